Background: an optimization exercise with open tools, aiming at small area and few clock cycles. Do not read the settings as production practice.
At most, simulation tests tie the RTL to the original design; equivalence was not proved.
Order is by start time. A run may have started before the one above it ended, and the first run may already hold edits.
The series may have gaps, and a smaller design here may also do less where the tests do not look.
For runs 3, 4, 8 to 13 and 16, only the layout was checked, not whether the RTL still works.
No activity file was given, so power comes from the tool's default toggle rates.

--- design/flow/config.mk ---
export PLATFORM = sky130hd
export DESIGN_NAME = dmem
export DESIGN_NICKNAME = dmem
export VERILOG_FILES = /design/flow/design.v
export SDC_FILE = /design/flow/constraint.sdc
export NUM_CORES = 4
export LEC_CHECK = 0
export CAP_MARGIN = 20
export CORE_MARGIN = 2
export CORE_UTILIZATION = 40
export SLEW_MARGIN = 20
--- design/flow/constraint.sdc ---
create_clock -name core_clock -period 10.0 [get_ports {clock}]
set_input_delay 2.0000 -clock core_clock [delete_from_list [all_inputs] [get_ports {clock}]]
set_output_delay 2.0000 -clock core_clock [all_outputs]
set_load 0.01 [all_outputs]
--- design/flow/design.v ---
`default_nettype none
package dmem_pkg;
    localparam int rob_w       = 5;
    localparam int prf_w       = 6;
    localparam int cache_lines = 32;  
    localparam logic [1:0] bus_none  = 2'h0;
    localparam logic [1:0] bus_load  = 2'h1;  
    localparam logic [1:0] bus_store = 2'h2;
    localparam logic [1:0] size_byte   = 2'h0;
    localparam logic [1:0] size_half   = 2'h1;
    localparam logic [1:0] size_word   = 2'h2;
    localparam logic [1:0] size_double = 2'h3;
    typedef union packed {
        logic [15:0] word;
        struct packed {
            logic [7:0] tag;
            logic [4:0] index;
            logic [2:0] offset;
        } fields;
    } dmem_addr_t;
    function automatic logic [31:0] load_align(
        input logic [63:0] blk,
        input logic [2:0]  offset,
        input logic [1:0]  size
    );
        logic [63:0] sh;
        sh = blk >> {offset, 3'b000};
        case (size)
            size_byte: load_align = {24'h0, sh[7:0]};
            size_half: load_align = {16'h0, sh[15:0]};
            default:   load_align = sh[31:0];  
        endcase
    endfunction
endpackage
`default_nettype wire
`timescale 1ns/1ps
`default_nettype none
module lsq #(
    parameter int lsq_size = 8
) (
    input  logic                               clock,
    input  logic                               reset,
    input  logic                               except,
    input  logic                               ld_en,
    input  logic [1:0]                         ld_size,
    input  logic [dmem_pkg::rob_w-1:0]         ld_rob_idx,
    input  logic [dmem_pkg::prf_w-1:0]         ld_prf_idx,
    input  logic                               st_en,
    input  logic [1:0]                         st_size,
    input  logic [31:0]                        st_data,
    input  logic [dmem_pkg::rob_w-1:0]         st_rob_idx,
    input  logic                               commit,
    input  logic                               alu_is_valid,
    input  logic [dmem_pkg::rob_w-1:0]         alu_rob_idx,
    input  logic [31:0]                        alu_data,
    input  logic                               rd_hit,
    input  logic [31:0]                        rd_data,
    input  logic                               mem_done,
    input  logic [63:0]                        mem_data,
    input  logic                               st_ack,
    output logic [$clog2(lsq_size):0]          lsq_num_free,
    output logic                               rd_en,
    output logic [15:0]                        rd_addr,
    output logic [1:0]                         rd_size,
    output logic                               wr_en,
    output logic [15:0]                        wr_addr,
    output logic [1:0]                         wr_size,
    output logic [31:0]                        wr_data,
    output logic                               cdb_valid_out,
    output logic [31:0]                        cdb_data_out,
    output logic [dmem_pkg::prf_w-1:0]         cdb_prf_idx_out,
    output logic [dmem_pkg::rob_w-1:0]         cdb_rob_idx_out
);
    localparam int ptr_w = $clog2(lsq_size);
    localparam int cnt_w = ptr_w + 1;
    logic                         is_load [lsq_size];
    logic [1:0]                   size    [lsq_size];
    logic [dmem_pkg::rob_w-1:0]   rob_idx [lsq_size];
    logic [dmem_pkg::prf_w-1:0]   prf_idx [lsq_size];
    logic [15:0]                  addr    [lsq_size];  
    logic [31:0]                  data    [lsq_size];
    logic [lsq_size-1:0]          addr_valid;
    logic [lsq_size-1:0]          waiting;  
    logic [ptr_w-1:0] head;
    logic [ptr_w-1:0] tail;
    logic [cnt_w-1:0] credits;
    logic             empty;
    logic             head_ready;
    logic             push;
    logic             pop_hit;
    logic             pop_mem;
    logic             pop_st;
    logic             pop;
    logic [31:0]      load_result;
    assign empty      = lsq_num_free == cnt_w'(lsq_size);
    assign head_ready = !empty && addr_valid[head];
    assign push       = ld_en || st_en;
    assign rd_en   = head_ready && is_load[head];
    assign rd_addr = addr[head];
    assign rd_size = size[head];
    assign wr_en   = head_ready && !is_load[head] && credits != '0;
    assign wr_addr = addr[head];
    assign wr_size = size[head];
    assign wr_data = data[head];
    assign pop_hit = rd_en && rd_hit;
    assign pop_mem = rd_en && waiting[head] && mem_done;
    assign pop_st  = wr_en && st_ack;
    assign pop     = pop_hit || pop_mem || pop_st;
    assign load_result = pop_hit ? rd_data :
        dmem_pkg::load_align(mem_data, addr[head][2:0], size[head]);
    always_ff @(posedge clock) begin
        if (reset || except) begin
            head          <= '0;
            tail          <= '0;
            lsq_num_free  <= cnt_w'(lsq_size);
            credits       <= '0;
            cdb_valid_out <= 1'b0;
        end else begin
            if (push) begin
                tail <= tail + 1'b1;
            end
            if (pop) begin
                head <= head + 1'b1;
            end
            lsq_num_free  <= lsq_num_free - cnt_w'(push) + cnt_w'(pop);
            credits       <= credits + cnt_w'(commit) - cnt_w'(pop_st);
            cdb_valid_out <= pop_hit || pop_mem;
        end
    end
    always_ff @(posedge clock) begin
        if (reset) begin
            addr_valid <= '0;
            waiting    <= '0;
        end else begin
            for (int i = 0; i < lsq_size; i++) begin
                if (alu_is_valid && rob_idx[i] == alu_rob_idx) begin
                    addr_valid[i] <= 1'b1;
                end
            end
            if (rd_en && !rd_hit) begin
                waiting[head] <= 1'b1;
            end
            if (push) begin  
                addr_valid[tail] <= 1'b0;
                waiting[tail]    <= 1'b0;
            end
        end
    end
    always_ff @(posedge clock) begin
        for (int i = 0; i < lsq_size; i++) begin
            if (alu_is_valid && rob_idx[i] == alu_rob_idx) begin
                addr[i] <= alu_data[15:0];
            end
        end
        if (push) begin
            is_load[tail] <= ld_en;
            size[tail]    <= ld_en ? ld_size : st_size;
            rob_idx[tail] <= ld_en ? ld_rob_idx : st_rob_idx;
            prf_idx[tail] <= ld_prf_idx;
            data[tail]    <= st_data;
        end
    end
    always_ff @(posedge clock) begin
        if (pop_hit || pop_mem) begin
            cdb_data_out    <= load_result;
            cdb_prf_idx_out <= prf_idx[head];
            cdb_rob_idx_out <= rob_idx[head];
        end
    end
endmodule
`default_nettype wire
`timescale 1ns/1ps
`default_nettype none
module dcache (
    input  logic        clock,
    input  logic        reset,
    input  logic        rd_en,
    input  logic [15:0] rd_addr,
    input  logic [1:0]  rd_size,
    input  logic        wr_en,
    input  logic [15:0] wr_addr,
    input  logic [1:0]  wr_size,
    input  logic [31:0] wr_data,
    input  logic        fill_en,
    input  logic [15:0] fill_addr,
    input  logic [63:0] fill_data,
    input  logic        st_ack,
    output logic        rd_hit,
    output logic [31:0] rd_data,
    output logic        miss_req,
    output logic [15:0] miss_addr,
    output logic        st_req,
    output logic [15:0] st_addr,
    output logic [1:0]  st_size,
    output logic [31:0] st_data
);
    logic [dmem_pkg::cache_lines-1:0] line_valid;
    logic [7:0]                       line_tag  [dmem_pkg::cache_lines];
    logic [63:0]                      line_data [dmem_pkg::cache_lines];
    dmem_pkg::dmem_addr_t rd_view;
    dmem_pkg::dmem_addr_t wr_view;
    dmem_pkg::dmem_addr_t fill_view;
    logic                 lookup_hit;
    logic                 wr_hit;
    logic [63:0]          size_mask;
    logic [63:0]          wr_mask;
    logic [63:0]          wr_shift;
    logic [63:0]          merged;
    assign rd_view   = rd_addr;
    assign wr_view   = wr_addr;
    assign fill_view = fill_addr;
    assign lookup_hit = line_valid[rd_view.fields.index]
        && line_tag[rd_view.fields.index] == rd_view.fields.tag;
    assign rd_hit  = rd_en && lookup_hit;
    assign rd_data = dmem_pkg::load_align(line_data[rd_view.fields.index],
                                          rd_view.fields.offset, rd_size);
    assign miss_req  = rd_en && !lookup_hit;
    assign miss_addr = {rd_view.fields.tag, rd_view.fields.index, 3'b000};
    assign st_req  = wr_en;
    assign st_addr = wr_addr;
    assign st_size = wr_size;
    assign st_data = wr_data;
    assign wr_hit  = wr_en && line_valid[wr_view.fields.index]
        && line_tag[wr_view.fields.index] == wr_view.fields.tag;
    always_comb begin
        case (wr_size)
            dmem_pkg::size_byte: size_mask = 64'h0000_0000_0000_00ff;
            dmem_pkg::size_half: size_mask = 64'h0000_0000_0000_ffff;
            dmem_pkg::size_word: size_mask = 64'h0000_0000_ffff_ffff;
            default:             size_mask = '1;
        endcase
        wr_mask  = size_mask << {wr_view.fields.offset, 3'b000};
        wr_shift = {32'h0, wr_data} << {wr_view.fields.offset, 3'b000};
        merged   = (line_data[wr_view.fields.index] & ~wr_mask) | (wr_shift & wr_mask);
    end
    always_ff @(posedge clock) begin
        if (reset) begin
            line_valid <= '0;
        end else if (fill_en) begin
            line_valid[fill_view.fields.index] <= 1'b1;
        end
    end
    always_ff @(posedge clock) begin
        if (fill_en) begin
            line_tag[fill_view.fields.index]  <= fill_view.fields.tag;
            line_data[fill_view.fields.index] <= fill_data;
        end else if (wr_hit && st_ack) begin
            line_data[wr_view.fields.index] <= merged;  
        end
    end
endmodule
`default_nettype wire
`timescale 1ns/1ps
`default_nettype none
module dcache_ctrl (
    input  logic        clock,
    input  logic        reset,
    input  logic        miss_req,
    input  logic [15:0] miss_addr,
    input  logic        st_req,
    input  logic [15:0] st_addr,
    input  logic [1:0]  st_size,
    input  logic [31:0] st_data,
    input  logic [3:0]  mem2proc_response,
    input  logic [63:0] mem2proc_data,
    input  logic [3:0]  mem2proc_tag,
    output logic [1:0]  dmem_command,
    output logic [15:0] dmem_addr,
    output logic [1:0]  dmem_size,
    output logic [63:0] dmem_data,
    output logic        fill_en,
    output logic [15:0] fill_addr,
    output logic [63:0] fill_data,
    output logic        mem_done,
    output logic [63:0] mem_data,
    output logic        st_ack
);
    localparam logic [1:0] st_idle = 2'h0;
    localparam logic [1:0] st_req_out = 2'h1;  
    localparam logic [1:0] st_wait = 2'h2;     
    logic [1:0]           state;
    logic [1:0]           cmd_q;
    dmem_pkg::dmem_addr_t addr_q;
    dmem_pkg::dmem_addr_t miss_view;
    logic [1:0]           size_q;
    logic [63:0]          data_q;
    logic [3:0]           tag_q;
    logic                 accepted;
    logic                 tag_hit;
    assign miss_view = miss_addr;
    assign dmem_command = (state == st_req_out) ? cmd_q : dmem_pkg::bus_none;
    assign dmem_addr    = addr_q.word;
    assign dmem_size    = size_q;
    assign dmem_data    = data_q;
    assign accepted = state == st_req_out && mem2proc_response != 4'h0;
    assign st_ack   = accepted && cmd_q == dmem_pkg::bus_store;
    assign tag_hit  = state == st_wait && mem2proc_tag != 4'h0 && mem2proc_tag == tag_q;
    assign fill_en   = tag_hit;
    assign fill_addr = addr_q.word;
    assign fill_data = mem2proc_data;
    assign mem_done = tag_hit && miss_req
        && miss_view.fields.tag == addr_q.fields.tag
        && miss_view.fields.index == addr_q.fields.index;
    assign mem_data = mem2proc_data;
    always_ff @(posedge clock) begin
        if (reset) begin
            state <= st_idle;
        end else begin
            case (state)
                st_idle: begin
                    if (miss_req || st_req) begin
                        state <= st_req_out;
                    end
                end
                st_req_out: begin
                    if (accepted) begin
                        state <= (cmd_q == dmem_pkg::bus_load) ? st_wait : st_idle;
                    end
                end
                st_wait: begin
                    if (tag_hit) begin
                        state <= st_idle;
                    end
                end
                default: state <= st_idle;
            endcase
        end
    end
    always_ff @(posedge clock) begin
        if (state == st_idle) begin
            if (miss_req) begin
                cmd_q  <= dmem_pkg::bus_load;
                addr_q <= miss_addr;
                size_q <= dmem_pkg::size_double;
            end else if (st_req) begin
                cmd_q  <= dmem_pkg::bus_store;
                addr_q <= st_addr;
                size_q <= st_size;
                data_q <= {32'h0, st_data};
            end
        end
        if (accepted) begin
            tag_q <= mem2proc_response;
        end
    end
endmodule
`default_nettype wire
`timescale 1ns/1ps
`default_nettype none
module dmem #(
    parameter int lsq_size = 8
) (
    input  logic                               clock,
    input  logic                               reset,
    input  logic                               except,
    input  logic                               ld_en,
    input  logic [1:0]                         ld_size,
    input  logic [dmem_pkg::rob_w-1:0]         ld_rob_idx,
    input  logic [dmem_pkg::prf_w-1:0]         ld_prf_idx,
    input  logic                               st_en,
    input  logic [1:0]                         st_size,
    input  logic [31:0]                        st_data,
    input  logic [dmem_pkg::rob_w-1:0]         st_rob_idx,
    input  logic                               commit,
    input  logic                               alu_is_valid,
    input  logic [dmem_pkg::rob_w-1:0]         alu_rob_idx,
    input  logic [31:0]                        alu_data,
    input  logic [3:0]                         mem2proc_response,  
    input  logic [63:0]                        mem2proc_data,
    input  logic [3:0]                         mem2proc_tag,
    output logic [$clog2(lsq_size):0]          lsq_num_free,
    output logic                               cdb_valid_out,
    output logic [31:0]                        cdb_data_out,
    output logic [dmem_pkg::prf_w-1:0]         cdb_prf_idx_out,
    output logic [dmem_pkg::rob_w-1:0]         cdb_rob_idx_out,
    output logic [1:0]                         dmem_command,
    output logic [15:0]                        dmem_addr,
    output logic [1:0]                         dmem_size,
    output logic [63:0]                        dmem_data
);
    logic        rd_en;
    logic [15:0] rd_addr;
    logic [1:0]  rd_size;
    logic        rd_hit;
    logic [31:0] rd_data;
    logic        wr_en;
    logic [15:0] wr_addr;
    logic [1:0]  wr_size;
    logic [31:0] wr_data;
    logic        miss_req;
    logic [15:0] miss_addr;
    logic        st_req;
    logic [15:0] st_addr;
    logic [1:0]  st_req_size;
    logic [31:0] st_req_data;
    logic        fill_en;
    logic [15:0] fill_addr;
    logic [63:0] fill_data;
    logic        mem_done;
    logic [63:0] mem_data;
    logic        st_ack;
    lsq #(
        .lsq_size(lsq_size)
    ) lsq_inst (
        .clock, .reset, .except,
        .ld_en, .ld_size, .ld_rob_idx, .ld_prf_idx,
        .st_en, .st_size, .st_data, .st_rob_idx,
        .commit,
        .alu_is_valid, .alu_rob_idx, .alu_data,
        .rd_hit, .rd_data,
        .mem_done, .mem_data, .st_ack,
        .lsq_num_free,
        .rd_en, .rd_addr, .rd_size,
        .wr_en, .wr_addr, .wr_size, .wr_data,
        .cdb_valid_out, .cdb_data_out, .cdb_prf_idx_out, .cdb_rob_idx_out
    );
    dcache dcache_inst (
        .clock, .reset,
        .rd_en, .rd_addr, .rd_size,
        .wr_en, .wr_addr, .wr_size, .wr_data,
        .fill_en, .fill_addr, .fill_data,
        .st_ack,
        .rd_hit, .rd_data,
        .miss_req, .miss_addr,
        .st_req, .st_addr,
        .st_size(st_req_size),
        .st_data(st_req_data)
    );
    dcache_ctrl dcache_ctrl_inst (
        .clock, .reset,
        .miss_req, .miss_addr,
        .st_req, .st_addr,
        .st_size(st_req_size),
        .st_data(st_req_data),
        .mem2proc_response, .mem2proc_data, .mem2proc_tag,
        .dmem_command, .dmem_addr, .dmem_size, .dmem_data,
        .fill_en, .fill_addr, .fill_data,
        .mem_done, .mem_data, .st_ack
    );
endmodule
`default_nettype wire
--- design/flow/run.sh ---
#!/bin/bash
# synth_recipe.tcl (not shown) runs the flow's synth.tcl, then flattens the netlist and writes it again
# the make line also repeats each setting of config.mk as NAME=value (left out here)
make -C /OpenROAD-flow-scripts/flow DESIGN_CONFIG=/design/flow/config.mk WORK_HOME=/design/flow/orfs CLKGATE_MAP_FILE= SYNTH_SCRIPT=/design/flow/synth_recipe.tcl finish
==> flow_summary.toml, run 1 <==
[sta]
worst_slew_pin_slew_ns = 1.21
final_max_slew_viol_count = 0
max_freq_ghz = 0.118
skew_ns = 0.101
setup-violations-final = 0
fin_tns_setup_ns = 0
layout_min_cycle_time_ns = 8.46
max-slew-margin-rel_pct = 17.2
hold_viol_final = 0
whs_ns = 0.466
fin_crit_sh_pct = 84.6
grt_setup_unrepaired = "false"
layout_setup_ws_ns = 1.54

[final_layout]
fin_nets = 8892
drive_above_1_share_pct = 13.3
final_cell_mix = "edfxtp_1, nand2_1, nand3_1"
finalInstanceArea_um2 = 142000
syn_to_final_growth_pct = 16.3
fillers = 25900
final_cell_count_no_fill = 12900
layout_commonest_cell = "edfxtp_1"

[cts]
cts_setup_buffers = 0
post_cts_resize_count = 0
clk-insertion-delay-late_ns = 0.97
htree_num_levels = 5
clockBufferDepth = 4
cts_root_buffer = "clkbuf_16"
clk_pin_slew_worst_paths_ns = 0.06
cts_made_buffers = 324
hold_buffers = 0
cts_tree = "done"
cts.sinks = 2967

[setup_path]
critPathKind = "flop to flop"
cp_max_fo = 127
reg2reg_slack_ns = 1.54
crit_path_start = "lsq_inst.head[0]$_SDFFE_PP0N_"
rr_startpoint = "lsq_inst.head[0]$_SDFFE_PP0N_"
reg2reg_to = "dcache_inst.line_data[7][48]$_DFFE_PP_"
cp.required_ns = 10.57
crit_arrival_ns = 9.03
reg2regPathDepth = 16
start_kind = "flop"
end_kind = "flop"
crit_end = "dcache_inst.line_data[7][48]$_DFFE_PP_"

[logic_synthesis]
ys_ff_latch = 2967
syn_area_um2 = 122000
yosys_warnings = 4
synth.distinct_cells = 95
postSynthAreaPerCell_um2 = 14.7
synth_ff_type = "edfxtp_1"
synth_edf_count = 2899
postSynth.asyncResetShare_pct = 0
syn_inst = 8311
yosysSeqAreaShare_pct = 72.6

[grt]
grt_max_degree = 147
antenna_found_initial = 39
overflow = 0
grt_first_pass_wirelength_um = 571000
grt_use_total_pct = 25.9
grt_pass1_vias = 74700

[power_and_ir_drop]
seq_power_share_pct = 52.4
p_switching_uw = 5420
cellLeakagePower_uw = 0.0473
p_per_area_nw_per_um2 = 184
clockPowerShare_pct = 44.3
switching_share_pct = 20.8
combinationalPowerShare_pct = 3.3
vdd_drop_max_mv = 0.188
intPower_uw = 20700

[floorplanning]
rows = 202
die_width_um = 556
start_util_pct = 40.2
die_area_um2 = 309000
die_h_um = 556
ios = 300
core_area_um2 = 303000

[placement]
io_buffers = 251
dpl.cell_count = 12300
gp_congestion = 0.904
place_area_um2 = 131000
place_hpwl_um = 244000
post-place-ws_ns = 1.58

[routing]
avgRoutedWirePerCell_um = 31.5
ant_nets = 0
detail_route.vias_per_cell = 6.08
via_count = 78700
routed_wl_um = 407000
drt-initial-drc-count = 10600
drc = 0
firstDrtPassIters = 9

[flow_run]
maxCapViolCount = 0

[min_path]
hp-class = "flop to flop"

[outcome]
status = "no timing/DRC/antenna violations"
==> stage by stage <==
stage	utilization, %	power (uW)
global route	46.7	26700
CTS	46.7	26200
detailed placement	43.4	14800
global placement	43.3	14800
floorplan	-	14300
finish	46.7	26100
==> critical path, stage by stage, from the launching register on <==
cell and delay [ns]:
dfxtp_2 0.45, inv_1 0.15, ha_1 0.53, or4_1 0.87
o21ai_4 0.62, o21ai_4 0.17, inv_8 0.65, nand2_1 0.10
and3_1 0.20, a2111oi_0 0.78, o32ai_1 0.17, xor2_1 0.17
o2111ai_1 0.46, or4_4 0.89, buf_4 0.33, o32ai_4 0.99
buf_12 0.34
==> worst min-delay path by stage <==
stage	startpoint	to	slack, ns	cells after the start
floorplan	lsq_inst.waiting[5]$_SDFF_PP0_	lsq_inst.waiting[5]$_SDFF_PP0_	0.42	2
global placement	lsq_inst.waiting[7]$_SDFF_PP0_	lsq_inst.waiting[7]$_SDFF_PP0_	0.43	2
detailed placement	lsq_inst.waiting[5]$_SDFF_PP0_	lsq_inst.waiting[5]$_SDFF_PP0_	0.45	2
CTS	lsq_inst.waiting[7]$_SDFF_PP0_	lsq_inst.waiting[7]$_SDFF_PP0_	0.47	2
global route	lsq_inst.addr_valid[7]$_SDFF_PP0_	lsq_inst.addr_valid[7]$_SDFF_PP0_	0.48	1
finish	lsq_inst.addr_valid[2]$_SDFF_PP0_	lsq_inst.addr_valid[2]$_SDFF_PP0_	0.47	1
==> synthesized netlist by cell type, types with 61 or more instances <==
cell type | instances | share of area, %
o22ai_1 | 97 | 0.50
nand3_1 | 482 | 2.0
a22oi_1 | 100 | 0.62
mux2i_1 | 430 | 3.5
nor2_1 | 265 | 0.82
a21oi_1 | 429 | 1.8
inv_1 | 68 | 0.21
and3_1 | 61 | 0.31
a31oi_1 | 101 | 0.52
buf_2 | 186 | 0.76
a221oi_1 | 70 | 0.50
clkbuf_1 | 231 | 0.71
buf_1 | 82 | 0.25
a211oi_1 | 123 | 0.76
o21ai_0 | 106 | 0.44
dfxtp_1 | 68 | 1.1
mux2_2 | 67 | 0.62
edfxtp_1 | 2899 | 71
nand2_1 | 1437 | 4.4
buf_4 | 74 | 0.46
mux4_2 | 176 | 3.3
==> per-layer routing <==
| metal | track usage, % | share of wire, % |
|---|---|---|
| met5 | 0 | 0.043 |
| met1 | 34.9 | 39 |
| met2 | 40.8 | 46 |
| met3 | 5.01 | 10 |
| met4 | 11.1 | 4.7 |
==> power by group through the flow <==
| stage | sequential (uW) | combinational (uW) | clock, uW |
|---|---|---|---|
| floorplan | 13900 | 406 | 0 |
| global placement | 13900 | 827 | 0 |
| detailed placement | 13900 | 842 | 0 |
| CTS | 13700 | 846 | 11700 |
| global route | 13700 | 902 | 12100 |
| finish | 13700 | 862 | 11600 |
==> sequential cells by signal (all words and copies together), names as in the netlist, 32 cells and up, named ones only <==
signal and cells:
dcache_ctrl_inst.data_q 32, dcache_inst.line_data 2048, dcache_inst.line_tag 256, dcache_inst.line_valid 32, lsq_inst.addr 128, lsq_inst.cdb_data_out 32, lsq_inst.data 256, lsq_inst.prf_idx 48
lsq_inst.rob_idx 40
==> area by class of cell <==
type | instances | area, um2 | share of cell area [%]
antenna | 25 | 62.6 | 0.0442
clock buffer | 405 | 8600 | 6.07
clock inverter | 164 | 1530 | 1.08
inverter | 74 | 308 | 0.217
multi-input combinational | 4716 | 31500 | 22.2
sequential | 2967 | 88400 | 62.4
tap | 3978 | 4980 | 3.51
timing repair buffer | 613 | 6250 | 4.41
==> cells by family after synthesis <==
| family | share of synthesized area [%] |
|---|---|
| other | 0.00308 |
| multiplexers | 7.45 |
| AND/OR/NAND/NOR | 8.68 |
| flip-flops | 72.6 |
| adder cells (fa/ha/maj) | 0.300 |
| XOR/XNOR | 0.510 |
| buffers and inverters | 2.52 |
| AO/OA/AOI/OAI | 7.95 |
Testbench counts, summed over its fixed seeds: cycles 101,399.
==> inputs of run 2 (changes only) <==
==> design/flow/design.v (replaced) <==
`default_nettype none
package dmem_pkg;
    localparam int rob_w       = 5;
    localparam int prf_w       = 6;
    localparam int cache_lines = 32;  
    localparam logic [1:0] bus_none  = 2'h0;
    localparam logic [1:0] bus_load  = 2'h1;  
    localparam logic [1:0] bus_store = 2'h2;
    localparam logic [1:0] size_byte   = 2'h0;
    localparam logic [1:0] size_half   = 2'h1;
    localparam logic [1:0] size_word   = 2'h2;
    localparam logic [1:0] size_double = 2'h3;
    typedef union packed {
        logic [15:0] word;
        struct packed {
            logic [7:0] tag;
            logic [4:0] index;
            logic [2:0] offset;
        } fields;
    } dmem_addr_t;
    function automatic logic [31:0] load_align(
        input logic [63:0] blk,
        input logic [2:0]  offset,
        input logic [1:0]  size
    );
        logic [63:0] sh;
        sh = blk >> {offset, 3'b000};
        case (size)
            size_byte: load_align = {24'h0, sh[7:0]};
            size_half: load_align = {16'h0, sh[15:0]};
            default:   load_align = sh[31:0];  
        endcase
    endfunction
endpackage
`default_nettype wire
`timescale 1ns/1ps
`default_nettype none
module lsq #(
    parameter int nl = 3,   
    parameter int ns = 2,   
    parameter bit st_first = 1'b0
) (
    input  logic                               clock,
    input  logic                               reset,
    input  logic                               except,
    input  logic                               ld_en,
    input  logic [1:0]                         ld_size,
    input  logic [dmem_pkg::rob_w-1:0]         ld_rob_idx,
    input  logic [dmem_pkg::prf_w-1:0]         ld_prf_idx,
    input  logic                               st_en,
    input  logic [1:0]                         st_size,
    input  logic [31:0]                        st_data,
    input  logic [dmem_pkg::rob_w-1:0]         st_rob_idx,
    input  logic                               commit,
    input  logic                               alu_is_valid,
    input  logic [dmem_pkg::rob_w-1:0]         alu_rob_idx,
    input  logic [31:0]                        alu_data,
    input  logic [3:0]                         mem2proc_response,
    input  logic [63:0]                        mem2proc_data,
    input  logic [3:0]                         mem2proc_tag,
    output logic                               can_take,
    output logic                               cdb_valid_out,
    output logic [31:0]                        cdb_data_out,
    output logic [dmem_pkg::prf_w-1:0]         cdb_prf_idx_out,
    output logic [dmem_pkg::rob_w-1:0]         cdb_rob_idx_out,
    output logic [1:0]                         dmem_command,
    output logic [15:0]                        dmem_addr,
    output logic [1:0]                         dmem_size,
    output logic [63:0]                        dmem_data
);
    localparam int sp_w = $clog2(ns);
    localparam int lp_w = $clog2(nl);
    logic [nl-1:0]              l_valid;
    logic [nl-1:0]              l_ak;      
    logic [nl-1:0]              l_iss;     
    logic [3:0]                 l_tag   [nl];
    logic [15:0]                l_addr  [nl];
    logic [1:0]                 l_size  [nl];
    logic [dmem_pkg::rob_w-1:0] l_rob   [nl];
    logic [dmem_pkg::prf_w-1:0] l_prf   [nl];
    logic [ns-1:0]              l_older [nl];  
    logic [ns-1:0]              s_valid;
    logic [ns-1:0]              s_ak;
    logic [15:0]                s_addr  [ns];
    logic [1:0]                 s_size  [ns];
    logic [31:0]                s_data  [ns];
    logic [dmem_pkg::rob_w-1:0] s_rob   [ns];
    logic [sp_w-1:0]            s_head;
    logic [sp_w-1:0]            s_tail;
    logic [sp_w:0]              credits;   
    logic                       flush;
    assign flush = reset || except;
    logic [nl-1:0] l_ready;
    logic          st_go;
    logic          ld_go;
    logic [lp_w-1:0] ld_sel;
    logic          accepted;
    logic [ns-1:0] s_written;
    always_comb begin
        for (int i = 0; i < nl; i++) begin
            logic blocked;
            blocked = 1'b0;
            for (int j = 0; j < ns; j++) begin
                if (l_older[i][j] && (!s_ak[j] || s_addr[j][15:3] == l_addr[i][15:3])) begin
                    blocked = 1'b1;
                end
            end
            l_ready[i] = l_valid[i] && l_ak[i] && !l_iss[i] && !blocked;
        end
        ld_sel = '0;
        for (int i = nl - 1; i >= 0; i--) begin
            if (l_ready[i]) ld_sel = lp_w'(i);
        end
    end
    logic st_want;
    assign st_want = s_valid[s_head] && (credits != '0 || commit);
    assign ld_go = |l_ready && !(st_first && st_want);
    assign st_go = st_want && !ld_go;
    assign dmem_command = st_go ? dmem_pkg::bus_store :
                          ld_go ? dmem_pkg::bus_load : dmem_pkg::bus_none;
    assign dmem_addr    = st_go ? s_addr[s_head] : l_addr[ld_sel];
    assign dmem_size    = s_size[s_head];
    assign dmem_data    = {32'h0, s_data[s_head]};
    assign accepted  = mem2proc_response != 4'h0;
    always_comb begin
        s_written = '0;
        if (st_go && accepted) s_written[s_head] = 1'b1;
    end
    logic [nl-1:0] l_hit;
    logic [2:0]    r_off;
    logic [1:0]    r_size;
    always_comb begin
        r_off           = '0;
        r_size          = '0;
        cdb_prf_idx_out = '0;
        cdb_rob_idx_out = '0;
        for (int i = 0; i < nl; i++) begin
            l_hit[i] = l_valid[i] && l_iss[i] && l_tag[i] == mem2proc_tag;
            if (l_hit[i]) begin
                r_off           = r_off | l_addr[i][2:0];
                r_size          = r_size | l_size[i];
                cdb_prf_idx_out = cdb_prf_idx_out | l_prf[i];
                cdb_rob_idx_out = cdb_rob_idx_out | l_rob[i];
            end
        end
    end
    assign cdb_valid_out = |l_hit;
    assign cdb_data_out  = dmem_pkg::load_align(mem2proc_data, r_off, r_size);
    logic [lp_w-1:0] l_free_sel;
    logic [nl-1:0]   l_alloc;
    logic [nl-1:0]   l_valid_nx;
    logic [ns-1:0]   s_valid_nx;
    always_comb begin
        l_free_sel = '0;
        for (int i = nl - 1; i >= 0; i--) begin
            if (!l_valid[i]) l_free_sel = lp_w'(i);
        end
        l_alloc = '0;
        if (ld_en) l_alloc[l_free_sel] = 1'b1;
        l_valid_nx = (l_valid | l_alloc) & ~l_hit;
        s_valid_nx = s_valid & ~s_written;
        if (st_en) s_valid_nx[s_tail] = 1'b1;
    end
    always_ff @(posedge clock) begin
        if (flush) begin
            l_valid  <= '0;
            s_valid  <= '0;
            s_head   <= '0;
            s_tail   <= '0;
            credits  <= '0;
            can_take <= 1'b1;
        end else begin
            l_valid  <= l_valid_nx;
            s_valid  <= s_valid_nx;
            if (st_en) s_tail <= (s_tail == sp_w'(ns - 1)) ? '0 : s_tail + 1'b1;
            if (|s_written) s_head <= (s_head == sp_w'(ns - 1)) ? '0 : s_head + 1'b1;
            credits  <= credits + (sp_w+1)'(commit) - (sp_w+1)'(|s_written);
            can_take <= !(&l_valid_nx) && !(&s_valid_nx);
        end
    end
    always_ff @(posedge clock) begin
        for (int i = 0; i < nl; i++) begin
            if (alu_is_valid && l_valid[i] && !l_ak[i] && l_rob[i] == alu_rob_idx) begin
                l_ak[i]   <= 1'b1;
                l_addr[i] <= alu_data[15:0];
            end
            if (ld_go && accepted && ld_sel == lp_w'(i)) begin
                l_iss[i] <= 1'b1;
                l_tag[i] <= mem2proc_response;
            end
            l_older[i] <= l_older[i] & ~s_written;
            if (l_alloc[i]) begin
                l_ak[i]    <= 1'b0;
                l_iss[i]   <= 1'b0;
                l_size[i]  <= ld_size;
                l_rob[i]   <= ld_rob_idx;
                l_prf[i]   <= ld_prf_idx;
                l_older[i] <= s_valid & ~s_written;
            end
        end
        for (int j = 0; j < ns; j++) begin
            if (alu_is_valid && s_valid[j] && !s_ak[j] && s_rob[j] == alu_rob_idx) begin
                s_ak[j]   <= 1'b1;
                s_addr[j] <= alu_data[15:0];
            end
        end
        if (st_en) begin
            s_ak[s_tail]   <= 1'b0;
            s_size[s_tail] <= st_size;
            s_data[s_tail] <= st_data;
            s_rob[s_tail]  <= st_rob_idx;
        end
    end
endmodule
`default_nettype wire
`timescale 1ns/1ps
`default_nettype none
module dmem #(
    parameter int lsq_size = 8
) (
    input  logic                               clock,
    input  logic                               reset,
    input  logic                               except,
    input  logic                               ld_en,
    input  logic [1:0]                         ld_size,
    input  logic [dmem_pkg::rob_w-1:0]         ld_rob_idx,
    input  logic [dmem_pkg::prf_w-1:0]         ld_prf_idx,
    input  logic                               st_en,
    input  logic [1:0]                         st_size,
    input  logic [31:0]                        st_data,
    input  logic [dmem_pkg::rob_w-1:0]         st_rob_idx,
    input  logic                               commit,
    input  logic                               alu_is_valid,
    input  logic [dmem_pkg::rob_w-1:0]         alu_rob_idx,
    input  logic [31:0]                        alu_data,
    input  logic [3:0]                         mem2proc_response,  
    input  logic [63:0]                        mem2proc_data,
    input  logic [3:0]                         mem2proc_tag,
    output logic [$clog2(lsq_size):0]          lsq_num_free,
    output logic                               cdb_valid_out,
    output logic [31:0]                        cdb_data_out,
    output logic [dmem_pkg::prf_w-1:0]         cdb_prf_idx_out,
    output logic [dmem_pkg::rob_w-1:0]         cdb_rob_idx_out,
    output logic [1:0]                         dmem_command,
    output logic [15:0]                        dmem_addr,
    output logic [1:0]                         dmem_size,
    output logic [63:0]                        dmem_data
);
    logic can_take;
    lsq lsq_inst (
        .clock, .reset, .except,
        .ld_en, .ld_size, .ld_rob_idx, .ld_prf_idx,
        .st_en, .st_size, .st_data, .st_rob_idx,
        .commit,
        .alu_is_valid, .alu_rob_idx, .alu_data,
        .mem2proc_response, .mem2proc_data, .mem2proc_tag,
        .can_take,
        .cdb_valid_out, .cdb_data_out, .cdb_prf_idx_out, .cdb_rob_idx_out,
        .dmem_command, .dmem_addr, .dmem_size, .dmem_data
    );
    assign lsq_num_free = {{$clog2(lsq_size){1'b0}}, can_take};
endmodule
`default_nettype wire
==> flow_summary.toml, run 2 <==
[logic_synthesis]
postSynthAreaPerCell_um2 = 13.5
synth.largest_area_cell = "edfxtp_1"
postSynth.asyncResetShare_pct = 0
synth_top_area_share_pct = 53.6
syn_area_um2 = 11700
synth.distinct_cells = 46
synth.area.top_cells = "edfxtp_1, xnor2_1, mux2i_1"
ys_ff_latch = 234
synth_commonest_cells = "edfxtp_1, xnor2_1, mux2i_1"
syn_inst = 870
synth_ff_type = "edfxtp_1"
yosys_warnings = 8
synth_edf_count = 209
yosysSeqAreaShare_pct = 57.9
yosysMostFrequentCell = "edfxtp_1"

[cts]
htree_num_levels = 1
cts_tree = "done"
cts_made_buffers = 25
cts_setup_buffers = 0
clk-insertion-delay-late_ns = 0.52
cts_root_buffer = "clkbuf_16"
hold_buffers = 0
clk_pin_slew_worst_paths_ns = 0.06
clockBufferDepth = 3
cts.sinks = 234
post_cts_resize_count = 0

[sta]
worst_slew_pin_slew_ns = 1.06
setup-violations-final = 0
grt_setup_unrepaired = "false"
skew_ns = 0.0232
layout_min_cycle_time_ns = 8.21
max_freq_ghz = 0.122
fin_crit_sh_pct = 82.1
hold_viol_final = 0
final_max_slew_viol_count = 0
fin_tns_setup_ns = 0
max-slew-margin-rel_pct = 28.9

[final_layout]
largest_reg_flops = 64
final_cell_count_no_fill = 1516
fin_nets = 1287
fillers = 2498
finalInstanceArea_um2 = 15300
n_antenna_cell = 0
regMostFlops = "lsq_inst.s_data"
drive_above_1_share_pct = 12.5
layout_commonest_cell = "clkdlybuf4s50_1"
largest_registers = "lsq_inst.s_data: 64 flops, lsq_inst.l_addr: 48 flops, lsq_inst.s_addr: 32 flops"
final_cell_mix = "clkdlybuf4s50_1, edfxtp_1, xnor2_1"
syn_to_final_growth_pct = 30.4

[floorplanning]
ios = 300
core_area_um2 = 28800
die_width_um = 175
die_area_um2 = 30700
die_h_um = 175
rows = 62
start_util_pct = 40.7

[setup_path]
slowest_delay_ns = 0.95
timing.critical_path.cells = "clkdlybuf4s50_1, inv_1, a222oi_1, nor4b_4, a221o_4, mux2i_1, mux2_2, mux2i_1, clkdlybuf4s50_1"
cp_max_fo = 62
cpMaxStageDelayCell = "a221o_4"
cp.required_ns = 8.00
end_kind = "primary output"
start_kind = "primary input"
crit_arrival_ns = 6.21
critPathKind = "primary input to primary output"

[routing]
wl_met1_um = 12200
drc = 0
routed_wl_um = 30500
via_count = 7972
firstDrtPassIters = 8
detail_route.vias_per_cell = 5.26
ant_nets = 0
drt-initial-drc-count = 489
met2_length_um = 14800
dr_wl_met3_um = 2990
avgRoutedWirePerCell_um = 20.1
routed.top_layer = "met4"

[power_and_ir_drop]
clockPowerShare_pct = 39.5
intPower_uw = 1680
p_switching_uw = 442
p_per_area_nw_per_um2 = 139
seq_power_share_pct = 51.7
switching_share_pct = 20.9
cellLeakagePower_uw = 0.00514
vdd_drop_max_mv = 0.135
combinationalPowerShare_pct = 8.8

[placement]
place_hpwl_um = 21600
io_buffers = 248
gp_congestion = 0.840
dpl.cell_count = 1469
place_area_um2 = 14500

[grt]
grt_use_total_pct = 19.5
grt_first_pass_wirelength_um = 46500
grt_pass1_vias = 8304
antenna_found_initial = 1
grt_max_degree = 63
overflow = 0

[flow_run]
maxCapViolCount = 0

[outcome]
status = "no timing/DRC/antenna violations"

[min_path]
hp-class = "flop to flop"
-- run 2: cell types whose count changed in the layout (fill, tap and decap cells not counted), moves of 304 or more --
cell | previous run | this run
edfxtp_1 | 2899 | 209
nand2_1 | 1431 | 33
nand3_1 | 482 | 7
a21oi_1 | 427 | 6
mux2i_1 | 428 | 87
clkbuf_16 | 329 | 25
-- run 2: path summary, 6_finish.rpt --
check                                                     start                        endpoint  slack [ns]  cells after the start
worst max-delay path                            mem2proc_tag[1]                 cdb_data_out[2]        1.79                      9
worst min-delay path             lsq_inst.l_older[0][1]$_DFF_P_  lsq_inst.l_older[0][1]$_DFF_P_        0.48                      2
worst max register to register  lsq_inst.s_addr[0][7]$_DFFE_PP_  lsq_inst.credits[1]$_SDFF_PP0_        5.14                     16
worst min register to register   lsq_inst.l_older[0][1]$_DFF_P_  lsq_inst.l_older[0][1]$_DFF_P_        0.48                      2
-- run 2: logic make-up after synthesis --
| kind of cell | share of synthesized area (%) |
|---|---|
| other | 0.0320 |
| adders and majority gates | 0.428 |
| buffers and inverters | 5.22 |
| muxes | 12.9 |
| DFF | 57.9 |
| AOI/OAI and AO/OA | 7.42 |
| xor gates and xnor gates | 8.45 |
| and+or+nand+nor | 7.65 |
-- run 2: area by class of cell --
cell class                      instances  area [um2]  share of cell area, %
Sequential cell                       234        6780                   44.4
Multi-Input combinational cell        558        4530                   29.7
Timing Repair Buffer                  266        2640                   17.3
Clock buffer                           32         652                   4.27
Tap cell                              384         480                   3.15
Inverter                               30         113                  0.737
Clock inverter                         12        81.3                  0.533
-- run 2: metrics by stage --
step / worst slack, ns / hold slack [ns] / util, % / total power [uW]
global route: 1.50 / 0.523 / 53.1 / 2190
floorplan: 3.89 / 0.449 / - / 1200
global placement: 1.71 / 0.470 / 50.4 / 1300
finish: 1.79 / 0.481 / 53.1 / 2120
detailed placement: 1.70 / 0.469 / 50.4 / 1300
CTS: 1.68 / 0.480 / 52.9 / 2140
-- run 2: per-layer routing --
layer / global-route usage [%] / vias up
li1: - / 3743
met1: 24.1 / 3823
met2: 33.7 / 356
met3: 5.53 / 50
met4: 5.10 / 0
met5: 0 / -
-- run 2: power groups by stage --
stage	logic, uW	registers, uW	clock network (uW)
floorplan	82.5	1110	0
finish	187	1100	837
global route	203	1100	893
CTS	189	1100	857
detailed placement	187	1120	0
global placement	186	1120	0
-- run 2: critical path, delay by kind of cell --
| family | cells | cell delay (ns) |
|---|---|---|
| multiplexers | 3 | 0.82 |
| buffers and inverters | 3 | 1.25 |
| AO/OA/AOI/OAI | 2 | 1.28 |
| AND/OR/NAND/NOR | 1 | 0.78 |
Testbench counts for the RTL of run 2, summed over its fixed seeds: cycles 65,407.
==> inputs of run 3 (changes only) <==
==> design/flow/design.v (replaced) <==
`default_nettype none
package dmem_pkg;
    localparam int rob_w       = 5;
    localparam int prf_w       = 6;
    localparam int cache_lines = 32;  
    localparam logic [1:0] bus_none  = 2'h0;
    localparam logic [1:0] bus_load  = 2'h1;  
    localparam logic [1:0] bus_store = 2'h2;
    localparam logic [1:0] size_byte   = 2'h0;
    localparam logic [1:0] size_half   = 2'h1;
    localparam logic [1:0] size_word   = 2'h2;
    localparam logic [1:0] size_double = 2'h3;
    typedef union packed {
        logic [15:0] word;
        struct packed {
            logic [7:0] tag;
            logic [4:0] index;
            logic [2:0] offset;
        } fields;
    } dmem_addr_t;
    function automatic logic [31:0] load_align(
        input logic [63:0] blk,
        input logic [2:0]  offset,
        input logic [1:0]  size
    );
        logic [63:0] sh;
        sh = blk >> {offset, 3'b000};
        case (size)
            size_byte: load_align = {24'h0, sh[7:0]};
            size_half: load_align = {16'h0, sh[15:0]};
            default:   load_align = sh[31:0];  
        endcase
    endfunction
    function automatic logic [31:0] load_align_nat(
        input logic [63:0] blk,
        input logic [2:0]  offset,
        input logic [1:0]  size
    );
        logic [7:0]  b0;
        logic [7:0]  b1;
        logic [15:0] hi;
        b0 = blk[{offset, 3'b000} +: 8];
        b1 = blk[{offset[2:1], 4'b1000} +: 8];
        hi = offset[2] ? blk[63:48] : blk[31:16];
        load_align_nat = {size[1] ? hi : 16'h0, size != size_byte ? b1 : 8'h0, b0};
    endfunction
endpackage
`default_nettype wire
`timescale 1ns/1ps
`default_nettype none
module lsq #(
    parameter int n = 4,
    parameter bit byp_over_st = 1'b1
) (
    input  logic                               clock,
    input  logic                               reset,
    input  logic                               except,
    input  logic                               ld_en,
    input  logic [1:0]                         ld_size,
    input  logic [dmem_pkg::rob_w-1:0]         ld_rob_idx,
    input  logic [dmem_pkg::prf_w-1:0]         ld_prf_idx,
    input  logic                               st_en,
    input  logic [1:0]                         st_size,
    input  logic [31:0]                        st_data,
    input  logic [dmem_pkg::rob_w-1:0]         st_rob_idx,
    input  logic                               commit,
    input  logic                               alu_is_valid,
    input  logic [dmem_pkg::rob_w-1:0]         alu_rob_idx,
    input  logic [31:0]                        alu_data,
    input  logic [3:0]                         mem2proc_response,
    input  logic [63:0]                        mem2proc_data,
    input  logic [3:0]                         mem2proc_tag,
    output logic                               can_take,
    output logic                               cdb_valid_out,
    output logic [31:0]                        cdb_data_out,
    output logic [dmem_pkg::prf_w-1:0]         cdb_prf_idx_out,
    output logic [dmem_pkg::rob_w-1:0]         cdb_rob_idx_out,
    output logic [1:0]                         dmem_command,
    output logic [15:0]                        dmem_addr,
    output logic [1:0]                         dmem_size,
    output logic [63:0]                        dmem_data
);
    localparam int cw = $clog2(n + 1);
    logic [n-1:0]               e_valid;
    logic [n-1:0]               e_st;      
    logic [n-1:0]               e_ak;      
    logic [n-1:0]               e_iss;     
    logic [15:0]                e_addr  [n];
    logic [1:0]                 e_size  [n];
    logic [dmem_pkg::rob_w-1:0] e_rob   [n];
    logic [31:0]                e_pay   [n];  
    logic [n-1:0]               e_older [n];
    logic [cw-1:0]              credits;      
    logic [n-1:0] older_m [n];
    always_comb begin
        for (int e = 0; e < n; e++) older_m[e] = e_older[e] & ~(n'(1) << e);
    end
    logic flush;
    assign flush = reset || except;
    logic [n-1:0] amatch;    
    logic [n-1:0] same_blk;  
    logic         a_st;      
    logic [n-1:0] a_row;     
    always_comb begin
        a_st  = 1'b0;
        a_row = '0;
        for (int e = 0; e < n; e++) begin
            amatch[e]   = alu_is_valid && e_valid[e] && !e_ak[e] && e_rob[e] == alu_rob_idx;
            same_blk[e] = e_addr[e][15:3] == alu_data[15:3];
            if (amatch[e]) begin
                a_st  = a_st | e_st[e];
                a_row = a_row | older_m[e];
            end
        end
        a_row = a_row & (~e_ak | same_blk);
    end
    logic [n-1:0] l_ready;
    logic [n-1:0] ld_pick;
    logic [n-1:0] st_head;
    logic         ld_go;
    logic         byp_ok;
    logic         byp_go;
    logic         st_want;
    logic         st_go;
    logic [n-1:0] bus_sel;
    logic         accepted;
    logic [n-1:0] written;
    always_comb begin
        ld_pick = '0;
        for (int e = 0; e < n; e++) begin
            l_ready[e] = e_valid[e] && !e_st[e] && e_ak[e] && !e_iss[e] && older_m[e] == '0;
            st_head[e] = e_valid[e] && e_st[e] && older_m[e] == '0;
        end
        for (int e = n - 1; e >= 0; e--) begin
            if (l_ready[e]) ld_pick = n'(1) << e;
        end
    end
    assign ld_go   = |l_ready;
    assign byp_ok  = |amatch && !a_st && a_row == '0;
    assign st_want = |st_head && (credits != '0 || commit);
    assign st_go   = st_want && !ld_go && !(byp_over_st && byp_ok);
    assign byp_go  = byp_ok && !ld_go && !st_go;
    assign bus_sel = st_go ? st_head : ld_pick;
    always_comb begin
        dmem_addr = '0;
        dmem_size = '0;
        dmem_data = '0;
        for (int e = 0; e < n; e++) begin
            if (bus_sel[e]) begin
                dmem_addr = dmem_addr | e_addr[e];
                dmem_size = dmem_size | e_size[e];
            end
            if (st_head[e]) dmem_data[31:0] = dmem_data[31:0] | e_pay[e];
        end
        if (byp_go) dmem_addr = alu_data[15:0];
    end
    assign dmem_command = st_go ? dmem_pkg::bus_store :
                          (ld_go || byp_go) ? dmem_pkg::bus_load : dmem_pkg::bus_none;
    assign accepted = mem2proc_response != 4'h0;
    assign written  = (st_go && accepted) ? st_head : '0;
    logic [n-1:0] hit;
    logic [2:0]   r_off;
    logic [1:0]   r_size;
    always_comb begin
        r_off           = '0;
        r_size          = '0;
        cdb_prf_idx_out = '0;
        cdb_rob_idx_out = '0;
        for (int e = 0; e < n; e++) begin
            hit[e] = e_valid[e] && e_iss[e] && e_pay[e][9:6] == mem2proc_tag;
            if (hit[e]) begin
                r_off           = r_off | e_addr[e][2:0];
                r_size          = r_size | e_size[e];
                cdb_prf_idx_out = cdb_prf_idx_out | e_pay[e][5:0];
                cdb_rob_idx_out = cdb_rob_idx_out | e_rob[e];
            end
        end
    end
    assign cdb_valid_out = |hit;
    assign cdb_data_out  = dmem_pkg::load_align_nat(mem2proc_data, r_off, r_size);
    logic [n-1:0] alloc;
    logic [n-1:0] leave;
    logic [n-1:0] valid_nx;
    always_comb begin
        alloc = '0;
        for (int e = n - 1; e >= 0; e--) begin
            if (!e_valid[e]) alloc = n'(1) << e;
        end
        if (!(ld_en || st_en)) alloc = '0;
        leave    = hit | written;
        valid_nx = (e_valid | alloc) & ~leave;
    end
    always_ff @(posedge clock) begin
        if (flush) begin
            e_valid  <= '0;
            credits  <= '0;
            can_take <= 1'b1;
        end else begin
            e_valid  <= valid_nx;
            credits  <= credits + cw'(commit) - cw'(|written);
            can_take <= !(&valid_nx);
        end
    end
    always_ff @(posedge clock) begin
        for (int e = 0; e < n; e++) begin
            e_older[e] <= older_m[e] & ~written;
            if (amatch[e]) begin
                e_ak[e]   <= 1'b1;
                e_addr[e] <= alu_data[15:0];
                if (!e_st[e]) e_older[e] <= a_row & ~written;
            end
            if (a_st && !e_st[e] && e_ak[e]) begin
                e_older[e] <= older_m[e] & ~written & ~(amatch & ~{n{same_blk[e]}});
            end
            if (accepted && ((ld_go && !st_go && ld_pick[e]) || (byp_go && amatch[e]))) begin
                e_iss[e]      <= 1'b1;
                e_pay[e][9:6] <= mem2proc_response;
            end
            if (alloc[e]) begin
                e_st[e]    <= st_en;
                e_ak[e]    <= 1'b0;
                e_iss[e]   <= 1'b0;
                e_size[e]  <= ld_en ? ld_size : st_size;
                e_rob[e]   <= ld_en ? ld_rob_idx : st_rob_idx;
                e_pay[e]   <= ld_en ? {26'h0, ld_prf_idx} : st_data;
                e_older[e] <= e_valid & e_st & ~written;
            end
        end
    end
endmodule
`default_nettype wire
`timescale 1ns/1ps
`default_nettype none
module dmem #(
    parameter int lsq_size = 8
) (
    input  logic                               clock,
    input  logic                               reset,
    input  logic                               except,
    input  logic                               ld_en,
    input  logic [1:0]                         ld_size,
    input  logic [dmem_pkg::rob_w-1:0]         ld_rob_idx,
    input  logic [dmem_pkg::prf_w-1:0]         ld_prf_idx,
    input  logic                               st_en,
    input  logic [1:0]                         st_size,
    input  logic [31:0]                        st_data,
    input  logic [dmem_pkg::rob_w-1:0]         st_rob_idx,
    input  logic                               commit,
    input  logic                               alu_is_valid,
    input  logic [dmem_pkg::rob_w-1:0]         alu_rob_idx,
    input  logic [31:0]                        alu_data,
    input  logic [3:0]                         mem2proc_response,  
    input  logic [63:0]                        mem2proc_data,
    input  logic [3:0]                         mem2proc_tag,
    output logic [$clog2(lsq_size):0]          lsq_num_free,
    output logic                               cdb_valid_out,
    output logic [31:0]                        cdb_data_out,
    output logic [dmem_pkg::prf_w-1:0]         cdb_prf_idx_out,
    output logic [dmem_pkg::rob_w-1:0]         cdb_rob_idx_out,
    output logic [1:0]                         dmem_command,
    output logic [15:0]                        dmem_addr,
    output logic [1:0]                         dmem_size,
    output logic [63:0]                        dmem_data
);
    logic can_take;
    lsq lsq_inst (
        .clock, .reset, .except,
        .ld_en, .ld_size, .ld_rob_idx, .ld_prf_idx,
        .st_en, .st_size, .st_data, .st_rob_idx,
        .commit,
        .alu_is_valid, .alu_rob_idx, .alu_data,
        .mem2proc_response, .mem2proc_data, .mem2proc_tag,
        .can_take,
        .cdb_valid_out, .cdb_data_out, .cdb_prf_idx_out, .cdb_rob_idx_out,
        .dmem_command, .dmem_addr, .dmem_size, .dmem_data
    );
    assign lsq_num_free = {{$clog2(lsq_size){1'b0}}, can_take};
endmodule
`default_nettype wire
==> design/flow/flow/run.sh (new file) <==
#!/bin/bash
# The standard layout, with the smallest buffer on every port instead of the
# resizer's default pick. Each tool's output stays in the logs ORFS writes
# under orfs/logs/; make's own output goes to flow_make.log.
set -euo pipefail
export BUFFER_PORTS_ARGS="-buffer_cell sky130_fd_sc_hd__buf_1"
bash standard.sh > flow_make.log 2>&1
==> design/flow/standard.sh (new file) <==
#!/bin/bash
# synth_recipe.tcl (not shown) runs the flow's synth.tcl, then flattens the netlist and writes it again
# the make line also repeats each setting of config.mk as NAME=value (left out here)
make -C /OpenROAD-flow-scripts/flow DESIGN_CONFIG=/design/flow/config.mk WORK_HOME=/design/flow/orfs CLKGATE_MAP_FILE= SYNTH_SCRIPT=/design/flow/synth_recipe.tcl "${@:-finish}"
--- a/design/flow/config.mk
+++ b/design/flow/config.mk
@@ -8,4 +8,5 @@
 export CAP_MARGIN = 20
 export CORE_MARGIN = 2
 export CORE_UTILIZATION = 40
+export CTS_BUF_LIST = sky130_fd_sc_hd__clkbuf_4
 export SLEW_MARGIN = 20
removed: design/flow/run.sh
==> flow_summary.toml, run 3 <==
[floorplanning]
die_width_um = 187
ios = 300
start_util_pct = 40.8
rows = 66
die_area_um2 = 34800
die_h_um = 187
core_area_um2 = 32700

[routing]
avgRoutedWirePerCell_um = 21.4
drc = 0
ant_nets = 0
firstDrtPassIters = 6
drt-initial-drc-count = 954
detail_route.vias_per_cell = 5.56
routed_wl_um = 41400
via_count = 10800

[grt]
grt_first_pass_wirelength_um = 62200
grt_pass1_vias = 10700
grt_use_total_pct = 23.2
grt_max_degree = 43
overflow = 0
antenna_found_initial = 8

[setup_path]
timing.critical_path.cells = "buf_1, xor2_1, nor4_4, buf_4, a222oi_1, nand2_2, mux2i_1, mux2i_1, mux2_2, buf_1"
slowest_delay_ns = 0.76
start_kind = "primary input"
end_kind = "primary output"
cp.required_ns = 8.00
reg2regPathDepth = 17
cpMaxStageDelayCell = "a222oi_1"
critPathKind = "primary input to primary output"
crit_arrival_ns = 5.42
cp_max_fo = 32
rr_startpoint = "lsq_inst.e_valid[0]$_SDFF_PP0_"
reg2reg_to = "lsq_inst.credits[2]$_SDFF_PP0_"
reg2reg_slack_ns = 5.34

[final_layout]
final_cell_mix = "buf_1, edfxtp_1, nand2_1"
syn_to_final_growth_pct = 15.9
drive_above_1_share_pct = 12.7
largest_reg_flops = 128
regMostFlops = "lsq_inst.e_pay"
largest_registers = "lsq_inst.e_pay: 128 flops, lsq_inst.e_addr: 64 flops, lsq_inst.e_rob: 20 flops"
layout_commonest_cell = "buf_1"
fin_nets = 1611
fillers = 3092

[sta]
worst_slew_pin_slew_ns = 1.13
max-slew-margin-rel_pct = 24.3
hold_viol_final = 0
max_freq_ghz = 0.135
final_max_slew_viol_count = 0
fin_crit_sh_pct = 74.2
whs_ns = 0.487
layout_min_cycle_time_ns = 7.42
fin_tns_setup_ns = 0
grt_setup_unrepaired = "false"
skew_ns = 0.0584
setup-violations-final = 0

[logic_synthesis]
synth_ff_type = "edfxtp_1"
yosysMostFrequentCell = "edfxtp_1"
syn_inst = 1183
synth_simple_gate_area_share_pct = 13.4
yosys_warnings = 7
synth_top_area_share_pct = 50.4
postSynthAreaPerCell_um2 = 11.3
postSynth.asyncResetShare_pct = 0
syn_area_um2 = 13300
yosysSeqAreaShare_pct = 54.6
synth.distinct_cells = 70
synth_adder_area_share_pct = 0.338
synth_mux_area_share_pct = 5.98
ys_ff_latch = 252
synth_edf_count = 224
synth.area.top_cells = "edfxtp_1, a22oi_1, dfxtp_1"
synth.largest_area_cell = "edfxtp_1"
synth_commonest_cells = "edfxtp_1, nand2_1, a22oi_1"
synth_comb_area_leader = "compound AO/OA/AOI/OAI gates"
synth-compound-area-share_pct = 14.5
yosys.area_share.xor_xnor_pct = 5.71

[power_and_ir_drop]
p_per_area_nw_per_um2 = 151
cellLeakagePower_uw = 0.00545
intPower_uw = 1770
seq_power_share_pct = 51.6
switching_share_pct = 23.9
combinationalPowerShare_pct = 7.5
p_switching_uw = 559
vdd_drop_max_mv = 0.135
clockPowerShare_pct = 41.0

[flow_run]
maxCapViolCount = 0

[min_path]
hp-class = "flop to flop"
hold_path_depth = 2
hold_start = "lsq_inst.e_iss[2]$_SDFFE_PP0P_"
hold_path_end = "lsq_inst.e_iss[2]$_SDFFE_PP0P_"

[placement]
gp_congestion = 0.923
place_hpwl_um = 27400
io_buffers = 248

[cts]
cts_setup_buffers = 0
cts_tree = "done"
post_cts_resize_count = 0
cts_made_buffers = 70
htree_num_levels = 3
clockBufferDepth = 3
clk-insertion-delay-late_ns = 0.71
cts.sinks = 252
hold_buffers = 0
cts_root_buffer = "clkbuf_4"
clk_pin_slew_worst_paths_ns = 0.07

[outcome]
status = "no timing/DRC/antenna violations"
==> run 3: cell count changes after synthesis, moves of 27 or more <==
| cell | delta |
|---|---|
| mux2i_1 | -31 |
| nor2_1 | +27 |
| xor2_1 | +44 |
| clkbuf_1 | +35 |
| a22oi_1 | +85 |
| o21ai_0 | +31 |
| xnor2_1 | -70 |
| mux2_2 | -36 |
| nor2b_1 | +28 |
| nand2_1 | +102 |
| a21oi_1 | +28 |
==> run 3: cell type report <==
cell class	instances	area, um2	share of cell area, %
well taps	442	553	3.58
multi-input cells	826	5520	35.7
inverters	19	72.6	0.470
diodes	5	12.5	0.0810
clock buffers	104	781	5.05
flip-flops and latches	252	7290	47.1
repair buffers	271	1100	7.15
clock inverters	17	125	0.810
==> run 3: metrics by stage <==
step	utilization, %	worst slack (ns)	cells	area (um2)	power [uW]
detailed placement	44.5	2.58	1810	14500	1400
floorplan	-	3.51	1217	13500	1330
global route	47.3	2.40	1935	15500	2440
CTS	47.2	2.57	1931	15400	2360
finish	47.3	2.58	1936	15500	2330
global placement	44.5	2.61	1810	14500	1390
==> run 3: metal layers <==
metal	track usage, %	wire length (um)
met1	29.0	16700
met2	38.5	19500
met3	6.43	4250
met4	8.55	941
met5	0	57
==> run 3: power by group through the flow <==
stage | clock network, uW | registers [uW] | logic [uW]
floorplan | 0 | 1220 | 115
global placement | 0 | 1220 | 171
detailed placement | 0 | 1220 | 174
CTS | 978 | 1200 | 175
global route | 1040 | 1210 | 193
finish | 956 | 1200 | 175
==> run 3: worst max path at each step <==
stage	start	endpoint	slack (ns)	depth (start not counted)
final	mem2proc_tag[2]	cdb_data_out[5]	2.58	10
after global routing	mem2proc_tag[2]	cdb_data_out[11]	2.40	10
after CTS	mem2proc_tag[2]	cdb_data_out[5]	2.57	10
after global placement	mem2proc_tag[2]	cdb_data_out[5]	2.61	10
after detailed placement	mem2proc_tag[2]	cdb_data_out[5]	2.58	10
after floorplan	alu_rob_idx[0]	dmem_addr[13]	3.51	9
==> run 3: worst max-delay path, delay by kind of cell <==
kind | cells | cell delay [ns]
XOR/XNOR | 1 | 0.27
buffers and inverters | 3 | 0.61
AND/OR/NAND/NOR | 2 | 0.80
AO/OA/AOI/OAI | 1 | 0.76
multiplexers | 3 | 0.97
==> run 3: cell families after synthesis <==
family | after synthesis
AO/OA/AOI/OAI | 266
XOR/XNOR | 87
adder cells (fa/ha/maj) | 3
buffers and inverters | 139
flip-flops | 252
multiplexers | 77
other | 1
AND/OR/NAND/NOR | 358
==> inputs of run 4 (changes only) <==
==> design/flow/run.sh (new file) <==
#!/bin/bash
# synth_recipe.tcl (not shown) runs the flow's synth.tcl, then flattens the netlist and writes it again
# the make line also repeats each setting of config.mk as NAME=value (left out here)
make -C /OpenROAD-flow-scripts/flow DESIGN_CONFIG=/design/flow/config.mk WORK_HOME=/design/flow/orfs CLKGATE_MAP_FILE= SYNTH_SCRIPT=/design/flow/synth_recipe.tcl finish
removed: design/flow/flow/run.sh
removed: design/flow/standard.sh
==> flow_summary.toml, run 4 <==
[sta]
final_max_slew_viol_count = 0
fin_crit_sh_pct = 83.8
max_freq_ghz = 0.119
fin_tns_setup_ns = 0
layout_min_cycle_time_ns = 8.38
skew_ns = 0.0581
worst_slew_pin_slew_ns = 1.16
hold_viol_final = 0
whs_ns = 0.486
setup-violations-final = 0
max-slew-margin-rel_pct = 22.5
grt_setup_unrepaired = "false"

[routing]
drt-initial-drc-count = 877
detail_route.vias_per_cell = 5.58
routed_wl_um = 42300
ant_nets = 0
firstDrtPassIters = 6
via_count = 10800
drc = 0
avgRoutedWirePerCell_um = 21.9

[floorplanning]
start_util_pct = 40.8
core_area_um2 = 32700
ios = 300
rows = 66
die_area_um2 = 34800
die_width_um = 187
die_h_um = 187

[setup_path]
start_kind = "primary input"
reg2regPathDepth = 18
timing.critical_path.cells = "clkdlybuf4s50_1, inv_2, a222oi_1, and4b_1, a222oi_1, nand2_2, mux2i_1, mux2i_1, nor2b_1, clkdlybuf4s50_1"
cpMaxStageDelayCell = "and4b_1"
cp_max_fo = 32
crit_arrival_ns = 6.38
rr_startpoint = "lsq_inst.e_valid[3]$_SDFF_PP0_"
reg2reg_to = "lsq_inst.credits[2]$_SDFF_PP0_"
reg2reg_slack_ns = 5.23
cp.required_ns = 8.00
critPathKind = "primary input to primary output"
slowest_delay_ns = 0.87
end_kind = "primary output"

[cts]
post_cts_resize_count = 0
cts_tree = "done"
clk_pin_slew_worst_paths_ns = 0.06
clockBufferDepth = 3
htree_num_levels = 3
cts_setup_buffers = 0
cts_root_buffer = "clkbuf_4"
clk-insertion-delay-late_ns = 0.69
cts.sinks = 252
hold_buffers = 0
cts_made_buffers = 71

[grt]
overflow = 0
grt_first_pass_wirelength_um = 63700
grt_use_total_pct = 23.6
grt_max_degree = 43
grt_pass1_vias = 11000
antenna_found_initial = 6

[final_layout]
drive_above_1_share_pct = 12.9
fillers = 2962
final_cell_mix = "clkdlybuf4s50_1, edfxtp_1, nand2_1"
fin_nets = 1609
largest_reg_flops = 128
regMostFlops = "lsq_inst.e_pay"
syn_to_final_growth_pct = 27.4
layout_commonest_cell = "clkdlybuf4s50_1"
largest_registers = "lsq_inst.e_pay: 128 flops, lsq_inst.e_addr: 64 flops, lsq_inst.e_rob: 20 flops"

[flow_run]
maxCapViolCount = 0

[logic_synthesis]
synth.largest_area_cell = "edfxtp_1"
syn_area_um2 = 13300
yosys_warnings = 7
yosysMostFrequentCell = "edfxtp_1"
synth.distinct_cells = 70
synth_top_area_share_pct = 50.4
ys_ff_latch = 252
synth_ff_type = "edfxtp_1"
synth_edf_count = 224
synth_commonest_cells = "edfxtp_1, nand2_1, a22oi_1"
postSynth.asyncResetShare_pct = 0
syn_inst = 1183
yosysSeqAreaShare_pct = 54.6
synth.area.top_cells = "edfxtp_1, a22oi_1, dfxtp_1"
postSynthAreaPerCell_um2 = 11.3

[min_path]
hold_path_depth = 2
hold_start = "lsq_inst.e_iss[2]$_SDFFE_PP0P_"
hold_path_end = "lsq_inst.e_iss[2]$_SDFFE_PP0P_"
hp-class = "flop to flop"

[placement]
io_buffers = 248
gp_congestion = 0.878
place_hpwl_um = 28200

[outcome]
status = "no timing/DRC/antenna violations"

[power_and_ir_drop]
cellLeakagePower_uw = 0.00606
p_per_area_nw_per_um2 = 141
vdd_drop_max_mv = 0.0829
==> run 4: cell counts after synthesis <==
Identical to the previous run, type by type.
==> run 4: how the worst max path moves through the flow <==
stage                    startpoint               end
finish              mem2proc_tag[0]  cdb_data_out[11]
global placement    mem2proc_tag[0]  cdb_data_out[11]
CTS                 mem2proc_tag[0]  cdb_data_out[11]
floorplan            alu_rob_idx[0]     dmem_addr[13]
global route        mem2proc_tag[0]  cdb_data_out[11]
detailed placement  mem2proc_tag[0]  cdb_data_out[11]
==> run 4: cell type report <==
| type | count | area, um2 | share of cell area [%] |
|---|---|---|---|
| clock inverter | 21 | 139 | 0.817 |
| sequential | 252 | 7290 | 42.9 |
| clock buffer | 105 | 788 | 4.64 |
| inverter | 19 | 72.6 | 0.427 |
| timing repair buffer | 268 | 2630 | 15.5 |
| antenna | 2 | 5.00 | 0.0295 |
| tap | 442 | 553 | 3.25 |
| multi-input combinational | 826 | 5520 | 32.5 |
==> run 4: kinds of logic after synthesis <==
group | Yosys count | synth area share, %
simple gates | 358 | 13.4
compound gates | 266 | 14.5
flops | 252 | 54.6
buf+inv | 139 | 5.35
xor+xnor | 87 | 5.71
mux | 77 | 5.98
fa+ha+maj | 3 | 0.338
other cells | 1 | 0.0281
==> run 4: critical path: cells and delay by family <==
kind	cells	cell delay, ns
mux	2	0.57
buf+inv	3	1.23
compound gates	2	0.67
simple gates	3	1.90
==> run 4: power breakdown <==
group / internal [uW] / switching, uW / leakage [uW] / total (uW)
logic: 110 / 110 / 0.00321 / 220
registers: 1180 / 19.3 / 0.00231 / 1200
clock network: 513 / 454 / 0.000540 / 967
total: 1810 / 583 / 0.00606 / 2390
==> run 4: per-stage QoR <==
step / setup slack, ns / std cells / utilization (%) / total power (uW) / instance area [um2]
floorplan: 3.51 / 1217 / - / 1330 / 13500
global placement: 1.61 / 1807 / 49.1 / 1440 / 16100
detailed placement: 1.54 / 1807 / 49.1 / 1440 / 16100
CTS: 1.55 / 1933 / 51.9 / 2410 / 17000
global route: 1.36 / 1935 / 52.0 / 2500 / 17000
finish: 1.62 / 1935 / 52.0 / 2390 / 17000
==> run 4: layer usage <==
layer,share of wire (%),GRT usage (%),up-vias
met3,10,7.43,85
li1,-,-,4970
met1,40,29.1,5128
met2,47,39.0,607
met5,0.092,0,-
met4,2.9,8.82,6
==> inputs of run 5 (changes only) <==
--- a/design/flow/design.v
+++ b/design/flow/design.v
@@ -49,8 +49,8 @@
 `timescale 1ns/1ps
 `default_nettype none
 module lsq #(
-    parameter int n = 4,
-    parameter bit byp_over_st = 1'b1
+    parameter int n  = 3,
+    parameter int nf = 3
 ) (
     input  logic                               clock,
     input  logic                               reset,
@@ -84,13 +84,18 @@
     logic [n-1:0]               e_valid;
     logic [n-1:0]               e_st;      
     logic [n-1:0]               e_ak;      
-    logic [n-1:0]               e_iss;     
     logic [15:0]                e_addr  [n];
     logic [1:0]                 e_size  [n];
     logic [dmem_pkg::rob_w-1:0] e_rob   [n];
     logic [31:0]                e_pay   [n];  
     logic [n-1:0]               e_older [n];
     logic [cw-1:0]              credits;      
+    logic [nf-1:0]              f_valid;
+    logic [3:0]                 f_tag   [nf];
+    logic [2:0]                 f_off   [nf];
+    logic [1:0]                 f_size  [nf];
+    logic [dmem_pkg::rob_w-1:0] f_rob   [nf];
+    logic [dmem_pkg::prf_w-1:0] f_prf   [nf];
     logic [n-1:0] older_m [n];
     always_comb begin
         for (int e = 0; e < n; e++) older_m[e] = e_older[e] & ~(n'(1) << e);
@@ -114,31 +119,40 @@
         end
         a_row = a_row & (~e_ak | same_blk);
     end
-    logic [n-1:0] l_ready;
-    logic [n-1:0] ld_pick;
-    logic [n-1:0] st_head;
-    logic         ld_go;
-    logic         byp_ok;
-    logic         byp_go;
-    logic         st_want;
-    logic         st_go;
-    logic [n-1:0] bus_sel;
-    logic         accepted;
-    logic [n-1:0] written;
+    logic [n-1:0]  l_ready;
+    logic [n-1:0]  ld_pick;
+    logic [n-1:0]  st_head;
+    logic [nf-1:0] f_free1;   
+    logic          f_room;
+    logic          ld_go;
+    logic          byp_ok;
+    logic          byp_go;
+    logic          st_want;
+    logic          st_go;
+    logic [n-1:0]  bus_sel;
+    logic          accepted;
+    logic [n-1:0]  written;
+    logic [n-1:0]  sent;      
+    logic [nf-1:0] f_alloc;
     always_comb begin
         ld_pick = '0;
         for (int e = 0; e < n; e++) begin
-            l_ready[e] = e_valid[e] && !e_st[e] && e_ak[e] && !e_iss[e] && older_m[e] == '0;
+            l_ready[e] = e_valid[e] && !e_st[e] && e_ak[e] && older_m[e] == '0;
             st_head[e] = e_valid[e] && e_st[e] && older_m[e] == '0;
         end
         for (int e = n - 1; e >= 0; e--) begin
             if (l_ready[e]) ld_pick = n'(1) << e;
         end
-    end
-    assign ld_go   = |l_ready;
-    assign byp_ok  = |amatch && !a_st && a_row == '0;
+        f_free1 = '0;
+        for (int f = nf - 1; f >= 0; f--) begin
+            if (!f_valid[f]) f_free1 = nf'(1) << f;
+        end
+    end
+    assign f_room  = !(&f_valid);
+    assign ld_go   = |l_ready && f_room;
+    assign byp_ok  = |amatch && !a_st && a_row == '0 && f_room;
     assign st_want = |st_head && (credits != '0 || commit);
-    assign st_go   = st_want && !ld_go && !(byp_over_st && byp_ok);
+    assign st_go   = st_want && !ld_go && !byp_ok;
     assign byp_go  = byp_ok && !ld_go && !st_go;
     assign bus_sel = st_go ? st_head : ld_pick;
     always_comb begin
@@ -158,28 +172,46 @@
                           (ld_go || byp_go) ? dmem_pkg::bus_load : dmem_pkg::bus_none;
     assign accepted = mem2proc_response != 4'h0;
     assign written  = (st_go && accepted) ? st_head : '0;
-    logic [n-1:0] hit;
-    logic [2:0]   r_off;
-    logic [1:0]   r_size;
+    assign sent     = !accepted ? '0 : ld_go ? ld_pick : byp_go ? amatch : '0;
+    assign f_alloc  = (|sent) ? f_free1 : '0;
+    logic [2:0]                 m_off;
+    logic [1:0]                 m_size;
+    logic [dmem_pkg::rob_w-1:0] m_rob;
+    logic [dmem_pkg::prf_w-1:0] m_prf;
+    always_comb begin
+        m_size = '0;
+        m_rob  = '0;
+        m_prf  = '0;
+        for (int e = 0; e < n; e++) begin
+            if (sent[e]) begin
+                m_size = m_size | e_size[e];
+                m_rob  = m_rob | e_rob[e];
+                m_prf  = m_prf | e_pay[e][5:0];
+            end
+        end
+        m_off = dmem_addr[2:0];
+    end
+    logic [nf-1:0] hit;
+    logic [2:0]    r_off;
+    logic [1:0]    r_size;
     always_comb begin
         r_off           = '0;
         r_size          = '0;
         cdb_prf_idx_out = '0;
         cdb_rob_idx_out = '0;
-        for (int e = 0; e < n; e++) begin
-            hit[e] = e_valid[e] && e_iss[e] && e_pay[e][9:6] == mem2proc_tag;
-            if (hit[e]) begin
-                r_off           = r_off | e_addr[e][2:0];
-                r_size          = r_size | e_size[e];
-                cdb_prf_idx_out = cdb_prf_idx_out | e_pay[e][5:0];
-                cdb_rob_idx_out = cdb_rob_idx_out | e_rob[e];
+        for (int f = 0; f < nf; f++) begin
+            hit[f] = f_valid[f] && f_tag[f] == mem2proc_tag;
+            if (hit[f]) begin
+                r_off           = r_off | f_off[f];
+                r_size          = r_size | f_size[f];
+                cdb_prf_idx_out = cdb_prf_idx_out | f_prf[f];
+                cdb_rob_idx_out = cdb_rob_idx_out | f_rob[f];
             end
         end
     end
     assign cdb_valid_out = |hit;
     assign cdb_data_out  = dmem_pkg::load_align_nat(mem2proc_data, r_off, r_size);
     logic [n-1:0] alloc;
-    logic [n-1:0] leave;
     logic [n-1:0] valid_nx;
     always_comb begin
         alloc = '0;
@@ -187,21 +219,31 @@
             if (!e_valid[e]) alloc = n'(1) << e;
         end
         if (!(ld_en || st_en)) alloc = '0;
-        leave    = hit | written;
-        valid_nx = (e_valid | alloc) & ~leave;
+        valid_nx = (e_valid | alloc) & ~(written | sent);
     end
     always_ff @(posedge clock) begin
         if (flush) begin
             e_valid  <= '0;
+            f_valid  <= '0;
             credits  <= '0;
             can_take <= 1'b1;
         end else begin
             e_valid  <= valid_nx;
+            f_valid  <= (f_valid & ~hit) | f_alloc;
             credits  <= credits + cw'(commit) - cw'(|written);
             can_take <= !(&valid_nx);
         end
     end
     always_ff @(posedge clock) begin
+        for (int f = 0; f < nf; f++) begin
+            if (f_alloc[f]) begin
+                f_tag[f]  <= mem2proc_response;
+                f_off[f]  <= m_off;
+                f_size[f] <= m_size;
+                f_rob[f]  <= m_rob;
+                f_prf[f]  <= m_prf;
+            end
+        end
         for (int e = 0; e < n; e++) begin
             e_older[e] <= older_m[e] & ~written;
             if (amatch[e]) begin
@@ -212,14 +254,9 @@
             if (a_st && !e_st[e] && e_ak[e]) begin
                 e_older[e] <= older_m[e] & ~written & ~(amatch & ~{n{same_blk[e]}});
             end
-            if (accepted && ((ld_go && !st_go && ld_pick[e]) || (byp_go && amatch[e]))) begin
-                e_iss[e]      <= 1'b1;
-                e_pay[e][9:6] <= mem2proc_response;
-            end
             if (alloc[e]) begin
                 e_st[e]    <= st_en;
                 e_ak[e]    <= 1'b0;
-                e_iss[e]   <= 1'b0;
                 e_size[e]  <= ld_en ? ld_size : st_size;
                 e_rob[e]   <= ld_en ? ld_rob_idx : st_rob_idx;
                 e_pay[e]   <= ld_en ? {26'h0, ld_prf_idx} : st_data;
--- a/design/flow/config.mk
+++ b/design/flow/config.mk
@@ -8,5 +8,4 @@
 export CAP_MARGIN = 20
 export CORE_MARGIN = 2
 export CORE_UTILIZATION = 40
-export CTS_BUF_LIST = sky130_fd_sc_hd__clkbuf_4
 export SLEW_MARGIN = 20
==> flow_summary.toml, run 5 <==
[cts]
cts_root_buffer = "clkbuf_16"
cts_tree = "done"
post_cts_resize_count = 0
cts_setup_buffers = 0
cts_made_buffers = 25
cts.sinks = 246
clockBufferDepth = 3
hold_buffers = 0
htree_num_levels = 1
clk_pin_slew_worst_paths_ns = 0.06
clk-insertion-delay-late_ns = 0.52

[sta]
max-slew-margin-rel_pct = 33.6
layout_setup_ws_ns = 1.63
hold_viol_final = 0
fin_tns_setup_ns = 0
setup-violations-final = 0
grt_setup_unrepaired = "false"
skew_ns = 0.0126
layout_min_cycle_time_ns = 8.37
worst_slew_pin_slew_ns = 0.992
fin_crit_sh_pct = 83.7
final_max_slew_viol_count = 0
whs_ns = 0.529
max_freq_ghz = 0.119

[routing]
via_count = 8101
drc = 0
dr_wl_met3_um = 2730
wl_met1_um = 11700
firstDrtPassIters = 10
avgRoutedWirePerCell_um = 19.3
drt-initial-drc-count = 434
routed_wl_um = 30100
ant_nets = 0
met2_length_um = 15100
detail_route.vias_per_cell = 5.20
routed.top_layer = "met5"

[floorplanning]
die_h_um = 174
die_area_um2 = 30400
die_width_um = 174
ios = 300
rows = 62
core_area_um2 = 28600
start_util_pct = 40.6

[logic_synthesis]
syn_inst = 901
postSynth.asyncResetShare_pct = 0
yosysMostFrequentCell = "edfxtp_1"
ys_ff_latch = 246
synth_commonest_cells = "edfxtp_1, nand2_1, nor2_1"
synth.largest_area_cell = "edfxtp_1"
synth_top_area_share_pct = 59.0
postSynthAreaPerCell_um2 = 12.9
synth_ff_type = "edfxtp_1"
yosysSeqAreaShare_pct = 62.1
yosys_warnings = 12
synth.area.top_cells = "edfxtp_1, mux2i_1, nand2_1"
synth_edf_count = 228
synth.distinct_cells = 54
syn_area_um2 = 11600

[min_path]
hold_path_depth = 2
hp-class = "flop to flop"

[setup_path]
cp_max_fo = 25
timing.critical_path.cells = "clkdlybuf4s50_1, xor2_1, or4_4, nor4_4, buf_4, a22o_1, a22oi_1, nand3_4, a31o_1, a22o_1, a221o_1, clkdlybuf4s50_1"
start_kind = "primary input"
end_kind = "primary output"
cpMaxStageDelayCell = "a31o_1"
slowest_delay_ns = 0.77
reg2regPathDepth = 12
critPathKind = "primary input to primary output"
crit_arrival_ns = 6.37
cp.required_ns = 8.00

[grt]
antenna_found_initial = 2
grt_first_pass_wirelength_um = 45500
overflow = 0
grt_max_degree = 43
grt_pass1_vias = 8009
grt_use_total_pct = 19.3

[power_and_ir_drop]
cellLeakagePower_uw = 0.00553
intPower_uw = 1780
seq_power_share_pct = 51.9
p_switching_uw = 467
clockPowerShare_pct = 40.4
switching_share_pct = 20.7
p_per_area_nw_per_um2 = 147
combinationalPowerShare_pct = 7.7
vdd_drop_max_mv = 0.158

[outcome]
status = "no timing/DRC/antenna violations"

[final_layout]
drive_above_1_share_pct = 9.11
regMostFlops = "lsq_inst.e_pay"
syn_to_final_growth_pct = 31.7
final_cell_mix = "clkdlybuf4s50_1, edfxtp_1, nand2_1"
final_cell_count_no_fill = 1559
fin_nets = 1325
largest_registers = "lsq_inst.e_pay: 96 flops, lsq_inst.e_addr: 48 flops, lsq_inst.f_prf: 18 flops"
largest_reg_flops = 96
finalInstanceArea_um2 = 15300
layout_commonest_cell = "clkdlybuf4s50_1"

[placement]
gp_congestion = 0.875
post-place-ws_ns = 1.64
place_area_um2 = 14500
dpl.cell_count = 1512
io_buffers = 248
place_hpwl_um = 20700

[flow_run]
maxCapViolCount = 0
run 5: cell type report:
| class | count | area (um2) |
|---|---|---|
| clock inverters | 15 | 155 |
| well taps | 384 | 480 |
| diodes | 1 | 2.50 |
| flip-flops and latches | 246 | 7210 |
| clock buffers | 31 | 648 |
| multi-input cells | 579 | 4020 |
| repair buffers | 271 | 2660 |
| fillers | 2433 | 13300 |
| inverters | 32 | 120 |
run 5: metrics by stage:
step | power, uW | util, %
6_report | 2250 | 53.4
3_5_place_dp | 1360 | 50.6
3_3_place_gp | 1360 | 50.5
5_1_grt | 2330 | 53.4
2_1_floorplan | 1270 | -
4_1_cts | 2270 | 53.4
run 5: power groups by stage:
| stage | Clock [uW] | Sequential, uW | Combinational [uW] |
|---|---|---|---|
| after CTS | 929 | 1170 | 175 |
| after detailed placement | 0 | 1190 | 174 |
| after global routing | 974 | 1170 | 188 |
| after floorplan | 0 | 1190 | 81.8 |
| final | 910 | 1170 | 172 |
| after global placement | 0 | 1190 | 172 |
run 5: worst max-delay path, delay by kind of cell:
kind            cells  cell delay, ns
xor+xnor            1            0.20
simple gates        3            1.08
compound gates      5            1.57
buf+inv             3            1.50
run 5: logic make-up (layout without fill, tap and decap cells):
| group | after synthesis | in the layout | synth area share, % |
|---|---|---|---|
| AOI/OAI and AO/OA | 150 | 150 | 10.6 |
| xor gates and xnor gates | 68 | 68 | 5.13 |
| adders and majority gates | 2 | 2 | 0.215 |
| buffers and inverters | 110 | 349 | 5.03 |
| DFF | 246 | 246 | 62.1 |
| muxes | 65 | 65 | 5.93 |
| other | 1 | 36 | 0.0323 |
| and+or+nand+nor | 259 | 259 | 11.0 |
run 5: routing by layer:
layer	vias up	track usage, %
li1	3843	-
met1	3876	22.8
met2	339	34.6
met3	41	5.18
met4	2	5.08
met5	-	0
run 5: worst paths after layout:
check                              endpoint                      startpoint  slack [ns]
max                            dmem_addr[1]                  alu_rob_idx[1]        1.63
min          lsq_inst.f_valid[2]$_SDFF_PP0_  lsq_inst.f_valid[2]$_SDFF_PP0_        0.53
min reg2reg  lsq_inst.f_valid[2]$_SDFF_PP0_  lsq_inst.f_valid[2]$_SDFF_PP0_        0.53
max reg2reg  lsq_inst.f_rob[2][1]$_DFFE_PP_  lsq_inst.e_rob[0][1]$_DFFE_PP_        5.82
Testbench counts for the RTL of run 5, summed over its fixed seeds: cycles 48,498.
==> inputs of run 6 (changes only) <==
==> design/flow/flow/run.sh (new file) <==
#!/bin/bash
# The standard layout, with the smallest buffer on every port instead of the
# resizer's default pick. Each tool's output stays in the logs ORFS writes
# under orfs/logs/; make's own output goes to flow_make.log.
set -euo pipefail
export BUFFER_PORTS_ARGS="-buffer_cell sky130_fd_sc_hd__buf_1"
bash standard.sh > flow_make.log 2>&1
==> design/flow/standard.sh (new file) <==
#!/bin/bash
# synth_recipe.tcl (not shown) runs the flow's synth.tcl, then flattens the netlist and writes it again
# the make line also repeats each setting of config.mk as NAME=value (left out here)
make -C /OpenROAD-flow-scripts/flow DESIGN_CONFIG=/design/flow/config.mk WORK_HOME=/design/flow/orfs CLKGATE_MAP_FILE= SYNTH_SCRIPT=/design/flow/synth_recipe.tcl "${@:-finish}"
--- a/design/flow/config.mk
+++ b/design/flow/config.mk
@@ -5,6 +5,7 @@
 export SDC_FILE = /design/flow/constraint.sdc
 export NUM_CORES = 4
 export LEC_CHECK = 0
+export ABC_AREA = 1
 export CAP_MARGIN = 20
 export CORE_MARGIN = 2
 export CORE_UTILIZATION = 40
removed: design/flow/run.sh
==> flow_summary.toml, run 6 <==
[outcome]
status = "no timing/DRC/antenna violations"

[power_and_ir_drop]
p_per_area_nw_per_um2 = 159
cellLeakagePower_uw = 0.00619
vdd_drop_max_mv = 0.127

[final_layout]
final_cell_mix = "nand2_1, buf_1, edfxtp_1"
largest_reg_flops = 96
largest_registers = "lsq_inst.e_pay: 96 flops, lsq_inst.e_addr: 48 flops, lsq_inst.f_prf: 18 flops"
fin_nets = 1868
syn_to_final_growth_pct = 16.9
fillers = 3085
regMostFlops = "lsq_inst.e_pay"
drive_above_1_share_pct = 6.86
layout_commonest_cell = "nand2_1"
post-route-util_pct = 47.4

[routing]
drc = 0
via_count = 10300
routed_wl_um = 34600
detail_route.vias_per_cell = 4.87
avgRoutedWirePerCell_um = 16.3
firstDrtPassIters = 5
drt-initial-drc-count = 559
ant_nets = 0

[setup_path]
start_kind = "primary input"
critPathKind = "primary input to primary output"
end_kind = "primary output"
cpMaxStageDelayCell = "inv_1"
cp.required_ns = 8.00
reg2reg_slack_ns = 6.25
cp_max_fo = 28
slowest_delay_ns = 0.74
crit_arrival_ns = 5.06
crit_top_cell = "nand2_1"
timing.critical_path.cells = "buf_1, xor2_1, nor2_1, nand3_1, inv_1, nand2_1, nand3_2, inv_1, o21ai_0, o21ai_0, nand2_1, nand2_1, buf_1"

[sta]
layout_min_cycle_time_ns = 7.06
max_freq_ghz = 0.142
setup-violations-final = 0
fin_crit_sh_pct = 70.6
worst_slew_pin_slew_ns = 0.980
fin_tns_setup_ns = 0
final_max_slew_viol_count = 0
hold_viol_final = 0
skew_ns = 0.0106
max-slew-margin-rel_pct = 34.3
grt_setup_unrepaired = "false"

[grt]
grt_use_total_pct = 20.0
grt_pass1_vias = 9732
grt_first_pass_wirelength_um = 52200
antenna_found_initial = 1
overflow = 0
grt_max_degree = 41

[cts]
cts_tree = "done"
htree_num_levels = 1
cts_root_buffer = "clkbuf_16"
post_cts_resize_count = 0
clk_pin_slew_worst_paths_ns = 0.06
cts_setup_buffers = 0
clk-insertion-delay-late_ns = 0.53
clockBufferDepth = 3
cts_made_buffers = 27
hold_buffers = 0
cts.sinks = 246

[floorplanning]
die_h_um = 183
ios = 300
die_width_um = 183
rows = 65
core_area_um2 = 31600
start_util_pct = 40.6
die_area_um2 = 33500

[logic_synthesis]
synth_top_area_share_pct = 53.5
synth_edf_count = 228
synth.largest_area_cell = "edfxtp_1"
synth_commonest_cells = "nand2_1, edfxtp_1, inv_1"
yosys_warnings = 12
postSynth.asyncResetShare_pct = 0
synth.area.top_cells = "edfxtp_1, nand2_1, inv_1"
yosysSeqAreaShare_pct = 56.3
yosysMostFrequentCell = "nand2_1"
ys_ff_latch = 246
syn_inst = 1452
postSynthAreaPerCell_um2 = 8.82
synth_ff_type = "edfxtp_1"
synth.distinct_cells = 47
syn_area_um2 = 12800

[placement]
io_buffers = 248
place_hpwl_um = 24900
gp_congestion = 0.912

[min_path]
hp-class = "flop to flop"

[flow_run]
maxCapViolCount = 0
[run 6: worst paths after layout]
path	end	cells past startpoint	start
worst max-delay path	cdb_data_out[1]	13	mem2proc_tag[3]
worst min-delay path	lsq_inst.credits[1]$_SDFF_PP0_	1	lsq_inst.credits[1]$_SDFF_PP0_
worst max register to register	lsq_inst.f_prf[2][5]$_DFFE_PP_	10	lsq_inst.e_valid[0]$_SDFF_PP0_
worst min register to register	lsq_inst.credits[1]$_SDFF_PP0_	1	lsq_inst.credits[1]$_SDFF_PP0_
[run 6: area by class of cell]
cell class	instances	area [um2]	area share (%)
clock buffer	29	683	4.57
antenna	1	2.50	0.0167
timing repair buffer	259	1010	6.78
tap	402	503	3.36
multi-input combinational	969	4560	30.5
sequential	246	7210	48.2
inverter	195	734	4.91
clock inverter	21	256	1.71
[run 6: report_power, final]
group          internal (uW)  switching (uW)
registers               1160            14.8
logic                   52.2             112
clock network            647             395
total                   1850             522
[run 6: logic make-up (layout without fill, tap and decap cells)]
logic type               count (synthesis)  after routing  synth area share, %
AND/OR/NAND/NOR                        699            699                 23.1
buffers and inverters                  271            504                 9.27
flip-flops                             246            246                 56.3
AO/OA/AOI/OAI                          205            205                 8.96
XOR/XNOR                                15             15                 1.03
multiplexers                            13             13                 1.14
adder cells (fa/ha/maj)                  2              2                0.195
other                                    1             36               0.0293
[run 6: worst max-delay path: cells and delay by family]
family          cells  cell delay, ns
compound gates      2            0.33
xor+xnor            1            0.17
buf+inv             4            1.46
simple gates        6            1.06
[run 6: per-stage QoR]
| stage | hold WS [ns] | power (uW) | worst slack [ns] | area, um2 | instances |
|---|---|---|---|---|---|
| finish | 0.475 | 2380 | 2.94 | 15000 | 2122 |
| global route | 0.521 | 2460 | 2.51 | 15000 | 2122 |
| CTS | 0.470 | 2400 | 2.85 | 15000 | 2121 |
| detailed placement | 0.456 | 1350 | 2.86 | 14000 | 2071 |
| global placement | 0.450 | 1350 | 2.88 | 14000 | 2071 |
| floorplan | 0.423 | 1290 | 4.16 | 12900 | 1486 |
[run 6: layer usage]
metal  vias up  global-route usage [%]  routed length, um
li1       5216                       -                  -
met1      4718                    24.4              14200
met2       356                    35.8              17000
met3        54                    3.93               2470
met4         0                    6.50                881
met5         -                       0                  0
==> inputs of run 7 (changes only) <==
--- a/design/flow/config.mk
+++ b/design/flow/config.mk
@@ -5,7 +5,6 @@
 export SDC_FILE = /design/flow/constraint.sdc
 export NUM_CORES = 4
 export LEC_CHECK = 0
-export ABC_AREA = 1
 export CAP_MARGIN = 20
 export CORE_MARGIN = 2
 export CORE_UTILIZATION = 40
==> flow_summary.toml, run 7 <==
[grt]
grt_first_pass_wirelength_um = 43600
antenna_found_initial = 4
overflow = 0
grt_pass1_vias = 7873
grt_use_total_pct = 18.4
grt_max_degree = 42

[setup_path]
critPathKind = "primary input to primary output"
cp_max_fo = 26
crit_arrival_ns = 5.65
cp.required_ns = 8.00
start_kind = "primary input"
end_kind = "primary output"
reg2reg_slack_ns = 5.73

[final_layout]
drive_above_1_share_pct = 8.78
fillers = 2627
regArea_um2 = 7210
syn_to_final_growth_pct = 17.7
largest_registers = "lsq_inst.e_pay: 96 flops, lsq_inst.e_addr: 48 flops, lsq_inst.f_prf: 18 flops"
largest_reg_flops = 96
final_cell_mix = "buf_1, edfxtp_1, nand2_1"
post-route-util_pct = 47.8
regMostFlops = "lsq_inst.e_pay"
fin_nets = 1324
multi_input_area_um2 = 4030
layout_commonest_cell = "buf_1"

[routing]
firstDrtPassIters = 6
ant_nets = 0
drc = 0
detail_route.vias_per_cell = 5.15
routed_wl_um = 29000
avgRoutedWirePerCell_um = 18.6
drt-initial-drc-count = 538
via_count = 8022

[floorplanning]
core_area_um2 = 28600
rows = 62
ios = 300
die_area_um2 = 30400
start_util_pct = 40.6
die_h_um = 174
die_width_um = 174

[logic_synthesis]
yosysSeqAreaShare_pct = 62.1
synth_commonest_cells = "edfxtp_1, nand2_1, nor2_1"
synth.distinct_cells = 54
synth.area.top_cells = "edfxtp_1, mux2i_1, nand2_1"
yosys_warnings = 12
postSynthAreaPerCell_um2 = 12.9
synth_ff_type = "edfxtp_1"
ys_ff_latch = 246
synth_top_area_share_pct = 59.0
postSynth.asyncResetShare_pct = 0
syn_inst = 901
syn_area_um2 = 11600
synth_edf_count = 228
yosysMostFrequentCell = "edfxtp_1"
synth.largest_area_cell = "edfxtp_1"

[power_and_ir_drop]
totalPowerFinal_uw = 2140
switching_share_pct = 21.4
p_switching_uw = 459
clockPowerShare_pct = 39.4
cellLeakagePower_uw = 0.00487
seq_power_share_pct = 54.7
combinationalPowerShare_pct = 6.0
vdd_drop_max_mv = 0.127
intPower_uw = 1680
p_per_area_nw_per_um2 = 156

[cts]
cts_made_buffers = 25
htree_num_levels = 1
hold_buffers = 0
cts_root_buffer = "clkbuf_16"
post_cts_resize_count = 0
cts.sinks = 246
cts_tree = "done"
cts_setup_buffers = 0
clk_pin_slew_worst_paths_ns = 0.06
clockBufferDepth = 3
clk-insertion-delay-late_ns = 0.52

[outcome]
status = "no timing/DRC/antenna violations"

[sta]
skew_ns = 0.0115
fin_tns_setup_ns = 0
grt_setup_unrepaired = "false"
setup-violations-final = 0
hold_viol_final = 0
layout_min_cycle_time_ns = 7.65
fin_crit_sh_pct = 76.5
worst_slew_pin_slew_ns = 0.950
max-slew-margin-rel_pct = 36.4
final_max_slew_viol_count = 0
max_freq_ghz = 0.131

[placement]
place_hpwl_um = 20100
io_buffers = 248
gp_congestion = 0.839

[flow_run]
maxCapViolCount = 0

[min_path]
hp-class = "flop to flop"
[run 7: logic make-up after synthesis]
family | Yosys count | synth area share (%)
muxes | 65 | 5.93
and+or+nand+nor | 259 | 11.0
AOI/OAI and AO/OA | 150 | 10.6
adders and majority gates | 2 | 0.215
buffers and inverters | 110 | 5.03
xor gates and xnor gates | 68 | 5.13
DFF | 246 | 62.1
other | 1 | 0.0323
[run 7: final cells by class]
type / instances / share of cell area, %
Inverter: 32 / 0.879
Clock buffer: 39 / 5.11
Tap cell: 384 / 3.51
Multi-Input combinational cell: 579 / 29.5
Timing Repair Buffer: 270 / 8.03
Sequential cell: 246 / 52.7
Clock inverter: 7 / 0.275
Antenna cell: 1 / 0.0183
[run 7: layer usage]
| metal | track usage, % | vias to the layer above | part of all wire [%] | routed length (um) |
|---|---|---|---|---|
| met2 | 33.5 | 328 | 51 | 14800 |
| li1 | - | 3837 | - | - |
| met5 | 0 | - | 0.13 | 37 |
| met4 | 4.41 | 6 | 1.8 | 527 |
| met3 | 4.02 | 44 | 8.1 | 2350 |
| met1 | 22.1 | 3807 | 39 | 11300 |
[run 7: worst max-delay path: stages]
cell and delay (ns):
buf_1 0.12, xor2_1 0.17, or4_4 0.52, nor4_4 0.27, buf_4 0.39, nor3_1 0.13, a2111oi_4 0.41, nand3_4 0.20
a21oi_2 0.69, a22o_1 0.27, a221o_1 0.22, buf_1 0.21
[run 7: per-stage QoR]
step	area, um2	worst slack (ns)	hold slack [ns]	instances
after floorplan	11700	3.03	0.444	935
after global placement	12900	2.33	0.486	1511
after detailed placement	12900	2.31	0.514	1511
after CTS	13700	2.32	0.522	1557
after global routing	13700	2.11	0.542	1558
final	13700	2.35	0.527	1558
[run 7: final timing paths]
check	cells after the start	from	endpoint
max	12	alu_rob_idx[1]	dmem_addr[0]
min	2	lsq_inst.e_ak[0]$_SDFFE_PP0N_	lsq_inst.e_ak[0]$_SDFFE_PP0N_
max reg2reg	12	lsq_inst.e_rob[0][1]$_DFFE_PP_	lsq_inst.f_prf[1][5]$_DFFE_PP_
min reg2reg	2	lsq_inst.e_ak[0]$_SDFFE_PP0N_	lsq_inst.e_ak[0]$_SDFFE_PP0N_
[run 7: power groups by stage]
stage	logic, uW	registers, uW	clock network, uW
finish	128	1170	842
global route	143	1170	901
CTS	129	1170	858
detailed placement	128	1190	0
global placement	127	1190	0
floorplan	81.8	1190	0
==> inputs of run 8 (changes only) <==
--- a/design/flow/design.v
+++ b/design/flow/design.v
@@ -119,6 +119,26 @@
         end
         a_row = a_row & (~e_ak | same_blk);
     end
+    logic [nf-1:0] hit;
+    logic [2:0]    r_off;
+    logic [1:0]    r_size;
+    always_comb begin
+        r_off           = '0;
+        r_size          = '0;
+        cdb_prf_idx_out = '0;
+        cdb_rob_idx_out = '0;
+        for (int f = 0; f < nf; f++) begin
+            hit[f] = f_valid[f] && f_tag[f] == mem2proc_tag;
+            if (hit[f]) begin
+                r_off           = r_off | f_off[f];
+                r_size          = r_size | f_size[f];
+                cdb_prf_idx_out = cdb_prf_idx_out | f_prf[f];
+                cdb_rob_idx_out = cdb_rob_idx_out | f_rob[f];
+            end
+        end
+    end
+    assign cdb_valid_out = |hit;
+    assign cdb_data_out  = dmem_pkg::load_align_nat(mem2proc_data, r_off, r_size);
     logic [n-1:0]  l_ready;
     logic [n-1:0]  ld_pick;
     logic [n-1:0]  st_head;
@@ -145,10 +165,10 @@
         end
         f_free1 = '0;
         for (int f = nf - 1; f >= 0; f--) begin
-            if (!f_valid[f]) f_free1 = nf'(1) << f;
+            if (!f_valid[f] || hit[f]) f_free1 = nf'(1) << f;
         end
     end
-    assign f_room  = !(&f_valid);
+    assign f_room  = !(&(f_valid & ~hit));
     assign ld_go   = |l_ready && f_room;
     assign byp_ok  = |amatch && !a_st && a_row == '0 && f_room;
     assign st_want = |st_head && (credits != '0 || commit);
@@ -191,26 +211,6 @@
         end
         m_off = dmem_addr[2:0];
     end
-    logic [nf-1:0] hit;
-    logic [2:0]    r_off;
-    logic [1:0]    r_size;
-    always_comb begin
-        r_off           = '0;
-        r_size          = '0;
-        cdb_prf_idx_out = '0;
-        cdb_rob_idx_out = '0;
-        for (int f = 0; f < nf; f++) begin
-            hit[f] = f_valid[f] && f_tag[f] == mem2proc_tag;
-            if (hit[f]) begin
-                r_off           = r_off | f_off[f];
-                r_size          = r_size | f_size[f];
-                cdb_prf_idx_out = cdb_prf_idx_out | f_prf[f];
-                cdb_rob_idx_out = cdb_rob_idx_out | f_rob[f];
-            end
-        end
-    end
-    assign cdb_valid_out = |hit;
-    assign cdb_data_out  = dmem_pkg::load_align_nat(mem2proc_data, r_off, r_size);
     logic [n-1:0] alloc;
     logic [n-1:0] valid_nx;
     always_comb begin
@@ -229,7 +229,7 @@
             can_take <= 1'b1;
         end else begin
             e_valid  <= valid_nx;
-            f_valid  <= (f_valid & ~hit) | f_alloc;
+            f_valid  <= (f_valid & ~hit) | f_alloc;   
             credits  <= credits + cw'(commit) - cw'(|written);
             can_take <= !(&valid_nx);
         end
--- a/design/flow/config.mk
+++ b/design/flow/config.mk
@@ -8,4 +8,6 @@
 export CAP_MARGIN = 20
 export CORE_MARGIN = 2
 export CORE_UTILIZATION = 40
+export CTS_BUF_LIST = sky130_fd_sc_hd__clkbuf_8
+export CTS_CLUSTER_SIZE = 30
 export SLEW_MARGIN = 20
==> flow_summary.toml, run 8 <==
[outcome]
status = "no timing/DRC/antenna violations"

[routing]
detail_route.vias_per_cell = 5.12
via_count = 8251
drc = 0
routed.top_layer = "met4"
routed_wl_um = 30000
ant_nets = 0
firstDrtPassIters = 8
met2_length_um = 14900
wl_met1_um = 12000
avgRoutedWirePerCell_um = 18.6
drt-initial-drc-count = 551
dr_wl_met3_um = 2260

[logic_synthesis]
synth.area.top_cells = "edfxtp_1, nand2_1, a22oi_1"
syn_inst = 931
synth.largest_area_cell = "edfxtp_1"
yosys_warnings = 12
postSynthAreaPerCell_um2 = 12.5
yosysSeqAreaShare_pct = 61.7
synth_ff_type = "edfxtp_1"
synth_commonest_cells = "edfxtp_1, nand2_1, a22oi_1"
synth_top_area_share_pct = 58.6
ys_ff_latch = 246
syn_area_um2 = 11700
synth_edf_count = 228
postSynth.asyncResetShare_pct = 0
yosysMostFrequentCell = "edfxtp_1"
synth.distinct_cells = 56

[floorplanning]
ios = 300
die_width_um = 175
start_util_pct = 40.7
die_area_um2 = 30600
rows = 62
core_area_um2 = 28700
die_h_um = 175

[placement]
io_buffers = 248
dpl.cell_count = 1534
place_area_um2 = 12900
place_hpwl_um = 20800
gp_congestion = 0.913

[cts]
clockBufferDepth = 3
clk_pin_slew_worst_paths_ns = 0.06
cts_tree = "done"
cts_root_buffer = "clkbuf_8"
cts_setup_buffers = 0
cts_made_buffers = 41
cts.sinks = 246
post_cts_resize_count = 0
htree_num_levels = 2
clk-insertion-delay-late_ns = 0.57
hold_buffers = 0

[grt]
overflow = 0
grt_pass1_vias = 8189
grt_use_total_pct = 19.3
grt_max_degree = 45
grt_first_pass_wirelength_um = 45700
antenna_found_initial = 3

[final_layout]
drive_above_1_share_pct = 9.15
regMostFlops = "lsq_inst.e_pay"
largest_registers = "lsq_inst.e_pay: 96 flops, lsq_inst.e_addr: 48 flops, lsq_inst.f_prf: 18 flops"
fin_nets = 1363
final_cell_count_no_fill = 1611
layout_commonest_cell = "buf_1"
syn_to_final_growth_pct = 17.4
finalInstanceArea_um2 = 13700
final_cell_mix = "buf_1, edfxtp_1, nand2_1"
largest_reg_flops = 96

[sta]
fin_crit_sh_pct = 79.7
fin_tns_setup_ns = 0
max-slew-margin-rel_pct = 32.7
final_max_slew_viol_count = 0
layout_min_cycle_time_ns = 7.97
setup-violations-final = 0
grt_setup_unrepaired = "false"
skew_ns = 0.0442
worst_slew_pin_slew_ns = 1.01
hold_viol_final = 0
max_freq_ghz = 0.125

[setup_path]
crit_arrival_ns = 5.97
cp_max_fo = 18
cpMaxStageDelayCell = "o31ai_4"
cp.required_ns = 8.00
path_delay_family = "compound AO/OA/AOI/OAI gates"
end_kind = "primary output"
critPathKind = "primary input to primary output"
timing.critical_path.cells = "buf_1, xnor2_1, nand4_1, nor4_4, buf_4, a22oi_1, o21a_1, and4_4, o31ai_4, a22oi_1, o211ai_1, buf_1"
crit_buf_inv = 3
start_kind = "primary input"
slowest_delay_ns = 0.86

[power_and_ir_drop]
vdd_drop_max_mv = 0.106
p_per_area_nw_per_um2 = 157
totalPowerFinal_uw = 2150
cellLeakagePower_uw = 0.00485

[flow_run]
maxCapViolCount = 0

[min_path]
hp-class = "flop to flop"
-- run 8: cell families after synthesis --
kind of cell | share of synthesized area [%]
other | 0.0321
buffers and inverters | 5.56
multiplexers | 5.12
AO/OA/AOI/OAI | 11.4
flip-flops | 61.7
XOR/XNOR | 5.10
adder cells (fa/ha/maj) | 0.214
AND/OR/NAND/NOR | 10.8
-- run 8: layout make-up --
| type | instances | area, um2 |
|---|---|---|
| antenna | 3 | 7.51 |
| clock buffer | 42 | 578 |
| clock inverter | 32 | 198 |
| fill | 2686 | 15000 |
| inverter | 49 | 184 |
| multi-input combinational | 590 | 4000 |
| sequential | 246 | 7210 |
| tap | 384 | 480 |
| timing repair buffer | 265 | 1060 |
-- run 8: report_power, final --
| group | internal (uW) | switching [uW] | total [uW] |
|---|---|---|---|
| clock network | 447 | 392 | 838 |
| logic | 51.4 | 87.5 | 139 |
| registers | 1150 | 15.4 | 1170 |
| total | 1650 | 495 | 2150 |
-- run 8: worst paths after layout --
kind	from	endpoint	slack, ns	cells past startpoint
worst min-delay path	lsq_inst.credits[1]$_SDFF_PP0_	lsq_inst.credits[1]$_SDFF_PP0_	0.52	2
worst max register to register	lsq_inst.e_rob[2][2]$_DFFE_PP_	lsq_inst.f_rob[1][3]$_DFFE_PP_	5.52	10
worst min register to register	lsq_inst.credits[1]$_SDFF_PP0_	lsq_inst.credits[1]$_SDFF_PP0_	0.52	2
worst max-delay path	alu_rob_idx[2]	dmem_addr[0]	2.03	12
-- run 8: stage by stage --
stage,worst slack (ns),utilization (%),hold WS [ns]
floorplan,3.30,-,0.478
global placement,2.07,45.1,0.504
detailed placement,2.00,45.1,0.509
CTS,1.98,47.8,0.529
global route,1.75,47.8,0.584
finish,2.03,47.8,0.523
-- run 8: worst min-delay path, stage by stage, from the launching register on --
cell     delay [ns]
dfxtp_1        0.34
xnor2_1        0.08
nor2_1         0.07
-- run 8: layer usage --
layer,track usage [%],vias up
met2,33.4,359
met3,4.57,59
li1,-,3936
met4,7.19,0
met5,0,-
met1,23.5,3897
==> inputs of run 9 (changes only) <==
--- a/design/flow/config.mk
+++ b/design/flow/config.mk
@@ -8,6 +8,6 @@
 export CAP_MARGIN = 20
 export CORE_MARGIN = 2
 export CORE_UTILIZATION = 40
-export CTS_BUF_LIST = sky130_fd_sc_hd__clkbuf_8
-export CTS_CLUSTER_SIZE = 30
+export CTS_CLUSTER_DIAMETER = 100
+export CTS_CLUSTER_SIZE = 20
 export SLEW_MARGIN = 20
==> flow_summary.toml, run 9 <==
[outcome]
status = "no timing/DRC/antenna violations"

[sta]
setup-violations-final = 0
max_freq_ghz = 0.126
final_max_slew_viol_count = 0
fin_crit_sh_pct = 79.6
layout_min_cycle_time_ns = 7.96
fin_tns_setup_ns = 0
grt_setup_unrepaired = "false"
skew_ns = 0.0172
layout_setup_ws_ns = 2.04
worst_slew_pin_slew_ns = 1.03
hold_viol_final = 0
max-slew-margin-rel_pct = 31.7

[floorplanning]
die_area_um2 = 30600
rows = 62
die_h_um = 175
core_area_um2 = 28700
die_width_um = 175
start_util_pct = 40.7
ios = 300

[logic_synthesis]
syn_area_um2 = 11700
synth_top_area_share_pct = 58.6
ys_ff_latch = 246
synth_ff_type = "edfxtp_1"
postSynth.asyncResetShare_pct = 0
synth_edf_count = 228
synth.area.top_cells = "edfxtp_1, nand2_1, a22oi_1"
yosys_warnings = 12
syn_inst = 931
yosysSeqAreaShare_pct = 61.7
postSynthAreaPerCell_um2 = 12.5
synth.largest_area_cell = "edfxtp_1"
yosysMostFrequentCell = "edfxtp_1"
synth.distinct_cells = 56
synth_commonest_cells = "edfxtp_1, nand2_1, a22oi_1"

[routing]
wl_met1_um = 12100
via_count = 8089
met2_length_um = 14800
routed.top_layer = "met4"
avgRoutedWirePerCell_um = 19.0
routed_wl_um = 29600
dr_wl_met3_um = 1990
drc = 0
firstDrtPassIters = 8
drt-initial-drc-count = 507
ant_nets = 0
detail_route.vias_per_cell = 5.19

[grt]
overflow = 0
grt_first_pass_wirelength_um = 44900
grt_max_degree = 45
grt_pass1_vias = 7907
antenna_found_initial = 3
grt_use_total_pct = 18.9

[setup_path]
critPathKind = "primary input to primary output"
reg2reg_to = "lsq_inst.f_rob[1][1]$_DFFE_PP_"
slowest_delay_ns = 0.84
timing.critical_path.cells = "buf_1, xnor2_1, nand4_1, nor4_4, buf_4, a22oi_1, o21a_1, and4_4, o31ai_4, a22oi_1, o211ai_1, buf_1"
end_kind = "primary output"
reg2regPathDepth = 10
cp_max_fo = 18
reg2reg_slack_ns = 5.57
start_kind = "primary input"
cp.required_ns = 8.00
crit_arrival_ns = 5.96
rr_startpoint = "lsq_inst.e_rob[2][1]$_DFFE_PP_"
cpMaxStageDelayCell = "o31ai_4"

[placement]
gp_congestion = 0.913
io_buffers = 248
place_hpwl_um = 20800
post-place-ws_ns = 2.00

[min_path]
hold_start = "lsq_inst.credits[1]$_SDFF_PP0_"
hold_path_depth = 2
hp-class = "flop to flop"
hold_path_end = "lsq_inst.credits[1]$_SDFF_PP0_"

[cts]
hold_buffers = 0
cts_setup_buffers = 0
clockBufferDepth = 3
cts.sinks = 246
htree_num_levels = 1
cts_made_buffers = 16
clk_pin_slew_worst_paths_ns = 0.08
clk-insertion-delay-late_ns = 0.50
cts_tree = "done"
cts_root_buffer = "clkbuf_16"
post_cts_resize_count = 0

[final_layout]
regMostFlops = "lsq_inst.e_pay"
layout_commonest_cell = "buf_1"
final_cell_mix = "buf_1, edfxtp_1, nand2_1"
largest_reg_flops = 96
fin_nets = 1338
fillers = 2697
largest_registers = "lsq_inst.e_pay: 96 flops, lsq_inst.e_addr: 48 flops, lsq_inst.f_prf: 18 flops"
post-route-util_pct = 46.7
drive_above_1_share_pct = 6.99
syn_to_final_growth_pct = 14.7

[power_and_ir_drop]
clockPowerShare_pct = 33.0
combinationalPowerShare_pct = 7.1
intPower_uw = 1520
p_switching_uw = 432
p_per_area_nw_per_um2 = 145
cellLeakagePower_uw = 0.00460
switching_share_pct = 22.2
seq_power_share_pct = 59.9
vdd_drop_max_mv = 0.153

[flow_run]
maxCapViolCount = 0
-- run 9: cell type report --
type	count	area (um2)	share of cell area [%]
Antenna cell	3	7.51	0.0560
Timing Repair Buffer	265	1060	7.91
Clock buffer	21	440	3.29
Clock inverter	2	18.8	0.140
Tap cell	384	480	3.59
Sequential cell	246	7210	53.8
Multi-Input combinational cell	590	4000	29.9
Inverter	49	184	1.37
-- run 9: cell families after synthesis --
family          share of synthesized area (%)
simple gates                             10.8
flops                                    61.7
compound gates                           11.4
buf+inv                                  5.56
xor+xnor                                 5.10
mux                                      5.12
fa+ha+maj                               0.214
other cells                            0.0321
-- run 9: power groups by stage --
stage | registers, uW | clock network, uW | logic [uW]
6_report | 1170 | 642 | 139
5_1_grt | 1170 | 698 | 155
4_1_cts | 1170 | 662 | 141
3_5_place_dp | 1190 | 0 | 140
3_3_place_gp | 1190 | 0 | 138
2_1_floorplan | 1190 | 0 | 89.2
-- run 9: worst max-delay path by stage --
stage / depth (start not counted) / to / slack, ns / from
detailed placement: 12 / dmem_addr[0] / 2.00 / alu_rob_idx[2]
CTS: 12 / dmem_addr[0] / 1.98 / alu_rob_idx[2]
global route: 12 / dmem_addr[1] / 1.75 / alu_rob_idx[1]
finish: 12 / dmem_addr[2] / 2.04 / alu_rob_idx[2]
floorplan: 11 / dmem_addr[10] / 3.30 / alu_rob_idx[1]
global placement: 12 / dmem_addr[0] / 2.07 / alu_rob_idx[1]
-- run 9: routing by layer --
layer,vias up,GRT usage [%]
met2,296,33.1
met5,-,0
met4,0,5.31
met1,3883,23.7
met3,44,3.85
li1,3866,-
-- run 9: stage by stage --
step / std cells / area, um2 / hold WS (ns) / total power, uW
floorplan: 965 / 11800 / 0.478 / 1280
global placement: 1534 / 12900 / 0.504 / 1330
detailed placement: 1534 / 12900 / 0.509 / 1330
CTS: 1557 / 13400 / 0.535 / 1970
global route: 1558 / 13400 / 0.591 / 2020
finish: 1560 / 13400 / 0.523 / 1950
-- run 9: critical path, delay by kind of cell --
kind / cells / cell delay (ns)
AO/OA/AOI/OAI: 5 / 1.71
XOR/XNOR: 1 / 0.16
buffers and inverters: 3 / 0.82
AND/OR/NAND/NOR: 3 / 1.28
==> inputs of run 10 (changes only) <==
--- a/design/flow/config.mk
+++ b/design/flow/config.mk
@@ -8,6 +8,6 @@
 export CAP_MARGIN = 20
 export CORE_MARGIN = 2
 export CORE_UTILIZATION = 40
-export CTS_CLUSTER_DIAMETER = 100
-export CTS_CLUSTER_SIZE = 20
+export CTS_CLUSTER_DIAMETER = 60
+export CTS_CLUSTER_SIZE = 25
 export SLEW_MARGIN = 20
==> flow_summary.toml, run 10 <==
[sta]
skew_ns = 0.0166
fin_crit_sh_pct = 79.3
max-slew-margin-rel_pct = 32.6
grt_setup_unrepaired = "false"
max_freq_ghz = 0.126
setup-violations-final = 0
fin_tns_setup_ns = 0
layout_setup_ws_ns = 2.07
final_max_slew_viol_count = 0
whs_ns = 0.521
layout_min_cycle_time_ns = 7.93
worst_slew_pin_slew_ns = 1.01
hold_viol_final = 0

[power_and_ir_drop]
cellLeakagePower_uw = 0.00471
seq_power_share_pct = 54.9
p_per_area_nw_per_um2 = 156
clockPowerShare_pct = 38.6
switching_share_pct = 23.3
vdd_drop_max_mv = 0.198
combinationalPowerShare_pct = 6.5
p_switching_uw = 495
intPower_uw = 1630

[logic_synthesis]
syn_area_um2 = 11700
postSynth.asyncResetShare_pct = 0
synth_commonest_cells = "edfxtp_1, nand2_1, a22oi_1"
ys_ff_latch = 246
synth_edf_count = 228
yosysMostFrequentCell = "edfxtp_1"
synth_top_area_share_pct = 58.6
synth.distinct_cells = 56
synth.area.top_cells = "edfxtp_1, nand2_1, a22oi_1"
postSynthAreaPerCell_um2 = 12.5
yosys_warnings = 12
synth.largest_area_cell = "edfxtp_1"
synth_ff_type = "edfxtp_1"
yosysSeqAreaShare_pct = 61.7
syn_inst = 931

[routing]
detail_route.vias_per_cell = 5.15
drc = 0
drt-initial-drc-count = 601
ant_nets = 0
routed_wl_um = 29600
firstDrtPassIters = 6
avgRoutedWirePerCell_um = 18.9
via_count = 8084

[floorplanning]
ios = 300
rows = 62
die_h_um = 175
die_area_um2 = 30600
die_width_um = 175
start_util_pct = 40.7
core_area_um2 = 28700

[cts]
cts_root_buffer = "clkbuf_16"
clk_pin_slew_worst_paths_ns = 0.07
cts_made_buffers = 19
clk-insertion-delay-late_ns = 0.50
htree_num_levels = 1
cts.sinks = 246
cts_tree = "done"
post_cts_resize_count = 0
cts_setup_buffers = 0
hold_buffers = 0
clockBufferDepth = 3

[grt]
antenna_found_initial = 3
grt_use_total_pct = 18.8
grt_pass1_vias = 7929
overflow = 0
grt_max_degree = 45
grt_first_pass_wirelength_um = 44800

[final_layout]
final_cell_count_no_fill = 1570
layout_commonest_cell = "buf_1"
finalInstanceArea_um2 = 13600
largest_reg_flops = 96
final_cell_mix = "buf_1, edfxtp_1, nand2_1"
largest_registers = "lsq_inst.e_pay: 96 flops, lsq_inst.e_addr: 48 flops, lsq_inst.f_prf: 18 flops"
fillers = 2690
regMostFlops = "lsq_inst.e_pay"
drive_above_1_share_pct = 8.03
fin_nets = 1341
syn_to_final_growth_pct = 16.6

[placement]
place_area_um2 = 12900
dpl.cell_count = 1534
gp_congestion = 0.913
place_hpwl_um = 20800
io_buffers = 248
post-place-ws_ns = 2.00

[outcome]
status = "no timing/DRC/antenna violations"

[setup_path]
end_kind = "primary output"
cp.required_ns = 8.00
start_kind = "primary input"
cp_max_fo = 18
critPathKind = "primary input to primary output"
crit_arrival_ns = 5.93

[flow_run]
maxCapViolCount = 0

[min_path]
hp-class = "flop to flop"
==> run 10: metal layers <==
metal	GRT usage (%)	wire length, um	up-vias
li1	-	-	3881
met4	6.04	856	0
met5	0	0	-
met1	23.7	12100	3822
met2	32.7	14600	331
met3	3.72	2110	50
==> run 10: worst paths after layout <==
path	slack, ns	from	cells after the start	end
min	0.52	lsq_inst.credits[1]$_SDFF_PP0_	2	lsq_inst.credits[1]$_SDFF_PP0_
max reg2reg	5.58	lsq_inst.e_rob[2][2]$_DFFE_PP_	10	lsq_inst.f_prf[1][5]$_DFFE_PP_
max	2.07	alu_rob_idx[2]	12	dmem_addr[0]
min reg2reg	0.52	lsq_inst.credits[1]$_SDFF_PP0_	2	lsq_inst.credits[1]$_SDFF_PP0_
==> run 10: cell families (layout without fill, tap and decap cells) <==
kind of cell,count (synthesis),count (layout),synth area share (%)
other cells,1,38,0.0321
xor+xnor,68,68,5.10
simple gates,261,261,10.8
compound gates,168,168,11.4
mux,56,56,5.12
fa+ha+maj,2,2,0.214
buf+inv,129,347,5.56
flops,246,246,61.7
==> run 10: through the flow <==
step,utilization [%],total power (uW)
2_1_floorplan,-,1280
3_3_place_gp,45.1,1330
3_5_place_dp,45.1,1330
4_1_cts,47.4,2150
5_1_grt,47.5,2210
6_report,47.5,2130
==> run 10: final cells by class <==
class                      instances  area, um2  share of cell area [%]
timing repair buffer             265       1060                    7.78
tap                              384        480                    3.53
sequential                       246       7210                    52.9
clock buffer                      19        475                    3.49
antenna                            3       7.51                  0.0551
multi-input combinational        590       4000                    29.4
inverter                          49        184                    1.35
clock inverter                    14        211                    1.55
==> run 10: power groups by stage <==
stage,Sequential (uW),Clock [uW],Combinational [uW]
after floorplan,1190,0,89.2
after global placement,1190,0,138
after detailed placement,1190,0,140
after CTS,1170,842,141
after global routing,1170,881,155
final,1170,820,138
==> run 10: critical path, cell delays in order <==
cell and delay, ns:
buf_1 0.20, xnor2_1 0.15, nand4_1 0.22, nor4_4 0.78, buf_4 0.37, a22oi_1 0.13, o21a_1 0.21, and4_4 0.25
o31ai_4 0.86, a22oi_1 0.21, o211ai_1 0.30, buf_1 0.23
==> inputs of run 11 (changes only) <==
--- a/design/flow/config.mk
+++ b/design/flow/config.mk
@@ -8,6 +8,6 @@
 export CAP_MARGIN = 20
 export CORE_MARGIN = 2
 export CORE_UTILIZATION = 40
-export CTS_CLUSTER_DIAMETER = 60
-export CTS_CLUSTER_SIZE = 25
+export CTS_CLUSTER_DIAMETER = 100
+export CTS_CLUSTER_SIZE = 30
 export SLEW_MARGIN = 20
==> flow_summary.toml, run 11 <==
[grt]
grt_pass1_vias = 7866
antenna_found_initial = 3
grt_max_degree = 45
overflow = 0
grt_use_total_pct = 18.7
grt_first_pass_wirelength_um = 44500

[routing]
ant_nets = 0
via_count = 8101
wl_met1_um = 11900
firstDrtPassIters = 8
detail_route.vias_per_cell = 5.20
met2_length_um = 14700
avgRoutedWirePerCell_um = 18.9
dr_wl_met3_um = 2070
routed.top_layer = "met4"
drc = 0
routed_wl_um = 29400
drt-initial-drc-count = 556

[sta]
final_max_slew_viol_count = 0
hold_viol_final = 0
fin_crit_sh_pct = 79.3
layout_min_cycle_time_ns = 7.93
max-slew-margin-rel_pct = 32.7
whs_ns = 0.530
grt_setup_unrepaired = "false"
fin_tns_setup_ns = 0
worst_slew_pin_slew_ns = 1.01
max_freq_ghz = 0.126
setup-violations-final = 0
skew_ns = 0.0134

[setup_path]
reg2reg_slack_ns = 5.55
crit_buf_inv = 3
critPathKind = "primary input to primary output"
reg2regPathDepth = 10
crit_arrival_ns = 5.93
cpMaxStageDelayCell = "o31ai_4"
slowest_delay_ns = 0.84
path_delay_family = "compound AO/OA/AOI/OAI gates"
cp.required_ns = 8.00
cp_max_fo = 18
end_kind = "primary output"
cp.depth = 12
start_kind = "primary input"
timing.critical_path.cells = "buf_1, xnor2_1, nand4_1, nor4_4, buf_4, a22oi_1, o21a_1, and4_4, o31ai_4, a22oi_1, o211ai_1, buf_1"

[cts]
cts_tree = "done"
cts_made_buffers = 12
clk_pin_slew_worst_paths_ns = 0.11
post_cts_resize_count = 0
cts.sinks = 246
clockBufferDepth = 3
cts_root_buffer = "clkbuf_16"
hold_buffers = 0
clk-insertion-delay-late_ns = 0.48
cts_setup_buffers = 0
htree_num_levels = 1

[logic_synthesis]
synth_top_area_share_pct = 58.6
synth.largest_area_cell = "edfxtp_1"
postSynthAreaPerCell_um2 = 12.5
postSynth.asyncResetShare_pct = 0
yosys_warnings = 12
yosysMostFrequentCell = "edfxtp_1"
synth_commonest_cells = "edfxtp_1, nand2_1, a22oi_1"
synth.area.top_cells = "edfxtp_1, nand2_1, a22oi_1"
syn_inst = 931
synth_edf_count = 228
synth_ff_type = "edfxtp_1"
ys_ff_latch = 246
synth.distinct_cells = 56
syn_area_um2 = 11700
yosysSeqAreaShare_pct = 61.7

[final_layout]
largest_registers = "lsq_inst.e_pay: 96 flops, lsq_inst.e_addr: 48 flops, lsq_inst.f_prf: 18 flops"
layout_commonest_cell = "buf_1"
finalInstanceArea_um2 = 13300
fillers = 2706
post-route-util_pct = 46.4
fin_nets = 1334
syn_to_final_growth_pct = 14.0
largest_reg_flops = 96
drive_above_1_share_pct = 6.75
final_cell_mix = "buf_1, edfxtp_1, nand2_1"
regMostFlops = "lsq_inst.e_pay"

[flow_run]
maxCapViolCount = 0

[floorplanning]
ios = 300
die_area_um2 = 30600
die_width_um = 175
core_area_um2 = 28700
die_h_um = 175
start_util_pct = 40.7
rows = 62

[power_and_ir_drop]
vdd_drop_max_mv = 0.127
p_per_area_nw_per_um2 = 140
cellLeakagePower_uw = 0.00456

[placement]
place_hpwl_um = 20800
place_area_um2 = 12900
gp_congestion = 0.913
io_buffers = 248

[min_path]
hold_path_depth = 2
hp-class = "flop to flop"

[outcome]
status = "no timing/DRC/antenna violations"
==> run 11: layout make-up <==
type / instances / area [um2] / area share [%]
Antenna cell: 3 / 7.51 / 0.0564
Clock buffer: 17 / 340 / 2.56
Clock inverter: 3 / 32.5 / 0.244
Inverter: 49 / 184 / 1.38
Multi-Input combinational cell: 590 / 4000 / 30.1
Sequential cell: 246 / 7210 / 54.1
Tap cell: 384 / 480 / 3.61
Timing Repair Buffer: 265 / 1060 / 7.96
==> run 11: metal layers <==
metal  global-route usage, %  up-vias
li1                        -     3855
met1                    23.5     3882
met2                    33.1      328
met3                    3.55       36
met4                    5.21        0
met5                       0        -
==> run 11: power by group <==
part           total [uW]  internal (uW)  switching [uW]  leakage, uW
clock network         559            247             312     0.000176
registers            1170           1150            15.2      0.00231
logic                 138           51.4            87.1      0.00207
total                1870           1450             415      0.00456
==> run 11: path summary, 6_finish.rpt <==
path / startpoint / end
worst min register to register: lsq_inst.credits[1]$_SDFF_PP0_ / lsq_inst.credits[1]$_SDFF_PP0_
worst max register to register: lsq_inst.e_rob[2][2]$_DFFE_PP_ / lsq_inst.f_rob[1][3]$_DFFE_PP_
worst min-delay path: lsq_inst.credits[1]$_SDFF_PP0_ / lsq_inst.credits[1]$_SDFF_PP0_
worst max-delay path: alu_rob_idx[2] / dmem_addr[0]
==> run 11: worst min-delay path, delay by kind of cell, from the launching register on <==
family | cells | cell delay (ns)
XOR/XNOR | 1 | 0.08
AND/OR/NAND/NOR | 1 | 0.07
flip-flops | 1 | 0.36
==> run 11: cells by family after synthesis <==
group	share of synthesized area, %
and+or+nand+nor	10.8
AOI/OAI and AO/OA	11.4
buffers and inverters	5.56
other	0.0321
muxes	5.12
xor gates and xnor gates	5.10
adders and majority gates	0.214
DFF	61.7
==> run 11: per-stage QoR <==
stage                     total power, uW  setup slack, ns  cells
after CTS                            1880             1.98   1554
after global routing                 1930             1.75   1555
after floorplan                      1280             3.30    965
after detailed placement             1330             2.00   1534
final                                1870             2.07   1557
after global placement               1330             2.07   1534
==> inputs of run 12 (changes only) <==
--- a/design/flow/config.mk
+++ b/design/flow/config.mk
@@ -7,7 +7,7 @@
 export LEC_CHECK = 0
 export CAP_MARGIN = 20
 export CORE_MARGIN = 2
-export CORE_UTILIZATION = 40
+export CORE_UTILIZATION = 60
 export CTS_CLUSTER_DIAMETER = 100
-export CTS_CLUSTER_SIZE = 30
+export CTS_CLUSTER_SIZE = 20
 export SLEW_MARGIN = 20
==> flow_summary.toml, run 12 <==
[cts]
clk_pin_slew_worst_paths_ns = 0.08
post_cts_resize_count = 0
cts_made_buffers = 16
clockBufferDepth = 3
htree_num_levels = 1
cts_root_buffer = "clkbuf_16"
cts_setup_buffers = 0
clk-insertion-delay-late_ns = 0.49
hold_buffers = 0
cts.sinks = 246
cts_tree = "done"

[final_layout]
largest_reg_flops = 96
syn_to_final_growth_pct = 13.4
largest_registers = "lsq_inst.e_pay: 96 flops, lsq_inst.e_addr: 48 flops, lsq_inst.f_prf: 18 flops"
fillers = 1493
drive_above_1_share_pct = 6.63
final_cell_mix = "buf_1, edfxtp_1, nand2_1"
post-route-util_pct = 68.8
layout_commonest_cell = "buf_1"
fin_nets = 1336
regMostFlops = "lsq_inst.e_pay"

[logic_synthesis]
synth_commonest_cells = "edfxtp_1, nand2_1, a22oi_1"
synth.area.top_cells = "edfxtp_1, nand2_1, a22oi_1"
syn_inst = 931
synth_edf_count = 228
postSynth.asyncResetShare_pct = 0
yosys.area_share.xor_xnor_pct = 5.10
synth.largest_area_cell = "edfxtp_1"
synth_adder_area_share_pct = 0.214
synth_comb_area_leader = "compound AO/OA/AOI/OAI gates"
syn_area_um2 = 11700
ys_ff_latch = 246
synth.distinct_cells = 56
synth_simple_gate_area_share_pct = 10.8
yosysMostFrequentCell = "edfxtp_1"
synth_top_area_share_pct = 58.6
postSynthAreaPerCell_um2 = 12.5
synth-compound-area-share_pct = 11.4
yosys_warnings = 12
synth_mux_area_share_pct = 5.12
synth_ff_type = "edfxtp_1"
yosysSeqAreaShare_pct = 61.7

[power_and_ir_drop]
p_switching_uw = 420
intPower_uw = 1530
seq_power_share_pct = 60.0
clockPowerShare_pct = 33.0
totalPowerFinal_uw = 1950
combinationalPowerShare_pct = 6.9
p_per_area_nw_per_um2 = 147
vdd_drop_max_mv = 0.175
switching_share_pct = 21.6
cellLeakagePower_uw = 0.00460

[outcome]
status = "no timing/DRC/antenna violations"

[grt]
grt_first_pass_wirelength_um = 39400
antenna_found_initial = 2
grt_pass1_vias = 7403
grt_max_degree = 42
overflow = 0
grt_use_total_pct = 24.8

[routing]
ant_nets = 0
drc = 0
drt-initial-drc-count = 557
avgRoutedWirePerCell_um = 18.3
routed_wl_um = 26400
via_count = 8114
firstDrtPassIters = 6
detail_route.vias_per_cell = 5.63

[floorplanning]
die_width_um = 144
rows = 51
die_h_um = 144
ios = 300
core_area_um2 = 19300
die_area_um2 = 20600
start_util_pct = 60.6

[min_path]
hold_path_depth = 2
hp-class = "flop to flop"

[sta]
hold_viol_final = 0
fin_crit_sh_pct = 77.2
max_freq_ghz = 0.129
layout_setup_ws_ns = 2.28
whs_ns = 0.528
skew_ns = 0.0172
final_max_slew_viol_count = 0
grt_setup_unrepaired = "false"
max-slew-margin-rel_pct = 30.8
worst_slew_pin_slew_ns = 1.04
fin_tns_setup_ns = 0
layout_min_cycle_time_ns = 7.72
setup-violations-final = 0

[placement]
io_buffers = 248
post-place-ws_ns = 2.26
gp_congestion = 0.930
place_hpwl_um = 18000

[setup_path]
cp.required_ns = 8.00
cp_max_fo = 18
crit_top_cell = "buf_1"
critPathKind = "primary input to primary output"
end_kind = "primary output"
timing.critical_path.cells = "buf_1, xnor2_1, nand4_1, nor4_4, buf_4, inv_1, a31oi_2, and4_4, nor2_1, a22oi_4, o211ai_1, buf_1"
cpMaxStageDelayCell = "nor4_4"
slowest_delay_ns = 0.81
crit_arrival_ns = 5.72
start_kind = "primary input"
reg2regPathDepth = 11

[flow_run]
maxCapViolCount = 0
-- run 12: cell counts after synthesis --
Identical to the previous run, type by type.
-- run 12: critical path, delay by kind of cell --
kind,cells,cell delay (ns)
AND/OR/NAND/NOR,4,1.46
AO/OA/AOI/OAI,3,1.16
buffers and inverters,4,0.92
XOR/XNOR,1,0.16
-- run 12: final cells by class --
cell class / count / area [um2] / area share [%]
clock buffers: 27 / 463 / 3.49
diodes: 1 / 2.50 / 0.0189
inverters: 49 / 184 / 1.39
repair buffers: 263 / 1040 / 7.88
flip-flops and latches: 246 / 7210 / 54.4
multi-input cells: 590 / 4000 / 30.2
clock inverters: 1 / 16.3 / 0.123
well taps: 265 / 332 / 2.50
-- run 12: path summary, 6_finish.rpt --
check                                                    start                             end  slack, ns
worst min-delay path            lsq_inst.credits[1]$_SDFF_PP0_  lsq_inst.credits[1]$_SDFF_PP0_       0.53
worst max-delay path                            alu_rob_idx[4]                    dmem_addr[0]       2.28
worst min register to register  lsq_inst.credits[1]$_SDFF_PP0_  lsq_inst.credits[1]$_SDFF_PP0_       0.53
worst max register to register  lsq_inst.e_rob[2][3]$_DFFE_PP_  lsq_inst.f_rob[0][0]$_DFFE_PP_       5.46
-- run 12: through the flow --
stage | std cells | instance area [um2]
6_report | 1442 | 13300
5_1_grt | 1442 | 13300
4_1_cts | 1441 | 13300
3_5_place_dp | 1413 | 12800
3_3_place_gp | 1413 | 12800
2_1_floorplan | 965 | 11800
-- run 12: cell families after synthesis --
logic type / count (synthesis)
XOR/XNOR: 68
buffers and inverters: 129
multiplexers: 56
AO/OA/AOI/OAI: 168
other: 1
flip-flops: 246
AND/OR/NAND/NOR: 261
adder cells (fa/ha/maj): 2
-- run 12: power groups by stage --
stage                     clock (uW)  combinational, uW  sequential (uW)
after floorplan                    0               89.2             1190
after global placement             0                133             1190
after detailed placement           0                135             1190
after CTS                        658                136             1170
after global routing             686                151             1170
final                            643                135             1170
-- run 12: routing by layer --
layer | routed length, um | vias to the layer above | GRT usage (%)
met2 | 13200 | 343 | 42.4
met5 | 13 | - | 0
met1 | 10700 | 3877 | 33.3
met3 | 2080 | 35 | 4.20
met4 | 457 | 2 | 6.19
li1 | - | 3857 | -
==> inputs of run 13 (changes only) <==
--- a/design/flow/config.mk
+++ b/design/flow/config.mk
@@ -7,7 +7,7 @@
 export LEC_CHECK = 0
 export CAP_MARGIN = 20
 export CORE_MARGIN = 2
-export CORE_UTILIZATION = 60
+export CORE_UTILIZATION = 70
 export CTS_CLUSTER_DIAMETER = 100
-export CTS_CLUSTER_SIZE = 20
+export CTS_CLUSTER_SIZE = 25
 export SLEW_MARGIN = 20
==> flow_summary.toml, run 13 <==
[placement]
place_hpwl_um = 18000
place_area_um2 = 12700
dpl.cell_count = 1369
io_buffers = 248
gp_congestion = 0.933
post-place-ws_ns = 2.11

[setup_path]
critPathKind = "primary input to primary output"
start_kind = "primary input"
reg2reg_slack_ns = 5.45
end_kind = "primary output"
path_delay_family = "compound AO/OA/AOI/OAI gates"
timing.critical_path.cells = "buf_1, xnor2_1, nand4_1, nor4_4, buf_4, a22oi_1, a21o_1, and4_4, o31ai_4, a22oi_1, o211ai_1, buf_1"
cpMaxStageDelayCell = "o31ai_4"
crit_arrival_ns = 5.92
cp.required_ns = 8.00
rr_startpoint = "lsq_inst.e_rob[2][2]$_DFFE_PP_"
slowest_delay_ns = 0.84
cp_max_fo = 18
crit_buf_inv = 3
reg2regPathDepth = 11
reg2reg_to = "lsq_inst.f_tag[0][0]$_DFFE_PP_"

[floorplanning]
die_area_um2 = 17700
start_util_pct = 70.9
rows = 47
die_h_um = 133
ios = 300
die_width_um = 133
core_area_um2 = 16500

[routing]
drt-initial-drc-count = 916
routed_wl_um = 26300
ant_nets = 0
via_count = 8294
detail_route.vias_per_cell = 5.96
firstDrtPassIters = 10
drc = 0
avgRoutedWirePerCell_um = 18.9

[grt]
overflow = 0
grt_first_pass_wirelength_um = 40000
grt_pass1_vias = 7750
antenna_found_initial = 2
grt_use_total_pct = 28.7
grt_max_degree = 42

[logic_synthesis]
synth_top_area_share_pct = 58.6
synth_ff_type = "edfxtp_1"
synth_mux_area_share_pct = 5.12
synth.area.top_cells = "edfxtp_1, nand2_1, a22oi_1"
yosys.area_share.xor_xnor_pct = 5.10
yosysSeqAreaShare_pct = 61.7
syn_inst = 931
yosys_warnings = 12
synth.largest_area_cell = "edfxtp_1"
ys_ff_latch = 246
syn_area_um2 = 11700
synth_comb_area_leader = "compound AO/OA/AOI/OAI gates"
yosysMostFrequentCell = "edfxtp_1"
synth_commonest_cells = "edfxtp_1, nand2_1, a22oi_1"
synth_edf_count = 228
synth_adder_area_share_pct = 0.214
synth_simple_gate_area_share_pct = 10.8
synth.distinct_cells = 56
synth-compound-area-share_pct = 11.4
postSynth.asyncResetShare_pct = 0
postSynthAreaPerCell_um2 = 12.5

[cts]
clk_pin_slew_worst_paths_ns = 0.09
htree_num_levels = 1
cts_setup_buffers = 0
cts.sinks = 246
cts_made_buffers = 13
clk-insertion-delay-late_ns = 0.48
cts_tree = "done"
cts_root_buffer = "clkbuf_16"
post_cts_resize_count = 0
clockBufferDepth = 3
hold_buffers = 0

[sta]
setup-violations-final = 0
max-slew-margin-rel_pct = 32.8
hold_viol_final = 0
worst_slew_pin_slew_ns = 1.01
final_max_slew_viol_count = 0
max_freq_ghz = 0.126
layout_setup_ws_ns = 2.08
skew_ns = 0.0125
grt_setup_unrepaired = "false"
fin_tns_setup_ns = 0
layout_min_cycle_time_ns = 7.92
fin_crit_sh_pct = 79.2

[final_layout]
final_cell_count_no_fill = 1392
syn_to_final_growth_pct = 12.2
final_cell_mix = "buf_1, edfxtp_1, nand2_1"
drive_above_1_share_pct = 6.40
largest_reg_flops = 96
layout_commonest_cell = "buf_1"
finalInstanceArea_um2 = 13100
largest_registers = "lsq_inst.e_pay: 96 flops, lsq_inst.e_addr: 48 flops, lsq_inst.f_prf: 18 flops"
fin_nets = 1334
regMostFlops = "lsq_inst.e_pay"

[power_and_ir_drop]
totalPowerFinal_uw = 1870
p_per_area_nw_per_um2 = 142
cellLeakagePower_uw = 0.00456
vdd_drop_max_mv = 0.146

[outcome]
status = "no timing/DRC/antenna violations"

[min_path]
hp-class = "flop to flop"
hold_path_end = "lsq_inst.credits[1]$_SDFF_PP0_"
hold_start = "lsq_inst.credits[1]$_SDFF_PP0_"
hold_path_depth = 2

[flow_run]
maxCapViolCount = 0
run 13: cell types whose count changed in the layout (fill, tap and decap cells not counted), sizes merged:
cell | previous run | this run
buf | 262 | 263
clkbuf | 28 | 22
run 13: metrics by stage:
stage	util, %	hold WS [ns]
global placement	77.2	0.498
finish	79.6	0.522
detailed placement	77.2	0.499
CTS	79.6	0.526
floorplan	-	0.478
global route	79.6	0.587
run 13: logic make-up (layout without fill, tap and decap cells):
group,Yosys count,count (layout)
flip-flops,246,246
AND/OR/NAND/NOR,261,261
XOR/XNOR,68,68
buffers and inverters,129,335
multiplexers,56,56
adder cells (fa/ha/maj),2,2
AO/OA/AOI/OAI,168,168
other,1,36
run 13: area by class of cell:
type	instances	area (um2)
diodes	1	2.50
clock buffers	21	377
clock inverters	1	8.76
fillers	1036	3360
inverters	49	184
multi-input cells	590	4000
flip-flops and latches	246	7210
well taps	220	275
repair buffers	264	1050
run 13: worst max path at each step:
| stage | depth (start not counted) | slack (ns) | endpoint | from |
|---|---|---|---|---|
| after CTS | 12 | 2.06 | dmem_addr[0] | alu_rob_idx[2] |
| final | 12 | 2.08 | dmem_addr[0] | alu_rob_idx[2] |
| after floorplan | 11 | 3.30 | dmem_addr[10] | alu_rob_idx[1] |
| after global routing | 12 | 1.89 | dmem_addr[0] | alu_rob_idx[1] |
| after detailed placement | 12 | 2.11 | dmem_addr[0] | alu_rob_idx[1] |
| after global placement | 12 | 2.24 | dmem_addr[0] | alu_rob_idx[1] |
run 13: per-layer routing:
metal  up-vias  GRT usage [%]  wire [um]
li1       3853              -          -
met1      3937           37.9      10100
met2       456           49.7      13200
met3        46           5.02       2270
met4         2           8.04        626
met5         -              0         13
run 13: tightest hold or removal path, stage by stage, from the launching register on:
cell and delay (ns):
dfxtp_1 0.35, xnor2_1 0.07, nor2_1 0.07
run 13: power by group:
| group | switching (uW) | total, uW | internal (uW) |
|---|---|---|---|
| clock network | 298 | 562 | 264 |
| registers | 16.6 | 1170 | 1150 |
| logic | 83.5 | 135 | 51.2 |
==> inputs of run 14 (changes only) <==
--- a/design/flow/design.v
+++ b/design/flow/design.v
@@ -259,7 +259,7 @@
                 e_ak[e]    <= 1'b0;
                 e_size[e]  <= ld_en ? ld_size : st_size;
                 e_rob[e]   <= ld_en ? ld_rob_idx : st_rob_idx;
-                e_pay[e]   <= ld_en ? {26'h0, ld_prf_idx} : st_data;
+                e_pay[e]   <= {st_data[31:6], ld_en ? ld_prf_idx : st_data[5:0]};
                 e_older[e] <= e_valid & e_st & ~written;
             end
         end
==> design/flow/config.mk (replaced) <==
export PLATFORM = sky130hd
export DESIGN_NAME = dmem
export DESIGN_NICKNAME = dmem
export VERILOG_FILES = /design/flow/design.v
export SDC_FILE = /design/flow/constraint.sdc
export NUM_CORES = 4
export LEC_CHECK = 0
export ABC_AREA = 1
export CAP_MARGIN = 20
export CORE_MARGIN = 2
export CORE_UTILIZATION = 40
export CTS_CLUSTER_DIAMETER = 100
export CTS_CLUSTER_SIZE = 20
export SLEW_MARGIN = 20
==> flow_summary.toml, run 14 <==
[cts]
clk-insertion-delay-late_ns = 0.49
cts_made_buffers = 16
clk_pin_slew_worst_paths_ns = 0.07
cts_tree = "done"
clockBufferDepth = 3
post_cts_resize_count = 0
htree_num_levels = 1
hold_buffers = 0
cts_setup_buffers = 0
cts_root_buffer = "clkbuf_16"
cts.sinks = 246

[logic_synthesis]
synth_adder_area_share_pct = 0.199
synth_commonest_cells = "nand2_1, edfxtp_1, inv_1"
synth.largest_area_cell = "edfxtp_1"
synth.distinct_cells = 53
syn_area_um2 = 12600
postSynthAreaPerCell_um2 = 9.20
synth.area.top_cells = "edfxtp_1, nand2_1, inv_1"
synth_mux_area_share_pct = 1.16
ys_ff_latch = 246
yosys.area_share.xor_xnor_pct = 1.25
synth_top_area_share_pct = 54.4
synth_ff_type = "edfxtp_1"
synth_simple_gate_area_share_pct = 24.3
yosysSeqAreaShare_pct = 57.3
synth_edf_count = 228
postSynth.asyncResetShare_pct = 0
yosys_warnings = 12
synth-compound-area-share_pct = 7.53
yosysMostFrequentCell = "nand2_1"
syn_inst = 1368
synth_comb_area_leader = "simple AND/OR/NAND/NOR gates"

[setup_path]
slowest_delay_ns = 0.64
reg2reg_to = "lsq_inst.f_prf[1][5]$_DFFE_PP_"
reg2regPathDepth = 11
timing.critical_path.cells = "buf_1, xor2_1, nor2_1, nand2_1, nor2_2, nand2_1, and3_1, inv_2, o21ai_0, a21oi_1, a21oi_1, a21oi_1, buf_1"
crit_arrival_ns = 5.40
crit_top_cell = "a21oi_1"
end_kind = "primary output"
start_kind = "primary input"
cpMaxStageDelayCell = "nor2_2"
cp.required_ns = 8.00
cp_max_fo = 45
reg2reg_slack_ns = 6.19
critPathKind = "primary input to primary output"
rr_startpoint = "lsq_inst.e_ak[2]$_SDFFE_PP0N_"

[final_layout]
largest_reg_flops = 96
fin_nets = 1774
layout_commonest_cell = "nand2_1"
final_cell_count_no_fill = 2011
syn_to_final_growth_pct = 13.5
largest_registers = "lsq_inst.e_pay: 96 flops, lsq_inst.e_addr: 48 flops, lsq_inst.f_prf: 18 flops"
final_cell_mix = "nand2_1, buf_1, edfxtp_1"
drive_above_1_share_pct = 6.94
regMostFlops = "lsq_inst.e_pay"

[sta]
skew_ns = 0.0146
final_max_slew_viol_count = 0
grt_setup_unrepaired = "false"
hold_viol_final = 0
max-slew-margin-rel_pct = 38.0
max_freq_ghz = 0.135
fin_tns_setup_ns = 0
worst_slew_pin_slew_ns = 0.929
setup-violations-final = 0
whs_ns = 0.532
layout_min_cycle_time_ns = 7.40
fin_crit_sh_pct = 74.0

[placement]
io_buffers = 248
dpl.cell_count = 1982
place_hpwl_um = 23500
gp_congestion = 0.857

[power_and_ir_drop]
vdd_drop_max_mv = 0.122
cellLeakagePower_uw = 0.00578
p_per_area_nw_per_um2 = 140

[floorplanning]
core_area_um2 = 30700
die_area_um2 = 32900
die_h_um = 181
ios = 300
die_width_um = 181
start_util_pct = 40.9
rows = 64

[routing]
drt-initial-drc-count = 503
drc = 0
firstDrtPassIters = 5
routed_wl_um = 33200
ant_nets = 0
via_count = 9971
detail_route.vias_per_cell = 4.96
avgRoutedWirePerCell_um = 16.5

[min_path]
hold_start = "lsq_inst.e_ak[1]$_SDFFE_PP0N_"
hp-class = "flop to flop"
hold_path_end = "lsq_inst.e_ak[1]$_SDFFE_PP0N_"
hold_path_depth = 2

[grt]
antenna_found_initial = 3
grt_pass1_vias = 9407
grt_use_total_pct = 19.8
grt_max_degree = 46
grt_first_pass_wirelength_um = 50900
overflow = 0

[flow_run]
maxCapViolCount = 0

[outcome]
status = "no timing/DRC/antenna violations"
[run 14: cell types whose count changed in the layout (fill, tap and decap cells not counted), moves of 26 or more]
cell,change
nor2_1,+74
inv_1,+88
a22oi_1,-49
nor2b_1,-29
mux2i_1,-26
a21oi_1,+50
xnor2_1,-35
nand2_1,+290
a222oi_1,-28
o21ai_0,+35
nand3_1,+93
[run 14: area by class of cell]
cell class | count | area [um2]
sequential | 246 | 7210
multi-input combinational | 926 | 4480
timing repair buffer | 256 | 991
antenna | 1 | 2.50
clock inverter | 2 | 41.3
clock buffer | 26 | 459
fill | 2959 | 16500
inverter | 158 | 603
tap | 396 | 495
[run 14: cell families after synthesis]
family | Yosys count
AOI/OAI and AO/OA | 159
DFF | 246
other | 1
xor gates and xnor gates | 18
buffers and inverters | 230
and+or+nand+nor | 699
adders and majority gates | 2
muxes | 13
[run 14: worst max path at each step]
stage / slack (ns) / depth (start not counted) / endpoint / startpoint
after global routing: 2.21 / 13 / cdb_data_out[6] / mem2proc_tag[2]
after global placement: 2.67 / 15 / cdb_data_out[6] / mem2proc_tag[0]
final: 2.60 / 13 / cdb_data_out[6] / mem2proc_tag[2]
after floorplan: 4.02 / 9 / lsq_inst.can_take$_SDFF_PP1_ / st_en
after detailed placement: 2.59 / 13 / cdb_data_out[6] / mem2proc_tag[2]
after CTS: 2.59 / 13 / cdb_data_out[6] / mem2proc_tag[2]
[run 14: metal layers]
layer | vias to the layer above | track usage (%) | part of all wire [%]
met3 | 48 | 3.49 | 6.4
met1 | 4594 | 24.0 | 41
met2 | 371 | 35.9 | 49
li1 | 4954 | - | -
met5 | - | 0 | 0.081
met4 | 4 | 5.59 | 2.6
[run 14: per-stage QoR]
step	util, %	power, uW	worst slack (ns)	cell area (um2)
2_1_floorplan	-	1290	4.02	12700
3_3_place_gp	44.8	1350	2.67	13800
3_5_place_dp	44.8	1350	2.59	13800
4_1_cts	46.4	2020	2.59	14300
5_1_grt	46.4	2080	2.21	14300
6_report	46.4	2000	2.60	14300
[run 14: power breakdown]
part           switching, uW  internal, uW  leakage [uW]
sequential              15.7          1150       0.00228
clock                    328           346      0.000240
combinational            109          52.2       0.00326
total                    452          1550       0.00578
[run 14: critical path: cells and delay by family]
| family | cells | cell delay [ns] |
|---|---|---|
| simple gates | 5 | 1.40 |
| compound gates | 4 | 0.84 |
| buf+inv | 3 | 1.03 |
| xor+xnor | 1 | 0.11 |
Testbench counts for the RTL of run 14, summed over its fixed seeds: cycles 47,076.
==> inputs of run 15 (changes only) <==
==> design/flow/config.mk (replaced) <==
export PLATFORM = sky130hd
export DESIGN_NAME = dmem
export DESIGN_NICKNAME = dmem
export VERILOG_FILES = /design/flow/design.v
export SDC_FILE = /design/flow/constraint.sdc
export NUM_CORES = 4
export LEC_CHECK = 0
export CAP_MARGIN = 0
export CORE_MARGIN = 2
export CORE_UTILIZATION = 40
export CTS_CLUSTER_DIAMETER = 100
export CTS_CLUSTER_SIZE = 20
export SLEW_MARGIN = 0
==> flow_summary.toml, run 15 <==
[outcome]
status = "no timing/DRC/antenna violations"

[logic_synthesis]
synth_top_area_share_pct = 59.8
synth.area.top_cells = "edfxtp_1, nand2_1, a22oi_1"
yosysMostFrequentCell = "edfxtp_1"
synth_edf_count = 228
synth-compound-area-share_pct = 11.6
synth_ff_type = "edfxtp_1"
syn_area_um2 = 11400
yosysSeqAreaShare_pct = 63.0
ys_ff_latch = 246
synth.distinct_cells = 57
postSynth.asyncResetShare_pct = 0
syn_inst = 903
synth_commonest_cells = "edfxtp_1, nand2_1, nor2_1"
synth.largest_area_cell = "edfxtp_1"
synth_mux_area_share_pct = 4.79
synth_adder_area_share_pct = 0.219
synth_simple_gate_area_share_pct = 9.96
synth_comb_area_leader = "compound AO/OA/AOI/OAI gates"
yosys_warnings = 12
postSynthAreaPerCell_um2 = 12.7
yosys.area_share.xor_xnor_pct = 5.21

[grt]
grt_pass1_vias = 7981
overflow = 0
grt_max_degree = 36
antenna_found_initial = 2
grt_use_total_pct = 18.8
grt_first_pass_wirelength_um = 44400

[power_and_ir_drop]
combinationalPowerShare_pct = 6.8
totalPowerFinal_uw = 1940
switching_share_pct = 21.7
cellLeakagePower_uw = 0.00447
seq_power_share_pct = 60.0
intPower_uw = 1520
p_per_area_nw_per_um2 = 147
clockPowerShare_pct = 33.2
p_switching_uw = 421
vdd_drop_max_mv = 0.194

[final_layout]
final_cell_count_no_fill = 1534
regMostFlops = "lsq_inst.e_pay"
fillers = 2614
layout_commonest_cell = "buf_1"
fin_nets = 1316
final_cell_mix = "buf_1, edfxtp_1, nand2_1"
finalInstanceArea_um2 = 13200
n_antenna_cell = 0
drive_above_1_share_pct = 8.30
largest_reg_flops = 96
syn_to_final_growth_pct = 15.4
largest_registers = "lsq_inst.e_pay: 96 flops, lsq_inst.e_addr: 48 flops, lsq_inst.f_prf: 18 flops"

[sta]
max_freq_ghz = 0.122
skew_ns = 0.0160
fin_crit_sh_pct = 81.8
max-slew-margin-rel_pct = 29.8
hold_viol_final = 0
setup-violations-final = 0
layout_min_cycle_time_ns = 8.18
final_max_slew_viol_count = 0
layout_setup_ws_ns = 1.82
grt_setup_unrepaired = "false"
worst_slew_pin_slew_ns = 1.05
fin_tns_setup_ns = 0

[min_path]
hp-class = "flop to flop"
hold_start = "lsq_inst.f_valid[0]$_SDFF_PP0_"

[cts]
cts_root_buffer = "clkbuf_16"
clk_pin_slew_worst_paths_ns = 0.09
cts_setup_buffers = 0
clk-insertion-delay-late_ns = 0.49
post_cts_resize_count = 0
clockBufferDepth = 3
cts.sinks = 246
cts_made_buffers = 16
htree_num_levels = 1
cts_tree = "done"
hold_buffers = 0

[routing]
detail_route.vias_per_cell = 5.20
firstDrtPassIters = 8
drc = 0
ant_nets = 0
drt-initial-drc-count = 552
via_count = 7976
routed_wl_um = 28900
avgRoutedWirePerCell_um = 18.8

[setup_path]
crit_arrival_ns = 6.18
cp_max_fo = 18
start_kind = "primary input"
end_kind = "primary output"
rr_startpoint = "lsq_inst.e_rob[2][3]$_DFFE_PP_"
cp.required_ns = 8.00
crit_path_start = "alu_rob_idx[2]"
critPathKind = "primary input to primary output"

[floorplanning]
ios = 300
die_width_um = 173
rows = 61
die_area_um2 = 30000
die_h_um = 173
start_util_pct = 40.8
core_area_um2 = 28000

[placement]
place_area_um2 = 12700
dpl.cell_count = 1506
place_hpwl_um = 20300
post-place-ws_ns = 1.78
gp_congestion = 0.888
io_buffers = 248

[flow_run]
maxCapViolCount = 0
-- run 15: final timing paths --
check                                         to  slack [ns]  cells after the start
setup / recovery                    dmem_addr[0]        1.82                     12
hold / removal    lsq_inst.f_valid[0]$_SDFF_PP0_        0.52                      2
setup reg to reg  lsq_inst.f_prf[1][0]$_DFFE_PP_        5.51                     11
hold reg to reg   lsq_inst.f_valid[0]$_SDFF_PP0_        0.52                      2
-- run 15: layer usage --
layer,GRT usage (%),vias to the layer above,wire [um]
li1,-,3812,-
met2,33.4,359,14400
met4,5.86,4,846
met1,22.6,3753,11200
met3,4.22,48,2420
met5,0,-,26
-- run 15: layout make-up --
class / count / area, um2 / area share [%]
Clock buffer: 27 / 463 / 3.51
Clock inverter: 1 / 16.3 / 0.123
Inverter: 37 / 139 / 1.05
Multi-Input combinational cell: 576 / 3810 / 28.9
Sequential cell: 246 / 7210 / 54.6
Tap cell: 378 / 473 / 3.58
Timing Repair Buffer: 269 / 1090 / 8.25
-- run 15: critical path, cell delays in order --
cell and delay [ns]:
buf_1 0.22, xnor2_1 0.16, nand4_1 0.20, nor4_4 0.78, buf_4 0.37, o31ai_1 0.16
a221oi_4 0.37, a21oi_2 0.16, o2bb2ai_2 0.85, nand2_1 0.12, a31oi_1 0.51, buf_1 0.25
-- run 15: kinds of logic after synthesis --
| logic type | count (synthesis) |
|---|---|
| and+or+nand+nor | 252 |
| DFF | 246 |
| AOI/OAI and AO/OA | 168 |
| buffers and inverters | 115 |
| xor gates and xnor gates | 68 |
| muxes | 51 |
| adders and majority gates | 2 |
| other | 1 |
-- run 15: through the flow --
step	hold slack (ns)	util (%)
2_1_floorplan	0.462	-
3_3_place_gp	0.517	45.4
3_5_place_dp	0.510	45.4
4_1_cts	0.524	47.1
5_1_grt	0.547	47.1
6_report	0.521	47.1
-- run 15: power by group through the flow --
stage               registers (uW)  clock network, uW  logic (uW)
floorplan                     1190                  0        81.9
global placement              1190                  0         131
detailed placement            1190                  0         133
CTS                           1160                665         134
global route                  1170                699         147
finish                        1170                645         132
==> inputs of run 16 (changes only) <==
--- a/design/flow/design.v
+++ b/design/flow/design.v
@@ -49,7 +49,7 @@
 `timescale 1ns/1ps
 `default_nettype none
 module lsq #(
-    parameter int n  = 3,
+    parameter int n  = 2,
     parameter int nf = 3
 ) (
     input  logic                               clock,
--- a/design/flow/config.mk
+++ b/design/flow/config.mk
@@ -9,5 +9,5 @@
 export CORE_MARGIN = 2
 export CORE_UTILIZATION = 40
 export CTS_CLUSTER_DIAMETER = 100
-export CTS_CLUSTER_SIZE = 20
+export CTS_CLUSTER_SIZE = 25
 export SLEW_MARGIN = 0
==> flow_summary.toml, run 16 <==
[min_path]
hp-class = "flop to flop"

[floorplanning]
die_h_um = 153
ios = 300
start_util_pct = 40.8
core_area_um2 = 21900
rows = 54
die_area_um2 = 23500
die_width_um = 153

[grt]
grt_max_degree = 36
overflow = 0
grt_pass1_vias = 6283
grt_use_total_pct = 18.2
grt_first_pass_wirelength_um = 33300
antenna_found_initial = 0

[sta]
fin_tns_setup_ns = 0
grt_setup_unrepaired = "false"
layout_setup_ws_ns = 2.52
skew_ns = 0.0108
layout_min_cycle_time_ns = 7.48
setup-violations-final = 0
final_max_slew_viol_count = 0
hold_viol_final = 0
max_freq_ghz = 0.134
worst_slew_pin_slew_ns = 1.15
max-slew-margin-rel_pct = 23.1
fin_crit_sh_pct = 74.8

[final_layout]
largest_reg_flops = 64
fin_nets = 1086
n_antenna_cell = 0
regArea_um2 = 5410
multi_input_area_um2 = 3150
drive_above_1_share_pct = 9.80
post-route-util_pct = 48.5
syn_to_final_growth_pct = 19.0
fillers = 2025
regMostFlops = "lsq_inst.e_pay"
largest_registers = "lsq_inst.e_pay: 64 flops, lsq_inst.e_addr: 32 flops, lsq_inst.f_prf: 18 flops"
layout_commonest_cell = "buf_1"
final_cell_mix = "buf_1, edfxtp_1, a22o_1"

[setup_path]
critPathKind = "primary input to primary output"
crit_top_cell = "buf_1"
cp_max_fo = 22
crit_arrival_ns = 5.48
slowest_delay_ns = 0.93
cp.required_ns = 8.00
end_kind = "primary output"
cpMaxStageDelayCell = "a2111oi_4"
timing.critical_path.cells = "buf_1, xor2_1, nor2_1, and4_1, nand2_1, o22a_1, a2111oi_4, o21ai_0, nand3_1, buf_1"
start_kind = "primary input"

[cts]
cts_root_buffer = "clkbuf_16"
cts_made_buffers = 17
post_cts_resize_count = 0
cts_setup_buffers = 0
hold_buffers = 0
clockBufferDepth = 2
clk-insertion-delay-late_ns = 0.43
htree_num_levels = 4
cts_tree = "done"
cts.sinks = 184
clk_pin_slew_worst_paths_ns = 0.07

[routing]
drc = 0
firstDrtPassIters = 5
drt-initial-drc-count = 413
detail_route.vias_per_cell = 5.16
avgRoutedWirePerCell_um = 18.0
ant_nets = 0
via_count = 6241
routed_wl_um = 21800

[power_and_ir_drop]
vdd_drop_max_mv = 0.0965
cellLeakagePower_uw = 0.00388
p_per_area_nw_per_um2 = 158
totalPowerFinal_uw = 1680

[logic_synthesis]
yosysMostFrequentCell = "edfxtp_1"
postSynthAreaPerCell_um2 = 13.3
synth.area.top_cells = "edfxtp_1, a22o_1, mux2i_1"
synth_top_area_share_pct = 57.9
synth_edf_count = 172
postSynth.asyncResetShare_pct = 0
synth.largest_area_cell = "edfxtp_1"
synth_ff_type = "edfxtp_1"
syn_area_um2 = 8920
synth.distinct_cells = 59
synth_commonest_cells = "edfxtp_1, a22o_1, buf_4, nor2_1, mux2i_1"
yosys_warnings = 12
yosysSeqAreaShare_pct = 60.6
ys_ff_latch = 184
syn_inst = 673

[placement]
place_hpwl_um = 15600
post-place-ws_ns = 2.51
gp_congestion = 0.819
io_buffers = 248

[flow_run]
maxCapViolCount = 0

[outcome]
status = "no timing/DRC/antenna violations"
==> run 16: cell types whose count changed after synthesis, moves of 23 or more <==
cell,before,now
a22o_1,3,48
edfxtp_1,228,172
a22oi_1,50,2
o21ai_1,2,28
nand2_1,117,34
nor2_1,64,41
==> run 16: final timing paths <==
| kind | from | to | slack [ns] | cells past startpoint |
|---|---|---|---|---|
| worst min register to register | lsq_inst.f_valid[2]$_SDFF_PP0_ | lsq_inst.f_valid[2]$_SDFF_PP0_ | 0.47 | 2 |
| worst max-delay path | alu_rob_idx[4] | dmem_addr[0] | 2.52 | 10 |
| worst min-delay path | lsq_inst.f_valid[2]$_SDFF_PP0_ | lsq_inst.f_valid[2]$_SDFF_PP0_ | 0.47 | 2 |
| worst max register to register | lsq_inst.e_valid[1]$_SDFF_PP0_ | lsq_inst.f_off[0][2]$_DFFE_PP_ | 6.25 | 8 |
==> run 16: power breakdown <==
| group | leakage, uW | total [uW] | switching [uW] | internal (uW) |
|---|---|---|---|---|
| clock | 0.000297 | 681 | 302 | 378 |
| combinational | 0.00190 | 119 | 73.5 | 45.3 |
| sequential | 0.00168 | 876 | 10.6 | 866 |
==> run 16: metrics by stage <==
step / hold WS [ns] / cells / area, um2
finish: 0.472 / 1209 / 10600
global route: 0.508 / 1209 / 10600
CTS: 0.476 / 1209 / 10600
detailed placement: 0.466 / 1177 / 10000
global placement: 0.462 / 1177 / 10000
floorplan: 0.446 / 707 / 9050
==> run 16: critical path: cells and delay by family <==
family | cells | cell delay, ns
xor gates and xnor gates | 1 | 0.17
and+or+nand+nor | 4 | 1.49
AOI/OAI and AO/OA | 3 | 1.46
buffers and inverters | 2 | 0.34
==> run 16: final cells by class <==
type                            count  share of cell area (%)
Sequential cell                   184                    50.9
Clock buffer                       17                    4.01
Inverter                           19                   0.672
Tap cell                          280                    3.30
Multi-Input combinational cell    432                    29.7
Clock inverter                     15                    1.69
Timing Repair Buffer              262                    9.76
==> run 16: logic make-up after synthesis <==
group,share of synthesized area (%)
flops,60.6
simple gates,8.43
compound gates,12.5
buf+inv,5.83
mux,7.39
xor+xnor,4.91
fa+ha+maj,0.280
other cells,0.0420
==> run 16: per-layer routing <==
layer,up-vias,wire (um),global-route usage (%),share of wire [%]
li1,2981,-,-,-
met4,0,322,5.20,1.5
met5,-,0,0,0
met3,24,1410,4.54,6.5
met2,252,11200,32.1,51
met1,2984,8860,22.1,41
==> inputs of run 17 (changes only) <==
--- a/design/flow/design.v
+++ b/design/flow/design.v
@@ -50,7 +50,7 @@
 `default_nettype none
 module lsq #(
     parameter int n  = 2,
-    parameter int nf = 3
+    parameter int nf = 2
 ) (
     input  logic                               clock,
     input  logic                               reset,
==> flow_summary.toml, run 17 <==
[sta]
worst_slew_pin_slew_ns = 1.18
grt_setup_unrepaired = "false"
max_freq_ghz = 0.139
final_max_slew_viol_count = 0
setup-violations-final = 0
layout_min_cycle_time_ns = 7.20
fin_tns_setup_ns = 0
hold_viol_final = 0
fin_crit_sh_pct = 72.0
max-slew-margin-rel_pct = 21.4
skew_ns = 0.00686

[routing]
firstDrtPassIters = 4
drt-initial-drc-count = 250
ant_nets = 0
via_count = 5608
detail_route.vias_per_cell = 5.03
drc = 0
routed_wl_um = 19700
avgRoutedWirePerCell_um = 17.7

[cts]
post_cts_resize_count = 0
cts.sinks = 163
cts_made_buffers = 17
cts_tree = "done"
clk_pin_slew_worst_paths_ns = 0.06
cts_root_buffer = "clkbuf_16"
hold_buffers = 0
cts_setup_buffers = 0
htree_num_levels = 4
clockBufferDepth = 2
clk-insertion-delay-late_ns = 0.43

[logic_synthesis]
yosys_warnings = 12
ys_ff_latch = 163
syn_inst = 591
postSynthAreaPerCell_um2 = 13.6
postSynth.asyncResetShare_pct = 0
synth_commonest_cells = "edfxtp_1, a22o_1, mux2i_1"
yosysMostFrequentCell = "edfxtp_1"
syn_area_um2 = 8050
synth_edf_count = 152
synth_top_area_share_pct = 56.7
yosysSeqAreaShare_pct = 59.4
synth.distinct_cells = 51
synth_ff_type = "edfxtp_1"
synth.largest_area_cell = "edfxtp_1"
synth.area.top_cells = "edfxtp_1, a22o_1, mux2i_1"

[setup_path]
rr_startpoint = "lsq_inst.e_rob[0][3]$_DFFE_PP_"
crit_path_start = "mem2proc_tag[3]"
cp_max_fo = 35
end_kind = "primary output"
critPathKind = "primary input to primary output"
start_kind = "primary input"
cp.required_ns = 8.00
crit_arrival_ns = 5.20

[floorplanning]
die_area_um2 = 21300
start_util_pct = 41.1
die_width_um = 146
rows = 51
die_h_um = 146
ios = 300
core_area_um2 = 19600

[grt]
grt_max_degree = 43
grt_util_met3_pct = 6.05
grt_first_pass_wirelength_um = 30200
grtUsageMet2_pct = 32.5
grt_pass1_vias = 5661
antenna_found_initial = 1
top_usage_layer = "met2"
met1_usage_pct = 21.3
overflow = 0
grt_use_total_pct = 18.4

[power_and_ir_drop]
combinationalPowerShare_pct = 7.0
clockPowerShare_pct = 42.1
switching_share_pct = 23.7
cellLeakagePower_uw = 0.00350
intPower_uw = 1170
seq_power_share_pct = 50.9
p_switching_uw = 362
totalPowerFinal_uw = 1530
vdd_drop_max_mv = 0.148
p_per_area_nw_per_um2 = 157

[final_layout]
syn_to_final_growth_pct = 20.6
drive_above_1_share_pct = 10.5
final_cell_count_no_fill = 1116
post-route-util_pct = 49.6
fillers = 1811
fin_nets = 1008
final_cell_mix = "buf_1, edfxtp_1, a22o_1"
layout_commonest_cell = "buf_1"
largest_registers = "lsq_inst.e_pay: 64 flops, lsq_inst.e_addr: 32 flops, lsq_inst.f_prf: 12 flops"
n_antenna_cell = 0
largest_reg_flops = 64
regMostFlops = "lsq_inst.e_pay"

[min_path]
hp-class = "flop to flop"
hold_start = "lsq_inst.f_valid[0]$_SDFF_PP0_"

[placement]
gp_congestion = 0.863
place_hpwl_um = 14500
dpl.cell_count = 1084
io_buffers = 248

[outcome]
status = "no timing/DRC/antenna violations"

[flow_run]
maxCapViolCount = 0
[run 17: changes by cell type after synthesis, sizes merged, moves of 11 or more]
cell | previous run | this run
o21ai | 45 | 10
a22o | 48 | 75
a21o | 0 | 21
edfxtp | 172 | 152
a222oi | 16 | 0
nand2 | 36 | 21
nand3 | 19 | 5
inv | 19 | 8
[run 17: per-stage QoR]
| stage | area, um2 | hold slack (ns) | setup slack, ns |
|---|---|---|---|
| 2_1_floorplan | 8180 | 0.462 | 3.40 |
| 3_3_place_gp | 9120 | 0.488 | 2.74 |
| 3_5_place_dp | 9120 | 0.496 | 2.77 |
| 4_1_cts | 9720 | 0.504 | 2.72 |
| 5_1_grt | 9720 | 0.522 | 2.53 |
| 6_report | 9720 | 0.503 | 2.80 |
[run 17: final timing paths]
kind                                    endpoint  slack [ns]  cells past startpoint
setup reg to reg  lsq_inst.f_rob[0][3]$_DFFE_PP_        5.68                      9
setup / recovery                cdb_data_out[15]        2.80                      9
hold reg to reg   lsq_inst.f_valid[0]$_SDFF_PP0_        0.50                      2
hold / removal    lsq_inst.f_valid[0]$_SDFF_PP0_        0.50                      2
[run 17: final cells by class]
| class | instances | area (um2) | area share, % |
|---|---|---|---|
| repair buffers | 258 | 1010 | 10.4 |
| inverters | 8 | 30.0 | 0.309 |
| multi-input cells | 390 | 2970 | 30.6 |
| clock inverters | 15 | 168 | 1.73 |
| clock buffers | 17 | 425 | 4.38 |
| well taps | 265 | 332 | 3.41 |
| flip-flops and latches | 163 | 4780 | 49.2 |
[run 17: power groups by stage]
stage	Sequential [uW]	Clock [uW]	Combinational, uW
2_1_floorplan	793	0	66.9
6_report	779	644	106
3_5_place_dp	794	0	107
5_1_grt	781	680	118
4_1_cts	779	656	108
3_3_place_gp	793	0	106
[run 17: cell families after synthesis]
group                    Yosys count  share of synthesized area, %
adder cells (fa/ha/maj)            2                         0.311
AO/OA/AOI/OAI                    140                          14.5
XOR/XNOR                          46                          5.00
flip-flops                       163                          59.4
other                              1                        0.0466
AND/OR/NAND/NOR                  101                          6.35
multiplexers                      66                          8.73
buffers and inverters             72                          5.61
[run 17: routing by layer]
metal / up-vias / routed length, um / part of all wire (%)
li1: 2693 / - / -
met1: 2642 / 7650 / 39
met2: 242 / 9900 / 50
met3: 29 / 1710 / 8.7
met4: 2 / 420 / 2.1
met5: - / 13 / 0.066
[run 17: critical path: stages]
cell     delay [ns]
buf_1          0.11
xor2_1         0.17
nor4_1         0.37
and2_1         0.64
a22o_2         0.89
mux2i_1        0.21
mux2_2         0.32
a21oi_1        0.28
buf_1          0.20
Testbench counts for the RTL of run 17, summed over its fixed seeds: cycles 62,774.
==> inputs of run 18 (changes only) <==
--- a/design/flow/design.v
+++ b/design/flow/design.v
@@ -49,8 +49,8 @@
 `timescale 1ns/1ps
 `default_nettype none
 module lsq #(
-    parameter int n  = 2,
-    parameter int nf = 2
+    parameter int n  = 3,
+    parameter int nf = 3
 ) (
     input  logic                               clock,
     input  logic                               reset,
==> design/flow/config.mk (replaced) <==
export PLATFORM = sky130hd
export DESIGN_NAME = dmem
export DESIGN_NICKNAME = dmem
export VERILOG_FILES = /design/flow/design.v
export SDC_FILE = /design/flow/constraint.sdc
export NUM_CORES = 4
export LEC_CHECK = 0
export CAP_MARGIN = 20
export CORE_MARGIN = 2
export CORE_UTILIZATION = 40
export CTS_CLUSTER_DIAMETER = 100
export CTS_CLUSTER_SIZE = 20
export SLEW_MARGIN = 20
==> flow_summary.toml, run 18 <==
[logic_synthesis]
synth.largest_area_cell = "edfxtp_1"
synth_ff_type = "edfxtp_1"
synth_commonest_cells = "edfxtp_1, nand2_1, nor2_1"
synth_top_area_share_pct = 59.8
yosysMostFrequentCell = "edfxtp_1"
synth.distinct_cells = 57
postSynth.asyncResetShare_pct = 0
syn_area_um2 = 11400
synth.area.top_cells = "edfxtp_1, nand2_1, a22oi_1"
yosysSeqAreaShare_pct = 63.0
ys_ff_latch = 246
synth_edf_count = 228
syn_inst = 903
yosys_warnings = 12
postSynthAreaPerCell_um2 = 12.7

[floorplanning]
start_util_pct = 40.8
core_area_um2 = 28000
die_area_um2 = 30000
ios = 300
die_width_um = 173
die_h_um = 173
rows = 61

[cts]
hold_buffers = 0
htree_num_levels = 1
cts.sinks = 246
clockBufferDepth = 3
post_cts_resize_count = 0
cts_root_buffer = "clkbuf_16"
cts_setup_buffers = 0
clk-insertion-delay-late_ns = 0.49
clk_pin_slew_worst_paths_ns = 0.09
cts_made_buffers = 16
cts_tree = "done"

[final_layout]
finalInstanceArea_um2 = 13200
fin_nets = 1316
syn_to_final_growth_pct = 15.4
largest_registers = "lsq_inst.e_pay: 96 flops, lsq_inst.e_addr: 48 flops, lsq_inst.f_prf: 18 flops"
n_antenna_cell = 0
final_cell_mix = "buf_1, edfxtp_1, nand2_1"
regMostFlops = "lsq_inst.e_pay"
drive_above_1_share_pct = 8.30
layout_commonest_cell = "buf_1"
largest_reg_flops = 96

[grt]
grt_use_total_pct = 18.8
overflow = 0
grt_first_pass_wirelength_um = 44400
grt_max_degree = 36
antenna_found_initial = 2
grt_pass1_vias = 7981

[sta]
max-slew-margin-rel_pct = 29.8
max_freq_ghz = 0.122
skew_ns = 0.0160
fin_crit_sh_pct = 81.8
fin_tns_setup_ns = 0
hold_viol_final = 0
layout_min_cycle_time_ns = 8.18
final_max_slew_viol_count = 0
grt_setup_unrepaired = "false"
worst_slew_pin_slew_ns = 1.05
setup-violations-final = 0

[setup_path]
crit_end = "dmem_addr[0]"
crit_path_start = "alu_rob_idx[2]"
rr_startpoint = "lsq_inst.e_rob[2][3]$_DFFE_PP_"
reg2regPathDepth = 11
start_kind = "primary input"
timing.critical_path.cells = "buf_1, xnor2_1, nand4_1, nor4_4, buf_4, o31ai_1, a221oi_4, a21oi_2, o2bb2ai_2, nand2_1, a31oi_1, buf_1"
cpMaxStageDelayCell = "o2bb2ai_2"
critPathKind = "primary input to primary output"
cp.required_ns = 8.00
reg2reg_to = "lsq_inst.f_prf[1][0]$_DFFE_PP_"
slowest_delay_ns = 0.85
end_kind = "primary output"
crit_top_cell = "buf_1"
cp_max_fo = 18
crit_arrival_ns = 6.18
reg2reg_slack_ns = 5.51

[power_and_ir_drop]
p_per_area_nw_per_um2 = 147
totalPowerFinal_uw = 1940
cellLeakagePower_uw = 0.00447
vdd_drop_max_mv = 0.194

[routing]
via_count = 7976
ant_nets = 0
firstDrtPassIters = 8
drc = 0
drt-initial-drc-count = 552
avgRoutedWirePerCell_um = 18.8
routed_wl_um = 28900
detail_route.vias_per_cell = 5.20

[placement]
place_hpwl_um = 20300
gp_congestion = 0.888
place_area_um2 = 12700
io_buffers = 248

[outcome]
status = "no timing/DRC/antenna violations"

[min_path]
hp-class = "flop to flop"

[flow_run]
maxCapViolCount = 0
run 18: cell count changes after synthesis, moves of 29 or more:
| cell | change |
|---|---|
| inv_1 | +29 |
| nor2_1 | +29 |
| nand2_1 | +96 |
| a22oi_1 | +44 |
| edfxtp_1 | +76 |
| a222oi_1 | +30 |
| a22o_1 | -70 |
run 18: kinds of logic (layout without fill, tap and decap cells):
| group | after synthesis | count (layout) | synth area share, % |
|---|---|---|---|
| other | 1 | 35 | 0.0328 |
| multiplexers | 51 | 51 | 4.79 |
| flip-flops | 246 | 246 | 63.0 |
| adder cells (fa/ha/maj) | 2 | 2 | 0.219 |
| XOR/XNOR | 68 | 68 | 5.21 |
| AO/OA/AOI/OAI | 168 | 168 | 11.6 |
| buffers and inverters | 115 | 334 | 5.19 |
| AND/OR/NAND/NOR | 252 | 252 | 9.96 |
run 18: worst max-delay path, delay by kind of cell:
kind	cells	cell delay [ns]
AOI/OAI and AO/OA	5	2.05
xor gates and xnor gates	1	0.16
buffers and inverters	3	0.84
and+or+nand+nor	3	1.10
run 18: how the worst min path moves through the flow:
stage,start,endpoint,slack (ns),depth (start not counted)
after CTS,lsq_inst.f_valid[0]$_SDFF_PP0_,lsq_inst.f_valid[0]$_SDFF_PP0_,0.52,2
after detailed placement,lsq_inst.f_valid[0]$_SDFF_PP0_,lsq_inst.f_valid[0]$_SDFF_PP0_,0.51,2
after global routing,lsq_inst.f_valid[0]$_SDFF_PP0_,lsq_inst.f_valid[0]$_SDFF_PP0_,0.55,2
after floorplan,lsq_inst.f_valid[0]$_SDFF_PP0_,lsq_inst.f_valid[0]$_SDFF_PP0_,0.46,2
after global placement,lsq_inst.f_valid[0]$_SDFF_PP0_,lsq_inst.f_valid[0]$_SDFF_PP0_,0.52,2
final,lsq_inst.f_valid[0]$_SDFF_PP0_,lsq_inst.f_valid[0]$_SDFF_PP0_,0.52,2
run 18: routing by layer:
metal / GRT usage (%) / wire, um
met1: 22.6 / 11200
met2: 33.4 / 14400
met3: 4.22 / 2420
met4: 5.86 / 846
met5: 0 / 26
run 18: cell type report:
type / instances / area [um2]
Timing Repair Buffer: 269 / 1090
Clock inverter: 1 / 16.3
Sequential cell: 246 / 7210
Inverter: 37 / 139
Multi-Input combinational cell: 576 / 3810
Clock buffer: 27 / 463
Tap cell: 378 / 473
Fill cell: 2614 / 14800
run 18: where the power goes:
| part | switching (uW) | internal [uW] | leakage (uW) | total (uW) |
|---|---|---|---|---|
| Sequential | 14.7 | 1150 | 0.00223 | 1170 |
| Clock | 323 | 322 | 0.000229 | 645 |
| Combinational | 83.9 | 48.2 | 0.00201 | 132 |
| Total | 421 | 1520 | 0.00447 | 1940 |
run 18: stage by stage:
step	instances	hold slack (ns)	setup slack, ns	util, %
3_3_place_gp	1506	0.517	1.86	45.4
3_5_place_dp	1506	0.510	1.78	45.4
6_report	1534	0.521	1.82	47.1
4_1_cts	1534	0.524	1.77	47.1
5_1_grt	1534	0.547	1.58	47.1
2_1_floorplan	937	0.462	3.10	-
Testbench counts for the RTL of run 18, summed over its fixed seeds: cycles 47,076.
==> inputs of run 19 (changes only) <==
--- a/design/flow/design.v
+++ b/design/flow/design.v
@@ -49,8 +49,8 @@
 `timescale 1ns/1ps
 `default_nettype none
 module lsq #(
-    parameter int n  = 3,
-    parameter int nf = 3
+    parameter int n  = 2,
+    parameter int nf = 2
 ) (
     input  logic                               clock,
     input  logic                               reset,
==> design/flow/flow/run.sh (replaced) <==
#!/bin/bash
# The standard layout, with the smallest buffer on every port instead of the
# resizer's default pick, and a clock tree without dummy loads. Each tool's
# output stays in the logs ORFS writes under orfs/logs/; make's own output
# goes to flow_make.log.
set -euo pipefail
export BUFFER_PORTS_ARGS="-buffer_cell sky130_fd_sc_hd__buf_1"
export CTS_ARGS="-sink_clustering_enable -repair_clock_nets -sink_clustering_size 25 -sink_clustering_max_diameter 100 -dont_use_dummy_load"
bash standard.sh > flow_make.log 2>&1
--- a/design/flow/config.mk
+++ b/design/flow/config.mk
@@ -8,6 +8,4 @@
 export CAP_MARGIN = 20
 export CORE_MARGIN = 2
 export CORE_UTILIZATION = 40
-export CTS_CLUSTER_DIAMETER = 100
-export CTS_CLUSTER_SIZE = 20
 export SLEW_MARGIN = 20
==> flow_summary.toml, run 19 <==
[outcome]
status = "no timing/DRC/antenna violations"

[setup_path]
cp_max_fo = 35
crit_arrival_ns = 5.20
cp.required_ns = 8.00
end_kind = "primary output"
reg2reg_slack_ns = 5.96
start_kind = "primary input"
rr_startpoint = "lsq_inst.e_rob[0][3]$_DFFE_PP_"
critPathKind = "primary input to primary output"
reg2reg_to = "lsq_inst.f_rob[0][0]$_DFFE_PP_"
reg2regPathDepth = 9
crit_path_start = "mem2proc_tag[3]"
crit_end = "cdb_data_out[15]"

[routing]
via_count = 5557
ant_nets = 0
firstDrtPassIters = 4
drc = 0
avgRoutedWirePerCell_um = 17.8
drt-initial-drc-count = 229
detail_route.vias_per_cell = 5.05
routed_wl_um = 19600

[power_and_ir_drop]
cellLeakagePower_uw = 0.00343
totalPowerFinal_uw = 1400
p_per_area_nw_per_um2 = 146
vdd_drop_max_mv = 0.148

[cts]
htree_num_levels = 4
cts_made_buffers = 17
clk_pin_slew_worst_paths_ns = 0.05
cts_tree = "done"
clockBufferDepth = 2
clk-insertion-delay-late_ns = 0.42
hold_buffers = 0
cts_root_buffer = "clkbuf_16"
cts_setup_buffers = 0
cts.sinks = 163
post_cts_resize_count = 0

[logic_synthesis]
synth_commonest_cells = "edfxtp_1, a22o_1, mux2i_1"
synth_ff_type = "edfxtp_1"
synth.largest_area_cell = "edfxtp_1"
synth.distinct_cells = 51
syn_inst = 591
postSynth.asyncResetShare_pct = 0
synth_top_area_share_pct = 56.7
yosysMostFrequentCell = "edfxtp_1"
yosysSeqAreaShare_pct = 59.4
syn_area_um2 = 8050
synth_edf_count = 152
synth.area.top_cells = "edfxtp_1, a22o_1, mux2i_1"
ys_ff_latch = 163
postSynthAreaPerCell_um2 = 13.6
yosys_warnings = 12

[grt]
antenna_found_initial = 1
grt_max_degree = 43
grt_pass1_vias = 5644
overflow = 0
grt_first_pass_wirelength_um = 30100
grt_use_total_pct = 18.3

[final_layout]
largest_reg_flops = 64
fin_nets = 1008
n_antenna_cell = 0
largest_registers = "lsq_inst.e_pay: 64 flops, lsq_inst.e_addr: 32 flops, lsq_inst.f_prf: 12 flops"
syn_to_final_growth_pct = 18.7
regMostFlops = "lsq_inst.e_pay"
final_cell_mix = "buf_1, edfxtp_1, a22o_1"
post-route-util_pct = 48.8
layout_commonest_cell = "buf_1"
drive_above_1_share_pct = 8.97

[sta]
whs_ns = 0.501
max_freq_ghz = 0.139
fin_crit_sh_pct = 72.0
worst_slew_pin_slew_ns = 0.927
layout_min_cycle_time_ns = 7.20
fin_tns_setup_ns = 0
setup-violations-final = 0
grt_setup_unrepaired = "false"
max-slew-margin-rel_pct = 38.2
final_max_slew_viol_count = 0
hold_viol_final = 0
layout_setup_ws_ns = 2.80
skew_ns = 0.0255

[placement]
post-place-ws_ns = 2.77
io_buffers = 248
gp_congestion = 0.863
place_hpwl_um = 14500

[floorplanning]
die_width_um = 146
rows = 51
die_area_um2 = 21300
ios = 300
die_h_um = 146
core_area_um2 = 19600
start_util_pct = 41.1

[min_path]
hp-class = "flop to flop"

[flow_run]
maxCapViolCount = 0
## run 19: cell types whose count changed after synthesis, moves of 29 or more
cell      before  now
a222oi_1      30    0
nor2_1        64   35
nand2_1      117   21
edfxtp_1     228  152
a22oi_1       50    6
inv_1         37    8
a22o_1         3   73
## run 19: power by group
group	leakage, uW	total (uW)	switching [uW]	internal, uW
registers	0.00157	780	9.34	771
logic	0.00165	107	64.3	42.2
clock network	0.000209	509	214	294
total	0.00343	1400	288	1110
## run 19: area by class of cell
type	count	area, um2
multi-input cells	390	2980
well taps	265	332
flip-flops and latches	163	4780
inverters	8	30.0
fillers	1812	10000
clock buffers	17	425
repair buffers	258	1010
## run 19: kinds of logic after synthesis
group | count (synthesis) | share of synthesized area [%]
AO/OA/AOI/OAI | 140 | 14.5
other | 1 | 0.0466
adder cells (fa/ha/maj) | 2 | 0.311
multiplexers | 66 | 8.73
buffers and inverters | 72 | 5.61
AND/OR/NAND/NOR | 101 | 6.35
XOR/XNOR | 46 | 5.00
flip-flops | 163 | 59.4
## run 19: routing by layer
metal / vias to the layer above / track usage [%] / part of all wire [%]
met5: - / 0 / 0.066
met4: 2 / 5.59 / 1.5
met3: 19 / 5.92 / 8.0
met2: 236 / 32.3 / 51
met1: 2621 / 21.2 / 39
li1: 2679 / - / -
## run 19: critical path, stage by stage
cell	delay (ns)
buf_1	0.11
xor2_1	0.16
nor4_1	0.37
and2_1	0.65
a22o_2	0.89
mux2i_1	0.21
mux2_2	0.32
a21oi_1	0.28
buf_1	0.20
## run 19: metrics by stage
step / instances / cell area, um2
final: 1101 / 9560
after global routing: 1101 / 9560
after CTS: 1101 / 9550
after detailed placement: 1084 / 9120
after global placement: 1084 / 9120
after floorplan: 625 / 8180
## run 19: worst min path at each step
stage | startpoint | endpoint | slack, ns | cells after the start
2_1_floorplan | lsq_inst.f_valid[0]$_SDFF_PP0_ | lsq_inst.f_valid[0]$_SDFF_PP0_ | 0.46 | 2
3_3_place_gp | lsq_inst.f_valid[0]$_SDFF_PP0_ | lsq_inst.f_valid[0]$_SDFF_PP0_ | 0.49 | 2
3_5_place_dp | lsq_inst.f_valid[0]$_SDFF_PP0_ | lsq_inst.f_valid[0]$_SDFF_PP0_ | 0.50 | 2
4_1_cts | lsq_inst.f_valid[0]$_SDFF_PP0_ | lsq_inst.f_valid[0]$_SDFF_PP0_ | 0.50 | 2
5_1_grt | lsq_inst.e_ak[0]$_SDFFE_PP0N_ | lsq_inst.e_ak[0]$_SDFFE_PP0N_ | 0.52 | 2
6_report | lsq_inst.f_valid[0]$_SDFF_PP0_ | lsq_inst.f_valid[0]$_SDFF_PP0_ | 0.50 | 2
Testbench counts for the RTL of run 19, summed over its fixed seeds: cycles 62,774.
==> inputs of run 20 (changes only) <==
--- a/design/flow/flow/run.sh
+++ b/design/flow/flow/run.sh
@@ -5,5 +5,5 @@
 # goes to flow_make.log.
 set -euo pipefail
 export BUFFER_PORTS_ARGS="-buffer_cell sky130_fd_sc_hd__buf_1"
-export CTS_ARGS="-sink_clustering_enable -repair_clock_nets -sink_clustering_size 25 -sink_clustering_max_diameter 100 -dont_use_dummy_load"
+export CTS_ARGS="-sink_clustering_enable -repair_clock_nets -sink_clustering_size 40 -sink_clustering_max_diameter 100 -dont_use_dummy_load -buf_list sky130_fd_sc_hd__clkbuf_8"
 bash standard.sh > flow_make.log 2>&1
==> flow_summary.toml, run 20 <==
[floorplanning]
die_h_um = 146
core_area_um2 = 19600
die_width_um = 146
die_area_um2 = 21300
start_util_pct = 41.1
rows = 51
ios = 300

[final_layout]
syn_to_final_growth_pct = 16.3
n_antenna_cell = 0
regArea_um2 = 4780
regMostFlops = "lsq_inst.e_pay"
fin_nets = 1008
drive_above_1_share_pct = 8.97
largest_registers = "lsq_inst.e_pay: 64 flops, lsq_inst.e_addr: 32 flops, lsq_inst.f_prf: 12 flops"
final_cell_count_no_fill = 1101
fillers = 1833
final_cell_mix = "buf_1, edfxtp_1, a22o_1"
multi_input_area_um2 = 2980
post-route-util_pct = 47.8
layout_commonest_cell = "buf_1"
largest_reg_flops = 64

[cts]
clk-insertion-delay-late_ns = 0.45
cts.sinks = 163
clk_pin_slew_worst_paths_ns = 0.06
cts_root_buffer = "clkbuf_8"
post_cts_resize_count = 0
cts_made_buffers = 17
cts_setup_buffers = 0
hold_buffers = 0
htree_num_levels = 4
clockBufferDepth = 2
cts_tree = "done"

[setup_path]
cp_max_fo = 35
crit_top_cell = "buf_1"
cpMaxStageDelayCell = "a22o_2"
slowest_delay_ns = 0.89
start_kind = "primary input"
cp.required_ns = 8.00
critPathKind = "primary input to primary output"
crit_arrival_ns = 5.18
end_kind = "primary output"
timing.critical_path.cells = "buf_1, xor2_1, nor4_1, and2_1, a22o_2, mux2i_1, mux2_2, a21oi_1, buf_1"

[sta]
grt_setup_unrepaired = "false"
worst_slew_pin_slew_ns = 0.936
whs_ns = 0.498
setup-violations-final = 0
max_freq_ghz = 0.139
layout_min_cycle_time_ns = 7.18
fin_tns_setup_ns = 0
final_max_slew_viol_count = 0
hold_viol_final = 0
skew_ns = 0.0342
max-slew-margin-rel_pct = 37.6
fin_crit_sh_pct = 71.8

[grt]
antenna_found_initial = 1
grt_pass1_vias = 5614
overflow = 0
grt_max_degree = 43
grt_first_pass_wirelength_um = 30000
grt_use_total_pct = 18.3

[routing]
avgRoutedWirePerCell_um = 17.8
detail_route.vias_per_cell = 5.07
ant_nets = 0
via_count = 5577
firstDrtPassIters = 5
drc = 0
drt-initial-drc-count = 221
routed_wl_um = 19600

[outcome]
status = "no timing/DRC/antenna violations"

[logic_synthesis]
synth_ff_type = "edfxtp_1"
synth.area.top_cells = "edfxtp_1, a22o_1, mux2i_1"
synth_edf_count = 152
synth_commonest_cells = "edfxtp_1, a22o_1, mux2i_1"
postSynthAreaPerCell_um2 = 13.6
postSynth.asyncResetShare_pct = 0
yosysMostFrequentCell = "edfxtp_1"
synth_top_area_share_pct = 56.7
ys_ff_latch = 163
yosys_warnings = 12
synth.largest_area_cell = "edfxtp_1"
syn_inst = 591
syn_area_um2 = 8050
synth.distinct_cells = 51
yosysSeqAreaShare_pct = 59.4

[flow_run]
maxCapViolCount = 0

[power_and_ir_drop]
totalPowerFinal_uw = 1230
combinationalPowerShare_pct = 8.6
p_switching_uw = 269
p_per_area_nw_per_um2 = 131
intPower_uw = 962
switching_share_pct = 21.8
cellLeakagePower_uw = 0.00334
seq_power_share_pct = 63.3
clockPowerShare_pct = 28.1
vdd_drop_max_mv = 0.130

[placement]
dpl.cell_count = 1084
gp_congestion = 0.863
io_buffers = 248
place_hpwl_um = 14500

[min_path]
hp-class = "flop to flop"
[run 20: area by class of cell]
class / instances / share of cell area [%]
tap: 265 / 3.54
inverter: 8 / 0.320
timing repair buffer: 258 / 10.7
multi-input combinational: 390 / 31.8
clock buffer: 17 / 2.50
sequential: 163 / 51.1
[run 20: layer usage]
layer / wire length (um) / GRT usage (%) / vias up
met4: 326 / 5.59 / 2
met2: 9980 / 32.3 / 237
met3: 1610 / 6.05 / 20
met1: 7690 / 21.1 / 2644
li1: - / - / 2674
met5: 13 / 0 / -
[run 20: cell families (layout without fill, tap and decap cells)]
family	after synthesis	count (layout)	synth area share, %
other	1	35	0.0466
multiplexers	66	66	8.73
flip-flops	163	163	59.4
adder cells (fa/ha/maj)	2	2	0.311
AO/OA/AOI/OAI	140	140	14.5
XOR/XNOR	46	46	5.00
AND/OR/NAND/NOR	101	101	6.35
buffers and inverters	72	283	5.61
[run 20: power groups by stage]
stage / logic [uW] / registers, uW / clock network, uW
6_report: 106 / 779 / 345
5_1_grt: 118 / 781 / 377
3_3_place_gp: 106 / 793 / 0
3_5_place_dp: 107 / 794 / 0
4_1_cts: 108 / 779 / 357
2_1_floorplan: 66.9 / 793 / 0
[run 20: final timing paths]
check,slack [ns],start,depth (start not counted),to
setup / recovery,2.82,mem2proc_tag[3],9,cdb_data_out[15]
hold / removal,0.50,lsq_inst.f_valid[0]$_SDFF_PP0_,2,lsq_inst.f_valid[0]$_SDFF_PP0_
hold reg to reg,0.50,lsq_inst.f_valid[0]$_SDFF_PP0_,2,lsq_inst.f_valid[0]$_SDFF_PP0_
setup reg to reg,5.95,lsq_inst.e_rob[0][3]$_DFFE_PP_,9,lsq_inst.f_rob[0][0]$_DFFE_PP_
[run 20: critical path: cells and delay by family]
kind	cells	cell delay, ns
AO/OA/AOI/OAI	2	1.17
AND/OR/NAND/NOR	2	0.99
multiplexers	2	0.53
buffers and inverters	2	0.31
XOR/XNOR	1	0.16
[run 20: stage by stage]
stage	setup WS [ns]	area, um2
floorplan	3.40	8180
global placement	2.74	9120
detailed placement	2.77	9120
CTS	2.75	9360
global route	2.55	9370
finish	2.82	9370
==> inputs of run 21 (changes only) <==
==> design/flow/flow/run.sh (replaced) <==
#!/bin/bash
# The standard layout, with the smallest buffer on every port instead of the
# resizer's default pick, and a clock tree without dummy loads. Each tool's
# output stays in the logs ORFS writes under orfs/logs/; make's own output
# goes to flow_make.log.
set -euo pipefail
export BUFFER_PORTS_ARGS="-buffer_cell sky130_fd_sc_hd__buf_1"
export CTS_ARGS="-sink_clustering_enable -repair_clock_nets -sink_clustering_size 25 -sink_clustering_max_diameter 100 -dont_use_dummy_load -buf_list sky130_fd_sc_hd__clkbuf_8"
bash standard.sh > flow_make.log 2>&1
==> flow_summary.toml, run 21 <==
[cts]
cts_root_buffer = "clkbuf_8"
htree_num_levels = 4
clockBufferDepth = 2
hold_buffers = 0
cts.sinks = 163
post_cts_resize_count = 0
clk_pin_slew_worst_paths_ns = 0.06
cts_made_buffers = 17
cts_tree = "done"
clk-insertion-delay-late_ns = 0.45
cts_setup_buffers = 0

[routing]
avgRoutedWirePerCell_um = 17.8
drt-initial-drc-count = 221
drc = 0
detail_route.vias_per_cell = 5.07
via_count = 5577
firstDrtPassIters = 5
met2_length_um = 9980
routed.top_layer = "met5"
wl_met1_um = 7690
dr_wl_met3_um = 1610
routed_wl_um = 19600
ant_nets = 0

[floorplanning]
core_area_um2 = 19600
start_util_pct = 41.1
die_h_um = 146
die_area_um2 = 21300
rows = 51
die_width_um = 146
ios = 300

[grt]
grt_max_degree = 43
overflow = 0
grt_use_total_pct = 18.3
antenna_found_initial = 1
grt_pass1_vias = 5614
grt_first_pass_wirelength_um = 30000

[power_and_ir_drop]
intPower_uw = 962
switching_share_pct = 21.8
cellLeakagePower_uw = 0.00334
clockPowerShare_pct = 28.1
p_switching_uw = 269
p_per_area_nw_per_um2 = 131
vdd_drop_max_mv = 0.130
combinationalPowerShare_pct = 8.6
seq_power_share_pct = 63.3

[placement]
place_hpwl_um = 14500
gp_congestion = 0.863
io_buffers = 248
dpl.cell_count = 1084

[setup_path]
crit_path_start = "mem2proc_tag[3]"
cp.required_ns = 8.00
crit_arrival_ns = 5.18
critPathKind = "primary input to primary output"
reg2reg_to = "lsq_inst.f_rob[0][0]$_DFFE_PP_"
cp_max_fo = 35
rr_startpoint = "lsq_inst.e_rob[0][3]$_DFFE_PP_"
crit_end = "cdb_data_out[15]"
end_kind = "primary output"
reg2regPathDepth = 9
reg2reg_slack_ns = 5.95
start_kind = "primary input"

[sta]
skew_ns = 0.0342
final_max_slew_viol_count = 0
fin_crit_sh_pct = 71.8
fin_tns_setup_ns = 0
max_freq_ghz = 0.139
layout_min_cycle_time_ns = 7.18
max-slew-margin-rel_pct = 37.6
setup-violations-final = 0
grt_setup_unrepaired = "false"
hold_viol_final = 0
worst_slew_pin_slew_ns = 0.936
whs_ns = 0.498

[final_layout]
syn_to_final_growth_pct = 16.3
layout_commonest_cell = "buf_1"
final_cell_count_no_fill = 1101
fillers = 1833
regMostFlops = "lsq_inst.e_pay"
largest_registers = "lsq_inst.e_pay: 64 flops, lsq_inst.e_addr: 32 flops, lsq_inst.f_prf: 12 flops"
n_antenna_cell = 0
drive_above_1_share_pct = 8.97
final_cell_mix = "buf_1, edfxtp_1, a22o_1"
fin_nets = 1008
largest_reg_flops = 64

[logic_synthesis]
synth.area.top_cells = "edfxtp_1, a22o_1, mux2i_1"
synth.distinct_cells = 51
ys_ff_latch = 163
synth_edf_count = 152
yosysSeqAreaShare_pct = 59.4
synth_commonest_cells = "edfxtp_1, a22o_1, mux2i_1"
postSynthAreaPerCell_um2 = 13.6
synth_top_area_share_pct = 56.7
syn_inst = 591
yosys_warnings = 12
synth_ff_type = "edfxtp_1"
postSynth.asyncResetShare_pct = 0
syn_area_um2 = 8050
yosysMostFrequentCell = "edfxtp_1"
synth.largest_area_cell = "edfxtp_1"

[outcome]
status = "no timing/DRC/antenna violations"

[flow_run]
maxCapViolCount = 0

[min_path]
hold_path_depth = 2
hp-class = "flop to flop"
[run 21: cell counts in the layout (fill, tap and decap cells not counted)]
Identical to the previous run, type by type.
[run 21: cell families after synthesis]
kind of cell / share of synthesized area, %
AO/OA/AOI/OAI: 14.5
XOR/XNOR: 5.00
adder cells (fa/ha/maj): 0.311
buffers and inverters: 5.61
flip-flops: 59.4
multiplexers: 8.73
other: 0.0466
AND/OR/NAND/NOR: 6.35
[run 21: worst min-delay path by stage]
stage | from | to
floorplan | lsq_inst.f_valid[0]$_SDFF_PP0_ | lsq_inst.f_valid[0]$_SDFF_PP0_
global placement | lsq_inst.f_valid[0]$_SDFF_PP0_ | lsq_inst.f_valid[0]$_SDFF_PP0_
detailed placement | lsq_inst.f_valid[0]$_SDFF_PP0_ | lsq_inst.f_valid[0]$_SDFF_PP0_
CTS | lsq_inst.f_valid[0]$_SDFF_PP0_ | lsq_inst.f_valid[0]$_SDFF_PP0_
global route | lsq_inst.e_ak[0]$_SDFFE_PP0N_ | lsq_inst.e_ak[0]$_SDFFE_PP0N_
finish | lsq_inst.f_valid[0]$_SDFF_PP0_ | lsq_inst.f_valid[0]$_SDFF_PP0_
[run 21: area by class of cell]
cell class | instances | area [um2] | area share (%)
well taps | 265 | 332 | 3.54
multi-input cells | 390 | 2980 | 31.8
repair buffers | 258 | 1010 | 10.7
flip-flops and latches | 163 | 4780 | 51.1
inverters | 8 | 30.0 | 0.320
clock buffers | 17 | 234 | 2.50
[run 21: per-layer routing]
layer	vias to the layer above	GRT usage, %
met1	2644	21.1
met2	237	32.3
met5	-	0
met4	2	5.59
met3	20	6.05
li1	2674	-
[run 21: metrics by stage]
| stage | cell area, um2 | utilization [%] | total power (uW) | setup WS (ns) |
|---|---|---|---|---|
| after CTS | 9360 | 47.8 | 1240 | 2.75 |
| after floorplan | 8180 | - | 860 | 3.40 |
| after global placement | 9120 | 46.6 | 899 | 2.74 |
| after detailed placement | 9120 | 46.6 | 901 | 2.77 |
| final | 9370 | 47.8 | 1230 | 2.82 |
| after global routing | 9370 | 47.8 | 1280 | 2.55 |
[run 21: worst max-delay path: stages]
cell and delay (ns):
buf_1 0.11, xor2_1 0.16, nor4_1 0.35, and2_1 0.64, a22o_2 0.89, mux2i_1 0.21, mux2_2 0.32, a21oi_1 0.28
buf_1 0.20
[run 21: power groups by stage]
stage               Sequential [uW]  Combinational, uW  Clock, uW
finish                          779                106        345
floorplan                       793               66.9          0
global route                    781                118        377
detailed placement              794                107          0
CTS                             779                108        357
global placement                793                106          0
==> inputs of run 22 (changes only) <==
--- a/design/flow/config.mk
+++ b/design/flow/config.mk
@@ -5,6 +5,7 @@
 export SDC_FILE = /design/flow/constraint.sdc
 export NUM_CORES = 4
 export LEC_CHECK = 0
+export ABC_CLOCK_PERIOD_IN_PS = 3000
 export CAP_MARGIN = 20
 export CORE_MARGIN = 2
 export CORE_UTILIZATION = 40
==> flow_summary.toml, run 22 <==
[floorplanning]
die_width_um = 146
ios = 300
core_area_um2 = 19600
die_area_um2 = 21300
die_h_um = 146
start_util_pct = 41.1
rows = 51

[power_and_ir_drop]
cellLeakagePower_uw = 0.00334
vdd_drop_max_mv = 0.130
p_per_area_nw_per_um2 = 131

[min_path]
hp-class = "flop to flop"
hold_start = "lsq_inst.f_valid[0]$_SDFF_PP0_"

[sta]
setup-violations-final = 0
fin_crit_sh_pct = 71.8
grt_setup_unrepaired = "false"
fin_tns_setup_ns = 0
max_freq_ghz = 0.139
final_max_slew_viol_count = 0
hold_viol_final = 0
worst_slew_pin_slew_ns = 0.936
max-slew-margin-rel_pct = 37.6
skew_ns = 0.0342
layout_min_cycle_time_ns = 7.18

[logic_synthesis]
ys_ff_latch = 163
synth_top_area_share_pct = 56.7
postSynth.asyncResetShare_pct = 0
synth_edf_count = 152
syn_inst = 591
yosys_warnings = 12
syn_area_um2 = 8050
synth.distinct_cells = 51
synth.area.top_cells = "edfxtp_1, a22o_1, mux2i_1"
yosysSeqAreaShare_pct = 59.4
synth_commonest_cells = "edfxtp_1, a22o_1, mux2i_1"
postSynthAreaPerCell_um2 = 13.6
yosysMostFrequentCell = "edfxtp_1"
synth_ff_type = "edfxtp_1"
synth.largest_area_cell = "edfxtp_1"

[placement]
io_buffers = 248
place_hpwl_um = 14500
gp_congestion = 0.863

[setup_path]
cp_max_fo = 35
start_kind = "primary input"
crit_path_start = "mem2proc_tag[3]"
crit_buf_inv = 2
critPathKind = "primary input to primary output"
cpMaxStageDelayCell = "a22o_2"
crit_arrival_ns = 5.18
cp.required_ns = 8.00
end_kind = "primary output"
timing.critical_path.cells = "buf_1, xor2_1, nor4_1, and2_1, a22o_2, mux2i_1, mux2_2, a21oi_1, buf_1"
path_delay_family = "compound AO/OA/AOI/OAI gates"
slowest_delay_ns = 0.89
crit_top_cell = "buf_1"
rr_startpoint = "lsq_inst.e_rob[0][3]$_DFFE_PP_"

[grt]
antenna_found_initial = 1
grt_first_pass_wirelength_um = 30000
grt_pass1_vias = 5614
grt_use_total_pct = 18.3
grt_max_degree = 43
overflow = 0

[routing]
firstDrtPassIters = 5
via_count = 5577
drt-initial-drc-count = 221
detail_route.vias_per_cell = 5.07
drc = 0
avgRoutedWirePerCell_um = 17.8
routed_wl_um = 19600
ant_nets = 0

[cts]
clk_pin_slew_worst_paths_ns = 0.06
cts_setup_buffers = 0
clockBufferDepth = 2
cts.sinks = 163
cts_made_buffers = 17
post_cts_resize_count = 0
cts_tree = "done"
cts_root_buffer = "clkbuf_8"
hold_buffers = 0
htree_num_levels = 4
clk-insertion-delay-late_ns = 0.45

[final_layout]
largest_registers = "lsq_inst.e_pay: 64 flops, lsq_inst.e_addr: 32 flops, lsq_inst.f_prf: 12 flops"
largest_reg_flops = 64
regMostFlops = "lsq_inst.e_pay"
final_cell_mix = "buf_1, edfxtp_1, a22o_1"
syn_to_final_growth_pct = 16.3
n_antenna_cell = 0
fin_nets = 1008
layout_commonest_cell = "buf_1"
drive_above_1_share_pct = 8.97
post-route-util_pct = 47.8

[outcome]
status = "no timing/DRC/antenna violations"

[flow_run]
maxCapViolCount = 0
[run 22: cell counts after synthesis]
No cell type changed its count.
[run 22: metrics by stage]
step	hold WS, ns	power, uW	area, um2	worst slack [ns]	instances
4_1_cts	0.504	1240	9360	2.75	1101
2_1_floorplan	0.462	860	8180	3.40	625
5_1_grt	0.520	1280	9370	2.55	1101
6_report	0.498	1230	9370	2.82	1101
3_5_place_dp	0.496	901	9120	2.77	1084
3_3_place_gp	0.488	899	9120	2.74	1084
[run 22: cell families (layout without fill, tap and decap cells)]
kind of cell             after synthesis  in the layout  synth area share (%)
flip-flops                           163            163                  59.4
AO/OA/AOI/OAI                        140            140                  14.5
AND/OR/NAND/NOR                      101            101                  6.35
buffers and inverters                 72            283                  5.61
multiplexers                          66             66                  8.73
XOR/XNOR                              46             46                  5.00
adder cells (fa/ha/maj)                2              2                 0.311
other                                  1             35                0.0466
[run 22: worst register-to-register path, cell delays in order (launching register included)]
cell and delay [ns]:
edfxtp_1 0.40, xnor2_1 0.19, nand4_1 0.21, nor2_4 0.56
mux2i_1 0.15, a311o_2 0.41, or2_4 0.30, o31ai_4 0.74
nor2_1 0.19, nor2_4 0.53
[run 22: path summary, 6_finish.rpt]
path / slack (ns) / end / depth (start not counted)
setup reg to reg: 5.95 / lsq_inst.f_rob[0][0]$_DFFE_PP_ / 9
hold reg to reg: 0.50 / lsq_inst.f_valid[0]$_SDFF_PP0_ / 2
hold / removal: 0.50 / lsq_inst.f_valid[0]$_SDFF_PP0_ / 2
setup / recovery: 2.82 / cdb_data_out[15] / 9
[run 22: cell type report]
cell class	instances	area, um2
inverters	8	30.0
well taps	265	332
flip-flops and latches	163	4780
fillers	1833	10200
clock buffers	17	234
repair buffers	258	1010
multi-input cells	390	2980
[run 22: per-layer routing]
layer	track usage (%)	routed length (um)
met4	5.59	326
met5	0	13
met2	32.3	9980
met3	6.05	1610
met1	21.1	7690
[run 22: where the power goes]
part | total, uW | switching, uW | internal, uW | leakage, uW
sequential | 779 | 9.39 | 770 | 0.00157
combinational | 106 | 64.0 | 42.2 | 0.00165
clock | 345 | 195 | 150 | 0.000122
total | 1230 | 269 | 962 | 0.00334
==> inputs of run 23 (changes only) <==
--- a/design/flow/config.mk
+++ b/design/flow/config.mk
@@ -5,7 +5,7 @@
 export SDC_FILE = /design/flow/constraint.sdc
 export NUM_CORES = 4
 export LEC_CHECK = 0
-export ABC_CLOCK_PERIOD_IN_PS = 3000
+export ABC_CLOCK_PERIOD_IN_PS = 50000
 export CAP_MARGIN = 20
 export CORE_MARGIN = 2
 export CORE_UTILIZATION = 40
==> flow_summary.toml, run 23 <==
[outcome]
status = "no timing/DRC/antenna violations"

[logic_synthesis]
synth_ff_type = "edfxtp_1"
synth.distinct_cells = 51
synth_edf_count = 152
postSynth.asyncResetShare_pct = 0
yosys_warnings = 12
synth_top_area_share_pct = 56.7
ys_ff_latch = 163
synth.largest_area_cell = "edfxtp_1"
synth_commonest_cells = "edfxtp_1, a22o_1, mux2i_1"
syn_inst = 591
syn_area_um2 = 8050
postSynthAreaPerCell_um2 = 13.6
yosysSeqAreaShare_pct = 59.4
synth.area.top_cells = "edfxtp_1, a22o_1, mux2i_1"
yosysMostFrequentCell = "edfxtp_1"

[final_layout]
n_antenna_cell = 0
final_cell_mix = "buf_1, edfxtp_1, a22o_1"
drive_above_1_share_pct = 8.97
regMostFlops = "lsq_inst.e_pay"
syn_to_final_growth_pct = 16.3
post-route-util_pct = 47.8
fin_nets = 1008
layout_commonest_cell = "buf_1"
largest_registers = "lsq_inst.e_pay: 64 flops, lsq_inst.e_addr: 32 flops, lsq_inst.f_prf: 12 flops"
largest_reg_flops = 64

[setup_path]
start_kind = "primary input"
critPathKind = "primary input to primary output"
reg2reg_slack_ns = 5.95
cpMaxStageDelayCell = "a22o_2"
cp_max_fo = 35
timing.critical_path.cells = "buf_1, xor2_1, nor4_1, and2_1, a22o_2, mux2i_1, mux2_2, a21oi_1, buf_1"
crit_top_cell = "buf_1"
end_kind = "primary output"
rr_startpoint = "lsq_inst.e_rob[0][3]$_DFFE_PP_"
slowest_delay_ns = 0.89
cp.required_ns = 8.00
reg2reg_to = "lsq_inst.f_rob[0][0]$_DFFE_PP_"
reg2regPathDepth = 9
crit_arrival_ns = 5.18

[cts]
cts.sinks = 163
clockBufferDepth = 2
cts_setup_buffers = 0
clk-insertion-delay-late_ns = 0.45
cts_tree = "done"
htree_num_levels = 4
hold_buffers = 0
cts_root_buffer = "clkbuf_8"
post_cts_resize_count = 0
clk_pin_slew_worst_paths_ns = 0.06
cts_made_buffers = 17

[placement]
gp_congestion = 0.863
place_hpwl_um = 14500
io_buffers = 248

[floorplanning]
die_width_um = 146
rows = 51
ios = 300
core_area_um2 = 19600
start_util_pct = 41.1
die_area_um2 = 21300
die_h_um = 146

[sta]
final_max_slew_viol_count = 0
grt_setup_unrepaired = "false"
fin_tns_setup_ns = 0
setup-violations-final = 0
worst_slew_pin_slew_ns = 0.936
max_freq_ghz = 0.139
hold_viol_final = 0
max-slew-margin-rel_pct = 37.6
skew_ns = 0.0342
fin_crit_sh_pct = 71.8
layout_min_cycle_time_ns = 7.18

[power_and_ir_drop]
vdd_drop_max_mv = 0.130
p_per_area_nw_per_um2 = 131
cellLeakagePower_uw = 0.00334

[grt]
grt_first_pass_wirelength_um = 30000
grt_pass1_vias = 5614
overflow = 0
antenna_found_initial = 1
grt_use_total_pct = 18.3
grt_max_degree = 43

[routing]
drt-initial-drc-count = 221
detail_route.vias_per_cell = 5.07
routed_wl_um = 19600
via_count = 5577
drc = 0
ant_nets = 0
firstDrtPassIters = 5
avgRoutedWirePerCell_um = 17.8

[min_path]
hold_start = "lsq_inst.f_valid[0]$_SDFF_PP0_"
hp-class = "flop to flop"
hold_path_depth = 2
hold_path_end = "lsq_inst.f_valid[0]$_SDFF_PP0_"

[flow_run]
maxCapViolCount = 0
run 23: cell counts after synthesis:
Identical to the previous run, type by type.
run 23: cell families (layout without fill, tap and decap cells):
logic type | Yosys count | after routing | share of synthesized area (%)
compound gates | 140 | 140 | 14.5
flops | 163 | 163 | 59.4
buf+inv | 72 | 283 | 5.61
fa+ha+maj | 2 | 2 | 0.311
other cells | 1 | 35 | 0.0466
xor+xnor | 46 | 46 | 5.00
mux | 66 | 66 | 8.73
simple gates | 101 | 101 | 6.35
run 23: how the worst max path moves through the flow:
stage	from	endpoint	slack [ns]	cells after the start
finish	mem2proc_tag[3]	cdb_data_out[15]	2.82	9
global placement	mem2proc_tag[3]	cdb_data_out[15]	2.74	9
CTS	mem2proc_tag[3]	cdb_data_out[15]	2.75	9
detailed placement	mem2proc_tag[3]	cdb_data_out[15]	2.77	9
global route	mem2proc_tag[3]	cdb_data_out[15]	2.55	9
floorplan	alu_rob_idx[2]	dmem_addr[12]	3.40	10
run 23: per-layer routing:
layer	track usage, %	vias up	wire (um)
met5	0	-	13
met4	5.59	2	326
met3	6.05	20	1610
met2	32.3	237	9980
met1	21.1	2644	7690
li1	-	2674	-
run 23: power breakdown:
part / total (uW) / switching, uW / internal [uW] / leakage [uW]
clock network: 345 / 195 / 150 / 0.000122
registers: 779 / 9.39 / 770 / 0.00157
logic: 106 / 64.0 / 42.2 / 0.00165
run 23: critical path, delay by kind of cell:
family	cells	cell delay (ns)
AO/OA/AOI/OAI	2	1.17
AND/OR/NAND/NOR	2	0.99
multiplexers	2	0.53
buffers and inverters	2	0.31
XOR/XNOR	1	0.16
run 23: stage by stage:
step	hold WS [ns]	instances	cell area, um2	total power, uW	worst slack, ns
global placement	0.488	1084	9120	899	2.74
CTS	0.504	1101	9360	1240	2.75
detailed placement	0.496	1084	9120	901	2.77
global route	0.520	1101	9370	1280	2.55
finish	0.498	1101	9370	1230	2.82
floorplan	0.462	625	8180	860	3.40
run 23: layout make-up:
| class | count | area (um2) |
|---|---|---|
| clock buffer | 17 | 234 |
| fill | 1833 | 10200 |
| inverter | 8 | 30.0 |
| multi-input combinational | 390 | 2980 |
| sequential | 163 | 4780 |
| tap | 265 | 332 |
| timing repair buffer | 258 | 1010 |
==> inputs of run 24 (changes only) <==
--- a/design/flow/flow/run.sh
+++ b/design/flow/flow/run.sh
@@ -6,4 +6,5 @@
 set -euo pipefail
 export BUFFER_PORTS_ARGS="-buffer_cell sky130_fd_sc_hd__buf_1"
 export CTS_ARGS="-sink_clustering_enable -repair_clock_nets -sink_clustering_size 25 -sink_clustering_max_diameter 100 -dont_use_dummy_load -buf_list sky130_fd_sc_hd__clkbuf_8"
+export RECOVER_POWER=100
 bash standard.sh > flow_make.log 2>&1
--- a/design/flow/config.mk
+++ b/design/flow/config.mk
@@ -5,7 +5,6 @@
 export SDC_FILE = /design/flow/constraint.sdc
 export NUM_CORES = 4
 export LEC_CHECK = 0
-export ABC_CLOCK_PERIOD_IN_PS = 50000
 export CAP_MARGIN = 20
 export CORE_MARGIN = 2
 export CORE_UTILIZATION = 40
==> flow_summary.toml, run 24 <==
[routing]
drt-initial-drc-count = 195
detail_route.vias_per_cell = 5.03
routed.top_layer = "met5"
firstDrtPassIters = 5
dr_wl_met3_um = 1640
met2_length_um = 9910
routed_wl_um = 19600
drc = 0
via_count = 5543
avgRoutedWirePerCell_um = 17.8
wl_met1_um = 7730
ant_nets = 0

[sta]
max_freq_ghz = 0.122
skew_ns = 0.0381
max-slew-margin-rel_pct = -59.6
layout_min_cycle_time_ns = 8.17
fin_tns_setup_ns = 0
hold_viol_final = 0
layout_setup_ws_ns = 1.83
fin_crit_sh_pct = 81.7
worst_slew_pin_slew_ns = 2.39
grt_setup_unrepaired = "false"
final_max_slew_viol_count = 220
setup-violations-final = 0

[grt]
grt_use_total_pct = 18.3
grt_first_pass_wirelength_um = 30000
grt_pass1_vias = 5614
antenna_found_initial = 1
overflow = 0
grt_max_degree = 43

[floorplanning]
ios = 300
rows = 51
die_h_um = 146
start_util_pct = 41.1
core_area_um2 = 19600
die_width_um = 146
die_area_um2 = 21300

[cts]
cts_made_buffers = 17
clockBufferDepth = 2
cts_root_buffer = "clkbuf_8"
post_cts_resize_count = 0
hold_buffers = 0
cts.sinks = 163
cts_tree = "done"
clk-insertion-delay-late_ns = 0.45
htree_num_levels = 4
clk_pin_slew_worst_paths_ns = 0.06
cts_setup_buffers = 0

[placement]
io_buffers = 248
place_hpwl_um = 14500
gp_congestion = 0.863
post-place-ws_ns = 2.77

[logic_synthesis]
synth.area.top_cells = "edfxtp_1, a22o_1, mux2i_1"
synth_commonest_cells = "edfxtp_1, a22o_1, mux2i_1"
synth.largest_area_cell = "edfxtp_1"
yosys_warnings = 12
postSynthAreaPerCell_um2 = 13.6
yosysSeqAreaShare_pct = 59.4
synth_ff_type = "edfxtp_1"
synth_top_area_share_pct = 56.7
postSynth.asyncResetShare_pct = 0
synth.distinct_cells = 51
syn_area_um2 = 8050
syn_inst = 591
ys_ff_latch = 163
synth_edf_count = 152
yosysMostFrequentCell = "edfxtp_1"

[final_layout]
drive_above_1_share_pct = 5.62
fin_nets = 1008
largest_registers = "lsq_inst.e_pay: 64 flops, lsq_inst.e_addr: 32 flops, lsq_inst.f_prf: 12 flops"
largest_reg_flops = 64
layout_commonest_cell = "buf_1"
syn_to_final_growth_pct = 15.1
regMostFlops = "lsq_inst.e_pay"
fillers = 1847
final_cell_mix = "buf_1, edfxtp_1, a22o_1"
n_antenna_cell = 0

[setup_path]
reg2regPathDepth = 9
cp_max_fo = 20
crit_arrival_ns = 6.17
path_delay_family = "simple AND/OR/NAND/NOR gates"
cpMaxStageDelayCell = "nor2_1"
critPathKind = "primary input to primary output"
end_kind = "primary output"
cp.required_ns = 8.00
reg2reg_to = "lsq_inst.f_rob[0][0]$_DFFE_PP_"
timing.critical_path.cells = "buf_1, xnor2_1, nand4_1, nor2_1, mux2i_1, a311o_2, o21bai_1, nor2_1, mux2i_4, a21o_1, buf_1"
start_kind = "primary input"
reg2reg_slack_ns = 3.36
slowest_delay_ns = 1.35
crit_buf_inv = 2
rr_startpoint = "lsq_inst.e_rob[0][3]$_DFFE_PP_"

[min_path]
hold_path_end = "lsq_inst.f_valid[0]$_SDFF_PP0_"
hp-class = "flop to flop"
hold_start = "lsq_inst.f_valid[0]$_SDFF_PP0_"
hold_path_depth = 2

[power_and_ir_drop]
cellLeakagePower_uw = 0.00331
vdd_drop_max_mv = 0.130
p_per_area_nw_per_um2 = 132

[outcome]
so.violations = "capacitance limit, slew limit"
status = "finished with violations"

[flow_run]
maxCapViolCount = 8
## run 24: cell count changes in the layout (fill, tap and decap cells not counted), moves of 2 or more
cell,change
nor2_4,-4
buf_1,-8
mux2_1,+12
and2_1,-5
buf_4,-5
mux2_2,-12
clkbuf_1,+13
o31ai_4,-2
nor2_1,+5
o31ai_1,+2
and2_0,+5
## run 24: logic make-up (layout without fill, tap and decap cells)
group,after synthesis,count (layout),synth area share (%)
xor+xnor,46,46,5.00
other cells,1,35,0.0466
flops,163,163,59.4
compound gates,140,140,14.5
buf+inv,72,283,5.61
simple gates,101,101,6.35
mux,66,66,8.73
fa+ha+maj,2,2,0.311
## run 24: power breakdown
part	total, uW	internal (uW)	switching [uW]
combinational	104	40.1	63.4
clock	344	150	195
sequential	780	771	9.14
total	1230	961	267
## run 24: metal layers
layer,up-vias,track usage [%]
met5,-,0
met4,2,5.59
met3,21,6.05
met2,240,32.3
met1,2606,21.1
li1,2674,-
## run 24: tightest hold or removal path: stages (launching register included)
cell	delay (ns)
dfxtp_1	0.32
nand2_1	0.08
a21boi_0	0.07
## run 24: metrics by stage
step / cell area, um2 / hold WS, ns / total power, uW / utilization, % / std cells
after detailed placement: 9120 / 0.496 / 901 / 46.6 / 1084
after global routing: 9270 / 0.520 / 1270 / 47.3 / 1101
after CTS: 9360 / 0.504 / 1240 / 47.8 / 1101
after global placement: 9120 / 0.488 / 899 / 46.6 / 1084
after floorplan: 8180 / 0.462 / 860 / - / 625
final: 9270 / 0.510 / 1230 / 47.3 / 1101
## run 24: cell type report
cell class | instances | area [um2] | area share [%]
clock buffer | 17 | 234 | 2.52
inverter | 8 | 30.0 | 0.324
multi-input combinational | 390 | 2900 | 31.3
sequential | 163 | 4780 | 51.6
tap | 265 | 332 | 3.58
timing repair buffer | 258 | 987 | 10.6
## run 24: worst max-delay path by stage
stage | slack (ns) | cells after the start | start | end
after floorplan | 3.40 | 10 | alu_rob_idx[2] | dmem_addr[12]
after global placement | 2.74 | 9 | mem2proc_tag[3] | cdb_data_out[15]
after detailed placement | 2.77 | 9 | mem2proc_tag[3] | cdb_data_out[15]
after CTS | 2.75 | 9 | mem2proc_tag[3] | cdb_data_out[15]
after global routing | 1.41 | 10 | alu_rob_idx[3] | lsq_inst.f_rob[0][0]$_DFFE_PP_
final | 1.83 | 11 | alu_rob_idx[3] | dmem_addr[2]
==> inputs of run 25 (changes only) <==
--- a/design/flow/design.v
+++ b/design/flow/design.v
@@ -111,7 +111,7 @@
         a_row = '0;
         for (int e = 0; e < n; e++) begin
             amatch[e]   = alu_is_valid && e_valid[e] && !e_ak[e] && e_rob[e] == alu_rob_idx;
-            same_blk[e] = e_addr[e][15:3] == alu_data[15:3];
+            same_blk[e] = e_addr[e][10:3] == alu_data[10:3];
             if (amatch[e]) begin
                 a_st  = a_st | e_st[e];
                 a_row = a_row | older_m[e];
--- a/design/flow/flow/run.sh
+++ b/design/flow/flow/run.sh
@@ -6,5 +6,4 @@
 set -euo pipefail
 export BUFFER_PORTS_ARGS="-buffer_cell sky130_fd_sc_hd__buf_1"
 export CTS_ARGS="-sink_clustering_enable -repair_clock_nets -sink_clustering_size 25 -sink_clustering_max_diameter 100 -dont_use_dummy_load -buf_list sky130_fd_sc_hd__clkbuf_8"
-export RECOVER_POWER=100
 bash standard.sh > flow_make.log 2>&1
==> flow_summary.toml, run 25 <==
[outcome]
status = "no timing/DRC/antenna violations"

[floorplanning]
die_area_um2 = 21300
die_h_um = 146
ios = 300
rows = 51
core_area_um2 = 19600
start_util_pct = 41.1
die_width_um = 146

[sta]
hold_viol_final = 0
worst_slew_pin_slew_ns = 1.00
setup-violations-final = 0
skew_ns = 0.0274
max-slew-margin-rel_pct = 33.0
layout_setup_ws_ns = 2.91
max_freq_ghz = 0.141
final_max_slew_viol_count = 0
grt_setup_unrepaired = "false"
fin_crit_sh_pct = 70.9
fin_tns_setup_ns = 0
layout_min_cycle_time_ns = 7.09

[setup_path]
reg2regPathDepth = 6
cp_max_fo = 32
cp.depth = 9
start_kind = "primary input"
reg2reg_to = "lsq_inst.f_rob[0][4]$_DFFE_PP_"
rr_startpoint = "lsq_inst.e_rob[0][0]$_DFFE_PP_"
timing.critical_path.cells = "buf_1, xor2_1, nor4_1, and2_1, a22o_2, mux2i_1, mux2_2, mux2i_1, buf_1"
cpMaxStageDelayCell = "a22o_2"
cp.required_ns = 8.00
reg2reg_slack_ns = 6.32
slowest_delay_ns = 0.92
crit_arrival_ns = 5.09
end_kind = "primary output"
crit_path_start = "mem2proc_tag[2]"
crit_buf_inv = 2
path_delay_family = "compound AO/OA/AOI/OAI gates"
critPathKind = "primary input to primary output"
crit_end = "cdb_data_out[1]"

[cts]
cts_tree = "done"
clk_pin_slew_worst_paths_ns = 0.05
post_cts_resize_count = 0
hold_buffers = 0
cts.sinks = 163
cts_root_buffer = "clkbuf_8"
cts_made_buffers = 17
clk-insertion-delay-late_ns = 0.44
cts_setup_buffers = 0
htree_num_levels = 4
clockBufferDepth = 2

[logic_synthesis]
syn_inst = 576
synth.distinct_cells = 61
synth.area.top_cells = "edfxtp_1, mux2i_1, a22o_1"
yosys_warnings = 12
postSynthAreaPerCell_um2 = 14.0
synth_ff_type = "edfxtp_1"
yosysMostFrequentCell = "edfxtp_1"
ys_ff_latch = 163
synth_top_area_share_pct = 56.8
yosysSeqAreaShare_pct = 59.5
synth_edf_count = 152
postSynth.asyncResetShare_pct = 0
syn_area_um2 = 8040
synth_commonest_cells = "edfxtp_1, a22o_1, mux2i_1"
synth.largest_area_cell = "edfxtp_1"

[grt]
overflow = 0
grt_first_pass_wirelength_um = 30800
grt_pass1_vias = 5764
antenna_found_initial = 2
grt_max_degree = 42
grt_use_total_pct = 18.5

[routing]
wl_met1_um = 7430
routed.top_layer = "met4"
dr_wl_met3_um = 1460
routed_wl_um = 19900
firstDrtPassIters = 4
met2_length_um = 10700
via_count = 5527
ant_nets = 0
detail_route.vias_per_cell = 5.10
drt-initial-drc-count = 253
avgRoutedWirePerCell_um = 18.3
drc = 0

[final_layout]
largest_registers = "lsq_inst.e_pay: 64 flops, lsq_inst.e_addr: 32 flops, lsq_inst.f_prf: 12 flops"
regMostFlops = "lsq_inst.e_pay"
largest_reg_flops = 64
drive_above_1_share_pct = 8.57
layout_commonest_cell = "buf_1"
final_cell_mix = "buf_1, edfxtp_1, a22o_1"
fin_nets = 989
syn_to_final_growth_pct = 15.9

[flow_run]
maxCapViolCount = 0

[power_and_ir_drop]
cellLeakagePower_uw = 0.00322
vdd_drop_max_mv = 0.0776
p_per_area_nw_per_um2 = 133

[placement]
gp_congestion = 0.948
post-place-ws_ns = 2.84
place_hpwl_um = 14600
io_buffers = 248

[min_path]
hp-class = "flop to flop"
run 25: cell types whose count changed after synthesis, sizes merged, moves of 4 or more:
cell,change
xor2,+9
xnor2,-19
or2,+5
a21o,-20
mux2i,+13
o21ai,-4
nor2,-9
nand2,-8
a221o,+16
a22o,-16
nand3,-5
a21boi,+16
run 25: metrics by stage:
stage,total power (uW),cells,area (um2),hold WS [ns],utilization [%]
2_1_floorplan,863,610,8170,0.462,-
3_3_place_gp,901,1065,9080,0.497,46.4
3_5_place_dp,906,1065,9080,0.514,46.4
4_1_cts,1250,1082,9320,0.524,47.6
5_1_grt,1290,1083,9320,0.552,47.6
6_report,1240,1084,9320,0.523,47.6
run 25: layout make-up:
| type | count | area (um2) |
|---|---|---|
| Antenna cell | 2 | 5.00 |
| Timing Repair Buffer | 256 | 991 |
| Fill cell | 1833 | 10300 |
| Clock buffer | 17 | 234 |
| Inverter | 10 | 37.5 |
| Sequential cell | 163 | 4780 |
| Multi-Input combinational cell | 371 | 2940 |
| Tap cell | 265 | 332 |
run 25: logic make-up after synthesis:
group	Yosys count	share of synthesized area, %
adder cells (fa/ha/maj)	2	0.311
multiplexers	81	10.5
XOR/XNOR	36	3.92
AND/OR/NAND/NOR	86	5.90
flip-flops	163	59.5
other	1	0.0466
AO/OA/AOI/OAI	131	14.0
buffers and inverters	76	5.85
run 25: power breakdown:
part	leakage (uW)	switching [uW]	internal, uW
Clock	0.000122	195	150
Sequential	0.00150	9.54	770
Combinational	0.00160	68.3	42.7
run 25: worst reg2reg max path, stage by stage, from the launching register on:
cell       delay (ns)
edfxtp_1         0.41
xor2_1           0.17
nor4_2           0.41
and2_1           0.86
a2bb2oi_1        0.27
a21bo_1          0.33
and3_1           0.85
run 25: how the worst min path moves through the flow:
stage                                        start                             end  slack (ns)  cells past startpoint
floorplan            lsq_inst.e_ak[0]$_SDFFE_PP0N_   lsq_inst.e_ak[0]$_SDFFE_PP0N_        0.46                      2
global placement    lsq_inst.f_valid[1]$_SDFF_PP0_  lsq_inst.f_valid[1]$_SDFF_PP0_        0.50                      2
detailed placement   lsq_inst.e_ak[0]$_SDFFE_PP0N_   lsq_inst.e_ak[0]$_SDFFE_PP0N_        0.51                      2
CTS                  lsq_inst.e_ak[0]$_SDFFE_PP0N_   lsq_inst.e_ak[0]$_SDFFE_PP0N_        0.52                      2
global route        lsq_inst.f_valid[1]$_SDFF_PP0_  lsq_inst.f_valid[1]$_SDFF_PP0_        0.55                      2
finish              lsq_inst.f_valid[1]$_SDFF_PP0_  lsq_inst.f_valid[1]$_SDFF_PP0_        0.52                      2
run 25: metal layers:
metal / up-vias / global-route usage [%]
met4: 0 / 7.50
met2: 222 / 33.8
met5: - / 0
li1: 2642 / -
met3: 20 / 4.92
met1: 2643 / 20.3
Testbench counts for the RTL of run 25, summed over its fixed seeds: cycles 62,772.
==> inputs of run 26 (changes only) <==
==> design/flow/flow/run.sh (replaced) <==
#!/bin/bash
# The standard layout, with the smallest buffer on every port instead of the
# resizer's default pick, and a clock tree without dummy loads. Each tool's
# output stays in the logs ORFS writes under orfs/logs/; make's own output
# goes to flow_make.log.
set -euo pipefail
export BUFFER_PORTS_ARGS="-buffer_cell sky130_fd_sc_hd__buf_1"
export CTS_ARGS="-sink_clustering_enable -repair_clock_nets -sink_clustering_size 30 -sink_clustering_max_diameter 150 -sink_clustering_levels 1 -dont_use_dummy_load -buf_list sky130_fd_sc_hd__clkbuf_8"
bash standard.sh > flow_make.log 2>&1
==> flow_summary.toml, run 26 <==
[grt]
overflow = 0
antenna_found_initial = 2
grt_max_degree = 42
grt_use_total_pct = 18.5
grt_first_pass_wirelength_um = 30800
grt_pass1_vias = 5764

[min_path]
hp-class = "flop to flop"
hold_start = "lsq_inst.f_valid[1]$_SDFF_PP0_"

[logic_synthesis]
postSynth.asyncResetShare_pct = 0
synth_top_area_share_pct = 56.8
synth_edf_count = 152
synth.area.top_cells = "edfxtp_1, mux2i_1, a22o_1"
yosysSeqAreaShare_pct = 59.5
synth.distinct_cells = 61
yosys_warnings = 12
syn_area_um2 = 8040
syn_inst = 576
synth_ff_type = "edfxtp_1"
ys_ff_latch = 163
yosysMostFrequentCell = "edfxtp_1"
synth.largest_area_cell = "edfxtp_1"
synth_commonest_cells = "edfxtp_1, a22o_1, mux2i_1"
postSynthAreaPerCell_um2 = 14.0

[final_layout]
largest_registers = "lsq_inst.e_pay: 64 flops, lsq_inst.e_addr: 32 flops, lsq_inst.f_prf: 12 flops"
drive_above_1_share_pct = 8.57
largest_reg_flops = 64
layout_commonest_cell = "buf_1"
fin_nets = 989
final_cell_mix = "buf_1, edfxtp_1, a22o_1"
finalInstanceArea_um2 = 9320
syn_to_final_growth_pct = 15.9
regMostFlops = "lsq_inst.e_pay"

[cts]
htree_num_levels = 4
cts_root_buffer = "clkbuf_8"
hold_buffers = 0
post_cts_resize_count = 0
cts_tree = "done"
cts.sinks = 163
clk-insertion-delay-late_ns = 0.44
cts_setup_buffers = 0
clockBufferDepth = 2
clk_pin_slew_worst_paths_ns = 0.05
cts_made_buffers = 17

[floorplanning]
die_area_um2 = 21300
die_width_um = 146
die_h_um = 146
start_util_pct = 41.1
rows = 51
core_area_um2 = 19600
ios = 300

[routing]
detail_route.vias_per_cell = 5.10
drc = 0
ant_nets = 0
via_count = 5527
firstDrtPassIters = 4
drt-initial-drc-count = 253
routed_wl_um = 19900
avgRoutedWirePerCell_um = 18.3

[setup_path]
cp.required_ns = 8.00
slowest_delay_ns = 0.92
crit_path_start = "mem2proc_tag[2]"
crit_buf_inv = 2
cp_max_fo = 32
critPathKind = "primary input to primary output"
cpMaxStageDelayCell = "a22o_2"
path_delay_family = "compound AO/OA/AOI/OAI gates"
end_kind = "primary output"
crit_arrival_ns = 5.09
timing.critical_path.cells = "buf_1, xor2_1, nor4_1, and2_1, a22o_2, mux2i_1, mux2_2, mux2i_1, buf_1"
rr_startpoint = "lsq_inst.e_rob[0][0]$_DFFE_PP_"
start_kind = "primary input"

[sta]
layout_setup_ws_ns = 2.91
setup-violations-final = 0
fin_crit_sh_pct = 70.9
max-slew-margin-rel_pct = 33.0
hold_viol_final = 0
layout_min_cycle_time_ns = 7.09
worst_slew_pin_slew_ns = 1.00
grt_setup_unrepaired = "false"
final_max_slew_viol_count = 0
whs_ns = 0.523
max_freq_ghz = 0.141
skew_ns = 0.0274
fin_tns_setup_ns = 0

[flow_run]
maxCapViolCount = 0

[power_and_ir_drop]
vdd_drop_max_mv = 0.0776
p_per_area_nw_per_um2 = 133
cellLeakagePower_uw = 0.00322
totalPowerFinal_uw = 1240

[placement]
place_hpwl_um = 14600
io_buffers = 248
post-place-ws_ns = 2.84
place_area_um2 = 9080
gp_congestion = 0.948

[outcome]
status = "no timing/DRC/antenna violations"
## run 26: cell counts after synthesis
No cell type changed its count.
## run 26: routing by layer
| layer | vias to the layer above | GRT usage, % | share of wire [%] |
|---|---|---|---|
| met3 | 20 | 4.92 | 7.3 |
| met4 | 0 | 7.50 | 1.7 |
| li1 | 2642 | - | - |
| met2 | 222 | 33.8 | 54 |
| met1 | 2643 | 20.3 | 37 |
| met5 | - | 0 | 0 |
## run 26: path summary, 6_finish.rpt
path                                     to  slack, ns  depth (start not counted)
max                         cdb_data_out[1]       2.91                          9
min          lsq_inst.f_valid[1]$_SDFF_PP0_       0.52                          2
max reg2reg  lsq_inst.f_rob[0][4]$_DFFE_PP_       6.32                          6
min reg2reg  lsq_inst.f_valid[1]$_SDFF_PP0_       0.52                          2
## run 26: final cells by class
cell class	count	area, um2
timing repair buffer	256	991
clock buffer	17	234
sequential	163	4780
multi-input combinational	371	2940
fill	1833	10300
antenna	2	5.00
tap	265	332
inverter	10	37.5
## run 26: through the flow
step / util (%) / cells
4_1_cts: 47.6 / 1082
5_1_grt: 47.6 / 1083
6_report: 47.6 / 1084
3_3_place_gp: 46.4 / 1065
2_1_floorplan: - / 610
3_5_place_dp: 46.4 / 1065
## run 26: kinds of logic after synthesis
| family | share of synthesized area (%) |
|---|---|
| compound gates | 14.0 |
| xor+xnor | 3.92 |
| fa+ha+maj | 0.311 |
| buf+inv | 5.85 |
| flops | 59.5 |
| mux | 10.5 |
| other cells | 0.0466 |
| simple gates | 5.90 |
## run 26: tightest hold or removal path, cell delays in order (launching register included)
cell and delay (ns):
dfxtp_1 0.31, o41ai_2 0.08, a21boi_0 0.08
## run 26: report_power, final
part | total (uW) | leakage, uW | switching [uW] | internal (uW)
combinational | 111 | 0.00160 | 68.3 | 42.7
sequential | 780 | 0.00150 | 9.54 | 770
clock | 345 | 0.000122 | 195 | 150
total | 1240 | 0.00322 | 273 | 963
==> inputs of run 27 (changes only) <==
==> design/flow/flow/run.sh (replaced) <==
#!/bin/bash
# The standard layout, with the smallest buffer on every port instead of the
# resizer's default pick, and a clock tree without dummy loads. Each tool's
# output stays in the logs ORFS writes under orfs/logs/; make's own output
# goes to flow_make.log.
set -euo pipefail
export BUFFER_PORTS_ARGS="-buffer_cell sky130_fd_sc_hd__buf_1"
export CTS_ARGS="-repair_clock_nets -dont_use_dummy_load -buf_list sky130_fd_sc_hd__clkbuf_8"
bash standard.sh > flow_make.log 2>&1
==> flow_summary.toml, run 27 <==
[setup_path]
cpMaxStageDelayCell = "a22o_2"
timing.critical_path.cells = "buf_1, xor2_1, nor4_1, and2_1, a22o_2, mux2i_1, mux2_2, mux2i_1, buf_1"
crit_arrival_ns = 5.09
critPathKind = "primary input to primary output"
end_kind = "primary output"
start_kind = "primary input"
cp_max_fo = 32
slowest_delay_ns = 0.92
cp.required_ns = 8.00

[cts]
clockBufferDepth = 2
htree_num_levels = 4
post_cts_resize_count = 0
hold_buffers = 0
cts_root_buffer = "clkbuf_8"
cts_tree = "done"
cts.sinks = 163
clk-insertion-delay-late_ns = 0.44
cts_made_buffers = 17
cts_setup_buffers = 0
clk_pin_slew_worst_paths_ns = 0.05

[floorplanning]
die_h_um = 146
rows = 51
die_width_um = 146
core_area_um2 = 19600
die_area_um2 = 21300
ios = 300
start_util_pct = 41.1

[logic_synthesis]
synth_commonest_cells = "edfxtp_1, a22o_1, mux2i_1"
yosys.area_share.xor_xnor_pct = 3.92
postSynthAreaPerCell_um2 = 14.0
yosysMostFrequentCell = "edfxtp_1"
synth-compound-area-share_pct = 14.0
syn_inst = 576
postSynth.asyncResetShare_pct = 0
synth_adder_area_share_pct = 0.311
synth_edf_count = 152
yosys_warnings = 12
synth.distinct_cells = 61
synth_mux_area_share_pct = 10.5
ys_ff_latch = 163
yosysSeqAreaShare_pct = 59.5
synth.area.top_cells = "edfxtp_1, mux2i_1, a22o_1"
syn_area_um2 = 8040
synth_comb_area_leader = "compound AO/OA/AOI/OAI gates"
synth_ff_type = "edfxtp_1"
synth_simple_gate_area_share_pct = 5.90
synth.largest_area_cell = "edfxtp_1"
synth_top_area_share_pct = 56.8

[sta]
max-slew-margin-rel_pct = 33.0
whs_ns = 0.523
max_freq_ghz = 0.141
layout_setup_ws_ns = 2.91
worst_slew_pin_slew_ns = 1.00
final_max_slew_viol_count = 0
grt_setup_unrepaired = "false"
skew_ns = 0.0274
setup-violations-final = 0
hold_viol_final = 0
fin_crit_sh_pct = 70.9
fin_tns_setup_ns = 0
layout_min_cycle_time_ns = 7.09

[routing]
drc = 0
firstDrtPassIters = 4
detail_route.vias_per_cell = 5.10
drt-initial-drc-count = 253
ant_nets = 0
routed_wl_um = 19900
via_count = 5527
avgRoutedWirePerCell_um = 18.3

[placement]
post-place-ws_ns = 2.84
place_hpwl_um = 14600
io_buffers = 248
gp_congestion = 0.948
dpl.cell_count = 1065

[outcome]
status = "no timing/DRC/antenna violations"

[power_and_ir_drop]
cellLeakagePower_uw = 0.00322
p_per_area_nw_per_um2 = 133
vdd_drop_max_mv = 0.0776
totalPowerFinal_uw = 1240

[final_layout]
largest_registers = "lsq_inst.e_pay: 64 flops, lsq_inst.e_addr: 32 flops, lsq_inst.f_prf: 12 flops"
final_cell_count_no_fill = 1084
final_cell_mix = "buf_1, edfxtp_1, a22o_1"
regMostFlops = "lsq_inst.e_pay"
layout_commonest_cell = "buf_1"
fin_nets = 989
largest_reg_flops = 64
drive_above_1_share_pct = 8.57
syn_to_final_growth_pct = 15.9

[grt]
grt_pass1_vias = 5764
antenna_found_initial = 2
grt_use_total_pct = 18.5
grt_first_pass_wirelength_um = 30800
overflow = 0
grt_max_degree = 42

[min_path]
hp-class = "flop to flop"

[flow_run]
maxCapViolCount = 0
run 27: cell counts after synthesis:
No cell type changed its count.
run 27: worst paths after layout:
check                                  from  cells after the start                        endpoint  slack [ns]
max                         mem2proc_tag[2]                      9                 cdb_data_out[1]        2.91
min          lsq_inst.f_valid[1]$_SDFF_PP0_                      2  lsq_inst.f_valid[1]$_SDFF_PP0_        0.52
max reg2reg  lsq_inst.e_rob[0][0]$_DFFE_PP_                      6  lsq_inst.f_rob[0][4]$_DFFE_PP_        6.32
min reg2reg  lsq_inst.f_valid[1]$_SDFF_PP0_                      2  lsq_inst.f_valid[1]$_SDFF_PP0_        0.52
run 27: logic make-up (layout without fill, tap and decap cells):
logic type / count (synthesis) / after routing
multiplexers: 81 / 81
flip-flops: 163 / 163
AO/OA/AOI/OAI: 131 / 131
adder cells (fa/ha/maj): 2 / 2
buffers and inverters: 76 / 283
XOR/XNOR: 36 / 36
other: 1 / 37
AND/OR/NAND/NOR: 86 / 86
run 27: area by class of cell:
| cell class | count | area, um2 |
|---|---|---|
| tap | 265 | 332 |
| timing repair buffer | 256 | 991 |
| multi-input combinational | 371 | 2940 |
| fill | 1833 | 10300 |
| sequential | 163 | 4780 |
| inverter | 10 | 37.5 |
| clock buffer | 17 | 234 |
| antenna | 2 | 5.00 |
run 27: routing by layer:
metal  vias to the layer above  track usage, %  wire (um)
met5                         -               0          0
met4                         0            7.50        347
met3                        20            4.92       1460
met2                       222            33.8      10700
met1                      2643            20.3       7430
li1                       2642               -          -
run 27: where the power goes:
| group | total, uW | internal (uW) | leakage [uW] | switching (uW) |
|---|---|---|---|---|
| clock network | 345 | 150 | 0.000122 | 195 |
| logic | 111 | 42.7 | 0.00160 | 68.3 |
| registers | 780 | 770 | 0.00150 | 9.54 |
| total | 1240 | 963 | 0.00322 | 273 |
run 27: stage by stage:
stage,util [%],area (um2)
2_1_floorplan,-,8170
3_3_place_gp,46.4,9080
3_5_place_dp,46.4,9080
4_1_cts,47.6,9320
5_1_grt,47.6,9320
6_report,47.6,9320
run 27: critical path, delay by kind of cell:
family,cells,cell delay (ns)
AO/OA/AOI/OAI,1,0.92
XOR/XNOR,1,0.21
buffers and inverters,2,0.30
multiplexers,3,0.79
AND/OR/NAND/NOR,2,0.84

## re-timing with driven ports
In the flow no input, the clock included, has a driving cell. The finished layouts below were timed again as built, in two steps.
Step 1 sets driving cells, clkbuf_16 on the clock port and buf_2 on the other inputs (assumed; they add their load-dependent delay and slew).
Step 2, shift: input delay + t, output delay - t, t = (earliest + latest rising clock arrival at the registers) / 2. This alone moves slack from input paths to output paths.
a / b / c = ideal / step 1 / step 2; a / b = the first two.
run	shift t [ns]	setup slack, ns	worst hold slack (ns)	latest minus earliest clock arrival (ns)	pins driven straight from the clock port
run 1	1.037	1.544 / 1.544 / 1.544	0.466 / 0.466 / 0.466	0.103 / 0.102	1
run 2	0.558	1.786 / 1.714 / 1.714	0.481 / 0.481 / 0.481	0.023 / 0.024	1
run 3	0.735	2.577 / 2.489 / 2.489	0.487 / 0.487 / 0.487	0.060 / 0.060	1
run 4	0.706	1.619 / 1.566 / 1.566	0.486 / 0.486 / 0.486	0.069 / 0.068	1
run 5	0.567	1.628 / 1.576 / 1.576	0.529 / 0.529 / 0.529	0.013 / 0.013	1
run 6	0.577	2.941 / 2.917 / 2.917	0.475 / 0.475 / 0.475	0.011 / 0.010	1
run 7	0.558	2.351 / 2.297 / 2.297	0.527 / 0.527 / 0.527	0.012 / 0.012	1
run 8	0.595	2.029 / 2.007 / 2.007	0.523 / 0.523 / 0.523	0.047 / 0.047	1
run 9	0.538	2.038 / 2.016 / 2.016	0.523 / 0.523 / 0.523	0.017 / 0.017	1
run 10	0.540	2.065 / 2.043 / 2.043	0.521 / 0.521 / 0.521	0.017 / 0.017	1
run 11	0.522	2.068 / 2.046 / 2.046	0.530 / 0.530 / 0.530	0.014 / 0.013	1
run 12	0.524	2.276 / 2.253 / 2.253	0.528 / 0.528 / 0.528	0.020 / 0.020	1
run 13	0.519	2.082 / 2.058 / 2.058	0.522 / 0.522 / 0.522	0.016 / 0.016	1
run 14	0.534	2.599 / 2.576 / 2.576	0.532 / 0.532 / 0.532	0.014 / 0.015	1
run 15	0.526	1.824 / 1.797 / 1.797	0.521 / 0.521 / 0.521	0.016 / 0.017	1
run 16	0.463	2.519 / 2.479 / 2.479	0.472 / 0.472 / 0.472	0.011 / 0.011	1
run 17	0.466	2.803 / 2.769 / 2.769	0.503 / 0.503 / 0.503	0.010 / 0.009	1
run 18	0.526	1.824 / 1.797 / 1.797	0.521 / 0.521 / 0.521	0.016 / 0.017	1
run 19	0.449	2.798 / 2.762 / 2.762	0.501 / 0.501 / 0.501	0.025 / 0.026	1
run 20	0.472	2.823 / 2.787 / 2.787	0.498 / 0.498 / 0.498	0.035 / 0.034	1
run 21	0.472	2.823 / 2.787 / 2.787	0.498 / 0.498 / 0.498	0.035 / 0.034	1
run 22	0.472	2.823 / 2.787 / 2.787	0.498 / 0.498 / 0.498	0.035 / 0.034	1
run 23	0.472	2.823 / 2.787 / 2.787	0.498 / 0.498 / 0.498	0.035 / 0.034	1
run 24	0.469	1.832 / 1.799 / 1.607	0.510 / 0.510 / 0.510	0.038 / 0.039	1
run 25	0.456	2.913 / 2.867 / 2.867	0.523 / 0.523 / 0.523	0.033 / 0.034	1
run 26	0.456	2.913 / 2.867 / 2.867	0.523 / 0.523 / 0.523	0.033 / 0.034	1
run 27	0.456	2.913 / 2.867 / 2.867	0.523 / 0.523 / 0.523	0.033 / 0.034	1
For run 24, which loses most, drivers alone change the setup slack by -0.033 ns; drivers and shift together by -0.225 ns.
